This is an optimization exercise on Yosys and OpenROAD, whose aim is small area and a short achievable clock period, not a production implementation.
In this exercise RTL edits were held to simulation tests only and were not proved equivalent to the original.
Order is by start time. A run may have started before the one above it ended, and the first run may already hold edits.
The series may have gaps, and a smaller design here may also do less where the tests do not look.
Power and IR drop assume default switching activity.

$ cat design/flow/config.mk
export PLATFORM = sky130hd
export DESIGN_NAME = lookahead_router
export DESIGN_NICKNAME = lookahead_router
export VERILOG_FILES = /design/flow/design.v
export SDC_FILE = /design/flow/constraint.sdc
export NUM_CORES = 4
export LEC_CHECK = 0
export CAP_MARGIN = 20
export CORE_MARGIN = 2
export CORE_UTILIZATION = 40
export SLEW_MARGIN = 20
$ cat design/flow/constraint.sdc
create_clock -name core_clock -period 9.0 [get_ports {clk}]
set_input_delay 1.8000 -clock core_clock [delete_from_list [all_inputs] [get_ports {clk}]]
set_output_delay 1.8000 -clock core_clock [all_outputs]
set_load 0.01 [all_outputs]
$ cat design/flow/run.sh
#!/bin/bash
# synth_recipe.tcl (not shown) runs the flow's synth.tcl, then flattens the netlist and writes it again
# the make line also repeats each setting of config.mk as NAME=value (left out here)
make -C /OpenROAD-flow-scripts/flow DESIGN_CONFIG=/design/flow/config.mk WORK_HOME=/design/flow/orfs CLKGATE_MAP_FILE= SYNTH_SCRIPT=/design/flow/synth_recipe.tcl finish
$ cat design/flow/design.v
`timescale 1ns/1ps
module router_input_queue (
  input  logic        clk,
  input  logic        rst,
  input  logic        wr_i,
  input  logic [33:0] data_i,
  input  logic        rd_i,
  output logic [33:0] data_o,
  output logic        empty_o,
  output logic        full_o
);
  localparam int queue_depth = 4;
  logic [33:0] mem [queue_depth];
  logic [1:0]  wr_ptr;
  logic [1:0]  rd_ptr;
  logic [2:0]  count;
  logic bypass;
  logic push;
  logic pop;
  assign empty_o = (count == 3'd0);
  assign full_o  = (count == 3'(queue_depth));
  assign bypass = empty_o & wr_i & rd_i;
  assign push   = wr_i & ~full_o & ~bypass;
  assign pop    = rd_i & ~empty_o;
  assign data_o = empty_o ? data_i : mem[rd_ptr];
  always_ff @(posedge clk) begin
    if (rst) begin
      wr_ptr <= '0;
      rd_ptr <= '0;
      count  <= '0;
    end else begin
      if (push) begin
        wr_ptr <= wr_ptr + 1'b1;
      end
      if (pop) begin
        rd_ptr <= rd_ptr + 1'b1;
      end
      case ({push, pop})
        2'b10:   count <= count + 1'b1;
        2'b01:   count <= count - 1'b1;
        default: count <= count;
      endcase
    end
  end
  always_ff @(posedge clk) begin
    if (push) begin
      mem[wr_ptr] <= data_i;
    end
  end
endmodule
`timescale 1ns/1ps
module xy_lookahead_route (
  input  logic [5:0] position_i,
  input  logic [5:0] destination_i,
  input  logic [4:0] route_i,
  output logic [4:0] next_route_o
);
  localparam logic [4:0] go_north = 5'b00001;
  localparam logic [4:0] go_south = 5'b00010;
  localparam logic [4:0] go_west  = 5'b00100;
  localparam logic [4:0] go_east  = 5'b01000;
  localparam logic [4:0] go_local = 5'b10000;
  logic [2:0] pos_x, pos_y, dst_x, dst_y, nb_x, nb_y;
  assign pos_x = position_i[5:3];
  assign pos_y = position_i[2:0];
  assign dst_x = destination_i[5:3];
  assign dst_y = destination_i[2:0];
  always_comb begin
    nb_x = pos_x;
    nb_y = pos_y;
    case (route_i)
      go_north: nb_y = pos_y - 1'b1;
      go_south: nb_y = pos_y + 1'b1;
      go_west:  nb_x = pos_x - 1'b1;
      go_east:  nb_x = pos_x + 1'b1;
      default: begin
        nb_x = pos_x;
        nb_y = pos_y;
      end
    endcase
  end
  always_comb begin
    if (route_i == go_local) begin
      next_route_o = go_local;
    end else if (dst_x > nb_x) begin
      next_route_o = go_east;
    end else if (dst_x < nb_x) begin
      next_route_o = go_west;
    end else if (dst_y > nb_y) begin
      next_route_o = go_south;
    end else if (dst_y < nb_y) begin
      next_route_o = go_north;
    end else begin
      next_route_o = go_local;
    end
  end
endmodule
`timescale 1ns/1ps
module router_input_port (
  input  logic        clk,
  input  logic        rst,
  input  logic [5:0]  position_i,
  input  logic [34:0] link_i,
  input  logic        pop_i,
  output logic [33:0] head_o,
  output logic        valid_o,
  output logic [4:0]  request_o,
  output logic [4:0]  next_route_o,
  output logic        stop_o
);
  logic       link_void;
  logic       empty;
  logic       full;
  logic       valid_head;
  logic       valid_tail;
  logic [4:0] saved_request;
  assign link_void = link_i[34];
  router_input_queue u_router_input_queue (
    .clk     (clk),
    .rst     (rst),
    .wr_i    (~link_void),
    .data_i  (link_i[33:0]),
    .rd_i    (pop_i),
    .data_o  (head_o),
    .empty_o (empty),
    .full_o  (full)
  );
  assign valid_o    = ~(empty & link_void);
  assign valid_head = valid_o & head_o[33];
  assign valid_tail = valid_o & head_o[32];
  always_ff @(posedge clk) begin
    if (rst) begin
      saved_request <= '0;
    end else if (valid_tail) begin
      saved_request <= '0;
    end else if (valid_head) begin
      saved_request <= head_o[4:0];
    end
  end
  assign request_o = valid_head ? head_o[4:0] : saved_request;
  xy_lookahead_route u_xy_lookahead_route (
    .position_i    (position_i),
    .destination_i (head_o[25:20]),
    .route_i       (head_o[4:0]),
    .next_route_o  (next_route_o)
  );
  assign stop_o = full;
endmodule
`timescale 1ns/1ps
module router_arbiter (
  input  logic       clk,
  input  logic       rst,
  input  logic [4:0] request_i,
  input  logic       fwd_head_i,
  input  logic       fwd_tail_i,
  output logic [4:0] grant_o,
  output logic       grant_valid_o
);
  localparam int num_ports = 5;
  logic [2:0] ptr_q;
  logic       locked_q;
  logic [4:0] held_q;
  logic [4:0] rr_grant;
  logic [2:0] grant_idx;
  always_comb begin : rr_search
    int   idx;
    logic found;
    rr_grant = '0;
    found    = 1'b0;
    for (int k = 0; k < num_ports; k++) begin
      idx = (int'(ptr_q) + k) % num_ports;
      if (!found && request_i[idx]) begin
        rr_grant[idx] = 1'b1;
        found         = 1'b1;
      end
    end
  end
  assign grant_o       = locked_q ? held_q : rr_grant;
  assign grant_valid_o = |grant_o;
  always_comb begin
    grant_idx = '0;
    for (int k = 0; k < num_ports; k++) begin
      if (grant_o[k]) begin
        grant_idx = 3'(k);
      end
    end
  end
  always_ff @(posedge clk) begin
    if (rst) begin
      ptr_q    <= '0;
      locked_q <= 1'b0;
      held_q   <= '0;
    end else if (fwd_tail_i) begin
      locked_q <= 1'b0;
      ptr_q    <= (grant_idx == 3'(num_ports - 1)) ? 3'd0 : grant_idx + 1'b1;
    end else if (fwd_head_i) begin
      locked_q <= 1'b1;
      held_q   <= grant_o;
    end
  end
endmodule
`timescale 1ns/1ps
module router_output_port #(
  parameter int out_port = 0
) (
  input  logic          clk,
  input  logic          rst,
  input  logic [169:0]  heads_i,
  input  logic [4:0]    valid_i,
  input  logic [24:0]   requests_i,
  input  logic [24:0]   next_routes_i,
  input  logic          stop_i,
  output logic [4:0]    pop_o,
  output logic [34:0]   link_o
);
  localparam int num_ports = 5;
  localparam logic fwd_head    = 1'b0;
  localparam logic fwd_payload = 1'b1;
  logic [4:0] req_vec;
  logic [4:0] grant;
  logic       grant_valid;
  logic       state_q;
  logic       state_d;
  logic [4:0] sel;
  logic [4:0] sel_q;
  logic [33:0] xbar_flit;
  logic        xbar_valid;
  logic [4:0]  xbar_next;
  logic [33:0] out_flit;
  logic        fwd;
  logic        fwd_is_head;
  logic        fwd_is_tail;
  logic        void_q;
  logic [33:0] flit_q;
  always_comb begin
    for (int k = 0; k < num_ports; k++) begin
      req_vec[k] = (k != out_port) ? requests_i[k*5 + out_port] : 1'b0;
    end
  end
  router_arbiter u_router_arbiter (
    .clk           (clk),
    .rst           (rst),
    .request_i     (req_vec),
    .fwd_head_i    (fwd_is_head),
    .fwd_tail_i    (fwd_is_tail),
    .grant_o       (grant),
    .grant_valid_o (grant_valid)
  );
  assign sel = (state_q == fwd_payload) ? sel_q :
               ((grant_valid & ~stop_i) ? grant : '0);
  always_comb begin : crossbar
    xbar_flit  = '0;
    xbar_valid = 1'b0;
    xbar_next  = '0;
    for (int k = 0; k < num_ports; k++) begin
      if (sel[k]) begin
        xbar_flit  = heads_i[k*34 +: 34];
        xbar_valid = valid_i[k];
        xbar_next  = next_routes_i[k*5 +: 5];
      end
    end
  end
  assign fwd         = xbar_valid & ~stop_i;
  assign fwd_is_head = fwd & xbar_flit[33];
  assign fwd_is_tail = fwd & xbar_flit[32];
  assign pop_o       = sel & {num_ports{fwd}};
  always_comb begin
    out_flit = xbar_flit;
    if (xbar_flit[33]) begin
      out_flit[4:0] = xbar_next;
    end
  end
  always_comb begin
    state_d = state_q;
    case (state_q)
      fwd_head:    if (fwd_is_head && !fwd_is_tail) state_d = fwd_payload;
      fwd_payload: if (fwd_is_tail) state_d = fwd_head;
      default:     state_d = fwd_head;
    endcase
  end
  always_ff @(posedge clk) begin
    if (rst) begin
      state_q <= fwd_head;
      sel_q   <= '0;
      void_q  <= 1'b1;
    end else begin
      state_q <= state_d;
      if (state_q == fwd_head && fwd_is_head) begin
        sel_q <= sel;
      end
      if (!stop_i) begin
        void_q <= ~fwd;
      end
    end
  end
  always_ff @(posedge clk) begin
    if (fwd) begin
      flit_q <= out_flit;
    end
  end
  assign link_o = {void_q, flit_q};
endmodule
`timescale 1ns/1ps
module lookahead_router (
  input  logic         clk,
  input  logic         rst,
  input  logic [5:0]   position_i,
  input  logic [174:0] link_i,
  output logic [4:0]   stop_o,
  output logic [174:0] link_o,
  input  logic [4:0]   stop_i
);
  localparam int num_ports = 5;
  logic [169:0] heads;
  logic [4:0]   valids;
  logic [24:0]  requests;
  logic [24:0]  next_routes;
  logic [24:0] pops;
  logic [4:0] pop_in;
  always_comb begin
    pop_in = '0;
    for (int o = 0; o < num_ports; o++) begin
      pop_in = pop_in | pops[o*5 +: 5];
    end
  end
  for (genvar i = 0; i < num_ports; i++) begin : g_input
    router_input_port u_router_input_port (
      .clk          (clk),
      .rst          (rst),
      .position_i   (position_i),
      .link_i       (link_i[i*35 +: 35]),
      .pop_i        (pop_in[i]),
      .head_o       (heads[i*34 +: 34]),
      .valid_o      (valids[i]),
      .request_o    (requests[i*5 +: 5]),
      .next_route_o (next_routes[i*5 +: 5]),
      .stop_o       (stop_o[i])
    );
  end
  for (genvar o = 0; o < num_ports; o++) begin : g_output
    router_output_port #(
      .out_port (o)
    ) u_router_output_port (
      .clk           (clk),
      .rst           (rst),
      .heads_i       (heads),
      .valid_i       (valids),
      .requests_i    (requests),
      .next_routes_i (next_routes),
      .stop_i        (stop_i[o]),
      .pop_o         (pops[o*5 +: 5]),
      .link_o        (link_o[o*35 +: 35])
    );
  end
endmodule
==> impl.org, run 1 <==
** Floorplan
- The die covers 0.1707 mm2.
- Std cell rows :: 150
- Core outline area :: 0.1667 mm2
- For this design the top-level I/O count stands at 368.
- Initial standard-cell utilization of the core :: 0.4017
- Die boundary width :: 413.1 um
- DIE HEIGHT :: 413.1 um

** Synth
- Share of the synthesized area in the top cell type :: 0.3812
- The cell area that synthesis handed to floorplanning was 0.06695 mm2.
- The share of the Yosys chip area taken by registers is 0.4246.
- Post-Synthesis Mean Instance Area :: 10.02 um2
- Largest area contributor in the synthesized netlist :: edfxtp_1
- EDFF count, synth :: 850
- The cell count after synthesis came out at 6684.
- For this run, the leading register cell type out of synthesis is edfxtp_1.
- Ranking of synthesized cells by area :: edfxtp_1, mux4_2, ha_1, dfxtp_1, mux2i_1
- Number of warnings issued by yosys :: 10
- The synthesized design contains 995 register bits.
- After synthesis, the netlist uses 141 different library cells.
- For this run, asynchronously set or reset flops after synthesis account for 0.

** Finish
- At the end of the flow, the number of nets in the layout was 7419.
- Post-route cell area :: 0.07754 mm2
- Commonest non-fill, non-tap cells in the layout :: edfxtp_1, nand2_1, a21oi_1
- In the final layout, the share of cells above drive strength 1 is 0.1154.
- Area Growth Syn to Fin :: 15.81%
- The library cell used most frequently in the layout, excluding fill and tap cells, is edfxtp_1.

** Worst setup path
- Delay of the slowest cell on the worst path :: 0.65 ns
- Startpoint type of the worst setup path :: flop
- Most used cell, CP :: ha_1
- The slowest stage of the critical path is the a211oi_1 cell.
- STA puts the critical path data required time at 9.64 ns.
- Data arrives at the worst endpoint at 8.87 ns.
- CP Max Fanout :: 9
- The critical path is of the flop to flop type.
- Endpoint type of the worst setup path :: flop

** Clock tree
- The clock drives 995 sinks.
- Number of CTS-inserted buffers :: 106
- Clock Path Buffers :: 3
- In this run the clock root is driven by a clkbuf_16.
- Clock latency on the worst-skew pair, taken at its later pin, is 0.77 ns.
- Number of levels in the clock H-tree :: 3
- Hold repair after CTS inserted 0 buffers.
- Clk pin slew, worst setup/hold paths :: 0.08 ns
- TritonCTS built the clock tree.

** Drt
- Dividing the detail-routed wire length by the instance count gives 26.74 um.
- DR DRC count :: 0
- The detail route stage leaves a number of antenna-violating nets equal to 0.
- Detailed Routing Iterations Pass 1 :: 8
- Detailed routing inserted a total of 58581 vias.
- The routed design has 248800 um of wire.
- In this run, the number of DRC markers left after iteration 0 of detailed routing was 7377.
- In the routed layout, each cell is associated on average with a via count of 6.294.

** Min path
- The worst hold path belongs to the class flop to flop.
- HP Start :: g_output[3].u_router_output_port.sel_q[1]

** STA
- Dividing the final minimum period by the clock period gives 0.9150.
- The count of endpoints failing hold in the final timing report is 0.
- Slew @ Worst Pin :: 1.160 ns
- On the final layout, the worst clock skew is 0.09763 ns.
- Finish-stage setup viols :: 0
- F_max :: 121.4 MHz
- The final-report max-slew violation count was 0.
- Max_slew headroom :: 0.2070
- Unrepaired setup endpoints after global routing :: false
- Across all setup checks in the final design, the least slack found is 0.7649 ns.
- On the final layout, the worst hold slack is 0.4512 ns.
- The routed design could run at a clock period as short as 8.235 ns.

** Global routing
- Antenna violations before repair :: 61
- Global routing finished with a remaining overflow of 0.
- In the global route stage, overall resource usage came out at 0.2804.
- The first global-routing pass estimated 361100 um of wire.
- Vias in the first global route :: 53904
- Entering global routing, the biggest net connects 71 pins.

** Placed design
- Buffers on Ports :: 367
- Setup slack after placement :: 0.5877 ns
- The HPWL after detailed placement is 184900 um.
- At the end of routability-driven placement, the weighted congestion stood at 0.9829.
- Post-detailed-placement cell area :: 0.07401 mm2

** Run
- Max-cap violations in this run came to 0.

** Status
- Status :: timing/DRC/antenna clean
## state kept, by name (all words and copies together) (netlist names), named ones only
name                                                     cells
g_input.u_router_input_port.u_router_input_queue.mem       680
g_output.u_router_output_port.sel_q                         25
g_output.u_router_output_port.u_router_arbiter.ptr_q        15
g_input.u_router_input_port.u_router_input_queue.count      15
g_input.u_router_input_port.u_router_input_queue.rd_ptr     10
g_output.u_router_output_port.void_q                         5
g_input.u_router_input_port.u_router_input_queue.wr_ptr     10
g_output.u_router_output_port.u_router_arbiter.locked_q      5
g_output.u_router_output_port.flit_q                       170
g_input.u_router_input_port.saved_request                   20
g_output.u_router_output_port.u_router_arbiter.held_q       25
g_output.u_router_output_port.state_q                        5
## cell usage after synthesis, types with 40 or more instances
| cell | number |
|---|---|
| edfxtp_1 | 850 |
| nand2_1 | 616 |
| nor2_1 | 472 |
| a21oi_1 | 468 |
| clkbuf_1 | 297 |
| o21ai_0 | 291 |
| inv_1 | 260 |
| mux2i_1 | 255 |
| ha_1 | 239 |
| a211oi_1 | 233 |
| mux4_2 | 150 |
| dfxtp_1 | 145 |
| nand3_1 | 144 |
| nor3_1 | 141 |
| a221oi_1 | 115 |
| and2_1 | 106 |
| nand2b_1 | 104 |
| nor2b_1 | 95 |
| and3_1 | 88 |
| a31oi_1 | 86 |
| o211ai_1 | 84 |
| xnor2_1 | 83 |
| buf_1 | 66 |
| nand4_1 | 65 |
| or3_1 | 60 |
| nor4_1 | 58 |
| mux2_2 | 54 |
| or2_2 | 54 |
| buf_2 | 45 |
| o31ai_1 | 44 |
| o22ai_1 | 40 |
| xor2_1 | 40 |
## cell families after synthesis
group                    share of synthesized area
multiplexers                               0.09860
other                                   0.00005601
flip-flops                                  0.4246
adder cells (fa/ha/maj)                    0.04721
AO/OA/AOI/OAI                               0.2042
XOR/XNOR                                   0.01633
buffers and inverters                      0.04294
AND/OR/NAND/NOR                             0.1661
## worst max-delay path: cells and delay by family (launching register included)
kind	cells	cell delay, ns
AOI/OAI and AO/OA	8	2.23
and+or+nand+nor	10	2.04
adders and majority gates	7	1.97
muxes	3	0.61
xor gates and xnor gates	2	0.51
buffers and inverters	5	0.37
DFF	1	0.34
## final timing paths
path / slack (ns) / cells after the start / to
min reg2reg: 0.45 / 2 / g_output[3].u_router_output_port.sel_q[1]
max: 0.76 / 35 / flop
min: 0.45 / 2 / g_output[3].u_router_output_port.sel_q[1]
max reg2reg: 0.76 / 35 / flop
## through the flow
stage / instances / util / TNS [ns]
final: 9307 / 0.4653 / 0
after global routing: 9301 / 0.4652 / 0
after CTS: 9283 / 0.4648 / 0
after detailed placement: 9081 / 0.4441 / 0
after global placement: 9081 / 0.4440 / 0
after floorplan: 6709 / - / -17.05
## routing by layer
| layer | track usage | up-vias | share of wire |
|---|---|---|---|
| li1 | - | 26395 | - |
| met1 | 0.3989 | 28774 | 0.43 |
| met2 | 0.4216 | 2911 | 0.44 |
| met3 | 0.05641 | 457 | 0.094 |
| met4 | 0.1009 | 44 | 0.037 |
| met5 | 0 | - | 0.0012 |
## repair_timing
| action | 4_1_cts | 5_1_grt |
|---|---|---|
| setup buffers | 0 | 0 |
| resized for setup | 0 | 1 |
| endpoints found under the setup margin | 0 | 1 |
## layout make-up
class / instances / area, um2
Tap cell: 2204 / 2758
Clock inverter: 59 / 611.8
Clock buffer: 143 / 2851
Timing Repair Buffer: 605 / 5783
Fill cell: 15549 / 89120
Inverter: 273 / 1025
Sequential cell: 995 / 28440
Multi-Input combinational cell: 5004 / 36010
Antenna cell: 24 / 60.06
Power of run 1 is not shown: the default activity estimate is doubtful for this run.
==> run 2, diff against run 1 <==
==> design/flow/design.v (replaced) <==
`timescale 1ns/1ps
module router_input_queue (
  input  logic        clk,
  input  logic        rst,
  input  logic        wr_i,
  input  logic [33:0] data_i,
  input  logic        rd_i,
  output logic [33:0] data_o,
  output logic        empty_o,
  output logic        full_o
);
  logic [33:0] mem [4];
  logic [3:0]  rd_oh;
  logic [1:0]  wr_ptr;
  logic [4:0]  cnt_oh;    
  logic push;
  logic pop;
  assign empty_o = cnt_oh[0];
  assign full_o  = cnt_oh[4];
  assign pop  = rd_i & ~empty_o;
  assign push = wr_i & ~full_o & ~(empty_o & rd_i);
  always_comb begin
    data_o = empty_o ? data_i : '0;
    for (int j = 0; j < 4; j++) begin
      data_o = data_o | ({34{rd_oh[j] & ~empty_o}} & mem[j]);
    end
  end
  always_ff @(posedge clk) begin
    if (rst) begin
      rd_oh  <= 4'b0001;
      wr_ptr <= '0;
      cnt_oh <= 5'b00001;
    end else begin
      if (pop) begin
        rd_oh <= {rd_oh[2:0], rd_oh[3]};
      end
      if (push) begin
        wr_ptr <= wr_ptr + 1'b1;
      end
      if (push & ~pop) begin
        cnt_oh <= {cnt_oh[3:0], 1'b0};
      end else if (pop & ~push) begin
        cnt_oh <= {1'b0, cnt_oh[4:1]};
      end
    end
  end
  always_ff @(posedge clk) begin
    if (wr_i & ~full_o) begin
      mem[wr_ptr] <= data_i;
    end
  end
endmodule
`timescale 1ns/1ps
module xy_lookahead_route #(
  parameter int out_port = 0
) (
  input  logic [5:0] position_i,
  input  logic [5:0] destination_i,
  output logic [4:0] next_route_o
);
  localparam logic [4:0] go_north = 5'b00001;
  localparam logic [4:0] go_south = 5'b00010;
  localparam logic [4:0] go_west  = 5'b00100;
  localparam logic [4:0] go_east  = 5'b01000;
  localparam logic [4:0] go_local = 5'b10000;
  logic [2:0] pos_x, pos_y, dst_x, dst_y, nb_x, nb_y;
  assign pos_x = position_i[5:3];
  assign pos_y = position_i[2:0];
  assign dst_x = destination_i[5:3];
  assign dst_y = destination_i[2:0];
  always_comb begin
    nb_x = pos_x;
    nb_y = pos_y;
    case (out_port)
      0: nb_y = pos_y - 1'b1;
      1: nb_y = pos_y + 1'b1;
      2: nb_x = pos_x - 1'b1;
      3: nb_x = pos_x + 1'b1;
      default: ;
    endcase
  end
  always_comb begin
    if (out_port == 4) begin
      next_route_o = go_local;
    end else if (dst_x > nb_x) begin
      next_route_o = go_east;
    end else if (dst_x < nb_x) begin
      next_route_o = go_west;
    end else if (dst_y > nb_y) begin
      next_route_o = go_south;
    end else if (dst_y < nb_y) begin
      next_route_o = go_north;
    end else begin
      next_route_o = go_local;
    end
  end
endmodule
`timescale 1ns/1ps
module router_input_port (
  input  logic        clk,
  input  logic        rst,
  input  logic [34:0] link_i,
  input  logic        pop_i,
  output logic [33:0] head_o,
  output logic        valid_o,
  output logic [4:0]  request_o,
  output logic        stop_o
);
  logic empty;
  router_input_queue u_router_input_queue (
    .clk     (clk),
    .rst     (rst),
    .wr_i    (~link_i[34]),
    .data_i  (link_i[33:0]),
    .rd_i    (pop_i),
    .data_o  (head_o),
    .empty_o (empty),
    .full_o  (stop_o)
  );
  assign valid_o = ~(empty & link_i[34]);
  assign request_o = {5{valid_o & head_o[33]}} & head_o[4:0];
endmodule
`timescale 1ns/1ps
module router_arbiter #(
  parameter int out_port = 0
) (
  input  logic       clk,
  input  logic       rst,
  input  logic [4:0] request_i,
  input  logic       fwd_head_i,
  input  logic       fwd_tail_i,
  output logic [4:0] grant_o
);
  localparam int np = 5;
  localparam int first = (out_port == 0) ? 1 : 0;
  logic [4:0] ptr_q;      
  logic       locked_q;
  logic [4:0] held_q;
  logic [4:0] req;
  logic [4:0] rr_grant;
  logic [4:0] ptr_d;
  always_comb begin
    req = request_i;
    req[out_port] = 1'b0;
  end
  logic [24:0] ahead;    
  always_comb begin
    for (int j = 0; j < np; j++) begin
      for (int k = 0; k < np; k++) begin
        ahead[j*np + k] = 1'b0;
        for (int d = 1; d < np; d++) begin
          if (d <= (j - k + np) % np) ahead[j*np + k] = ahead[j*np + k] | ptr_q[(k + d) % np];
        end
      end
    end
  end
  always_comb begin
    for (int k = 0; k < np; k++) begin
      rr_grant[k] = req[k];
      for (int j = 0; j < np; j++) begin
        if (j != k && j != out_port && k != out_port) begin
          rr_grant[k] = rr_grant[k] & ~(req[j] & ahead[j*np + k]);
        end
      end
    end
  end
  assign grant_o = locked_q ? held_q : rr_grant;
  always_comb begin
    ptr_d = '0;
    for (int k = 0; k < np; k++) begin
      if ((k + 1) % np == out_port) ptr_d[(k + 2) % np] = ptr_d[(k + 2) % np] | grant_o[k];
      else                          ptr_d[(k + 1) % np] = ptr_d[(k + 1) % np] | grant_o[k];
    end
  end
  always_ff @(posedge clk) begin
    if (rst) begin
      ptr_q    <= 5'(1 << first);
      locked_q <= 1'b0;
    end else if (fwd_tail_i) begin
      locked_q <= 1'b0;
      ptr_q    <= ptr_d;
    end else if (fwd_head_i) begin
      locked_q <= 1'b1;
    end
  end
  always_ff @(posedge clk) begin
    if (!locked_q) begin
      held_q <= rr_grant;
    end
  end
endmodule
`timescale 1ns/1ps
module router_output_port #(
  parameter int out_port = 0
) (
  input  logic          clk,
  input  logic          rst,
  input  logic [5:0]    position_i,
  input  logic [169:0]  heads_i,
  input  logic [4:0]    valid_i,
  input  logic [4:0]    requests_i,
  input  logic          stop_i,
  output logic [4:0]    pop_o,
  output logic [34:0]   link_o
);
  localparam int np = 5;
  logic [4:0]  grant;
  logic [33:0] xbar_flit;
  logic        xbar_valid;
  logic        fwd;
  logic        void_q;
  logic [33:0] flit_q;
  logic [4:0]  next_route;
  router_arbiter #(
    .out_port (out_port)
  ) u_router_arbiter (
    .clk        (clk),
    .rst        (rst),
    .request_i  (requests_i),
    .fwd_head_i (fwd & xbar_flit[33]),
    .fwd_tail_i (fwd & xbar_flit[32]),
    .grant_o    (grant)
  );
  always_comb begin
    xbar_flit  = '0;
    xbar_valid = 1'b0;
    for (int k = 0; k < np; k++) begin
      if (k != out_port) begin
        xbar_flit  = xbar_flit | ({34{grant[k]}} & heads_i[k*34 +: 34]);
        xbar_valid = xbar_valid | (grant[k] & valid_i[k]);
      end
    end
  end
  assign fwd = xbar_valid & ~stop_i;
  always_comb begin
    for (int k = 0; k < np; k++) begin
      pop_o[k] = (k != out_port) ? (grant[k] & valid_i[k] & ~stop_i) : 1'b0;
    end
  end
  always_ff @(posedge clk) begin
    if (rst) begin
      void_q <= 1'b1;
    end else if (!stop_i) begin
      void_q <= ~xbar_valid;
    end
  end
  always_ff @(posedge clk) begin
    if (!stop_i) begin
      flit_q <= xbar_flit;
    end
  end
  xy_lookahead_route #(
    .out_port (out_port)
  ) u_xy_lookahead_route (
    .position_i    (position_i),
    .destination_i (flit_q[25:20]),
    .next_route_o  (next_route)
  );
  assign link_o = {void_q, flit_q[33:5], flit_q[33] ? next_route : flit_q[4:0]};
endmodule
`timescale 1ns/1ps
module lookahead_router (
  input  logic         clk,
  input  logic         rst,
  input  logic [5:0]   position_i,
  input  logic [174:0] link_i,
  output logic [4:0]   stop_o,
  output logic [174:0] link_o,
  input  logic [4:0]   stop_i
);
  localparam int num_ports = 5;
  logic [169:0] heads;
  logic [4:0]   valids;
  logic [24:0]  requests;    
  logic [24:0]  req_by_out;  
  logic [24:0]  pops;        
  logic [4:0]   pop_in;
  logic [5:0]   position_q;
  always_ff @(posedge clk) begin
    position_q <= position_i;
  end
  always_comb begin
    pop_in = '0;
    for (int o = 0; o < num_ports; o++) begin
      pop_in = pop_in | pops[o*5 +: 5];
    end
    for (int o = 0; o < num_ports; o++) begin
      for (int i = 0; i < num_ports; i++) begin
        req_by_out[o*5 + i] = requests[i*5 + o];
      end
    end
  end
  for (genvar i = 0; i < num_ports; i++) begin : g_input
    router_input_port u_router_input_port (
      .clk       (clk),
      .rst       (rst),
      .link_i    (link_i[i*35 +: 35]),
      .pop_i     (pop_in[i]),
      .head_o    (heads[i*34 +: 34]),
      .valid_o   (valids[i]),
      .request_o (requests[i*5 +: 5]),
      .stop_o    (stop_o[i])
    );
  end
  for (genvar o = 0; o < num_ports; o++) begin : g_output
    router_output_port #(
      .out_port (o)
    ) u_router_output_port (
      .clk        (clk),
      .rst        (rst),
      .position_i (position_q),
      .heads_i    (heads),
      .valid_i    (valids),
      .requests_i (req_by_out[o*5 +: 5]),
      .stop_i     (stop_i[o]),
      .pop_o      (pops[o*5 +: 5]),
      .link_o     (link_o[o*35 +: 35])
    );
  end
endmodule
==> impl.org, run 2 <==
** Status
- Status :: timing/DRC/antenna clean

** Finish
- Fillcell total :: 9128 (-41%)
- The ratio of cells with drive above 1 in the final layout came to 0.09178 (-0.02363).
- Most common cell after layout, fill and taps aside :: edfxtp_1
- Area Growth Syn to Fin :: 17.95%
- Biggest registers after layout :: g_input.u_router_input_port.u_router_input_queue.mem (680), g_output.u_router_output_port.flit_q (170)
- The library cells used most frequently in the layout, excluding fill and tap cells, are edfxtp_1, clkdlybuf4s50_1, nand2_1.
- Register with the most flip-flops :: g_input.u_router_input_port.u_router_input_queue.mem
- Flip-flop count of the largest register after layout :: 680 (unchanged)
- Nets :: 3601 (-51%)

** Synth
- The average cell area after synthesis came to 13.09 um2 (+31%).
- The number of library cell types mapped by synthesis is 83 (-41%).
- The sequential element share of the synthesized area is 0.6691 (+0.2445).
- Number of standard cells after synthesis :: 3179 (-52%)
- The cell area after technology mapping came to 0.04162 mm2 (-38%).
- The number of enable flip-flop cells after synthesis was 850 (unchanged).
- Largest area contributor in the synthesized netlist :: edfxtp_1
- Yosys attributes the largest share of cell area to edfxtp_1, dfxtp_1, a22oi_1, nand2_1, buf_4.
- The synthesis warning total was 17 (+7).
- In the synthesized netlist, the cells that appear most often are edfxtp_1, nand2_1, a22oi_1, nor2_1, buf_4.
- The area share of the largest cell type after synthesis came to 0.6133 (+0.2320).
- Proportion of synthesized flip-flops having asynchronous set or reset :: 0 (unchanged)
- Synthesis-stage register bit count :: 966 (-2.9%)
- Most numerous cell in the Yosys netlist :: edfxtp_1
- Post-synth top flop :: edfxtp_1

** STA
- Max_slew headroom :: 0.1700 (-0.03695)
- Clock Skews :: 0.03574 ns (-0.06189 ns)
- The transition time at the pin with the least slew margin came to 1.232 ns (+0.07239 ns).
- The minimum period implied by the final worst setup slack came to 5.757 ns (-2.478 ns).
- The worst hold-check slack is 0.4507 ns (-0.0005890 ns).
- Total negative setup slack :: 0 ns (unchanged)
- Setup repair after global routing left no endpoint under its margin.
- Finish-stage setup viols :: 0 (unchanged)
- The fraction of the cycle the final worst path needs came to 0.6397 (-0.2753).
- F_max :: 173.7 MHz (+43%)
- The final-report max-slew violation count was 0 (unchanged).
- The count of endpoints failing hold in the final timing report came to 0 (unchanged).

** Clock tree
- In this run the clock root is driven by a clkbuf_16.
- The count of clock tree sinks was 966 (-2.9%).
- Clk pin slew, worst setup/hold paths :: 0.06 ns (-0.02 ns)
- Number of levels in the clock H-tree :: 3 (unchanged)
- Clock latency on the worst-skew pair :: 0.69 ns (-0.08 ns)
- Number of buffers added for setup after CTS :: 0 (unchanged)
- PostCTS Resize Cnt :: 0 (unchanged)
- The number of clock buffers inserted by TritonCTS came to 102 (-3.8%).
- Clock Path Buffers :: 3 (unchanged)
- Hold bufs inserted after CTS :: 0 (unchanged)
- TritonCTS clock tree :: built

** Floorplan
- The standard cell core area was 0.1033 mm2 (-38%).
- The number of top-level pins was 368 (unchanged).
- Die boundary width :: 326.6 um (-21%)
- Std cell rows :: 118 (-21%)
- The starting density of the core was 0.4027 (+0.0009897).
- Die Outline Area :: 0.1066 mm2 (-38%)
- The die height came to 326.6 um (-21%).

** Min path
- Class of the most critical hold timing path :: flop to flop
- Number of instances on the worst hold path :: 2 (unchanged)

** Worst setup path
- Crit path kind :: flop to output port
- Most used cell, CP :: ha_1
- The reg2reg setup slack came to 4.24 ns (+3.48 ns).
- The data arrival time of the critical path is 3.96 ns (-4.91 ns).
- Delay of the slowest cell on the worst path :: 0.91 ns (+0.26 ns)
- The worst setup path is launched from a flop.
- Broken down by cell family, the worst path's largest delay share belongs to compound AO/OA/AOI/OAI gates.
- Crit path cell chain :: inv_1 -> ha_1 -> ha_1 -> nor2b_1 -> o21a_1 -> o21ai_0 -> o32ai_1 -> clkdlybuf4s50_1
- STA classifies the critical path endpoint as an output port.
- The worst reg2reg path depth came to 13 (-63%).
- The buffers plus inverters on the worst setup path came to 2 (-3).
- Logic depth of the worst path, buffers included :: 8 (-77%)
- CP Max Fanout :: 4 (-5)
- WP data required :: 7.20 ns (-2.44 ns)
- Worst-path cell with the longest stage delay :: o32ai_1

** Global routing
- Total congestion overflow :: 0 (unchanged)
- The initial antenna violation count was 12 (-80%).
- Vias in the first global route :: 27309 (-49%)
- The global-route wire length before repair is 202000 um (-44%).
- Largest net degree at the start of global routing :: 57 (-20%)
- Global Route Usage Sum :: 0.2630 (-0.01745)

** Drt
- The iteration count of the initial detailed-routing pass is 9 (+1).
- The routed wire length per instance is 30.08 um (+13%).
- Detailed Route Iter0 Violations :: 4233 (-43%)
- DR vias/cell :: 6.069 (-3.6%)
- The total vias in the final route was 29291 (-50%).
- Total length of routed wires :: 145200 um (-42%)
- Number of nets with antenna violations after routing :: 0 (unchanged)
- DR DRC count :: 0 (unchanged)

** Placed design
- HPWL after DPL :: 98460 um (-47%)
- Buffers on Ports :: 367 (unchanged)
- Weighted congestion at the end of routability-driven global placement :: 0.9416 (-4.2%)

** Power and ir drop
- Logic pwr share :: 0.321
- Sequential group share of total power :: 0.412
- The share of total power dissipated in the clock network is 0.266.
- Of the total power, the share spent switching nets is 0.3594.
- VDD sags by at most 0.1423 mV.
- Net Sw Power :: 5.687 mW
- Internal Dissipation :: 10.14 mW
- Dividing total power by cell area gives a power density of 322.4 mW/mm2.
- Leakage power figure :: 16.90 nW

** Run
- The reported max-cap violation count was 0 (unchanged).
-- run 2: cell count changes in the layout (fill, tap and decap cells not counted), sizes merged, moves of 168 or more --
cell	before	now
a211oi	239	11
a21oi	477	111
a22oi	35	271
buf	239	71
ha	239	53
inv	272	79
mux2i	256	37
nand2	616	323
nor2	472	212
o21ai	305	35
-- run 2: cell type report --
| type | instances | area [um2] | area share |
|---|---|---|---|
| timing repair buffer | 442 | 4224 | 0.08604 |
| clock inverter | 66 | 685.7 | 0.01397 |
| sequential | 966 | 27850 | 0.5674 |
| multi-input combinational | 1769 | 11660 | 0.2376 |
| clock buffer | 121 | 2634 | 0.05365 |
| antenna | 3 | 7.507 | 0.0001529 |
| inverter | 79 | 296.5 | 0.006040 |
| tap | 1380 | 1727 | 0.03517 |
-- run 2: power by group through the flow --
stage               sequential (mW)  clock, mW  combinational, mW
global route                   6.55       4.42               5.28
CTS                            6.50       4.26               4.92
floorplan                      6.13          0               2.98
detailed placement             6.58          0               4.90
finish                         6.53       4.22               5.08
global placement               6.59          0               4.87
-- run 2: worst reg2reg max path, stage by stage (launching register included) --
cell and delay [ns]:
dfxtp_2 0.32, buf_4 0.48, a21oi_1 0.16, a22oi_2 0.79, a31o_2 0.32, o41a_2 0.84, o32a_1 0.31, o311ai_1 0.25
a21boi_1 0.40, ha_1 0.34, mux2i_1 0.22, nor2_1 0.05, a21oi_1 0.12, nor2_1 0.05
-- run 2: routing by layer --
layer / wire length (um) / GRT usage
met3: 18370 / 0.08884
met4: 7016 / 0.1148
met1: 57070 / 0.3586
met5: 69 / 0
met2: 62660 / 0.3812
-- run 2: how the worst max path moves through the flow --
stage                       endpoint  slack (ns)     startpoint
after floorplan                 flop        4.16     link_i[34]
after global placement          flop        3.01     link_i[68]
after detailed placement        flop        2.94    link_i[141]
after CTS                 link_o[70]        3.38  position_q[4]
after global routing      link_o[70]        3.07  position_q[3]
final                     link_o[70]        3.24  position_q[4]
-- run 2: metrics by stage --
stage	power (mW)	area [um2]	std cells	util	setup WS [ns]
floorplan	9.111	41620	3179	-	4.160
global placement	11.46	45670	4626	0.4419	3.005
detailed placement	11.48	45700	4631	0.4422	2.938
CTS	15.68	49020	4818	0.4743	3.381
global route	16.25	49090	4826	0.4750	3.071
finish	15.83	49090	4826	0.4750	3.243
-- run 2: kinds of logic (layout without fill, tap and decap cells) --
kind of cell             after synthesis  count (layout)  share of synthesized area
AND/OR/NAND/NOR                      755             755                    0.07894
AO/OA/AOI/OAI                        916             916                     0.1696
flip-flops                           966             966                     0.6691
multiplexers                          38              38                   0.009169
adder cells (fa/ha/maj)               53              53                    0.01593
buffers and inverters                444             708                    0.05582
other                                  0               3                          0
XOR/XNOR                               7               7                   0.001473
==> run 3, diff against run 2 <==
--- a/design/flow/design.v
+++ b/design/flow/design.v
@@ -13,18 +13,22 @@
   logic [3:0]  rd_oh;
   logic [1:0]  wr_ptr;
   logic [4:0]  cnt_oh;    
-  logic push;
   logic pop;
   assign empty_o = cnt_oh[0];
   assign full_o  = cnt_oh[4];
-  assign pop  = rd_i & ~empty_o;
-  assign push = wr_i & ~full_o & ~(empty_o & rd_i);
+  assign pop = rd_i & ~empty_o;
   always_comb begin
     data_o = empty_o ? data_i : '0;
     for (int j = 0; j < 4; j++) begin
       data_o = data_o | ({34{rd_oh[j] & ~empty_o}} & mem[j]);
     end
   end
+  logic [4:0] cnt_rd, cnt_nrd;
+  logic       push_rd, push_nrd;
+  assign push_nrd = wr_i & ~full_o;
+  assign push_rd  = wr_i & ~full_o & ~empty_o;
+  assign cnt_nrd  = push_nrd ? {cnt_oh[3:0], 1'b0} : cnt_oh;
+  assign cnt_rd   = empty_o ? cnt_oh : (push_rd ? cnt_oh : {1'b0, cnt_oh[4:1]});
   always_ff @(posedge clk) begin
     if (rst) begin
       rd_oh  <= 4'b0001;
@@ -34,14 +38,10 @@
       if (pop) begin
         rd_oh <= {rd_oh[2:0], rd_oh[3]};
       end
-      if (push) begin
+      if (rd_i ? push_rd : push_nrd) begin
         wr_ptr <= wr_ptr + 1'b1;
       end
-      if (push & ~pop) begin
-        cnt_oh <= {cnt_oh[3:0], 1'b0};
-      end else if (pop & ~push) begin
-        cnt_oh <= {1'b0, cnt_oh[4:1]};
-      end
+      cnt_oh <= rd_i ? cnt_rd : cnt_nrd;
     end
   end
   always_ff @(posedge clk) begin
@@ -51,11 +51,10 @@
   end
 endmodule
 `timescale 1ns/1ps
-module xy_lookahead_route #(
-  parameter int out_port = 0
-) (
+module xy_lookahead_route (
   input  logic [5:0] position_i,
   input  logic [5:0] destination_i,
+  input  logic [4:0] route_i,
   output logic [4:0] next_route_o
 );
   localparam logic [4:0] go_north = 5'b00001;
@@ -69,18 +68,11 @@
   assign dst_x = destination_i[5:3];
   assign dst_y = destination_i[2:0];
   always_comb begin
-    nb_x = pos_x;
-    nb_y = pos_y;
-    case (out_port)
-      0: nb_y = pos_y - 1'b1;
-      1: nb_y = pos_y + 1'b1;
-      2: nb_x = pos_x - 1'b1;
-      3: nb_x = pos_x + 1'b1;
-      default: ;
-    endcase
+    nb_x = route_i[3] ? pos_x + 1'b1 : (route_i[2] ? pos_x - 1'b1 : pos_x);
+    nb_y = route_i[1] ? pos_y + 1'b1 : (route_i[0] ? pos_y - 1'b1 : pos_y);
   end
   always_comb begin
-    if (out_port == 4) begin
+    if (route_i[4]) begin
       next_route_o = go_local;
     end else if (dst_x > nb_x) begin
       next_route_o = go_east;
@@ -99,6 +91,7 @@
 module router_input_port (
   input  logic        clk,
   input  logic        rst,
+  input  logic [5:0]  position_i,
   input  logic [34:0] link_i,
   input  logic        pop_i,
   output logic [33:0] head_o,
@@ -106,19 +99,28 @@
   output logic [4:0]  request_o,
   output logic        stop_o
 );
-  logic empty;
+  logic        empty;
+  logic [33:0] front;
+  logic [4:0]  next_route;
   router_input_queue u_router_input_queue (
     .clk     (clk),
     .rst     (rst),
     .wr_i    (~link_i[34]),
     .data_i  (link_i[33:0]),
     .rd_i    (pop_i),
-    .data_o  (head_o),
+    .data_o  (front),
     .empty_o (empty),
     .full_o  (stop_o)
   );
   assign valid_o = ~(empty & link_i[34]);
-  assign request_o = {5{valid_o & head_o[33]}} & head_o[4:0];
+  xy_lookahead_route u_xy_lookahead_route (
+    .position_i    (position_i),
+    .destination_i (front[25:20]),
+    .route_i       (front[4:0]),
+    .next_route_o  (next_route)
+  );
+  assign head_o = {front[33:5], front[33] ? next_route : front[4:0]};
+  assign request_o = {5{valid_o & front[33]}} & front[4:0];
 endmodule
 `timescale 1ns/1ps
 module router_arbiter #(
@@ -195,7 +197,6 @@
 ) (
   input  logic          clk,
   input  logic          rst,
-  input  logic [5:0]    position_i,
   input  logic [169:0]  heads_i,
   input  logic [4:0]    valid_i,
   input  logic [4:0]    requests_i,
@@ -210,7 +211,6 @@
   logic        fwd;
   logic        void_q;
   logic [33:0] flit_q;
-  logic [4:0]  next_route;
   router_arbiter #(
     .out_port (out_port)
   ) u_router_arbiter (
@@ -249,14 +249,7 @@
       flit_q <= xbar_flit;
     end
   end
-  xy_lookahead_route #(
-    .out_port (out_port)
-  ) u_xy_lookahead_route (
-    .position_i    (position_i),
-    .destination_i (flit_q[25:20]),
-    .next_route_o  (next_route)
-  );
-  assign link_o = {void_q, flit_q[33:5], flit_q[33] ? next_route : flit_q[4:0]};
+  assign link_o = {void_q, flit_q};
 endmodule
 `timescale 1ns/1ps
 module lookahead_router (
@@ -294,6 +287,7 @@
     router_input_port u_router_input_port (
       .clk       (clk),
       .rst       (rst),
+      .position_i (position_q),
       .link_i    (link_i[i*35 +: 35]),
       .pop_i     (pop_in[i]),
       .head_o    (heads[i*34 +: 34]),
@@ -308,7 +302,6 @@
     ) u_router_output_port (
       .clk        (clk),
       .rst        (rst),
-      .position_i (position_q),
       .heads_i    (heads),
       .valid_i    (valids),
       .requests_i (req_by_out[o*5 +: 5]),
==> design/flow/flow/run.sh (new file) <==
#!/bin/bash
# Standard ORFS layout with plain buffers on the ports (one per port, as the
# standard flow does) and a tighter setup target for the resizer.
set -euo pipefail
bash standard.sh \
  BUFFER_PORTS_ARGS="-buffer_cell sky130_fd_sc_hd__buf_2" \
  SETUP_SLACK_MARGIN=5 \
  finish > flow_make.log 2>&1
==> design/flow/standard.sh (new file) <==
#!/bin/bash
# synth_recipe.tcl (not shown) runs the flow's synth.tcl, then flattens the netlist and writes it again
# the make line also repeats each setting of config.mk as NAME=value (left out here)
make -C /OpenROAD-flow-scripts/flow DESIGN_CONFIG=/design/flow/config.mk WORK_HOME=/design/flow/orfs CLKGATE_MAP_FILE= SYNTH_SCRIPT=/design/flow/synth_recipe.tcl "${@:-finish}"
--- a/design/flow/config.mk
+++ b/design/flow/config.mk
@@ -8,4 +8,5 @@
 export CAP_MARGIN = 20
 export CORE_MARGIN = 2
 export CORE_UTILIZATION = 40
+export SETUP_SLACK_MARGIN = 5
 export SLEW_MARGIN = 20
removed: design/flow/run.sh
==> impl.org, run 3 <==
** Status
- Status :: timing/DRC/antenna clean

** Clock tree
- Clk pin slew, worst setup/hold paths :: 0.07 ns (about the same)
- Clock latency on the worst-skew pair :: 0.72 ns (+0.03 ns)
- The count of clock tree sinks was 966 (unchanged).
- The deepest level of the CTS H-tree is 3 (unchanged).
- Clock Path Buffers :: 3 (unchanged)
- Number of CTS-inserted buffers :: 102 (unchanged)
- The cell sitting at the root of the clock tree is a clkbuf_16.
- TritonCTS built the clock tree.

** Global routing
- Total congestion overflow :: 0 (unchanged)
- Largest net degree at the start of global routing :: 71 (+25%)
- The overall global routing resource usage is 0.2729 (+0.009948).
- The initial antenna violation count came to 38 (+26).
- The via count of the first global-routing pass came to 28758 (+5.3%).
- Global-route wire length before repair :: 210000 um (+4.0%)

** STA
- The post-route worst setup slack is 5.004 ns (+1.761 ns).
- The transition time at the pin with the least slew margin was 1.237 ns (+0.004639 ns).
- Clock Skews :: 0.06414 ns (+0.02840 ns)
- F_max :: 250.2 MHz (+44%)
- The worst slew slack as a fraction of its limit is 0.1756 (+0.005587).
- The post-route setup TNS was 0 ns (unchanged).
- Final count of pins violating max slew :: 0 (unchanged)
- Final hold violation count :: 0 (unchanged)
- Final critical delay including setup and external delays :: 3.996 ns (-1.761 ns)
- Unrepaired setup endpoints after global routing :: true
- Finish-stage setup viols :: 0 (unchanged)
- The fraction of the cycle the final worst path needs came to 0.4440 (-0.1956).

** Power and ir drop
- The overall power of the completed layout came to 15.61 mW (-1.4%).
- Power per cell area :: 312.9 mW/mm2 (-2.9%)
- The fraction of power spent switching nets is 0.3661 (+0.006713).
- IR Drop Worst-Case VDD :: 0.2107 mV (+48%)
- Internal Dissipation :: 9.895 mW (-2.4%)
- The clock share of power was 0.268 (+0.002).
- The net switching power figure is 5.714 mW (+0.47%).
- The sequential share of power is 0.408 (-0.004).
- The share of power burned in combinational logic came to 0.324 (+0.003).
- The reported leakage power was 17.81 nW (+5.4%).

** Drt
- Detailed Routing Iterations Pass 1 :: 14 (+5)
- Total length of routed wires :: 152500 um (+5.0%)
- DR DRC count :: 0 (unchanged)
- WL/cell :: 30.14 um (+0.20%)
- The vias per cell was 6.243 (+2.9%).
- The total vias in the final route was 31576 (+7.8%).
- Number of nets with antenna violations after routing :: 0 (unchanged)
- The number of violations reported at the end of detailed-routing iteration 0 is 4910 (+16%).

** Synth
- The area share of the largest cell type after synthesis was 0.6124 (-0.0008469).
- Mapped cell area :: 0.04168 mm2 (+0.14%)
- Synthesis-stage register bit count :: 966 (unchanged)
- Fraction of the yosys area taken by sequential cells :: 0.6681 (-0.0009239)
- Top cells by instance count after synthesis :: edfxtp_1, nand2_1, a22oi_1, clkbuf_1, nor2_1
- In the synthesized netlist the dominant register cell turns out to be edfxtp_1.
- Post-Synthesis Mean Instance Area :: 13.09 um2 (about the same)
- Distinct cells, synth :: 91 (+9.6%)
- Largest area contributor in the synthesized netlist :: edfxtp_1
- Number of standard cells after synthesis :: 3184 (+0.16%)
- The number of enable flip-flop cells after synthesis was 850 (unchanged).
- Number of warnings issued by yosys :: 13 (-4)
- By area the synthesized netlist is led by edfxtp_1, dfxtp_1, a22oi_1, nand2_1, a221oi_1.
- In the post-synthesis netlist, the cell with the most instances is edfxtp_1.
- The async set-or-reset flop fraction in the synthesized netlist was 0 (unchanged).

** Worst setup path
- Endpoint type of the worst setup path :: flop
- Delay of the slowest cell on the worst path :: 0.42 ns (-0.49 ns)
- Traced cell by cell, the critical path runs through buf_8 -> a221oi_4 -> and2_4 -> a22oi_2 -> o21ai_1 -> ha_1 -> nor2b_4 -> o21ai_1 -> nand2b_1 -> nand2b_1 -> o32ai_2 -> buf_4 -> a222oi_1 -> o21ai_1.
- The critical path is of the input port to flop type.
- The required time of the critical path is 9.41 ns (+2.21 ns).
- The worst-path maximum fanout came to 5 (+1).
- The buffers plus inverters on the worst setup path was 2 (unchanged).
- The data arrival time of the critical path came to 4.41 ns (+0.45 ns).
- Most used cell, CP :: o21ai_1
- The slowest stage of the critical path is the a221oi_4 cell.
- STA classifies the critical path startpoint as an input port.
- On the critical path the largest part of the delay comes from compound AO/OA/AOI/OAI gates.

** Placed design
- Setup slack after placement :: 3.579 ns (+0.6407 ns)
- Buffers on Ports :: 367 (unchanged)
- Cell Count Post-Placement :: 4787 (+3.4%)
- Weighted congestion at the end of routability-driven global placement :: 0.9934 (+5.5%)
- The HPWL after detailed placement was 102100 um (+3.7%).

** Finish
- The register with the most flip-flops in the final layout is g_input.u_router_input_port.u_router_input_queue.mem.
- The largest registers in the layout are g_input.u_router_input_port.u_router_input_queue.mem (680), g_output.u_router_output_port.flit_q (170).
- The number of cells in the finished layout apart from fillers was 5058 (+4.8%).
- Area Growth Syn to Fin :: 19.69%
- In the layout the commonest cells are edfxtp_1, buf_2, nand2_1.
- Flip-flop count of the largest register after layout :: 680 (unchanged)
- Leaving out fill and tap cells, the most frequent cell in the layout is edfxtp_1.
- The final standard cell utilization of the core is 0.4820 (+0.006987).
- Nets :: 3821 (+6.1%)
- Share of layout cells above drive strength 1 :: 0.2314 (+0.1396)

** Floorplan
- The starting density of the core was 0.4027 (about the same).
- The die span in x was 326.8 um (about the same).
- The standard cell core area was 0.1035 mm2 (+0.14%).
- The number of core rows is 118 (unchanged).
- DIE HEIGHT :: 326.8 um (about the same)
- Die Outline Area :: 0.1068 mm2 (+0.14%)
- Number of top-level pins :: 368 (unchanged)

** Run
- Total of max-cap violations :: 0 (unchanged)

** Min path
- The min-delay analysis places its worst path in the category flop to flop.
run 3: cell count changes after synthesis, sizes merged, moves of 15 or more:
| cell | before | now |
|---|---|---|
| o21ai | 35 | 128 |
| o22ai | 74 | 41 |
| buf | 217 | 77 |
| nor2 | 212 | 125 |
| a22oi | 271 | 312 |
| a221o | 52 | 33 |
| a211oi | 11 | 26 |
| nand3 | 69 | 96 |
| and2 | 36 | 53 |
| nand2 | 323 | 366 |
| o221ai | 58 | 30 |
| nand2b | 13 | 29 |
| a222oi | 10 | 80 |
| a21oi | 111 | 69 |
run 3: final timing paths:
check	start	end	slack (ns)	cells past startpoint
worst max-delay path	link_i[72]	g_output[4].u_router_output_port.flit_q[0]	5.00	14
worst min-delay path	flop	flop	0.46	2
worst max register to register	flop	g_output[0].u_router_output_port.flit_q[4]	5.08	16
worst min register to register	flop	flop	0.46	2
run 3: cell families (layout without fill, tap and decap cells):
group / Yosys count / after routing / synth area share
flip-flops: 966 / 966 / 0.6681
other: 0 / 13 / 0
adder cells (fa/ha/maj): 54 / 54 / 0.01621
buffers and inverters: 309 / 786 / 0.02987
AO/OA/AOI/OAI: 1004 / 1004 / 0.1854
AND/OR/NAND/NOR: 789 / 793 / 0.08625
XOR/XNOR: 30 / 30 / 0.006304
multiplexers: 32 / 32 / 0.007835
run 3: timing repair:
| action | CTS | global route |
|---|---|---|
| setup buffers | 16 | 36 |
| gates cloned | 5 | 6 |
| pin swaps | 6 | 23 |
| hold buffers | 0 | 0 |
| resized for setup | 54 | 118 |
| setup endpoints to repair | 169 | 102 |
run 3: per-stage QoR:
stage | hold WS, ns | area, um2
after floorplan | 0.4092 | 41830
after global placement | 0.4426 | 45140
after detailed placement | 0.4408 | 45150
after CTS | 0.4574 | 48890
after global routing | 0.4643 | 49870
final | 0.4561 | 49890
run 3: power by group through the flow:
stage,registers [mW],logic (mW),clock network [mW]
finish,6.37,5.05,4.19
CTS,6.34,4.62,4.23
global route,6.41,5.27,4.41
global placement,6.42,4.44,0
detailed placement,6.41,4.47,0
floorplan,6.30,2.51,0
run 3: area by class of cell:
| cell class | instances | area [um2] |
|---|---|---|
| Tap cell | 1380 | 1727 |
| Antenna cell | 13 | 32.53 |
| Sequential cell | 966 | 27860 |
| Timing Repair inverter | 2 | 16.27 |
| Inverter | 89 | 417.9 |
| Clock buffer | 134 | 2764 |
| Timing Repair Buffer | 505 | 3120 |
| Clock inverter | 56 | 573.1 |
| Fill cell | 9206 | 53610 |
| Multi-Input combinational cell | 1913 | 13370 |
run 3: tightest hold or removal path: stages (launching register included):
cell and delay, ns:
dfxtp_1 0.31, nand2_1 0.07, inv_1 0.05
run 3: layer usage:
metal  part of all wire  track usage
met5             0.0012            0
met4              0.054       0.1289
met3               0.13      0.07943
met2               0.42       0.3883
met1               0.39       0.3829
==> run 4, diff against run 3 <==
--- a/design/flow/design.v
+++ b/design/flow/design.v
@@ -129,29 +129,26 @@
   input  logic       clk,
   input  logic       rst,
   input  logic [4:0] request_i,
-  input  logic       fwd_head_i,
+  input  logic       fwd_i,
   input  logic       fwd_tail_i,
   output logic [4:0] grant_o
 );
   localparam int np = 5;
-  localparam int first = (out_port == 0) ? 1 : 0;
-  logic [4:0] ptr_q;      
-  logic       locked_q;
-  logic [4:0] held_q;
-  logic [4:0] req;
-  logic [4:0] rr_grant;
-  logic [4:0] ptr_d;
+  logic [4:0]  last_q;    
+  logic        locked_q;
+  logic [4:0]  req;
+  logic [4:0]  rr_grant;
+  logic [24:0] ahead;     
   always_comb begin
     req = request_i;
     req[out_port] = 1'b0;
   end
-  logic [24:0] ahead;    
   always_comb begin
     for (int j = 0; j < np; j++) begin
       for (int k = 0; k < np; k++) begin
         ahead[j*np + k] = 1'b0;
-        for (int d = 1; d < np; d++) begin
-          if (d <= (j - k + np) % np) ahead[j*np + k] = ahead[j*np + k] | ptr_q[(k + d) % np];
+        for (int d = 0; d < np; d++) begin
+          if (d < (j - k + np) % np) ahead[j*np + k] = ahead[j*np + k] | last_q[(k + d) % np];
         end
       end
     end
@@ -166,28 +163,14 @@
       end
     end
   end
-  assign grant_o = locked_q ? held_q : rr_grant;
-  always_comb begin
-    ptr_d = '0;
-    for (int k = 0; k < np; k++) begin
-      if ((k + 1) % np == out_port) ptr_d[(k + 2) % np] = ptr_d[(k + 2) % np] | grant_o[k];
-      else                          ptr_d[(k + 1) % np] = ptr_d[(k + 1) % np] | grant_o[k];
-    end
-  end
+  assign grant_o = locked_q ? last_q : rr_grant;
   always_ff @(posedge clk) begin
     if (rst) begin
-      ptr_q    <= 5'(1 << first);
+      last_q   <= 5'b10000;
       locked_q <= 1'b0;
-    end else if (fwd_tail_i) begin
-      locked_q <= 1'b0;
-      ptr_q    <= ptr_d;
-    end else if (fwd_head_i) begin
-      locked_q <= 1'b1;
-    end
-  end
-  always_ff @(posedge clk) begin
-    if (!locked_q) begin
-      held_q <= rr_grant;
+    end else if (fwd_i) begin
+      last_q   <= grant_o;
+      locked_q <= ~fwd_tail_i;
     end
   end
 endmodule
@@ -217,8 +200,8 @@
     .clk        (clk),
     .rst        (rst),
     .request_i  (requests_i),
-    .fwd_head_i (fwd & xbar_flit[33]),
-    .fwd_tail_i (fwd & xbar_flit[32]),
+    .fwd_i      (fwd),
+    .fwd_tail_i (xbar_flit[32]),
     .grant_o    (grant)
   );
   always_comb begin
==> design/flow/flow/run.sh (replaced) <==
#!/bin/bash
# Standard ORFS layout with plain buffers on the ports (one per port, as the
# standard flow does), a tighter setup target for the resizer and a clock
# tree built from smaller buffers without dummy loads.
set -euo pipefail
bash standard.sh \
  BUFFER_PORTS_ARGS="-buffer_cell sky130_fd_sc_hd__buf_2" \
  SLEW_MARGIN=40 CAP_MARGIN=30 \
  SETUP_SLACK_MARGIN=5.5 \
  CTS_ARGS="-sink_clustering_enable -repair_clock_nets -dont_use_dummy_load -buf_list sky130_fd_sc_hd__clkbuf_8" \
  finish > flow_make.log 2>&1
--- a/design/flow/config.mk
+++ b/design/flow/config.mk
@@ -5,8 +5,8 @@
 export SDC_FILE = /design/flow/constraint.sdc
 export NUM_CORES = 4
 export LEC_CHECK = 0
-export CAP_MARGIN = 20
+export CAP_MARGIN = 30
 export CORE_MARGIN = 2
 export CORE_UTILIZATION = 40
 export SETUP_SLACK_MARGIN = 5
-export SLEW_MARGIN = 20
+export SLEW_MARGIN = 40
==> impl.org, run 4 <==
** Status
- Status :: timing/DRC/antenna clean

** Clock tree
- Clock sink count :: 942 (-2.5%)
- Clk pin slew, worst setup/hold paths :: 0.06 ns (about the same)
- Clock latency on the worst-skew pair :: 0.85 ns (+0.13 ns)
- Library cell used as clock root buffer :: clkbuf_8
- Number of CTS-inserted buffers :: 159 (+56%)
- Clock Path Buffers :: 3 (unchanged)
- Hold bufs inserted after CTS :: 0 (unchanged)
- TritonCTS clock tree :: built
- Number of levels in the clock H-tree :: 4 (+1)

** Finish
- Sequential cell area in the final layout :: 0.02739 mm2 (-1.7%)
- Final cell utilization of the core :: 0.5095 (+0.02748)
- Commonest non-fill, non-tap cells in the layout :: edfxtp_1, nand2_1, buf_2
- The post-route standard cell area excluding fillers was 0.05176 mm2 (+3.8%).
- Biggest registers after layout :: g_input.u_router_input_port.u_router_input_queue.mem (680), g_output.u_router_output_port.flit_q (170), g_input.u_router_input_port.u_router_input_queue.cnt_oh (25)
- More flip-flops sit in one register than any other, and that register is g_input.u_router_input_port.u_router_input_queue.mem.
- The number of fill cells in the layout was 8748 (-5.0%).
- The area of combinational cells with multiple inputs is 0.01489 mm2 (+11%).
- Nets :: 4006 (+4.8%)
- Area Growth Syn to Fin :: 26.46%
- The ratio of cells with drive above 1 in the final layout is 0.3328 (+0.1014).
- Most common cell after layout, fill and taps aside :: edfxtp_1
- Flip-flop count of the largest register after layout :: 680 (unchanged)

** Drt
- The total wire length after detailed routing was 158700 um (+4.1%).
- The number of DRC violations after detailed routing is 0 (unchanged).
- The routed wire length per instance was 30.89 um (+2.5%).
- The iteration count of the initial detailed-routing pass came to 11 (-3).
- The post-route antenna net violation count is 0 (unchanged).
- The number of violations reported at the end of detailed-routing iteration 0 came to 4355 (-11%).
- Via count of the routed design :: 32205 (+2.0%)
- DR vias/cell :: 6.268 (+0.40%)

** Worst setup path
- Worst-path cell with the longest stage delay :: a221oi_4
- In this run the worst setup path begins at link_i[72].
- Arr. time, crit path :: 4.27 ns (-0.14 ns)
- The signal on the critical path passes through buf_8 -> a221oi_4 -> nor2_1 -> nand2_1 -> o21ai_1 -> o21bai_1 -> ha_1 -> nor2b_2 -> o21ai_1 -> nand2b_1 -> nand2b_1 -> nor2_4 -> a31oi_4 -> o22ai_1 -> a221o_1.
- Delay of the slowest cell on the worst path :: 0.32 ns (-0.10 ns)
- The worst-path maximum fanout was 4 (-1).
- The reg2reg setup slack came to 5.26 ns (+0.18 ns).
- The worst register-to-register path ends at g_output[3].u_router_output_port.flit_q[1].
- STA classifies the critical path endpoint as a flop.
- The most critical setup path has its endpoint at g_output[1].u_router_output_port.flit_q[0].
- The required time of the critical path is 9.53 ns (+0.12 ns).
- The critical path is of the input port to flop type.
- Startpoint type of the worst setup path :: input port
- Number of cells traversed by the worst register-to-register path :: 12 (-4)

** Synth
- In the post-synthesis netlist, the cell with the most instances is edfxtp_1.
- Largest area contributor in the synthesized netlist :: edfxtp_1
- After synthesis, the most frequently instantiated cells are edfxtp_1, nand2_1, a22oi_1, clkbuf_1, nor2_1.
- Ranking of synthesized cells by area :: edfxtp_1, a22oi_1, dfxtp_1, nand2_1, a221oi_1
- Fraction of the yosys area taken by sequential cells :: 0.6686 (about the same)
- Distinct cells, synth :: 93 (+2.2%)
- The cell area after technology mapping is 0.04093 mm2 (-1.8%).
- Number of standard cells after synthesis :: 3102 (-2.6%)
- Share of the synthesized area in the top cell type :: 0.6236 (+0.01121)
- Synthesis-stage register bit count :: 942 (-2.5%)
- Post-Synthesis Mean Instance Area :: 13.19 um2 (+0.80%)
- Number of warnings issued by yosys :: 13 (unchanged)
- In the synthesized netlist the dominant register cell turns out to be edfxtp_1.
- EDFF count, synth :: 850 (unchanged)
- The async set-or-reset flop fraction in the synthesized netlist came to 0 (unchanged).

** STA
- Finish-stage setup viols :: 0 (unchanged)
- The worst slew slack as a fraction of its limit is 0.2803 (+0.1047).
- Final critical delay including setup and external delays :: 3.738 ns (-0.2585 ns)
- Total negative setup slack :: 0 ns (unchanged)
- Unrepaired setup endpoints after global routing :: true
- The fraction of the cycle the final worst path needs is 0.4153 (-0.02872).
- The count of endpoints failing hold in the final timing report is 0 (unchanged).
- The transition time at the pin with the least slew margin was 1.070 ns (-0.1662 ns).
- Clock Skews :: 0.1047 ns (+0.04054 ns)
- Final count of pins violating max slew :: 0 (unchanged)
- The achievable clock frequency is 267.5 MHz (+6.9%).

** Min path
- Class of the most critical hold timing path :: flop to flop

** Floorplan
- The number of core rows is 117 (-0.85%).
- The die height came to 323.9 um (-0.89%).
- The starting density of the core is 0.4029 (about the same).
- Die Outline Area :: 0.1049 mm2 (-1.8%)
- Number of top-level pins :: 368 (unchanged)
- Core outline area :: 0.1016 mm2 (-1.8%)
- Die boundary width :: 323.9 um (-0.89%)

** Run
- The reported max-cap violation count came to 0 (unchanged).

** Power and ir drop
- Internal Dissipation :: 10.95 mW (+11%)
- Clock share of power :: 0.166 (-0.102)
- The overall power of the completed layout is 18.63 mW (+19%).
- The fraction of power spent switching nets is 0.4119 (+0.04584).
- The worst voltage drop across the vdd grid came to 0.1837 mV (-13%).
- Power per cell area :: 359.9 mW/mm2 (+15%)
- The reported leakage power was 18.53 nW (+4.0%).
- Net Sw Power :: 7.673 mW (+34%)
- Sequential group share of total power :: 0.369 (-0.039)
- Logic pwr share :: 0.465 (+0.141)

** Global routing
- Antenna violations before repair :: 28 (-26%)
- The pin count of the biggest net entering global routing came to 55 (-23%).
- The global-route wire length before repair is 214400 um (+2.1%).
- The overall global routing resource usage came to 0.2872 (+0.01427).
- Total congestion overflow :: 0 (unchanged)
- The via count of the first global-routing pass was 29550 (+2.8%).

** Placed design
- The placed cell area was 0.04577 mm2 (+1.4%).
- Weighted congestion at the end of routability-driven global placement :: 0.9819 (-1.2%)
- The HPWL after detailed placement came to 103800 um (+1.7%).
- Buffers on Ports :: 367 (unchanged)
[run 4: through the flow]
step	hold WS (ns)	std cells	worst slack, ns
CTS	0.5082	5012	5.358
global route	0.5268	5134	5.175
finish	0.5138	5138	5.262
global placement	0.4923	4721	3.921
floorplan	0.4391	3102	4.919
detailed placement	0.5002	4743	3.844
[run 4: worst min-delay path by stage]
stage	end	slack, ns	start	depth (start not counted)
after global placement	flop	0.49	flop	2
final	flop	0.51	flop	2
after floorplan	g_output[0].u_router_output_port.void_q	0.44	g_output[0].u_router_output_port.void_q	2
after CTS	flop	0.51	flop	2
after global routing	flop	0.53	flop	2
after detailed placement	flop	0.50	flop	2
[run 4: timing repair]
item / in CTS / in global routing
gates cloned: 11 / 12
setup buffers: 99 / 97
pin swaps: 50 / 105
endpoints found under the setup margin: 256 / 135
resized for setup: 139 / 211
[run 4: kinds of logic (layout without fill, tap and decap cells)]
kind of cell,Yosys count,after routing,synth area share
adders and majority gates,54,54,0.01651
buffers and inverters,272,927,0.02690
and+or+nand+nor,779,783,0.08385
AOI/OAI and AO/OA,1000,1001,0.1912
muxes,30,30,0.007612
DFF,942,942,0.6686
other,0,8,0
xor gates and xnor gates,25,25,0.005350
[run 4: critical path: cells and delay by family]
kind	cells	cell delay, ns
buffers and inverters	1	0.10
adder cells (fa/ha/maj)	1	0.30
AND/OR/NAND/NOR	6	0.65
AO/OA/AOI/OAI	7	1.40
[run 4: layer usage]
layer | global-route usage | vias up | part of all wire
met1 | 0.3831 | 15992 | 0.39
met3 | 0.09702 | 447 | 0.12
met4 | 0.1471 | 40 | 0.057
met2 | 0.4154 | 2031 | 0.43
met5 | 0 | - | 0.0015
li1 | - | 13695 | -
[run 4: power by group through the flow]
stage | clock network, mW | logic [mW] | registers, mW
detailed placement | 0 | 6.78 | 6.89
global route | 3.31 | 8.97 | 6.91
global placement | 0 | 6.67 | 6.89
CTS | 3.14 | 7.55 | 6.82
floorplan | 0 | 4.09 | 6.63
finish | 3.09 | 8.65 | 6.88
[run 4: area by class of cell]
| cell class | instances | share of cell area |
|---|---|---|
| antenna | 8 | 0.0003868 |
| timing repair inverter | 1 | 0.00009669 |
| inverter | 60 | 0.005028 |
| clock buffer | 159 | 0.04228 |
| multi-input combinational | 1893 | 0.2877 |
| timing repair buffer | 707 | 0.1024 |
| sequential | 942 | 0.5291 |
| tap | 1368 | 0.03307 |
==> run 5, diff against run 4 <==
--- a/design/flow/flow/run.sh
+++ b/design/flow/flow/run.sh
@@ -6,6 +6,6 @@
 bash standard.sh \
   BUFFER_PORTS_ARGS="-buffer_cell sky130_fd_sc_hd__buf_2" \
   SLEW_MARGIN=40 CAP_MARGIN=30 \
-  SETUP_SLACK_MARGIN=5.5 \
+  SETUP_SLACK_MARGIN=6 \
   CTS_ARGS="-sink_clustering_enable -repair_clock_nets -dont_use_dummy_load -buf_list sky130_fd_sc_hd__clkbuf_8" \
   finish > flow_make.log 2>&1
==> impl.org, run 5 <==
** Drt
- The iteration count of the initial detailed-routing pass came to 9 (-2).
- Total length of routed wires :: 171000 um (+7.8%)
- The number of violations reported at the end of detailed-routing iteration 0 was 5316 (+22%).
- Number of nets with antenna violations after routing :: 0 (unchanged)
- The vias per cell was 6.348 (+1.3%).
- The number of DRC violations after detailed routing is 0 (unchanged).
- WL/cell :: 32.14 um (+4.1%)
- The total vias in the final route came to 33770 (+4.9%).

** Power and ir drop
- The worst voltage drop across the vdd grid came to 0.1945 mV (+5.9%).
- Net Sw Power :: 8.690 mW (+13%)
- The internal power component was 12.37 mW (+13%).
- Logic pwr share :: 0.522 (+0.057)
- Clock share of power :: 0.149 (-0.017)
- Leakage power figure :: 20.22 nW (+9.1%)
- Power per cell area :: 376.7 mW/mm2 (+4.7%)
- PnR Total Power :: 21.06 mW (+13%)
- Fraction of power spent switching nets :: 0.4127 (+0.0007278)
- The sequential share of power was 0.329 (-0.040).

** Synth
- Mapped cell area :: 0.04093 mm2 (unchanged)
- The average cell area after synthesis is 13.19 um2 (unchanged).
- Top cells by instance count after synthesis :: edfxtp_1, nand2_1, a22oi_1, clkbuf_1, nor2_1
- By area the synthesized netlist is led by edfxtp_1, a22oi_1, dfxtp_1, nand2_1, a221oi_1.
- The most common cell in the synthesized netlist is edfxtp_1.
- The most used flip-flop cell after synthesis is edfxtp_1.
- Number of warnings issued by yosys :: 13 (unchanged)
- Distinct cells, synth :: 93 (unchanged)
- The biggest area contributor in the post-synthesis netlist is edfxtp_1.
- EDFF count, synth :: 850 (unchanged)
- Fraction of the yosys area taken by sequential cells :: 0.6686 (unchanged)
- The async set-or-reset flop fraction in the synthesized netlist was 0 (unchanged).
- The area share of the largest cell type after synthesis came to 0.6236 (unchanged).
- The post-synthesis sequential element count came to 942 (unchanged).
- The synthesized netlist cell count is 3102 (unchanged).

** Min path
- Class of the most critical hold timing path :: flop to flop
- The worst hold path depth came to 2 (unchanged).

** Worst setup path
- Reg2Reg Setup Slack :: 5.47 ns (+0.21 ns)
- Crit path kind :: input port to flop
- Delay of the slowest cell on the worst path :: 0.59 ns (+0.27 ns)
- Endpoint type of the worst setup path :: flop
- The worst-path maximum fanout is 6 (+2).
- Number of buffer and inverter stages on the critical path :: 8 (+7)
- Crit path cell chain :: buf_8 -> nand2b_4 -> a22oi_2 -> buf_6 -> buf_12 -> buf_6 -> nand2_4 -> a21oi_4 -> buf_4 -> buf_6 -> o41ai_4 -> buf_12 -> buf_8 -> a222oi_1 -> o21ai_1
- Broken down by cell family, the worst path's largest delay share belongs to compound AO/OA/AOI/OAI gates.
- The worst setup path is launched from an input port.
- Number of cells traversed by the worst register-to-register path :: 15 (+3)
- The critical path starts at link_i[69].
- Among the stages of the critical path, the cell type that occurs most often is buf_6.
- WP data required :: 9.56 ns (+0.03 ns)
- In this run the critical register-to-register path is captured at g_output[3].u_router_output_port.flit_q[3].
- Among all stages on the critical path, the largest delay is contributed by a222oi_1.
- The data arrival time of the critical path came to 4.24 ns (-0.03 ns).

** Finish
- Register with the most flip-flops :: g_input.u_router_input_port.u_router_input_queue.mem
- The ratio of cells with drive above 1 in the final layout is 0.4134 (+0.08059).
- Fillcell total :: 8254 (-5.6%)
- The library cell used most frequently in the layout, excluding fill and tap cells, is edfxtp_1.
- The largest registers in the layout are g_input.u_router_input_port.u_router_input_queue.mem (680), g_output.u_router_output_port.flit_q (170), g_input.u_router_input_port.u_router_input_queue.cnt_oh (25).
- The flip-flop count of the largest register, all copies and words added was 680 (unchanged).
- Sequential cell area in the final layout :: 0.02742 mm2 (+0.11%)
- Commonest non-fill, non-tap cells in the layout :: edfxtp_1, nand2_1, buf_2
- From synthesis to final layout, the design area changed by 36.59%.
- Area of combinational cells with multiple inputs :: 0.01618 mm2 (+8.7%)
- Nets :: 4187 (+4.5%)
- Final std cells w/o fill :: 5320 (+3.5%)

** Global routing
- The overall global routing resource usage is 0.3130 (+0.02579).
- Global-route wire length before repair :: 231700 um (+8.0%)
- The pin count of the biggest net entering global routing is 51 (-7.3%).
- The initial antenna violation count was 28 (unchanged).
- The total grt overflow was 0 (unchanged).
- Vias in the first global route :: 31657 (+7.1%)

** Run
- The reported max-cap violation count was 0 (unchanged).

** STA
- Clock Skews :: 0.1201 ns (+0.01539 ns)
- Crit share post-route :: 0.4086 (-0.006707)
- Slew @ Worst Pin :: 0.9885 ns (-0.08190 ns)
- Finish-stage setup viols :: 0 (unchanged)
- The count of endpoints failing hold in the final timing report came to 0 (unchanged).
- Final count of pins violating max slew :: 0 (unchanged)
- Unrepaired setup endpoints after global routing :: true
- Max_slew headroom :: 0.3341 (+0.05374)
- Total negative setup slack :: 0 ns (unchanged)
- The minimum period implied by the final worst setup slack was 3.677 ns (-0.06036 ns).
- The achievable clock frequency came to 271.9 MHz (+1.6%).

** Floorplan
- The area enclosed by the die boundary is 0.1049 mm2 (unchanged).
- The die height was 323.9 um (unchanged).
- Std cell rows :: 117 (unchanged)
- Initial standard-cell utilization of the core :: 0.4029 (unchanged)
- The number of top-level pins is 368 (unchanged).
- Die boundary width :: 323.9 um (unchanged)
- Core outline area :: 0.1016 mm2 (unchanged)

** Clock tree
- Hold bufs inserted after CTS :: 0 (unchanged)
- The number of clock buffers inserted by TritonCTS came to 159 (unchanged).
- Clock Path Buffers :: 3 (unchanged)
- TritonCTS clock tree :: built
- Library cell used as clock root buffer :: clkbuf_8
- The clock-pin transition on the worst setup and hold timing paths came to 0.06 ns (about the same).
- The count of clock tree sinks is 942 (unchanged).
- Number of levels in the clock H-tree :: 4 (unchanged)
- Clock latency on the worst-skew pair :: 0.88 ns (+0.03 ns)

** Placed design
- The count of input and output buffers came to 367 (unchanged).
- The final weighted congestion in routability-driven placement was 0.9759 (-0.61%).
- The HPWL after detailed placement was 103500 um (-0.31%).
- The count of placed standard cells including taps is 4727 (-0.34%).

** Status
- Status :: timing/DRC/antenna clean
-- run 5: changes by cell type in the layout (fill, tap and decap cells not counted), sizes merged --
cell / delta
buf: +178
clkinv: -1
a31oi: +1
inv: +1
o41a: +1
nand2b: +1
clkbuf: -2
nor2b: +3
a21boi: -1
diode: +1
-- run 5: worst max path at each step --
stage	end	slack (ns)	depth (start not counted)
detailed placement	flop	3.78	10
global placement	flop	3.84	10
CTS	g_output[3].u_router_output_port.flit_q[0]	5.44	15
floorplan	g_output[3].u_router_output_port.flit_q[0]	4.92	14
finish	g_output[2].u_router_output_port.flit_q[21]	5.32	15
global route	g_output[2].u_router_output_port.flit_q[0]	5.28	16
-- run 5: power groups by stage --
stage	combinational, mW	clock [mW]	sequential (mW)
3_3_place_gp	6.63	0	6.89
5_1_grt	11.3	3.34	6.95
6_report	11.0	3.14	6.93
4_1_cts	9.41	3.17	6.85
2_1_floorplan	4.15	0	6.62
3_5_place_dp	6.72	0	6.89
-- run 5: area by class of cell --
class / count / area share
Tap cell: 1368 / 0.03062
Inverter: 60 / 0.004812
Clock buffer: 159 / 0.03914
Multi-Input combinational cell: 1898 / 0.2894
Timing Repair inverter: 1 / 0.0002014
Antenna cell: 9 / 0.0004029
Timing Repair Buffer: 883 / 0.1450
Sequential cell: 942 / 0.4904
-- run 5: layer usage --
metal / vias up / share of wire / routed length (um) / track usage
li1: 14081 / - / - / -
met1: 16548 / 0.36 / 62300 / 0.3975
met2: 2369 / 0.43 / 72770 / 0.4511
met3: 734 / 0.13 / 23060 / 0.1237
met4: 38 / 0.073 / 12510 / 0.1830
met5: - / 0.0021 / 365 / 0.005093
-- run 5: kinds of logic (layout without fill, tap and decap cells) --
logic type	Yosys count	count (layout)	share of synthesized area
AO/OA/AOI/OAI	1000	1002	0.1912
flip-flops	942	942	0.6686
AND/OR/NAND/NOR	779	787	0.08385
buffers and inverters	272	1103	0.02690
adder cells (fa/ha/maj)	54	54	0.01651
multiplexers	30	30	0.007612
XOR/XNOR	25	25	0.005350
other	0	9	0
-- run 5: worst register-to-register path: cells and delay by family (launching register included) --
kind | cells | cell delay, ns
flip-flops | 1 | 0.38
buffers and inverters | 4 | 0.64
adder cells (fa/ha/maj) | 1 | 0.33
AO/OA/AOI/OAI | 6 | 1.46
AND/OR/NAND/NOR | 4 | 0.45
-- run 5: through the flow --
stage / worst slack (ns) / hold slack [ns] / utilization / area (um2)
floorplan: 4.919 / 0.4391 / - / 42390
global placement: 3.843 / 0.4903 / 0.4472 / 45430
detailed placement: 3.782 / 0.4978 / 0.4496 / 45680
CTS: 5.443 / 0.5067 / 0.5279 / 53640
global route: 5.279 / 0.5199 / 0.5501 / 55890
finish: 5.323 / 0.5067 / 0.5503 / 55900
-- run 5: what timing repair did --
item / CTS / global route
endpoints found under the hold margin: 0 / 0
pin swaps: 208 / 201
setup buffers: 278 / 89
setup endpoints to repair: 436 / 436
gates resized for setup: 582 / 276
cloned: 42 / 7
==> run 6, diff against run 5 <==
--- a/design/flow/flow/run.sh
+++ b/design/flow/flow/run.sh
@@ -5,7 +5,7 @@
 set -euo pipefail
 bash standard.sh \
   BUFFER_PORTS_ARGS="-buffer_cell sky130_fd_sc_hd__buf_2" \
-  SLEW_MARGIN=40 CAP_MARGIN=30 \
-  SETUP_SLACK_MARGIN=6 \
+  SLEW_MARGIN=40 CAP_MARGIN=30 CORE_UTILIZATION=50 PLACE_DENSITY=0.72 \
+  SETUP_SLACK_MARGIN=5.5 \
   CTS_ARGS="-sink_clustering_enable -repair_clock_nets -dont_use_dummy_load -buf_list sky130_fd_sc_hd__clkbuf_8" \
   finish > flow_make.log 2>&1
--- a/design/flow/config.mk
+++ b/design/flow/config.mk
@@ -7,6 +7,7 @@
 export LEC_CHECK = 0
 export CAP_MARGIN = 30
 export CORE_MARGIN = 2
-export CORE_UTILIZATION = 40
+export CORE_UTILIZATION = 50
+export PLACE_DENSITY = 0.72
 export SETUP_SLACK_MARGIN = 5
 export SLEW_MARGIN = 40
==> impl.org, run 6 <==
** Drt
- The total wire length after detailed routing is 153500 um (-10%).
- The number of violations reported at the end of detailed-routing iteration 0 is 5158 (-3.0%).
- DR vias/cell :: 6.841 (+7.8%)
- Via count of the routed design :: 33081 (-2.0%)
- WL/cell :: 31.75 um (-1.2%)
- The post-route antenna net violation count is 0 (unchanged).
- DR DRC count :: 0 (unchanged)
- Detailed Routing Iterations Pass 1 :: 10 (+1)

** Finish
- Commonest non-fill, non-tap cells in the layout :: edfxtp_1, nand2_1, buf_2
- Share of layout cells above drive strength 1 :: 0.3320 (-0.08139)
- The number of nets at the end of the flow is 4009 (-4.3%).
- Final std cells w/o fill :: 4836 (-9.1%)
- Flip-flop count of the largest register after layout :: 680 (unchanged)
- The register with the most flip-flops in the final layout is g_input.u_router_input_port.u_router_input_queue.mem.
- Area Growth Syn to Fin :: 25.47%
- The largest registers in the layout are g_input.u_router_input_port.u_router_input_queue.mem (680), g_output.u_router_output_port.flit_q (170), g_input.u_router_input_port.u_router_input_queue.cnt_oh (25).
- The library cell used most frequently in the layout, excluding fill and tap cells, is edfxtp_1.

** STA
- The fraction of the cycle the final worst path needs is 0.4324 (+0.02385).
- Clock Skews :: 0.1026 ns (-0.01744 ns)
- Final critical delay including setup and external delays :: 3.892 ns (+0.2147 ns)
- Finish-stage setup viols :: 0 (unchanged)
- The achievable clock frequency is 256.9 MHz (-5.5%).
- Setup repair after global routing could not meet its margin everywhere.
- The final-report max-slew violation count came to 0 (unchanged).
- Max_slew headroom :: 0.3891 (+0.05508)
- The post-route setup TNS was 0 ns (unchanged).
- Slew @ Worst Pin :: 0.9150 ns (-0.07343 ns)
- Final hold violation count :: 0 (unchanged)

** Synth
- The cell area after technology mapping came to 0.04093 mm2 (unchanged).
- Top cells by instance count after synthesis :: edfxtp_1, nand2_1, a22oi_1, clkbuf_1, nor2_1
- The area share of the largest cell type after synthesis was 0.6236 (unchanged).
- Proportion of synthesized flip-flops having asynchronous set or reset :: 0 (unchanged)
- Most numerous cell in the Yosys netlist :: edfxtp_1
- The synthesis warning total came to 13 (unchanged).
- The most used flip-flop cell after synthesis is edfxtp_1.
- The post-synthesis sequential element count is 942 (unchanged).
- The number of enable flip-flop cells after synthesis was 850 (unchanged).
- Ranking of synthesized cells by area :: edfxtp_1, a22oi_1, dfxtp_1, nand2_1, a221oi_1
- The average cell area after synthesis came to 13.19 um2 (unchanged).
- Number of standard cells after synthesis :: 3102 (unchanged)
- The number of library cell types mapped by synthesis was 93 (unchanged).
- Fraction of the yosys area taken by sequential cells :: 0.6686 (unchanged)
- Summed over all instances, the cell type with the most area after synthesis is edfxtp_1.

** Worst setup path
- The largest incremental delay on the critical path was 0.34 ns (-0.25 ns).
- Endpoint of the worst register-to-register path :: g_output[1].u_router_output_port.flit_q[0]
- Reg2Reg Setup Slack :: 5.24 ns (-0.23 ns)
- Startpoint type of the worst setup path :: input port
- Among the stages of the critical path, the cell type that occurs most often is nand2b_1.
- The data arrival time of the critical path was 4.40 ns (+0.16 ns).
- The worst reg2reg path depth was 18 (+3).
- WP data required :: 9.51 ns (-0.05 ns)
- Crit path cell chain :: buf_6 -> nand2b_4 -> o31a_1 -> nor2_2 -> nand2_1 -> o21ai_1 -> o21bai_1 -> ha_1 -> nor2b_4 -> o21ai_2 -> nand2b_1 -> nand2b_1 -> nor2_4 -> a31oi_4 -> o22ai_2 -> a221o_1
- The worst setup path is captured at a flop.
- Worst-path cell with the longest stage delay :: o31a_1
- CP Max Fanout :: 5 (-1)
- Crit path kind :: input port to flop

** Placed design
- Buffers on Ports :: 367 (unchanged)
- Cell Count Post-Placement :: 4437 (-6.1%)
- The final weighted congestion in routability-driven placement is 1.001 (+2.5%).
- The HPWL after detailed placement was 96610 um (-6.7%).

** Floorplan
- The standard cell core area was 0.08081 mm2 (-20%).
- Die Outline Area :: 0.08416 mm2 (-20%)
- The die height came to 290.1 um (-10%).
- Number of top-level pins :: 368 (unchanged)
- Die boundary width :: 290.1 um (-10%)
- The number of core rows is 104 (-11%).
- The starting density of the core was 0.5065 (+0.1036).

** Global routing
- Total congestion overflow :: 0 (unchanged)
- Largest net degree at the start of global routing :: 56 (+9.8%)
- The initial antenna violation count was 22 (-21%).
- The via count of the first global-routing pass came to 30692 (-3.0%).
- The global-route wire length before repair was 211900 um (-8.5%).
- Global Route Usage Sum :: 0.3458 (+0.03284)

** Clock tree
- The number of clock buffers inserted by TritonCTS came to 152 (-4.4%).
- Hold bufs inserted after CTS :: 0 (unchanged)
- The clock latency on the worst-skew pair came to 0.84 ns (-0.04 ns).
- Clk pin slew, worst setup/hold paths :: 0.06 ns (about the same)
- Library cell used as clock root buffer :: clkbuf_8
- Number of levels in the clock H-tree :: 4 (unchanged)
- TritonCTS clock tree :: built
- The count of clock tree sinks came to 942 (unchanged).
- Clock Path Buffers :: 3 (unchanged)

** Status
- The run finished with no timing, DRC or antenna violations.

** Power and ir drop
- IR Drop Worst-Case VDD :: 0.2741 mV (+41%)
- The reported leakage power was 18.54 nW (-8.3%).
- The ratio of total power to cell area was 362.9 mW/mm2 (-3.7%).

** Min path
- Number of instances on the worst hold path :: 2 (unchanged)
- In this run the worst hold path is classified as flop to flop.

** Run
- Total of max-cap violations :: 0 (unchanged)
[run 6: per-layer routing]
metal	vias to the layer above	GRT usage	share of wire
met2	2704	0.4978	0.42
met1	16098	0.4687	0.36
li1	13703	-	-
met3	554	0.1098	0.15
met4	22	0.1845	0.067
met5	-	0	0.00082
[run 6: timing repair]
item	4_1_cts	5_1_grt
gates resized for setup	175	180
setup buffers	118	82
pin swaps	73	79
endpoints found under the setup margin	253	127
gates cloned	16	8
[run 6: worst max-delay path by stage]
| stage | from | endpoint | slack [ns] |
|---|---|---|---|
| floorplan | link_i[3] | g_output[3].u_router_output_port.flit_q[0] | 4.92 |
| global placement | link_i[69] | flop | 3.73 |
| detailed placement | link_i[69] | flop | 3.70 |
| CTS | link_i[72] | g_output[0].u_router_output_port.flit_q[0] | 5.34 |
| global route | link_i[73] | g_output[1].u_router_output_port.flit_q[0] | 5.00 |
| finish | link_i[73] | g_output[1].u_router_output_port.flit_q[0] | 5.11 |
[run 6: stage by stage]
| step | worst slack [ns] | hold WS, ns | total power [mW] | utilization | cell area, um2 |
|---|---|---|---|---|---|
| 2_1_floorplan | 4.919 | 0.4391 | 10.72 | - | 42250 |
| 3_3_place_gp | 3.729 | 0.4882 | 13.39 | 0.5580 | 45090 |
| 3_5_place_dp | 3.696 | 0.4954 | 13.52 | 0.5614 | 45360 |
| 4_1_cts | 5.338 | 0.5023 | 17.51 | 0.6140 | 49620 |
| 5_1_grt | 4.998 | 0.5282 | 19.09 | 0.6354 | 51350 |
| 6_report | 5.108 | 0.4991 | 18.64 | 0.6355 | 51360 |
[run 6: area by class of cell]
class                           count  area (um2)
Tap cell                         1060        1326
Inverter                           60       261.5
Antenna cell                       11       27.53
Fill cell                        5925       29450
Timing Repair inverter              1       6.256
Sequential cell                   942       27390
Clock buffer                      152        2092
Timing Repair Buffer              715        5404
Multi-Input combinational cell   1895       14850
[run 6: power breakdown]
group / switching (mW) / total, mW / internal [mW]
Sequential: 0.726 / 6.79 / 6.07
Clock: 1.51 / 2.99 / 1.48
Combinational: 5.44 / 8.85 / 3.42
Total: 7.67 / 18.6 / 11.0
[run 6: worst max-delay path: cells and delay by family]
| family | cells | cell delay, ns |
|---|---|---|
| AOI/OAI and AO/OA | 7 | 1.43 |
| adders and majority gates | 1 | 0.34 |
| and+or+nand+nor | 7 | 0.75 |
| buffers and inverters | 1 | 0.08 |
[run 6: logic make-up (layout without fill, tap and decap cells)]
| kind of cell | Yosys count | in the layout | share of synthesized area |
|---|---|---|---|
| AO/OA/AOI/OAI | 1000 | 1004 | 0.1912 |
| XOR/XNOR | 25 | 25 | 0.005350 |
| adder cells (fa/ha/maj) | 54 | 54 | 0.01651 |
| buffers and inverters | 272 | 928 | 0.02690 |
| flip-flops | 942 | 942 | 0.6686 |
| multiplexers | 30 | 30 | 0.007612 |
| other | 0 | 11 | 0 |
| AND/OR/NAND/NOR | 779 | 782 | 0.08385 |
==> run 7, diff against run 6 <==
--- a/design/flow/design.v
+++ b/design/flow/design.v
@@ -10,38 +10,53 @@
   output logic        full_o
 );
   logic [33:0] mem [4];
-  logic [3:0]  rd_oh;
+  logic [1:0]  rd_ptr;
   logic [1:0]  wr_ptr;
-  logic [4:0]  cnt_oh;    
+  logic        empty_q;
+  logic        full_q;
+  logic [3:0]  rd_sel;
+  logic [1:0]  used;
+  logic        one_left;      
+  logic        three_held;    
   logic pop;
-  assign empty_o = cnt_oh[0];
-  assign full_o  = cnt_oh[4];
-  assign pop = rd_i & ~empty_o;
+  assign empty_o = empty_q;
+  assign full_o  = full_q;
+  assign pop = rd_i & ~empty_q;
   always_comb begin
-    data_o = empty_o ? data_i : '0;
     for (int j = 0; j < 4; j++) begin
-      data_o = data_o | ({34{rd_oh[j] & ~empty_o}} & mem[j]);
+      rd_sel[j] = ~empty_q & (rd_ptr == 2'(j));
+    end
+    data_o = empty_q ? data_i : '0;
+    for (int j = 0; j < 4; j++) begin
+      data_o = data_o | ({34{rd_sel[j]}} & mem[j]);
     end
   end
-  logic [4:0] cnt_rd, cnt_nrd;
-  logic       push_rd, push_nrd;
-  assign push_nrd = wr_i & ~full_o;
-  assign push_rd  = wr_i & ~full_o & ~empty_o;
-  assign cnt_nrd  = push_nrd ? {cnt_oh[3:0], 1'b0} : cnt_oh;
-  assign cnt_rd   = empty_o ? cnt_oh : (push_rd ? cnt_oh : {1'b0, cnt_oh[4:1]});
+  assign used       = wr_ptr - rd_ptr;
+  assign one_left   = (used == 2'd1);
+  assign three_held = (used == 2'd3);
+  logic push_rd, push_nrd;
+  logic empty_rd, empty_nrd, full_rd, full_nrd;
+  assign push_nrd  = wr_i & ~full_q;
+  assign push_rd   = wr_i & ~full_q & ~empty_q;
+  assign empty_nrd = empty_q & ~push_nrd;
+  assign empty_rd  = empty_q | (one_left & ~push_rd);
+  assign full_nrd  = full_q | (three_held & push_nrd);
+  assign full_rd   = 1'b0;
   always_ff @(posedge clk) begin
     if (rst) begin
-      rd_oh  <= 4'b0001;
-      wr_ptr <= '0;
-      cnt_oh <= 5'b00001;
+      rd_ptr  <= '0;
+      wr_ptr  <= '0;
+      empty_q <= 1'b1;
+      full_q  <= 1'b0;
     end else begin
       if (pop) begin
-        rd_oh <= {rd_oh[2:0], rd_oh[3]};
+        rd_ptr <= rd_ptr + 1'b1;
       end
       if (rd_i ? push_rd : push_nrd) begin
         wr_ptr <= wr_ptr + 1'b1;
       end
-      cnt_oh <= rd_i ? cnt_rd : cnt_nrd;
+      empty_q <= rd_i ? empty_rd : empty_nrd;
+      full_q  <= rd_i ? full_rd : full_nrd;
     end
   end
   always_ff @(posedge clk) begin
==> design/flow/flow/run.sh (replaced) <==
#!/bin/bash
# Standard ORFS layout with plain buffers on the ports (one per port, as the
# standard flow does), a tighter setup target for the resizer and a clock
# tree built from smaller buffers without dummy loads.
set -euo pipefail
bash standard.sh \
  BUFFER_PORTS_ARGS="-buffer_cell sky130_fd_sc_hd__buf_1" \
  SLEW_MARGIN=40 CAP_MARGIN=30 \
  SETUP_SLACK_MARGIN=5.5 \
  CTS_ARGS="-sink_clustering_enable -repair_clock_nets -dont_use_dummy_load -buf_list sky130_fd_sc_hd__clkbuf_8 -sink_clustering_size 12 -sink_clustering_max_diameter 45" \
  finish > flow_make.log 2>&1
--- a/design/flow/config.mk
+++ b/design/flow/config.mk
@@ -7,7 +7,6 @@
 export LEC_CHECK = 0
 export CAP_MARGIN = 30
 export CORE_MARGIN = 2
-export CORE_UTILIZATION = 50
-export PLACE_DENSITY = 0.72
+export CORE_UTILIZATION = 40
 export SETUP_SLACK_MARGIN = 5
 export SLEW_MARGIN = 40
==> impl.org, run 7 <==
** Synth
- The number of library cell types mapped by synthesis is 86 (-7.5%).
- The proportion of synthesized area in mux cells came to 0.005667 (-0.001944).
- The async set-or-reset flop fraction in the synthesized netlist is 0 (unchanged).
- EDFF count, synth :: 850 (unchanged)
- The post-synthesis simple-gate area fraction was 0.07786 (-0.005996).
- Synthesis-stage register bit count :: 917 (-2.7%)
- Most numerous cell in the Yosys netlist :: edfxtp_1
- The area share of the largest cell type after synthesis is 0.6318 (+0.008150).
- In the synthesized netlist the dominant register cell turns out to be edfxtp_1.
- Ranked by total cell area, the synthesized netlist is headed by edfxtp_1, a22oi_1, dfxtp_1, nand2_1, a221oi_1.
- The synthesis warning total was 13 (unchanged).
- Post-Synthesis Mean Instance Area :: 13.43 um2 (+1.8%)
- The synthesized-area fraction occupied by adder cells came to 0.02447 (+0.007958).
- The synthesized netlist cell count was 3009 (-3.0%).
- Summed over all instances, the cell type with the most area after synthesis is edfxtp_1.
- Top cells by instance count after synthesis :: edfxtp_1, nand2_1, a22oi_1, clkbuf_1, a221oi_1
- The synthesized-area fraction occupied by ao, oa, aoi and oai cells came to 0.1932 (+0.002065).
- Fraction of the yosys area taken by sequential cells :: 0.6650 (-0.003649)
- Largest family of logic cells by synthesized area :: compound AO/OA/AOI/OAI gates
- The cell area after technology mapping was 0.04040 mm2 (-1.3%).
- XOR/XNOR Fraction of Synth Area :: 0.006504 (+0.001154)

** Worst setup path
- Delay of the slowest cell on the worst path :: 0.34 ns (about the same)
- Among all stages on the critical path, the largest delay is contributed by o31a_1.
- Crit path kind :: input port to flop
- The data arrival time of the critical path is 4.29 ns (-0.11 ns).
- STA classifies the critical path startpoint as an input port.
- WP data required :: 9.47 ns (-0.04 ns)
- Crit path cell chain :: buf_8 -> nand2b_4 -> o31a_1 -> nor2_2 -> a211oi_2 -> ha_1 -> nor2b_4 -> o21ai_2 -> a21o_1 -> buf_4 -> nor3_2 -> a21oi_2 -> o22ai_1 -> a21oi_1 -> o21ai_1
- The worst-path maximum fanout came to 6 (+1).
- The worst setup path is captured at a flop.

** STA
- Unrepaired setup endpoints after global routing :: true
- The minimum period implied by the final worst setup slack was 3.816 ns (-0.07592 ns).
- The post-route worst setup slack is 5.184 ns (+0.07592 ns).
- The worst slew slack as a fraction of its limit was 0.3900 (+0.0008830).
- Total negative setup slack :: 0 ns (unchanged)
- Crit share post-route :: 0.4240 (-0.008436)
- The achievable clock frequency is 262.0 MHz (+2.0%).
- The count of endpoints failing hold in the final timing report came to 0 (unchanged).
- The final-report max-slew violation count was 0 (unchanged).
- Clock Skews :: 0.1352 ns (+0.03254 ns)
- Slew @ Worst Pin :: 0.9150 ns (-0.00007254 ns)
- The final number of setup-violating endpoints is 0 (unchanged).

** Run
- The reported max-cap violation count came to 0 (unchanged).

** Power and ir drop
- The ratio of total power to cell area came to 349.9 mW/mm2 (-3.6%).
- IR Drop Worst-Case VDD :: 0.1588 mV (-42%)
- The overall power of the completed layout is 17.67 mW (-5.2%).
- Leakage power figure :: 17.36 nW (-6.3%)

** Clock tree
- Number of CTS-inserted buffers :: 114 (-25%)
- Clock sink count :: 917 (-2.7%)
- Library cell used as clock root buffer :: clkbuf_8
- Clock Path Buffers :: 3 (unchanged)
- The clock-pin transition on the worst setup and hold timing paths came to 0.07 ns (about the same).
- TritonCTS built the clock tree.
- Clock latency on the worst-skew pair :: 0.83 ns (about the same)
- Number of levels in the clock H-tree :: 3 (-1)

** Drt
- The total wire length after detailed routing was 159300 um (+3.7%).
- DR DRC count :: 0 (unchanged)
- Number of nets with antenna violations after routing :: 0 (unchanged)
- Via count of the routed design :: 31869 (-3.7%)
- Detailed Route Iter0 Violations :: 4352 (-16%)
- Detailed Routing Iterations Pass 1 :: 9 (-1)
- The routed wire length per instance came to 31.97 um (+0.68%).
- DR vias/cell :: 6.397 (-6.5%)

** Finish
- Flip-flop count of the largest register after layout :: 680 (unchanged)
- Share of layout cells above drive strength 1 :: 0.2488 (-0.08323)
- The post-route standard cell area excluding fillers came to 0.05050 mm2 (-1.7%).
- Area Growth Syn to Fin :: 25.00%
- Counting flops per register, the top entry is g_input.u_router_input_port.u_router_input_queue.mem.
- Fillcell total :: 8649 (+46%)
- Nets :: 3943 (-1.6%)
- In the layout the commonest cells are edfxtp_1, nand2_1, buf_1.
- The largest registers in the layout are g_input.u_router_input_port.u_router_input_queue.mem (680), g_output.u_router_output_port.flit_q (170), g_output.u_router_output_port.u_router_arbiter.last_q (21).
- Leaving out fill and tap cells, the most frequent cell in the layout is edfxtp_1.

** Global routing
- Global Route Usage Sum :: 0.2913 (-0.05456)
- The global-route wire length before repair is 214800 um (+1.4%).
- Vias in the first global route :: 29387 (-4.3%)
- The total grt overflow is 0 (unchanged).
- The pin count of the biggest net entering global routing was 64 (+14%).
- The initial antenna violation count came to 24 (+9.1%).

** Floorplan
- The number of core rows was 116 (+12%).
- DIE HEIGHT :: 321.8 um (+11%)
- Number of top-level pins :: 368 (unchanged)
- The die span in x came to 321.8 um (+11%).
- Core outline area :: 0.1001 mm2 (+24%)
- The starting density of the core was 0.4034 (-0.1031).
- Die Outline Area :: 0.1036 mm2 (+23%)

** Placed design
- The HPWL after detailed placement is 102500 um (+6.1%).
- The post-place setup slack was 3.843 ns (+0.1474 ns).
- The final weighted congestion in routability-driven placement is 0.9945 (-0.60%).
- Buffers on Ports :: 367 (unchanged)
- The placed cell area came to 0.04477 mm2 (-1.3%).

** Min path
- The worst hold path belongs to the class flop to flop.

** Status
- The flow ran to the end and the layout has no timing, DRC or antenna violations.
run 7: cell count changes after synthesis, sizes merged, moves of 21 or more:
cell    change
o221ai     +24
o22a       +49
a221o      -28
nand3      -60
inv        +23
a221oi     +45
dfxtp      -25
nand2      -21
ha         +25
a22oi      -83
run 7: repair_timing:
action / 4_1_cts / 5_1_grt
endpoints found under the setup margin: 231 / 174
resized for setup: 222 / 213
hold endpoints to repair: 0 / 0
hold buffers: 0 / 0
setup buffers: 118 / 87
gates cloned: 14 / 8
pin swaps: 76 / 96
run 7: final timing paths:
kind / slack, ns / endpoint / start / cells past startpoint
worst max-delay path: 5.18 / g_output[4].u_router_output_port.flit_q[4] / link_i[38] / 15
worst min-delay path: 0.49 / g_output[0].u_router_output_port.void_q / g_output[0].u_router_output_port.void_q / 2
worst max register to register: 5.27 / g_output[4].u_router_output_port.flit_q[4] / position_q[3] / 15
worst min register to register: 0.49 / g_output[0].u_router_output_port.void_q / g_output[0].u_router_output_port.void_q / 2
run 7: routing by layer:
metal / GRT usage / vias up / share of wire
li1: - / 13412 / -
met4: 0.1631 / 28 / 0.069
met2: 0.4315 / 2121 / 0.43
met3: 0.1020 / 497 / 0.13
met5: 0 / - / 0.0011
met1: 0.3715 / 15811 / 0.37
run 7: critical path, delay by kind of cell:
kind                     cells  cell delay (ns)
buffers and inverters        2             0.20
AND/OR/NAND/NOR              4             0.40
AO/OA/AOI/OAI                8             1.60
adder cells (fa/ha/maj)      1             0.28
run 7: area by class of cell:
class / count / area, um2 / share of cell area
flip-flops and latches: 917 / 26910 / 0.5328
multi-input cells: 1827 / 14980 / 0.2966
repair buffers: 736 / 5077 / 0.1005
well taps: 1298 / 1624 / 0.03216
clock buffers: 114 / 1569 / 0.03107
inverters: 80 / 320.3 / 0.006343
diodes: 10 / 25.02 / 0.0004955
run 7: cell families after synthesis:
| family | Yosys count |
|---|---|
| buffers and inverters | 275 |
| xor gates and xnor gates | 30 |
| adders and majority gates | 79 |
| and+or+nand+nor | 708 |
| muxes | 20 |
| AOI/OAI and AO/OA | 980 |
| DFF | 917 |
run 7: where the power goes:
part / total (mW) / leakage, nW / internal [mW] / switching (mW)
Combinational: 8.59 / 8.02 / 3.16 / 5.44
Clock: 2.50 / 0.820 / 1.11 / 1.39
Sequential: 6.57 / 8.53 / 5.92 / 0.656
Total: 17.7 / 17.4 / 10.2 / 7.49
run 7: through the flow:
stage	hold slack [ns]	cells	utilization
final	0.4864	4982	0.5043
after global routing	0.5096	4979	0.5042
after CTS	0.4819	4872	0.4850
after detailed placement	0.4678	4626	0.4470
after global placement	0.4647	4604	0.4439
after floorplan	0.4478	3009	-
==> run 8, diff against run 7 <==
--- a/design/flow/flow/run.sh
+++ b/design/flow/flow/run.sh
@@ -6,6 +6,6 @@
 bash standard.sh \
   BUFFER_PORTS_ARGS="-buffer_cell sky130_fd_sc_hd__buf_1" \
   SLEW_MARGIN=40 CAP_MARGIN=30 \
-  SETUP_SLACK_MARGIN=5.5 \
+  SETUP_SLACK_MARGIN=5.25 \
   CTS_ARGS="-sink_clustering_enable -repair_clock_nets -dont_use_dummy_load -buf_list sky130_fd_sc_hd__clkbuf_8 -sink_clustering_size 12 -sink_clustering_max_diameter 45" \
   finish > flow_make.log 2>&1
==> impl.org, run 8 <==
** Placed design
- The HPWL after detailed placement came to 104100 um (+1.5%).
- The count of placed standard cells including taps is 4594 (-0.69%).
- Weighted congestion at the end of routability-driven global placement :: 1.066 (+7.2%)
- Buffers on Ports :: 367 (unchanged)

** STA
- Final critical delay including setup and external delays :: 3.779 ns (-0.03735 ns)
- Total negative setup slack :: 0 ns (unchanged)
- Final count of pins violating max slew :: 0 (unchanged)
- The transition time at the pin with the least slew margin came to 0.9561 ns (+0.04114 ns).
- The count of endpoints failing hold in the final timing report was 0 (unchanged).
- Crit share post-route :: 0.4199 (-0.004150)
- Max_slew headroom :: 0.3626 (-0.02743)
- The clock skew was 0.08293 ns (-0.05224 ns).
- F_max :: 264.6 MHz (+0.99%)
- Finish-stage setup viols :: 0 (unchanged)
- Unrepaired setup endpoints after global routing :: true

** Clock tree
- The number of clock buffers inserted by TritonCTS came to 115 (+0.88%).
- The count of clock tree sinks came to 917 (unchanged).
- TritonCTS built the clock tree.
- The clock-pin transition on the worst setup and hold timing paths came to 0.06 ns (about the same).
- The clock tree buffer depth came to 3 (unchanged).
- The tree is rooted in a clkbuf_8.
- Clock latency on the worst-skew pair :: 0.81 ns (-0.02 ns)
- Number of levels in the clock H-tree :: 3 (unchanged)

** Finish
- The library cell used most frequently in the layout, excluding fill and tap cells, is edfxtp_1.
- Counting flops per register, the top entry is g_input.u_router_input_port.u_router_input_queue.mem.
- In the final layout, the registers with the most flip-flops are g_input.u_router_input_port.u_router_input_queue.mem (680), g_output.u_router_output_port.flit_q (170), g_output.u_router_output_port.u_router_arbiter.last_q (21).
- The flip-flop count of the largest register, all copies and words added is 680 (unchanged).
- The number of cells in the finished layout apart from fillers came to 4862 (-2.4%).
- Share of layout cells above drive strength 1 :: 0.2040 (-0.04479)
- Commonest non-fill, non-tap cells in the layout :: edfxtp_1, nand2_1, buf_1
- The number of nets at the end of the flow was 3828 (-2.9%).
- The area growth from synthesis to layout is 20.51%.

** Synth
- Share of the synthesized area in the top cell type :: 0.6318 (unchanged)
- The synthesized netlist cell count was 3009 (unchanged).
- Post-Synthesis Mean Instance Area :: 13.43 um2 (unchanged)
- EDFF count, synth :: 850 (unchanged)
- Number of warnings issued by yosys :: 13 (unchanged)
- Top cells by instance count after synthesis :: edfxtp_1, nand2_1, a22oi_1, clkbuf_1, a221oi_1
- The async set-or-reset flop fraction in the synthesized netlist came to 0 (unchanged).
- Ranking of synthesized cells by area :: edfxtp_1, a22oi_1, dfxtp_1, nand2_1, a221oi_1
- Distinct cells, synth :: 86 (unchanged)
- Post-synth top flop :: edfxtp_1
- Largest area contributor in the synthesized netlist :: edfxtp_1
- The cell area after technology mapping was 0.04040 mm2 (unchanged).
- The sequential element share of the synthesized area is 0.6650 (unchanged).
- Synthesis-stage register bit count :: 917 (unchanged)
- Most numerous cell in the Yosys netlist :: edfxtp_1

** Min path
- The worst hold path depth came to 2 (unchanged).
- Class of the most critical hold timing path :: flop to flop

** Floorplan
- Number of top-level pins :: 368 (unchanged)
- The die span in x came to 321.8 um (unchanged).
- The die height came to 321.8 um (unchanged).
- Core outline area :: 0.1001 mm2 (unchanged)
- Std cell rows :: 116 (unchanged)
- The starting density of the core was 0.4034 (unchanged).
- The area enclosed by the die boundary is 0.1036 mm2 (unchanged).

** Global routing
- Global-route wire length before repair :: 212100 um (-1.3%)
- The total grt overflow came to 0 (unchanged).
- The pin count of the biggest net entering global routing was 53 (-17%).
- The initial antenna violation count is 17 (-29%).
- The via count of the first global-routing pass came to 28491 (-3.0%).
- The overall global routing resource usage is 0.2872 (-0.004114).

** Worst setup path
- By startpoint and endpoint, the worst setup path is classified as input port to flop.
- The data arrival time of the critical path is 4.30 ns (about the same).
- STA classifies the critical path endpoint as a flop.
- The largest incremental delay on the critical path is 0.32 ns (-0.02 ns).
- Number of cells traversed by the worst register-to-register path :: 16 (+1)
- In this design, the largest share of critical-path delay is due to compound AO/OA/AOI/OAI gates.
- CP Max Fanout :: 5 (-1)
- The buffers plus inverters on the worst setup path was 1 (-1).
- Startpoint type of the worst setup path :: input port
- WP data required :: 9.52 ns (+0.05 ns)
- The cell count along the critical path is 15 (unchanged).
- The signal on the critical path passes through buf_6 -> a22oi_2 -> nand3_4 -> nand2b_4 -> o2bb2ai_4 -> a21oi_2 -> ha_1 -> nor2b_1 -> o21ai_1 -> nand2b_2 -> nand2b_4 -> nor4bb_4 -> a21oi_2 -> o22ai_1 -> a211o_1.
- For this design, the slowest cell found on the critical path is ha_1.

** Drt
- Detailed Routing Iterations Pass 1 :: 9 (unchanged)
- The number of DRC violations after detailed routing was 0 (unchanged).
- The routed wire length per instance came to 32.44 um (+1.5%).
- Via count of the routed design :: 31034 (-2.6%)
- Detailed Route Iter0 Violations :: 4188 (-3.8%)
- The total wire length after detailed routing is 157700 um (-0.96%).
- Number of nets with antenna violations after routing :: 0 (unchanged)
- DR vias/cell :: 6.383 (-0.22%)

** Power and ir drop
- The ratio of total power to cell area came to 347.4 mW/mm2 (-0.73%).
- The reported leakage power was 16.45 nW (-5.3%).
- The worst voltage drop across the vdd grid was 0.1766 mV (+11%).

** Run
- Total of max-cap violations :: 0 (unchanged)

** Status
- Status :: timing/DRC/antenna clean
## run 8: worst min-delay path: cells and delay by family, from the launching register on
kind	cells	cell delay (ns)
multiplexers	1	0.06
AND/OR/NAND/NOR	1	0.06
flip-flops	1	0.33
## run 8: path summary, 6_finish.rpt
path	startpoint	slack, ns	endpoint
hold reg to reg	flop	0.49	flop
setup / recovery	link_i[108]	5.22	g_output[0].u_router_output_port.flit_q[1]
hold / removal	flop	0.49	flop
setup reg to reg	flop	5.25	g_output[4].u_router_output_port.flit_q[4]
## run 8: cells by family (layout without fill, tap and decap cells)
family	after synthesis	after routing	share of synthesized area
compound gates	980	981	0.1932
xor+xnor	30	30	0.006504
fa+ha+maj	79	79	0.02447
buf+inv	275	817	0.02731
flops	917	917	0.6650
mux	20	20	0.005667
other cells	0	5	0
simple gates	708	715	0.07786
## run 8: through the flow
step	hold slack, ns	instance area (um2)	setup WS, ns	utilization	total power, mW
detailed placement	0.4808	44220	3.836	0.4416	12.94
floorplan	0.4478	40770	4.959	-	9.997
finish	0.4914	48690	5.221	0.4862	16.91
CTS	0.4896	46980	5.102	0.4691	15.92
global placement	0.4630	43730	3.620	0.4367	12.83
global route	0.5188	48680	5.143	0.4861	17.39
## run 8: final cells by class
| cell class | instances | area (um2) |
|---|---|---|
| fill | 8791 | 51460 |
| sequential | 917 | 26910 |
| multi-input combinational | 1825 | 14400 |
| timing repair buffer | 622 | 3849 |
| tap | 1298 | 1624 |
| clock buffer | 115 | 1583 |
| inverter | 80 | 309.0 |
| antenna | 5 | 12.51 |
## run 8: per-layer routing
| layer | up-vias | global-route usage | part of all wire |
|---|---|---|---|
| met5 | - | 0 | 0.00086 |
| met4 | 22 | 0.1358 | 0.056 |
| met3 | 444 | 0.08130 | 0.12 |
| met2 | 2029 | 0.4329 | 0.43 |
| met1 | 15380 | 0.3826 | 0.39 |
| li1 | 13159 | - | - |
## run 8: what timing repair did
item                       4_1_cts  5_1_grt
gates resized for setup        119      213
hold buffers                     0        0
setup buffers                   55       75
pin swaps                       24       61
gates cloned                     4       11
setup endpoints to repair      214      161
## run 8: power breakdown
group | internal, mW | switching, mW | total (mW) | leakage (nW)
combinational | 2.65 | 5.04 | 7.70 | 7.10
sequential | 5.92 | 0.761 | 6.68 | 8.53
clock | 1.12 | 1.41 | 2.53 | 0.827
==> run 9, diff against run 8 <==
--- a/design/flow/flow/run.sh
+++ b/design/flow/flow/run.sh
@@ -6,6 +6,6 @@
 bash standard.sh \
   BUFFER_PORTS_ARGS="-buffer_cell sky130_fd_sc_hd__buf_1" \
   SLEW_MARGIN=40 CAP_MARGIN=30 \
-  SETUP_SLACK_MARGIN=5.25 \
+  SETUP_SLACK_MARGIN=5.0 \
   CTS_ARGS="-sink_clustering_enable -repair_clock_nets -dont_use_dummy_load -buf_list sky130_fd_sc_hd__clkbuf_8 -sink_clustering_size 12 -sink_clustering_max_diameter 45" \
   finish > flow_make.log 2>&1
==> impl.org, run 9 <==
** Global routing
- The pin count of the biggest net entering global routing is 64 (+21%).
- The initial antenna violation count came to 21 (+4).
- Vias in the first global route :: 28207 (-1.0%)
- Total congestion overflow :: 0 (unchanged)
- Global-route wire length before repair :: 210800 um (-0.60%)
- The overall global routing resource usage is 0.2844 (-0.002707).

** Worst setup path
- The worst-path maximum fanout is 29 (+24).
- Arr. time, crit path :: 4.39 ns (+0.09 ns)
- The buffers plus inverters on the worst setup path came to 2 (+1).
- Delay of the slowest cell on the worst path :: 0.66 ns (+0.34 ns)
- The worst setup path is launched from an input port.
- Among all stages on the critical path, the largest delay is contributed by o311ai_1.
- Broken down by cell family, the worst path's largest delay share belongs to compound AO/OA/AOI/OAI gates.
- Endpoint type of the worst setup path :: flop
- The setup path with the least slack is of type input port to flop.
- Reg2Reg Setup Slack :: 5.11 ns (-0.14 ns)
- Crit path cell chain :: buf_1 -> nand2b_1 -> a22o_1 -> o311ai_1 -> o31a_1 -> buf_4 -> o22ai_1 -> nor2_1 -> o21ai_0
- The required time of the critical path is 9.39 ns (-0.13 ns).

** Placed design
- The count of placed standard cells including taps is 4600 (+0.13%).
- The HPWL after detailed placement came to 102800 um (-1.2%).
- The post-place setup slack is 3.921 ns (+0.08598 ns).
- Buffers on Ports :: 367 (unchanged)
- The final weighted congestion in routability-driven placement was 1.025 (-3.8%).

** Synth
- Most numerous cell in the Yosys netlist :: edfxtp_1
- Ranking of synthesized cells by area :: edfxtp_1, a22oi_1, dfxtp_1, nand2_1, a221oi_1
- The synthesized netlist cell count was 3009 (unchanged).
- Largest area contributor in the synthesized netlist :: edfxtp_1
- The cell area after technology mapping came to 0.04040 mm2 (unchanged).
- Fraction of the yosys area taken by sequential cells :: 0.6650 (unchanged)
- The average cell area after synthesis was 13.43 um2 (unchanged).
- The post-synthesis sequential element count was 917 (unchanged).
- Among all flip-flop cells after synthesis, the most frequent one is edfxtp_1.
- The synthesis warning total came to 13 (unchanged).
- The commonest cells after synthesis are edfxtp_1, nand2_1, a22oi_1, clkbuf_1, a221oi_1.
- The async set-or-reset flop fraction in the synthesized netlist was 0 (unchanged).
- The number of enable flip-flop cells after synthesis is 850 (unchanged).
- Distinct cells, synth :: 86 (unchanged)
- The area share of the largest cell type after synthesis was 0.6318 (unchanged).

** Clock tree
- The deepest level of the CTS H-tree was 3 (unchanged).
- Clock Path Buffers :: 3 (unchanged)
- TritonCTS built the clock tree.
- The count of clock tree sinks is 917 (unchanged).
- Clock latency on the worst-skew pair :: 0.80 ns (about the same)
- Number of CTS-inserted buffers :: 116 (+0.87%)
- The tree is rooted in a clkbuf_8.
- The quantity of hold-fixing buffers added after cts was 0 (unchanged).
- The clock-pin transition on the worst setup and hold timing paths was 0.05 ns (about the same).

** STA
- Slew @ Worst Pin :: 0.8800 ns (-0.07614 ns)
- The post-route worst setup slack was 5.004 ns (-0.2170 ns).
- F_max :: 250.3 MHz (-5.4%)
- Clock Skews :: 0.08954 ns (+0.006609 ns)
- The count of endpoints failing hold in the final timing report came to 0 (unchanged).
- Total negative setup slack :: 0 ns (unchanged)
- Finish-stage setup viols :: 0 (unchanged)
- Final critical delay including setup and external delays :: 3.996 ns (+0.2170 ns)
- Setup repair after global routing left no endpoint under its margin.
- The fraction of the cycle the final worst path needs was 0.4440 (+0.02411).
- The worst slew slack as a fraction of its limit is 0.4072 (+0.04456).
- The final-report max-slew violation count was 0 (unchanged).

** Drt
- WL/cell :: 31.73 um (-2.2%)
- Via count of the routed design :: 30670 (-1.2%)
- DR vias/cell :: 6.418 (+0.54%)
- Number of nets with antenna violations after routing :: 0 (unchanged)
- Detailed Route Iter0 Violations :: 4159 (-0.69%)
- The total wire length after detailed routing is 151700 um (-3.9%).
- The number of DRC violations after detailed routing is 0 (unchanged).
- Detailed Routing Iterations Pass 1 :: 12 (+3)

** Status
- The flow ran to the end and the layout has no timing, DRC or antenna violations.

** Finish
- Biggest registers after layout :: g_input.u_router_input_port.u_router_input_queue.mem (680), g_output.u_router_output_port.flit_q (170), g_output.u_router_output_port.u_router_arbiter.last_q (21)
- The number of nets at the end of the flow was 3745 (-2.2%).
- The number of fill cells in the layout came to 8990 (+2.3%).
- Flip-flop count of the largest register after layout :: 680 (unchanged)
- Final std cells w/o fill :: 4779 (-1.7%)
- Area Growth Syn to Fin :: 15.58%
- Final cell utilization of the core :: 0.4663 (-0.01990)
- Leaving out fill and tap cells, the most frequent cell in the layout is edfxtp_1.
- Share of layout cells above drive strength 1 :: 0.1505 (-0.05353)
- In the layout the commonest cells are edfxtp_1, buf_1, nand2_1.
- The register with the most flip-flops in the final layout is g_input.u_router_input_port.u_router_input_queue.mem.

** Min path
- Class of the most critical hold timing path :: flop to flop

** Floorplan
- The die span in x is 321.8 um (unchanged).
- The number of core rows was 116 (unchanged).
- Core outline area :: 0.1001 mm2 (unchanged)
- The area enclosed by the die boundary is 0.1036 mm2 (unchanged).
- DIE HEIGHT :: 321.8 um (unchanged)
- Number of top-level pins :: 368 (unchanged)
- Initial standard-cell utilization of the core :: 0.4034 (unchanged)

** Power and ir drop
- IR Drop Worst-Case VDD :: 0.1932 mV (+9.4%)
- Leakage power figure :: 15.65 nW (-4.9%)
- The overall power of the completed layout is 16.04 mW (-5.1%).
- Power per cell area :: 343.6 mW/mm2 (-1.1%)

** Run
- Total of max-cap violations :: 0 (unchanged)
[run 9: changes by cell type in the layout (fill, tap and decap cells not counted), moves of 9 or more]
cell and change:
a221oi_4 -9, a221oi_1 +16, o21ai_0 +11, buf_12 -15
nor2b_4 -14, a22oi_1 +18, buf_4 -61, a22oi_2 -18
nor2b_2 +9, dfxtp_4 -9, buf_1 +15
[run 9: logic make-up (layout without fill, tap and decap cells)]
family / after synthesis / after routing / synth area share
AND/OR/NAND/NOR: 708 / 711 / 0.07786
flip-flops: 917 / 917 / 0.6650
buffers and inverters: 275 / 739 / 0.02731
AO/OA/AOI/OAI: 980 / 980 / 0.1932
XOR/XNOR: 30 / 30 / 0.006504
other: 0 / 5 / 0
multiplexers: 20 / 20 / 0.005667
adder cells (fa/ha/maj): 79 / 79 / 0.02447
[run 9: final timing paths]
kind | start | endpoint | depth (start not counted)
worst max-delay path | link_i[103] | g_output[0].u_router_output_port.flit_q[23] | 9
worst min-delay path | flop | flop | 2
worst max register to register | flop | g_output[2].u_router_output_port.flit_q[2] | 15
worst min register to register | flop | flop | 2
[run 9: tightest hold or removal path, delay by kind of cell, from the launching register on]
family | cells | cell delay (ns)
flops | 1 | 0.32
simple gates | 1 | 0.06
mux | 1 | 0.05
[run 9: layout make-up]
type / instances / area (um2) / area share
multi-input cells: 1820 / 13430 / 0.2876
inverters: 80 / 304.0 / 0.006511
well taps: 1298 / 1624 / 0.03478
diodes: 5 / 12.51 / 0.0002679
flip-flops and latches: 917 / 26880 / 0.5757
repair buffers: 543 / 2846 / 0.06096
clock buffers: 116 / 1597 / 0.03419
[run 9: power by group]
| group | internal [mW] | switching (mW) | total, mW |
|---|---|---|---|
| Combinational | 2.22 | 4.63 | 6.86 |
| Sequential | 5.92 | 0.725 | 6.64 |
| Clock | 1.13 | 1.41 | 2.54 |
| Total | 9.27 | 6.77 | 16.0 |
[run 9: layer usage]
layer / vias to the layer above / routed length (um) / track usage / share of wire
li1: 12967 / - / - / -
met1: 15300 / 57960 / 0.3761 / 0.38
met2: 1968 / 67760 / 0.4325 / 0.45
met3: 407 / 17500 / 0.07979 / 0.12
met4: 28 / 8188 / 0.1333 / 0.054
met5: - / 245 / 0.006147 / 0.0016
[run 9: timing repair]
item,in CTS,in global routing
resized for setup,49,98
gates cloned,3,0
endpoints found under the setup margin,84,119
setup buffers,19,29
pin swaps,9,10
[run 9: stage by stage]
| stage | instance area, um2 | hold slack [ns] |
|---|---|---|
| global route | 46690 | 0.5044 |
| finish | 46700 | 0.4817 |
| floorplan | 40540 | 0.4478 |
| CTS | 46030 | 0.4824 |
| detailed placement | 43940 | 0.4759 |
| global placement | 43610 | 0.4665 |
==> run 10, diff against run 9 <==
--- a/design/flow/flow/run.sh
+++ b/design/flow/flow/run.sh
@@ -6,6 +6,6 @@
 bash standard.sh \
   BUFFER_PORTS_ARGS="-buffer_cell sky130_fd_sc_hd__buf_1" \
   SLEW_MARGIN=40 CAP_MARGIN=30 \
-  SETUP_SLACK_MARGIN=5.0 \
+  SETUP_SLACK_MARGIN=5.25 TNS_END_PERCENT=50 \
   CTS_ARGS="-sink_clustering_enable -repair_clock_nets -dont_use_dummy_load -buf_list sky130_fd_sc_hd__clkbuf_8 -sink_clustering_size 12 -sink_clustering_max_diameter 45" \
   finish > flow_make.log 2>&1
==> impl.org, run 10 <==
** Drt
- Detailed Routing Iterations Pass 1 :: 7 (-5)
- DR vias/cell :: 6.345 (-1.1%)
- The number of violations reported at the end of detailed-routing iteration 0 is 4010 (-3.6%).
- Total length of routed wires :: 150400 um (-0.81%)
- The post-route antenna net violation count came to 0 (unchanged).
- WL/cell :: 31.18 um (-1.7%)
- Via count of the routed design :: 30606 (-0.21%)
- DR DRC count :: 0 (unchanged)

** Floorplan
- Core outline area :: 0.1001 mm2 (unchanged)
- The starting density of the core came to 0.4034 (unchanged).
- DIE HEIGHT :: 321.8 um (unchanged)
- Std cell rows :: 116 (unchanged)
- The die span in x was 321.8 um (unchanged).
- Number of top-level pins :: 368 (unchanged)
- The area enclosed by the die boundary came to 0.1036 mm2 (unchanged).

** Placed design
- Buffers on Ports :: 367 (unchanged)
- Setup slack after placement :: 3.909 ns (-0.01248 ns)
- The HPWL after detailed placement was 101200 um (-1.6%).
- The final weighted congestion in routability-driven placement came to 1.046 (+2.0%).

** Clock tree
- TritonCTS clock tree :: built
- The count of clock tree sinks is 917 (unchanged).
- The number of clock buffers inserted by TritonCTS came to 109 (-6.0%).
- The quantity of hold-fixing buffers added after cts was 0 (unchanged).
- The root buffer cell chosen for the clock tree is clkbuf_8.
- Clock Path Buffers :: 3 (unchanged)
- The clock-pin transition on the worst setup and hold timing paths is 0.08 ns (+0.03 ns).
- Number of levels in the clock H-tree :: 3 (unchanged)
- Clock latency on the worst-skew pair :: 0.79 ns (about the same)

** Synth
- Largest area contributor in the synthesized netlist :: edfxtp_1
- Distinct cells, synth :: 86 (unchanged)
- Ranking of synthesized cells by area :: edfxtp_1, a22oi_1, dfxtp_1, nand2_1, a221oi_1
- Fraction of the yosys area taken by sequential cells :: 0.6650 (unchanged)
- Number of warnings issued by yosys :: 13 (unchanged)
- The async set-or-reset flop fraction in the synthesized netlist is 0 (unchanged).
- The area share of the largest cell type after synthesis came to 0.6318 (unchanged).
- edfxtp_1 is the most common cell in the netlist.
- Post-synth top flop :: edfxtp_1
- The post-synthesis sequential element count was 917 (unchanged).
- By count the netlist is led by edfxtp_1, nand2_1, a22oi_1, clkbuf_1, a221oi_1.
- The synthesized netlist cell count came to 3009 (unchanged).
- Post-Synthesis Mean Instance Area :: 13.43 um2 (unchanged)
- Mapped cell area :: 0.04040 mm2 (unchanged)
- EDFF count, synth :: 850 (unchanged)

** Worst setup path
- Startpoint type of the worst setup path :: input port
- The worst-path maximum fanout is 5 (-83%).
- Crit path kind :: input port to flop
- WP data required :: 9.52 ns (+0.13 ns)
- Endpoint type of the worst setup path :: flop
- The reg2reg setup slack came to 5.25 ns (+0.14 ns).
- Arr. time, crit path :: 4.34 ns (-0.05 ns)

** STA
- Final hold violation count :: 0 (unchanged)
- Clock Skews :: 0.08135 ns (-0.008184 ns)
- Slew @ Worst Pin :: 0.9029 ns (+0.02291 ns)
- The final-report max-slew violation count came to 0 (unchanged).
- The worst slew slack as a fraction of its limit was 0.3940 (-0.01311).
- Final critical delay including setup and external delays :: 3.817 ns (-0.1788 ns)
- The achievable clock frequency came to 262.0 MHz (+4.7%).
- The fraction of the cycle the final worst path needs came to 0.4241 (-0.01987).
- The post-route setup TNS came to 0 ns (unchanged).
- The post-route worst setup slack was 5.183 ns (+0.1788 ns).
- Unrepaired setup endpoints after global routing :: true
- Finish-stage setup viols :: 0 (unchanged)

** Finish
- Area Growth Syn to Fin :: 18.75%
- The register with the most flip-flops in the final layout is g_input.u_router_input_port.u_router_input_queue.mem.
- Commonest non-fill, non-tap cells in the layout :: edfxtp_1, nand2_1, buf_1
- The flip-flop count of the largest register, all copies and words added was 680 (unchanged).
- The ratio of cells with drive above 1 in the final layout is 0.1912 (+0.04079).
- Final cell utilization of the core :: 0.4791 (+0.01281)
- The number of nets at the end of the flow is 3788 (+1.1%).
- The largest registers in the layout are g_input.u_router_input_port.u_router_input_queue.mem (680), g_output.u_router_output_port.flit_q (170), g_output.u_router_output_port.u_router_arbiter.last_q (21).
- Most common cell after layout, fill and taps aside :: edfxtp_1

** Global routing
- Largest net degree at the start of global routing :: 54 (-16%)
- Global-route wire length before repair :: 207700 um (-1.5%)
- The initial antenna violation count was 32 (+52%).
- Vias in the first global route :: 28071 (-0.48%)
- The overall global routing resource usage is 0.2792 (-0.005211).
- Total congestion overflow :: 0 (unchanged)

** Power and ir drop
- The worst voltage drop across the vdd grid was 0.1562 mV (-19%).
- Power per cell area :: 342.4 mW/mm2 (-0.33%)
- PnR Total Power :: 16.43 mW (+2.4%)
- Leakage power figure :: 16.18 nW (+3.4%)

** Run
- Total of max-cap violations :: 0 (unchanged)

** Status
- Status :: timing/DRC/antenna clean

** Min path
- The min-delay analysis places its worst path in the category flop to flop.
-- run 10: cell types whose count changed in the layout (fill, tap and decap cells not counted), moves of 8 or more --
cell	previous run	this run
a22oi_2	5	19
o21ai_0	70	60
nand2b_1	34	25
a221oi_4	7	16
a22oi_1	198	184
clkbuf_8	117	109
nand2b_4	3	11
buf_8	5	14
nor2b_1	25	16
nor2b_4	7	16
a221oi_1	112	101
buf_4	113	155
buf_1	362	347
-- run 10: worst paths after layout --
check | from | to | depth (start not counted)
hold reg to reg | flop | flop | 2
setup / recovery | link_i[72] | g_output[0].u_router_output_port.flit_q[1] | 15
hold / removal | flop | flop | 2
setup reg to reg | position_q[1] | g_output[0].u_router_output_port.flit_q[4] | 12
-- run 10: area by class of cell --
cell class,count,area [um2]
Antenna cell,7,17.52
Clock buffer,109,1500
Fill cell,8909,52170
Inverter,80,307.8
Multi-Input combinational cell,1819,14120
Sequential cell,917,26900
Tap cell,1298,1624
Timing Repair Buffer,594,3511
-- run 10: critical path, stage by stage --
cell and delay [ns]:
buf_6 0.11, a221oi_4 0.39, nor2b_4 0.25, buf_6 0.11, buf_4 0.09, xnor2_1 0.11
ha_2 0.18, nor2b_1 0.04, o21ai_1 0.15, nand2b_1 0.12, nand2_2 0.12, nor2_4 0.06
a32oi_4 0.36, o22ai_2 0.14, a211o_1 0.30
-- run 10: repair_timing --
action                                  CTS  global route
hold endpoints to repair                  0             0
endpoints found under the setup margin  174           101
pin swaps                                25            68
resized for setup                       125           197
setup buffers                            50            54
gates cloned                              2             2
-- run 10: through the flow --
step                      instances  cell area [um2]  hold slack, ns
after global routing           4821            47970          0.5145
after detailed placement       4597            44080          0.4707
after floorplan                3009            40690          0.4478
final                          4824            47980          0.4911
after global placement         4567            43670          0.4600
after CTS                      4758            46680          0.4859
-- run 10: logic make-up after synthesis --
| logic type | share of synthesized area |
|---|---|
| buffers and inverters | 0.02731 |
| muxes | 0.005667 |
| AOI/OAI and AO/OA | 0.1932 |
| adders and majority gates | 0.02447 |
| and+or+nand+nor | 0.07786 |
| DFF | 0.6650 |
| xor gates and xnor gates | 0.006504 |
-- run 10: power by group --
part | switching [mW] | internal [mW] | leakage, nW | total (mW)
Sequential | 0.709 | 5.92 | 8.53 | 6.63
Clock | 1.40 | 1.06 | 0.784 | 2.46
Combinational | 4.82 | 2.53 | 6.87 | 7.34
-- run 10: routing by layer --
metal	share of wire	track usage	vias up	routed length (um)
li1	-	-	13065	-
met2	0.44	0.4251	1993	66790
met1	0.38	0.3731	15079	57810
met4	0.056	0.1271	38	8359
met5	0.0015	0	-	233
met3	0.11	0.07495	431	17240
==> run 11, diff against run 10 <==
--- a/design/flow/design.v
+++ b/design/flow/design.v
@@ -70,13 +70,8 @@
   input  logic [5:0] position_i,
   input  logic [5:0] destination_i,
   input  logic [4:0] route_i,
-  output logic [4:0] next_route_o
+  output logic [3:0] cmp_o           
 );
-  localparam logic [4:0] go_north = 5'b00001;
-  localparam logic [4:0] go_south = 5'b00010;
-  localparam logic [4:0] go_west  = 5'b00100;
-  localparam logic [4:0] go_east  = 5'b01000;
-  localparam logic [4:0] go_local = 5'b10000;
   logic [2:0] pos_x, pos_y, dst_x, dst_y, nb_x, nb_y;
   assign pos_x = position_i[5:3];
   assign pos_y = position_i[2:0];
@@ -86,21 +81,7 @@
     nb_x = route_i[3] ? pos_x + 1'b1 : (route_i[2] ? pos_x - 1'b1 : pos_x);
     nb_y = route_i[1] ? pos_y + 1'b1 : (route_i[0] ? pos_y - 1'b1 : pos_y);
   end
-  always_comb begin
-    if (route_i[4]) begin
-      next_route_o = go_local;
-    end else if (dst_x > nb_x) begin
-      next_route_o = go_east;
-    end else if (dst_x < nb_x) begin
-      next_route_o = go_west;
-    end else if (dst_y > nb_y) begin
-      next_route_o = go_south;
-    end else if (dst_y < nb_y) begin
-      next_route_o = go_north;
-    end else begin
-      next_route_o = go_local;
-    end
-  end
+  assign cmp_o = route_i[4] ? 4'b0000 : {dst_x > nb_x, dst_x < nb_x, dst_y > nb_y, dst_y < nb_y};
 endmodule
 `timescale 1ns/1ps
 module router_input_port (
@@ -116,7 +97,7 @@
 );
   logic        empty;
   logic [33:0] front;
-  logic [4:0]  next_route;
+  logic [3:0]  next_cmp;
   router_input_queue u_router_input_queue (
     .clk     (clk),
     .rst     (rst),
@@ -132,9 +113,9 @@
     .position_i    (position_i),
     .destination_i (front[25:20]),
     .route_i       (front[4:0]),
-    .next_route_o  (next_route)
+    .cmp_o         (next_cmp)
   );
-  assign head_o = {front[33:5], front[33] ? next_route : front[4:0]};
+  assign head_o = {front[33:5], front[33] ? {1'b0, next_cmp} : front[4:0]};
   assign request_o = {5{valid_o & front[33]}} & front[4:0];
 endmodule
 `timescale 1ns/1ps
@@ -247,7 +228,21 @@
       flit_q <= xbar_flit;
     end
   end
-  assign link_o = {void_q, flit_q};
+  logic [4:0] next_route;
+  logic [3:0] c;
+  assign c = flit_q[3:0];
+  always_comb begin
+    if (out_port == 4) begin
+      next_route = 5'b10000;
+    end else begin
+      next_route[3] = c[3];
+      next_route[2] = c[2];
+      next_route[1] = ~c[3] & ~c[2] & c[1];
+      next_route[0] = ~c[3] & ~c[2] & c[0];
+      next_route[4] = ~(|c);
+    end
+  end
+  assign link_o = {void_q, flit_q[33:5], flit_q[33] ? next_route : flit_q[4:0]};
 endmodule
 `timescale 1ns/1ps
 module lookahead_router (
--- a/design/flow/flow/run.sh
+++ b/design/flow/flow/run.sh
@@ -6,6 +6,6 @@
 bash standard.sh \
   BUFFER_PORTS_ARGS="-buffer_cell sky130_fd_sc_hd__buf_1" \
   SLEW_MARGIN=40 CAP_MARGIN=30 \
-  SETUP_SLACK_MARGIN=5.25 TNS_END_PERCENT=50 \
+  SETUP_SLACK_MARGIN=5.25 \
   CTS_ARGS="-sink_clustering_enable -repair_clock_nets -dont_use_dummy_load -buf_list sky130_fd_sc_hd__clkbuf_8 -sink_clustering_size 12 -sink_clustering_max_diameter 45" \
   finish > flow_make.log 2>&1
==> impl.org, run 11 <==
** Status
- The run finished with no timing, DRC or antenna violations.

** STA
- Finish-stage setup viols :: 0 (unchanged)
- The achievable clock frequency came to 266.5 MHz (+1.7%).
- The count of endpoints failing hold in the final timing report was 0 (unchanged).
- Max_slew headroom :: 0.3697 (-0.02432)
- Final count of pins violating max slew :: 0 (unchanged)
- Slew @ Worst Pin :: 0.9374 ns (+0.03453 ns)
- The post-route setup TNS is 0 ns (unchanged).
- The worst hold-check slack is 0.4886 ns (-0.002514 ns).
- Crit share post-route :: 0.4169 (-0.007246)
- Setup repair after global routing could not meet its margin everywhere.
- The clock skew is 0.08101 ns (-0.0003410 ns).
- The minimum period implied by the final worst setup slack came to 3.752 ns (-0.06521 ns).

** Synth
- The average cell area after synthesis came to 12.69 um2 (-5.5%).
- By area the synthesized netlist is led by edfxtp_1, a22oi_1, nand2_1, dfxtp_1, buf_4.
- Most numerous cell in the Yosys netlist :: edfxtp_1
- Distinct cells, synth :: 93 (+8.1%)
- The area share of the largest cell type after synthesis is 0.6110 (-0.02079).
- Mapped cell area :: 0.04178 mm2 (+3.4%)
- The largest total area in the synthesized netlist belongs to edfxtp_1.
- The commonest cells after synthesis are edfxtp_1, nand2_1, nor2_1, a22oi_1, buf_4.
- The synthesized netlist cell count was 3292 (+9.4%).
- The sequential element share of the synthesized area came to 0.6431 (-0.02189).
- Number of warnings issued by yosys :: 13 (unchanged)
- The async set-or-reset flop fraction in the synthesized netlist is 0 (unchanged).
- Among all flip-flop cells after synthesis, the most frequent one is edfxtp_1.
- The number of enable flip-flop cells after synthesis came to 850 (unchanged).
- Synthesis-stage register bit count :: 917 (unchanged)

** Power and ir drop
- The share of power burned in combinational logic is 0.433 (-0.014).
- Fraction of power spent switching nets :: 0.4237 (+0.002418)
- Internal Dissipation :: 9.331 mW (-1.9%)
- The ratio of total power to cell area was 340.8 mW/mm2 (-0.47%).
- Clock share of power :: 0.156 (+0.006)
- Net Sw Power :: 6.861 mW (-0.89%)
- The reported leakage power came to 16.03 nW (-0.94%).
- The sequential share of power was 0.410 (+0.007).
- IR Drop Worst-Case VDD :: 0.1887 mV (+21%)

** Floorplan
- Core outline area :: 0.1035 mm2 (+3.3%)
- Number of top-level pins :: 368 (unchanged)
- The number of core rows came to 118 (+1.7%).
- The starting density of the core came to 0.4036 (about the same).
- The die span in x was 327.2 um (+1.7%).
- DIE HEIGHT :: 327.2 um (+1.7%)
- The area enclosed by the die boundary came to 0.1070 mm2 (+3.4%).

** Finish
- Flip-flop count of the largest register after layout :: 680 (unchanged)
- Final cell utilization of the core :: 0.4590 (-0.02007)
- Ranked by flip-flop count, first place goes to g_input.u_router_input_port.u_router_input_queue.mem.
- The ratio of cells with drive above 1 in the final layout came to 0.1637 (-0.02758).
- The largest registers in the layout are g_input.u_router_input_port.u_router_input_queue.mem (680), g_output.u_router_output_port.flit_q (170), g_output.u_router_output_port.u_router_arbiter.last_q (21).
- Commonest non-fill, non-tap cells in the layout :: edfxtp_1, nand2_1, buf_1
- Area Growth Syn to Fin :: 13.72%
- Post-route cell area :: 0.04751 mm2 (-0.98%)
- The number of cells in the finished layout apart from fillers was 5000 (+3.6%).
- Nets :: 3886 (+2.6%)
- Most common cell after layout, fill and taps aside :: edfxtp_1
- The number of fill cells in the layout came to 9340 (+4.8%).

** Worst setup path
- Worst-path cell with the longest stage delay :: a222oi_1
- The worst setup path is captured at a flop.
- Delay of the slowest cell on the worst path :: 0.51 ns (+0.12 ns)
- STA classifies the critical path startpoint as an input port.
- Traced cell by cell, the critical path runs through clkbuf_2 -> nand2b_1 -> o31a_1 -> nor2_2 -> a22o_1 -> a21oi_2 -> ha_1 -> nor2b_1 -> o21ai_1 -> nand2b_1 -> o22ai_2 -> a222oi_1 -> o21ai_1.
- Number of buffer and inverter stages on the critical path :: 1 (-2)
- Crit path kind :: input port to flop
- Worst path top cell family by delay :: compound AO/OA/AOI/OAI gates
- The data arrival time of the critical path is 4.25 ns (-0.09 ns).
- The required time of the critical path is 9.50 ns (-0.02 ns).
- The worst-path maximum fanout is 5 (unchanged).

** Clock tree
- The root buffer cell chosen for the clock tree is clkbuf_8.
- The number of clock buffers inserted by TritonCTS is 114 (+4.6%).
- Clock latency on the worst-skew pair :: 0.80 ns (about the same)
- Clk pin slew, worst setup/hold paths :: 0.08 ns (about the same)
- TritonCTS built the clock tree.
- The deepest level of the CTS H-tree came to 3 (unchanged).
- Hold bufs inserted after CTS :: 0 (unchanged)
- Clock Path Buffers :: 3 (unchanged)
- The count of clock tree sinks came to 917 (unchanged).

** Run
- The reported max-cap violation count is 0 (unchanged).

** Global routing
- The initial antenna violation count was 15 (-53%).
- The global-route wire length before repair was 212500 um (+2.3%).
- Global Route Usage Sum :: 0.2750 (-0.004278)
- The via count of the first global-routing pass was 28550 (+1.7%).
- The total grt overflow is 0 (unchanged).
- The pin count of the biggest net entering global routing was 62 (+15%).

** Drt
- Detailed Route Iter0 Violations :: 4132 (+3.0%)
- Total length of routed wires :: 153400 um (+2.0%)
- WL/cell :: 30.69 um (-1.6%)
- The iteration count of the initial detailed-routing pass came to 8 (+1).
- The vias per cell came to 6.268 (-1.2%).
- Via count of the routed design :: 31339 (+2.4%)
- Number of nets with antenna violations after routing :: 0 (unchanged)
- DR DRC count :: 0 (unchanged)

** Placed design
- The count of placed standard cells including taps is 4805 (+4.5%).
- The final weighted congestion in routability-driven placement came to 1.009 (-3.5%).
- The placed cell area is 0.04445 mm2 (+0.84%).
- The HPWL after detailed placement is 104100 um (+3.0%).
- The count of input and output buffers came to 367 (unchanged).

** Min path
- Class of the most critical hold timing path :: flop to flop
run 11: cell count changes in the layout (fill, tap and decap cells not counted), sizes merged, moves of 13 or more:
cell / before / now
nor2: 139 / 226
nand3: 25 / 52
o21ai: 83 / 139
o22a: 98 / 50
buf: 576 / 547
a22oi: 203 / 218
and2: 28 / 47
o221ai: 107 / 54
a222oi: 29 / 42
inv: 77 / 60
o22ai: 55 / 94
run 11: worst paths after layout:
check | startpoint | end | slack, ns | cells past startpoint
max | link_i[140] | g_output[3].u_router_output_port.flit_q[0] | 5.25 | 13
min | g_output[1].u_router_output_port.void_q | g_output[1].u_router_output_port.void_q | 0.49 | 2
max reg2reg | flop | g_output[3].u_router_output_port.flit_q[0] | 5.27 | 12
min reg2reg | g_output[1].u_router_output_port.void_q | g_output[1].u_router_output_port.void_q | 0.49 | 2
run 11: worst min-delay path: stages (launching register included):
cell and delay [ns]:
dfxtp_1 0.33, o21ai_0 0.07, nand2_1 0.06
run 11: power groups by stage:
| stage | clock [mW] | sequential (mW) | combinational [mW] |
|---|---|---|---|
| 6_report | 2.53 | 6.64 | 7.02 |
| 5_1_grt | 2.71 | 6.68 | 7.35 |
| 4_1_cts | 2.57 | 6.58 | 6.55 |
| 3_5_place_dp | 0 | 6.65 | 6.30 |
| 3_3_place_gp | 0 | 6.67 | 6.18 |
| 2_1_floorplan | 0 | 6.17 | 4.29 |
run 11: stage by stage:
stage | power [mW] | setup WS, ns
final | 16.19 | 5.248
after CTS | 15.70 | 5.240
after detailed placement | 12.95 | 3.864
after global placement | 12.85 | 3.909
after floorplan | 10.46 | 5.107
after global routing | 16.74 | 5.142
run 11: layer usage:
layer	up-vias	part of all wire	routed length [um]	track usage
met1	15627	0.39	60320	0.3714
met3	349	0.11	16430	0.06352
met4	20	0.045	6829	0.1075
li1	13346	-	-	-
met2	1997	0.45	69730	0.4305
met5	-	0.00090	138	0
run 11: cell type report:
class / count / area [um2] / area share
Sequential cell: 917 / 26880 / 0.5659
Antenna cell: 3 / 7.507 / 0.0001580
Timing Repair Buffer: 570 / 3189 / 0.06713
Clock buffer: 114 / 1569 / 0.03303
Tap cell: 1380 / 1727 / 0.03635
Multi-Input combinational cell: 1951 / 13870 / 0.2919
Inverter: 65 / 260.3 / 0.005478
run 11: cells by family (layout without fill, tap and decap cells):
kind of cell | Yosys count | after routing | synth area share
other cells | 0 | 3 | 0
flops | 917 | 917 | 0.6431
fa+ha+maj | 79 | 79 | 0.02366
xor+xnor | 30 | 30 | 0.006289
buf+inv | 425 | 749 | 0.05358
compound gates | 988 | 989 | 0.1810
mux | 20 | 20 | 0.005151
simple gates | 833 | 833 | 0.08718
run 11: repair_timing:
item                                    CTS  global route
setup buffers                            31            39
gates cloned                              0             3
resized for setup                        45           133
endpoints found under the setup margin  225           138
pin swaps                                12            43
==> run 12, diff against run 11 <==
==> design/flow/design.v: back to that of run 7 <==
--- a/design/flow/flow/run.sh
+++ b/design/flow/flow/run.sh
@@ -6,6 +6,6 @@
 bash standard.sh \
   BUFFER_PORTS_ARGS="-buffer_cell sky130_fd_sc_hd__buf_1" \
   SLEW_MARGIN=40 CAP_MARGIN=30 \
-  SETUP_SLACK_MARGIN=5.25 \
+  SETUP_SLACK_MARGIN=5.25 TNS_END_PERCENT=20 \
   CTS_ARGS="-sink_clustering_enable -repair_clock_nets -dont_use_dummy_load -buf_list sky130_fd_sc_hd__clkbuf_8 -sink_clustering_size 12 -sink_clustering_max_diameter 45" \
   finish > flow_make.log 2>&1
==> impl.org, run 12 <==
** Power and ir drop
- The share of power burned in combinational logic came to 0.449 (+0.016).
- Power per cell area :: 341.9 mW/mm2 (+0.33%)
- Fraction of power spent switching nets :: 0.4207 (-0.003007)
- The overall power of the completed layout is 16.49 mW (+1.8%).
- Leakage power figure :: 16.27 nW (+1.5%)
- The worst voltage drop across the vdd grid was 0.1823 mV (-3.4%).
- The net switching power figure was 6.938 mW (+1.1%).
- The internal power component was 9.552 mW (+2.4%).
- Sequential group share of total power :: 0.402 (-0.008)
- Clock share of power :: 0.150 (-0.006)

** Floorplan
- The number of top-level pins was 368 (unchanged).
- Initial standard-cell utilization of the core :: 0.4034 (about the same)
- Core outline area :: 0.1001 mm2 (-3.2%)
- Die Outline Area :: 0.1036 mm2 (-3.3%)
- Std cell rows :: 116 (-1.7%)
- DIE HEIGHT :: 321.8 um (-1.6%)
- The die span in x was 321.8 um (-1.6%).

** Worst setup path
- Startpoint type of the worst setup path :: flop
- The largest incremental delay on the critical path is 0.58 ns (+0.07 ns).
- STA classifies the critical path endpoint as a flop.
- Source of the worst register-to-register timing path :: position_q[4]
- Crit path kind :: flop to flop
- The worst-path maximum fanout was 7 (+2).
- The data arrival time of the critical path is 4.35 ns (+0.10 ns).
- Crit path cell chain :: inv_1 -> ha_2 -> inv_1 -> a22oi_1 -> a21boi_2 -> ha_1 -> nor2b_1 -> o21ai_1 -> nand2b_1 -> nor2b_4 -> nand2_2 -> o22ai_4 -> a222oi_1 -> o21ai_1
- WP data required :: 9.47 ns (-0.03 ns)
- In this run the worst setup path begins at position_q[4].
- Worst-path cell with the longest stage delay :: ha_2

** Drt
- The vias per cell was 6.351 (+1.3%).
- The post-route antenna net violation count is 0 (unchanged).
- The routed wire length per instance came to 31.62 um (+3.0%).
- The number of DRC violations after detailed routing was 0 (unchanged).
- Via count of the routed design :: 30681 (-2.1%)
- The number of violations reported at the end of detailed-routing iteration 0 came to 4456 (+7.8%).
- Total length of routed wires :: 152800 um (-0.45%)
- The iteration count of the initial detailed-routing pass is 9 (+1).

** STA
- Slew @ Worst Pin :: 1.011 ns (+0.07333 ns)
- Final critical delay including setup and external delays :: 3.878 ns (+0.1259 ns)
- Clock Skews :: 0.06809 ns (-0.01292 ns)
- The achievable clock frequency was 257.9 MHz (-3.2%).
- Unrepaired setup endpoints after global routing :: true
- The count of endpoints failing hold in the final timing report is 0 (unchanged).
- Max_slew headroom :: 0.3217 (-0.04807)
- Final count of pins violating max slew :: 0 (unchanged)
- Finish-stage setup viols :: 0 (unchanged)
- Crit share post-route :: 0.4308 (+0.01399)
- The post-route setup TNS is 0 ns (unchanged).

** Synth
- Proportion of synthesized flip-flops having asynchronous set or reset :: 0 (unchanged)
- Number of standard cells after synthesis :: 3009 (-8.6%)
- The sequential element share of the synthesized area came to 0.6650 (+0.02189).
- Largest area contributor in the synthesized netlist :: edfxtp_1
- Mapped cell area :: 0.04040 mm2 (-3.3%)
- Ranking of synthesized cells by area :: edfxtp_1, a22oi_1, dfxtp_1, nand2_1, a221oi_1
- Top cells by instance count after synthesis :: edfxtp_1, nand2_1, a22oi_1, clkbuf_1, a221oi_1
- Synthesis-stage register bit count :: 917 (unchanged)
- The average cell area after synthesis is 13.43 um2 (+5.8%).
- The most used flip-flop cell after synthesis is edfxtp_1.
- The number of library cell types mapped by synthesis was 86 (-7.5%).
- Number of warnings issued by yosys :: 13 (unchanged)
- Most numerous cell in the Yosys netlist :: edfxtp_1
- Share of the synthesized area in the top cell type :: 0.6318 (+0.02079)
- EDFF count, synth :: 850 (unchanged)

** Finish
- Final std cells w/o fill :: 4831 (-3.4%)
- Share of layout cells above drive strength 1 :: 0.1933 (+0.02964)
- Commonest non-fill, non-tap cells in the layout :: edfxtp_1, buf_1, nand2_1
- Post-route cell area :: 0.04822 mm2 (+1.5%)
- Area Growth Syn to Fin :: 19.36%
- The flip-flop count of the largest register, all copies and words added was 680 (unchanged).
- Final cell utilization of the core :: 0.4815 (+0.02252)
- Register with the most flip-flops :: g_input.u_router_input_port.u_router_input_queue.mem
- Leaving out fill and tap cells, the most frequent cell in the layout is edfxtp_1.
- Nets :: 3797 (-2.3%)
- Biggest registers after layout :: g_input.u_router_input_port.u_router_input_queue.mem (680), g_output.u_router_output_port.flit_q (170), g_output.u_router_output_port.u_router_arbiter.last_q (21)

** Placed design
- The count of input and output buffers is 367 (unchanged).
- The placed cell area was 0.04400 mm2 (-1.0%).
- HPWL after DPL :: 101300 um (-2.7%)
- The final weighted congestion in routability-driven placement is 1.025 (+1.6%).
- Cell Count Post-Placement :: 4592 (-4.4%)

** Global routing
- Vias in the first global route :: 28729 (+0.63%)
- The total grt overflow was 0 (unchanged).
- The overall global routing resource usage is 0.2827 (+0.007767).
- Largest net degree at the start of global routing :: 64 (+3.2%)
- The initial antenna violation count was 29 (+14).
- Global-route wire length before repair :: 210900 um (-0.75%)

** Clock tree
- The count of clock tree sinks came to 917 (unchanged).
- Clock Path Buffers :: 3 (unchanged)
- The clock latency on the worst-skew pair is 0.77 ns (-0.03 ns).
- Library cell used as clock root buffer :: clkbuf_8
- Number of CTS-inserted buffers :: 110 (-3.5%)
- Number of levels in the clock H-tree :: 3 (unchanged)
- The clock-pin transition on the worst setup and hold timing paths came to 0.08 ns (about the same).
- TritonCTS built the clock tree.

** Min path
- Class of the most critical hold timing path :: flop to flop

** Status
- Status :: timing/DRC/antenna clean

** Run
- Total of max-cap violations :: 0 (unchanged)
==> run 12: changes by cell type after synthesis, moves of 27 or more <==
cell,previous run,this run
buf_4,164,13
nor2_1,226,138
nand3_1,52,25
o21ai_0,137,81
o22ai_1,94,54
o22a_1,50,98
o221ai_1,52,107
==> run 12: worst paths after layout <==
check                                               endpoint  slack, ns  cells after the start
setup / recovery  g_output[4].u_router_output_port.flit_q[0]       5.12                     14
hold / removal                                          flop       0.50                      2
setup reg to reg  g_output[4].u_router_output_port.flit_q[0]       5.12                     14
hold reg to reg                                         flop       0.50                      2
==> run 12: cell families (layout without fill, tap and decap cells) <==
logic type | after synthesis | after routing | share of synthesized area
mux | 20 | 20 | 0.005667
xor+xnor | 30 | 30 | 0.006504
compound gates | 980 | 981 | 0.1932
buf+inv | 275 | 790 | 0.02731
fa+ha+maj | 79 | 79 | 0.02447
simple gates | 708 | 711 | 0.07786
flops | 917 | 917 | 0.6650
other cells | 0 | 5 | 0
==> run 12: timing repair <==
item,in CTS,in global routing
resized for setup,150,187
pin swaps,17,54
setup buffers,40,65
hold buffers,0,0
endpoints found under the setup margin,218,141
gates cloned,4,8
==> run 12: critical path: cells and delay by family, from the launching register on <==
kind                       cells  cell delay [ns]
buffers and inverters          2             0.52
adders and majority gates      2             0.83
and+or+nand+nor                4             0.47
AOI/OAI and AO/OA              6             1.29
DFF                            1             0.48
==> run 12: per-stage QoR <==
| step | hold slack (ns) | setup slack, ns |
|---|---|---|
| 4_1_cts | 0.4976 | 5.110 |
| 5_1_grt | 0.5240 | 5.052 |
| 6_report | 0.4964 | 5.122 |
| 3_3_place_gp | 0.4633 | 3.974 |
| 2_1_floorplan | 0.4478 | 4.959 |
| 3_5_place_dp | 0.4812 | 3.944 |
==> run 12: power by group through the flow <==
stage / clock network, mW / registers, mW / logic, mW
2_1_floorplan: 0 / 6.44 / 3.52
3_3_place_gp: 0 / 6.64 / 6.14
3_5_place_dp: 0 / 6.63 / 6.23
4_1_cts: 2.52 / 6.57 / 6.62
5_1_grt: 2.67 / 6.66 / 7.70
6_report: 2.47 / 6.62 / 7.40
==> run 12: routing by layer <==
metal | global-route usage | routed length (um) | vias to the layer above
li1 | - | - | 13082
met1 | 0.3730 | 59460 | 15203
met2 | 0.4376 | 68090 | 1945
met3 | 0.07715 | 16820 | 421
met4 | 0.1227 | 8184 | 30
met5 | 0 | 195 | -
==> run 12: final cells by class <==
cell class,instances,area (um2)
timing repair buffer,600,3620
tap,1298,1624
clock buffer,110,1514
multi-input combinational,1821,14240
sequential,917,26910
antenna,5,12.51
inverter,80,306.5
fill,8870,51920
==> run 13, diff against run 12 <==
--- a/design/flow/design.v
+++ b/design/flow/design.v
@@ -70,13 +70,8 @@
   input  logic [5:0] position_i,
   input  logic [5:0] destination_i,
   input  logic [4:0] route_i,
-  output logic [4:0] next_route_o
+  output logic [3:0] cmp_o           
 );
-  localparam logic [4:0] go_north = 5'b00001;
-  localparam logic [4:0] go_south = 5'b00010;
-  localparam logic [4:0] go_west  = 5'b00100;
-  localparam logic [4:0] go_east  = 5'b01000;
-  localparam logic [4:0] go_local = 5'b10000;
   logic [2:0] pos_x, pos_y, dst_x, dst_y, nb_x, nb_y;
   assign pos_x = position_i[5:3];
   assign pos_y = position_i[2:0];
@@ -86,21 +81,7 @@
     nb_x = route_i[3] ? pos_x + 1'b1 : (route_i[2] ? pos_x - 1'b1 : pos_x);
     nb_y = route_i[1] ? pos_y + 1'b1 : (route_i[0] ? pos_y - 1'b1 : pos_y);
   end
-  always_comb begin
-    if (route_i[4]) begin
-      next_route_o = go_local;
-    end else if (dst_x > nb_x) begin
-      next_route_o = go_east;
-    end else if (dst_x < nb_x) begin
-      next_route_o = go_west;
-    end else if (dst_y > nb_y) begin
-      next_route_o = go_south;
-    end else if (dst_y < nb_y) begin
-      next_route_o = go_north;
-    end else begin
-      next_route_o = go_local;
-    end
-  end
+  assign cmp_o = route_i[4] ? 4'b0000 : {dst_x > nb_x, dst_x < nb_x, dst_y > nb_y, dst_y < nb_y};
 endmodule
 `timescale 1ns/1ps
 module router_input_port (
@@ -116,7 +97,7 @@
 );
   logic        empty;
   logic [33:0] front;
-  logic [4:0]  next_route;
+  logic [3:0]  next_cmp;
   router_input_queue u_router_input_queue (
     .clk     (clk),
     .rst     (rst),
@@ -132,9 +113,9 @@
     .position_i    (position_i),
     .destination_i (front[25:20]),
     .route_i       (front[4:0]),
-    .next_route_o  (next_route)
+    .cmp_o         (next_cmp)
   );
-  assign head_o = {front[33:5], front[33] ? next_route : front[4:0]};
+  assign head_o = {front[33:5], front[33] ? {1'b0, next_cmp} : front[4:0]};
   assign request_o = {5{valid_o & front[33]}} & front[4:0];
 endmodule
 `timescale 1ns/1ps
@@ -146,7 +127,10 @@
   input  logic [4:0] request_i,
   input  logic       fwd_i,
   input  logic       fwd_tail_i,
-  output logic [4:0] grant_o
+  output logic [4:0] grant_o,
+  output logic [4:0] rr_grant_o,
+  output logic [4:0] last_o,
+  output logic       locked_o
 );
   localparam int np = 5;
   logic [4:0]  last_q;    
@@ -178,7 +162,10 @@
       end
     end
   end
-  assign grant_o = locked_q ? last_q : rr_grant;
+  assign grant_o    = locked_q ? last_q : rr_grant;
+  assign rr_grant_o = rr_grant;
+  assign last_o     = last_q;
+  assign locked_o   = locked_q;
   always_ff @(posedge clk) begin
     if (rst) begin
       last_q   <= 5'b10000;
@@ -204,6 +191,11 @@
 );
   localparam int np = 5;
   logic [4:0]  grant;
+  logic [4:0]  rr_grant;
+  logic [4:0]  last;
+  logic        locked;
+  logic        any_req;
+  logic        held_valid;
   logic [33:0] xbar_flit;
   logic        xbar_valid;
   logic        fwd;
@@ -217,22 +209,34 @@
     .request_i  (requests_i),
     .fwd_i      (fwd),
     .fwd_tail_i (xbar_flit[32]),
-    .grant_o    (grant)
+    .grant_o    (grant),
+    .rr_grant_o (rr_grant),
+    .last_o     (last),
+    .locked_o   (locked)
   );
   always_comb begin
-    xbar_flit  = '0;
-    xbar_valid = 1'b0;
+    xbar_flit = '0;
     for (int k = 0; k < np; k++) begin
       if (k != out_port) begin
-        xbar_flit  = xbar_flit | ({34{grant[k]}} & heads_i[k*34 +: 34]);
-        xbar_valid = xbar_valid | (grant[k] & valid_i[k]);
+        xbar_flit = xbar_flit | ({34{grant[k]}} & heads_i[k*34 +: 34]);
       end
     end
   end
-  assign fwd = xbar_valid & ~stop_i;
   always_comb begin
+    any_req    = 1'b0;
+    held_valid = 1'b0;
     for (int k = 0; k < np; k++) begin
-      pop_o[k] = (k != out_port) ? (grant[k] & valid_i[k] & ~stop_i) : 1'b0;
+      if (k != out_port) begin
+        any_req    = any_req | requests_i[k];
+        held_valid = held_valid | (last[k] & valid_i[k]);
+      end
+    end
+  end
+  assign xbar_valid = locked ? held_valid : any_req;
+  assign fwd        = xbar_valid & ~stop_i;
+  always_comb begin
+    for (int k = 0; k < np; k++) begin
+      pop_o[k] = (k != out_port) ? (~stop_i & (locked ? last[k] & valid_i[k] : rr_grant[k])) : 1'b0;
     end
   end
   always_ff @(posedge clk) begin
@@ -247,7 +251,21 @@
       flit_q <= xbar_flit;
     end
   end
-  assign link_o = {void_q, flit_q};
+  logic [4:0] next_route;
+  logic [3:0] c;
+  assign c = flit_q[3:0];
+  always_comb begin
+    if (out_port == 4) begin
+      next_route = 5'b10000;
+    end else begin
+      next_route[3] = c[3];
+      next_route[2] = c[2];
+      next_route[1] = ~c[3] & ~c[2] & c[1];
+      next_route[0] = ~c[3] & ~c[2] & c[0];
+      next_route[4] = ~(|c);
+    end
+  end
+  assign link_o = {void_q, flit_q[33:5], flit_q[33] ? next_route : flit_q[4:0]};
 endmodule
 `timescale 1ns/1ps
 module lookahead_router (
--- a/design/flow/flow/run.sh
+++ b/design/flow/flow/run.sh
@@ -6,6 +6,6 @@
 bash standard.sh \
   BUFFER_PORTS_ARGS="-buffer_cell sky130_fd_sc_hd__buf_1" \
   SLEW_MARGIN=40 CAP_MARGIN=30 \
-  SETUP_SLACK_MARGIN=5.25 TNS_END_PERCENT=20 \
+  SETUP_SLACK_MARGIN=5.25 TNS_END_PERCENT=50 \
   CTS_ARGS="-sink_clustering_enable -repair_clock_nets -dont_use_dummy_load -buf_list sky130_fd_sc_hd__clkbuf_8 -sink_clustering_size 12 -sink_clustering_max_diameter 45" \
   finish > flow_make.log 2>&1
==> impl.org, run 13 <==
** Worst setup path
- The cell count along the critical path is 9 (-5).
- Crit path kind :: input port to flop
- Number of buffer and inverter stages on the critical path :: 1 (-1)
- Worst path top cell family by delay :: compound AO/OA/AOI/OAI gates
- The worst-path maximum fanout was 13 (+6).
- Delay of the slowest cell on the worst path :: 0.50 ns (-0.08 ns)
- WP data required :: 9.62 ns (+0.15 ns)
- Endpoint type of the worst setup path :: flop
- The worst register-to-register path ends at g_output[0].u_router_output_port.flit_q[23].
- In this run the worst setup path begins at link_i[34].
- Worst-path cell with the longest stage delay :: a2111oi_1
- The critical path goes through buf_1 -> nand2b_1 -> a22o_4 -> o311a_1 -> o211a_1 -> a2111oi_1 -> and4_2 -> o21a_1 -> mux2_1.
- The worst setup path is launched from an input port.
- Number of cells traversed by the worst register-to-register path :: 12 (-2)
- The data arrival time of the critical path was 4.38 ns (+0.03 ns).
- The reg2reg setup slack came to 5.38 ns (+0.26 ns).

** STA
- The worst slew slack as a fraction of its limit was 0.4113 (+0.08963).
- Total negative setup slack :: 0 ns (unchanged)
- The clock skew came to 0.1305 ns (+0.06243 ns).
- The final number of setup-violating endpoints is 0 (unchanged).
- Setup repair after global routing could not meet its margin everywhere.
- Crit share post-route :: 0.4171 (-0.01378)
- Final count of pins violating max slew :: 0 (unchanged)
- Final hold violation count :: 0 (unchanged)
- The achievable clock frequency was 266.4 MHz (+3.3%).
- The transition time at the pin with the least slew margin is 0.8823 ns (-0.1284 ns).
- The minimum period implied by the final worst setup slack is 3.754 ns (-0.1240 ns).
- Min setup slack post-route :: 5.246 ns (+0.1240 ns)

** Synth
- Most numerous cell in the Yosys netlist :: edfxtp_1
- Mapped cell area :: 0.04155 mm2 (+2.8%)
- Among all flip-flop cells after synthesis, the most frequent one is edfxtp_1.
- Largest area contributor in the synthesized netlist :: edfxtp_1
- EDFF count, synth :: 850 (unchanged)
- The synthesized netlist cell count came to 3245 (+7.8%).
- Sorting the synthesized cells by how often they occur yields edfxtp_1, nand2_1, a22oi_1, buf_4, a222oi_1.
- Synthesis-stage register bit count :: 917 (unchanged)
- Ranked by total cell area, the synthesized netlist is headed by edfxtp_1, a22oi_1, nand2_1, a222oi_1, dfxtp_1.
- Fraction of the yosys area taken by sequential cells :: 0.6466 (-0.01832)
- The number of library cell types mapped by synthesis came to 83 (-3.5%).
- Number of warnings issued by yosys :: 13 (unchanged)
- The area share of the largest cell type after synthesis came to 0.6144 (-0.01741).
- The async set-or-reset flop fraction in the synthesized netlist was 0 (unchanged).
- The average cell area after synthesis came to 12.80 um2 (-4.6%).

** Floorplan
- The number of core rows was 118 (+1.7%).
- The number of top-level pins was 368 (unchanged).
- The die span in x came to 326.3 um (+1.4%).
- The starting density of the core is 0.4026 (-0.0008506).
- DIE HEIGHT :: 326.3 um (+1.4%)
- The area enclosed by the die boundary was 0.1065 mm2 (+2.8%).
- The standard cell core area is 0.1032 mm2 (+3.1%).

** Placed design
- Setup slack after placement :: 3.933 ns (-0.01106 ns)
- Buffers on Ports :: 367 (unchanged)
- The HPWL after detailed placement came to 99760 um (-1.5%).
- The final weighted congestion in routability-driven placement is 0.9582 (-6.5%).
- Post-detailed-placement cell area :: 0.04370 mm2 (-0.69%)

** Power and ir drop
- The reported leakage power is 15.72 nW (-3.4%).
- Logic pwr share :: 0.394 (-0.055)
- The ratio of total power to cell area was 316.8 mW/mm2 (-7.4%).
- The sequential share of power came to 0.437 (+0.035).
- The fraction of power spent switching nets was 0.4107 (-0.01004).
- IR Drop Worst-Case VDD :: 0.1648 mV (-9.6%)
- Net Sw Power :: 6.033 mW (-13%)
- Internal Dissipation :: 8.657 mW (-9.4%)
- The clock share of power came to 0.169 (+0.019).

** Global routing
- The met3 demand-to-capacity share in global routing was 0.08447 (+0.007316).
- The pin count of the biggest net entering global routing is 66 (+3.1%).
- The fraction of met2 tracks used by global routing is 0.4066 (-0.03106).
- Global-route wire length before repair :: 206200 um (-2.2%)
- The global routing stage identified its most utilized layer as met2.
- M1 GR Usage :: 0.3531 (-0.01990)
- Antenna violations before repair :: 27 (-6.9%)
- The total grt overflow was 0 (unchanged).
- The via count of the first global-routing pass came to 28107 (-2.2%).
- Global Route Usage Sum :: 0.2679 (-0.01480)

** Run
- Total of max-cap violations :: 0 (unchanged)

** Finish
- The final standard cell utilization of the core came to 0.4493 (-0.03219).
- Biggest registers after layout :: g_input.u_router_input_port.u_router_input_queue.mem (680), g_output.u_router_output_port.flit_q (170), g_output.u_router_output_port.u_router_arbiter.last_q (21)
- The ratio of cells with drive above 1 in the final layout was 0.1265 (-0.06681).
- The flip-flop count of the largest register, all copies and words added came to 680 (unchanged).
- Area Growth Syn to Fin :: 11.62%
- Commonest non-fill, non-tap cells in the layout :: edfxtp_1, nand2_1, buf_1
- Register with the most flip-flops :: g_input.u_router_input_port.u_router_input_queue.mem
- The library cell used most frequently in the layout, excluding fill and tap cells, is edfxtp_1.
- Post-route cell area :: 0.04637 mm2 (-3.8%)
- Nets :: 3779 (-0.47%)

** Clock tree
- TritonCTS built the clock tree.
- The count of clock tree sinks came to 917 (unchanged).
- The tree is rooted in a clkbuf_8.
- Clock Path Buffers :: 3 (unchanged)
- Hold bufs inserted after CTS :: 0 (unchanged)
- Number of levels in the clock H-tree :: 3 (unchanged)
- Number of CTS-inserted buffers :: 111 (+0.91%)
- The clock-pin transition on the worst setup and hold timing paths was 0.08 ns (about the same).
- Clock latency on the worst-skew pair :: 0.81 ns (+0.04 ns)

** Drt
- Total length of routed wires :: 148100 um (-3.0%)
- DR vias/cell :: 6.178 (-2.7%)
- The post-route antenna net violation count was 0 (unchanged).
- The routed wire length per instance came to 30.24 um (-4.4%).
- The number of DRC violations after detailed routing is 0 (unchanged).
- The number of violations reported at the end of detailed-routing iteration 0 came to 5758 (+29%).
- The total vias in the final route was 30265 (-1.4%).
- Detailed Routing Iterations Pass 1 :: 17 (+8)

** Min path
- Class of the most critical hold timing path :: flop to flop

** Status
- The run finished with no timing, DRC or antenna violations.
## run 13: through the flow
step | hold WS, ns | cells | total power, mW
after floorplan | 0.4162 | 3245 | 9.661
after global routing | 0.5094 | 4898 | 15.20
after CTS | 0.4613 | 4841 | 14.27
final | 0.4574 | 4899 | 14.69
after global placement | 0.4298 | 4705 | 11.66
after detailed placement | 0.4512 | 4707 | 11.72
## run 13: area by class of cell
type / instances / area (um2)
fillers: 9424 / 56830
well taps: 1380 / 1727
flip-flops and latches: 917 / 26890
diodes: 9 / 22.52
multi-input cells: 1870 / 13090
repair buffers: 509 / 2720
inverters: 103 / 396.6
clock buffers: 111 / 1528
## run 13: worst min-delay path by stage
stage	start	endpoint	slack (ns)	cells past startpoint
finish	flop	flop	0.46	2
global route	flop	flop	0.51	2
CTS	flop	flop	0.46	2
detailed placement	flop	flop	0.45	2
global placement	flop	flop	0.43	2
floorplan	flop	flop	0.42	2
## run 13: logic make-up (layout without fill, tap and decap cells)
| kind of cell | count (synthesis) | after routing | share of synthesized area |
|---|---|---|---|
| buffers and inverters | 461 | 723 | 0.05725 |
| AND/OR/NAND/NOR | 850 | 852 | 0.09279 |
| adder cells (fa/ha/maj) | 79 | 79 | 0.02379 |
| XOR/XNOR | 31 | 31 | 0.006535 |
| flip-flops | 917 | 917 | 0.6466 |
| multiplexers | 30 | 30 | 0.007649 |
| AO/OA/AOI/OAI | 877 | 878 | 0.1653 |
| other | 0 | 9 | 0 |
## run 13: repair_timing
action,4_1_cts,5_1_grt
cloned,3,3
setup buffers,20,45
setup endpoints to repair,114,127
pin swaps,6,24
resized for setup,30,97
## run 13: power by group through the flow
stage	logic [mW]	registers [mW]	clock network (mW)
floorplan	3.69	5.97	0
global placement	5.18	6.48	0
detailed placement	5.24	6.47	0
CTS	5.36	6.38	2.53
global route	6.08	6.45	2.68
finish	5.79	6.42	2.48
## run 13: worst reg2reg max path: stages, from the launching register on
cell      delay (ns)
dfxtp_2         0.37
inv_1           0.10
ha_2            0.28
a222oi_1        0.33
buf_4           0.18
buf_4           0.11
a22o_1          0.35
nor3_1          0.12
a2111o_1        0.42
o21ai_4         0.19
buf_4           0.51
a222oi_1        0.20
nand2_1         0.19
## run 13: routing by layer
metal	part of all wire	routed length, um
met3	0.13	18820
met1	0.38	55580
met2	0.45	66600
met4	0.047	7026
met5	0.00072	107
==> run 14, diff against run 13 <==
--- a/design/flow/flow/run.sh
+++ b/design/flow/flow/run.sh
@@ -5,7 +5,7 @@
 set -euo pipefail
 bash standard.sh \
   BUFFER_PORTS_ARGS="-buffer_cell sky130_fd_sc_hd__buf_1" \
-  SLEW_MARGIN=40 CAP_MARGIN=30 \
+  SLEW_MARGIN=40 CAP_MARGIN=30 GPL_ROUTABILITY_DRIVEN=0 \
   SETUP_SLACK_MARGIN=5.25 TNS_END_PERCENT=50 \
   CTS_ARGS="-sink_clustering_enable -repair_clock_nets -dont_use_dummy_load -buf_list sky130_fd_sc_hd__clkbuf_8 -sink_clustering_size 12 -sink_clustering_max_diameter 45" \
   finish > flow_make.log 2>&1
--- a/design/flow/config.mk
+++ b/design/flow/config.mk
@@ -8,5 +8,6 @@
 export CAP_MARGIN = 30
 export CORE_MARGIN = 2
 export CORE_UTILIZATION = 40
+export GPL_ROUTABILITY_DRIVEN = 0
 export SETUP_SLACK_MARGIN = 5
 export SLEW_MARGIN = 40
==> impl.org, run 14 <==
** Status
- Status :: timing/DRC/antenna clean

** Drt
- The routed wire length per instance is 30.28 um (+0.14%).
- Detailed Route Iter0 Violations :: 5440 (-5.5%)
- The vias per cell was 6.230 (+0.85%).
- DR DRC count :: 0 (unchanged)
- Detailed Routing Iterations Pass 1 :: 12 (-5)
- The total wire length after detailed routing was 148000 um (-0.11%).
- Via count of the routed design :: 30448 (+0.60%)
- Number of nets with antenna violations after routing :: 0 (unchanged)

** Global routing
- The pin count of the biggest net entering global routing was 65 (-1.5%).
- The initial antenna violation count came to 19 (-30%).
- The global-route wire length before repair is 205000 um (-0.60%).
- Vias in the first global route :: 28317 (+0.75%)
- The total grt overflow was 0 (unchanged).
- Global Route Usage Sum :: 0.2663 (-0.001604)

** Synth
- Largest family of logic cells by synthesized area :: compound AO/OA/AOI/OAI gates
- The synthesized-area fraction occupied by adder cells was 0.02379 (unchanged).
- Post-synth top flop :: edfxtp_1
- The cell area after technology mapping was 0.04155 mm2 (unchanged).
- The number of library cell types mapped by synthesis came to 83 (unchanged).
- Fraction of the yosys area taken by sequential cells :: 0.6466 (unchanged)
- Synthesized-area fraction occupied by and/or/nand/nor cells :: 0.09279 (unchanged)
- Multiplexer share of the synthesized area :: 0.007649 (unchanged)
- Share of the synthesized area in compound gates (AO/OA/AOI/OAI) :: 0.1653 (unchanged)
- Share of the synthesized area in the top cell type :: 0.6144 (unchanged)
- Post-Synthesis Mean Instance Area :: 12.80 um2 (unchanged)
- Ranking of synthesized cells by area :: edfxtp_1, a22oi_1, nand2_1, a222oi_1, dfxtp_1
- The synthesis warning total is 13 (unchanged).
- Synthesis-stage register bit count :: 917 (unchanged)
- Largest area contributor in the synthesized netlist :: edfxtp_1
- The async set-or-reset flop fraction in the synthesized netlist is 0 (unchanged).
- Top cells by instance count after synthesis :: edfxtp_1, nand2_1, a22oi_1, buf_4, a222oi_1
- The synthesized netlist cell count came to 3245 (unchanged).
- The share of the synthesized netlist area taken by xor and xnor gates came to 0.006535 (unchanged).
- Among all cell types in the netlist, the one instantiated most often is edfxtp_1.
- EDFF count, synth :: 850 (unchanged)

** Clock tree
- The number of clock buffers inserted by TritonCTS is 112 (+0.90%).
- Library cell used as clock root buffer :: clkbuf_8
- The clock tree buffer depth was 3 (unchanged).
- Clock sink count :: 917 (unchanged)
- TritonCTS clock tree :: built
- Hold bufs inserted after CTS :: 0 (unchanged)
- Number of levels in the clock H-tree :: 3 (unchanged)
- Clock latency on the worst-skew pair :: 0.82 ns (about the same)
- Clk pin slew, worst setup/hold paths :: 0.07 ns (about the same)

** Power and ir drop
- Internal Dissipation :: 8.631 mW (-0.30%)
- IR Drop Worst-Case VDD :: 0.1705 mV (+3.5%)
- Sequential group share of total power :: 0.436 (about the same)
- Clock share of power :: 0.171 (+0.002)
- Net Sw Power :: 6.045 mW (+0.20%)
- PnR Total Power :: 14.68 mW (about the same)
- The ratio of total power to cell area is 316.5 mW/mm2 (about the same).
- The share of power burned in combinational logic is 0.393 (about the same).
- Fraction of power spent switching nets :: 0.4119 (+0.001209)
- Leakage power figure :: 15.67 nW (-0.30%)

** STA
- Final count of pins violating max slew :: 0 (unchanged)
- The final number of setup-violating endpoints is 0 (unchanged).
- Total negative setup slack :: 0 ns (unchanged)
- Final critical delay including setup and external delays :: 3.798 ns (+0.04410 ns)
- Min setup slack post-route :: 5.202 ns (-0.04410 ns)
- F_max :: 263.3 MHz (-1.2%)
- Unrepaired setup endpoints after global routing :: true
- The clock skew is 0.1212 ns (-0.009374 ns).
- The transition time at the pin with the least slew margin is 0.8297 ns (-0.05261 ns).
- Final hold violation count :: 0 (unchanged)
- The fraction of the cycle the final worst path needs came to 0.4220 (+0.004900).
- Max_slew headroom :: 0.4444 (+0.03310)

** Worst setup path
- CP Max Fanout :: 35 (+22)
- Endpoint type of the worst setup path :: flop
- Crit path kind :: input port to flop
- The worst setup path is launched from an input port.
- The required time of the critical path was 9.71 ns (+0.09 ns).
- Arr. time, crit path :: 4.51 ns (+0.13 ns)

** Min path
- The worst hold path belongs to the class flop to flop.

** Finish
- Nets :: 3765 (-0.37%)
- Most common cell after layout, fill and taps aside :: edfxtp_1
- Share of layout cells above drive strength 1 :: 0.1244 (-0.002068)
- Fillcell total :: 9466 (+0.45%)
- Flip-flop count of the largest register after layout :: 680 (unchanged)
- The area growth from synthesis to layout is 11.62% (about the same).
- Final std cells w/o fill :: 4887 (-0.24%)
- In the layout the commonest cells are edfxtp_1, nand2_1, buf_1.
- Post-route cell area :: 0.04637 mm2 (about the same)
- Biggest registers after layout :: g_input.u_router_input_port.u_router_input_queue.mem (680), g_output.u_router_output_port.flit_q (170), g_output.u_router_output_port.u_router_arbiter.last_q (21)
- Sequential cell area in the final layout :: 0.02689 mm2 (about the same)
- The area of combinational cells with multiple inputs is 0.01314 mm2 (+0.42%).
- Register with the most flip-flops :: g_input.u_router_input_port.u_router_input_queue.mem

** Floorplan
- Std cell rows :: 118 (unchanged)
- DIE HEIGHT :: 326.3 um (unchanged)
- The standard cell core area was 0.1032 mm2 (unchanged).
- The starting density of the core is 0.4026 (unchanged).
- The area enclosed by the die boundary came to 0.1065 mm2 (unchanged).
- The die span in x was 326.3 um (unchanged).
- The number of top-level pins was 368 (unchanged).

** Placed design
- The count of placed standard cells including taps is 4707 (unchanged).
- The placed cell area came to 0.04373 mm2 (about the same).
- HPWL after DPL :: 99870 um (+0.10%)
- Buffers on Ports :: 367 (unchanged)
- Setup slack after placement :: 4.021 ns (+0.08787 ns)

** Run
- The reported max-cap violation count was 0 (unchanged).
-- run 14: metrics by stage --
step,utilization,hold WS (ns)
6_report,0.4493,0.4527
5_1_grt,0.4493,0.4906
4_1_cts,0.4417,0.4472
3_5_place_dp,0.4237,0.4361
3_3_place_gp,0.4224,0.4266
2_1_floorplan,-,0.4162
-- run 14: final timing paths --
path / startpoint / endpoint / slack (ns) / cells past startpoint
max: link_i[139] / flop / 5.20 / 11
min: flop / flop / 0.45 / 2
max reg2reg: flop / flop / 5.29 / 13
min reg2reg: flop / flop / 0.45 / 2
-- run 14: logic make-up (layout without fill, tap and decap cells) --
logic type	count (synthesis)	in the layout
muxes	30	30
other	0	11
AOI/OAI and AO/OA	877	877
xor gates and xnor gates	31	31
and+or+nand+nor	850	853
buffers and inverters	461	709
DFF	917	917
adders and majority gates	79	79
-- run 14: layout make-up --
type                    instances  share of cell area
flip-flops and latches        917              0.5798
multi-input cells            1870              0.2834
repair buffers                494             0.05715
well taps                    1380             0.03723
clock buffers                 112             0.03324
inverters                     103            0.008553
diodes                         11           0.0005936
-- run 14: repair_timing --
action / 4_1_cts / 5_1_grt
gates cloned: 2 / 4
setup buffers: 19 / 31
pin swaps: 5 / 28
setup endpoints to repair: 98 / 118
resized for setup: 36 / 108
-- run 14: metal layers --
metal / part of all wire / vias to the layer above / GRT usage
li1: - / 13022 / -
met1: 0.37 / 14958 / 0.3467
met2: 0.45 / 2085 / 0.4048
met3: 0.13 / 369 / 0.08702
met4: 0.051 / 14 / 0.1210
met5: 0.00064 / - / 0
-- run 14: worst max-delay path, stage by stage --
cell,delay [ns]
buf_1,0.14
nand2b_1,0.20
a22oi_2,0.15
buf_4,0.19
buf_4,0.15
o311ai_1,0.09
nor4_1,0.67
a21o_1,0.14
buf_4,0.46
a222oi_1,0.24
a32o_1,0.26
-- run 14: power groups by stage --
stage / sequential [mW] / clock [mW] / combinational, mW
final: 6.40 / 2.51 / 5.76
after global routing: 6.43 / 2.70 / 6.03
after CTS: 6.36 / 2.55 / 5.36
after detailed placement: 6.44 / 0 / 5.24
after global placement: 6.45 / 0 / 5.18
after floorplan: 5.97 / 0 / 3.69
==> run 15, diff against run 14 <==
--- a/design/flow/flow/run.sh
+++ b/design/flow/flow/run.sh
@@ -5,7 +5,7 @@
 set -euo pipefail
 bash standard.sh \
   BUFFER_PORTS_ARGS="-buffer_cell sky130_fd_sc_hd__buf_1" \
-  SLEW_MARGIN=40 CAP_MARGIN=30 GPL_ROUTABILITY_DRIVEN=0 \
-  SETUP_SLACK_MARGIN=5.25 TNS_END_PERCENT=50 \
+  SLEW_MARGIN=40 CAP_MARGIN=30 \
+  SETUP_SLACK_MARGIN=5.5 TNS_END_PERCENT=50 \
   CTS_ARGS="-sink_clustering_enable -repair_clock_nets -dont_use_dummy_load -buf_list sky130_fd_sc_hd__clkbuf_8 -sink_clustering_size 12 -sink_clustering_max_diameter 45" \
   finish > flow_make.log 2>&1
--- a/design/flow/config.mk
+++ b/design/flow/config.mk
@@ -8,6 +8,5 @@
 export CAP_MARGIN = 30
 export CORE_MARGIN = 2
 export CORE_UTILIZATION = 40
-export GPL_ROUTABILITY_DRIVEN = 0
 export SETUP_SLACK_MARGIN = 5
 export SLEW_MARGIN = 40
==> impl.org, run 15 <==
** Clock tree
- Number of CTS-inserted buffers :: 112 (unchanged)
- Clk pin slew, worst setup/hold paths :: 0.07 ns (about the same)
- Clock sink count :: 917 (unchanged)
- TritonCTS clock tree :: built
- The deepest level of the CTS H-tree was 3 (unchanged).
- The clock tree buffer depth was 3 (unchanged).
- The clock latency on the worst-skew pair was 0.82 ns (about the same).
- The tree is rooted in a clkbuf_8.

** Drt
- DR vias/cell :: 6.211 (-0.32%)
- WL/cell :: 30.54 um (+0.87%)
- The total vias in the final route was 31090 (+2.1%).
- Number of nets with antenna violations after routing :: 0 (unchanged)
- Total length of routed wires :: 152900 um (+3.3%)
- DR DRC count :: 0 (unchanged)
- Detailed Routing Iterations Pass 1 :: 15 (+3)
- The number of violations reported at the end of detailed-routing iteration 0 is 5317 (-2.3%).

** Worst setup path
- Logic depth of the worst path, buffers included :: 3 (-8)
- The data arrival time of the critical path is 1.90 ns (-2.61 ns).
- Startpoint type of the worst setup path :: flop
- Crit path cell chain :: nor4_2 -> mux2_4 -> buf_6
- Worst-path cell with the longest stage delay :: edfxtp_1
- Worst path top cell family by delay :: flip-flops
- Crit path kind :: flop to output port
- WP data required :: 7.20 ns (-2.51 ns)
- CP Max Fanout :: 2 (-94%)
- The largest incremental delay on the critical path is 0.48 ns (-0.19 ns).
- The worst reg2reg path depth was 11 (-2).
- The worst setup path is captured at an output port.
- The buffers plus inverters on the worst setup path came to 1 (-3).

** STA
- Slew @ Worst Pin :: 0.8575 ns (+0.02784 ns)
- Unrepaired setup endpoints after global routing :: true
- Finish-stage setup viols :: 0 (unchanged)
- Max_slew headroom :: 0.4257 (-0.01865)
- Min setup slack post-route :: 5.304 ns (+0.1020 ns)
- The post-route setup TNS is 0 ns (unchanged).
- Worst hold slack across all endpoints :: 0.4492 ns (-0.003409 ns)
- The achievable clock frequency came to 270.6 MHz (+2.8%).
- The minimum period implied by the final worst setup slack came to 3.696 ns (-0.1020 ns).
- Final hold violation count :: 0 (unchanged)
- The fraction of the cycle the final worst path needs came to 0.4106 (-0.01133).
- The final-report max-slew violation count came to 0 (unchanged).
- The clock skew was 0.1291 ns (+0.007912 ns).

** Placed design
- The HPWL after detailed placement was 101300 um (+1.4%).
- Setup slack after placement :: 3.728 ns (-0.2935 ns)
- The count of input and output buffers is 367 (unchanged).
- Weighted congestion at the end of routability-driven global placement :: 0.9601
- Cell Count Post-Placement :: 4707 (unchanged)

** Synth
- Summed over all instances, the cell type with the most area after synthesis is edfxtp_1.
- The async set-or-reset flop fraction in the synthesized netlist is 0 (unchanged).
- Share of the synthesized area in compound gates (AO/OA/AOI/OAI) :: 0.1653 (unchanged)
- The number of library cell types mapped by synthesis is 83 (unchanged).
- EDFF count, synth :: 850 (unchanged)
- The post-synthesis sequential element count is 917 (unchanged).
- Post-synth top flop :: edfxtp_1
- XOR/XNOR Fraction of Synth Area :: 0.006535 (unchanged)
- The synthesis warning total came to 13 (unchanged).
- Ranking of synthesized cells by area :: edfxtp_1, a22oi_1, nand2_1, a222oi_1, dfxtp_1
- Fraction of the yosys area taken by sequential cells :: 0.6466 (unchanged)
- After synthesis, the largest family of logic cells by area is compound AO/OA/AOI/OAI gates.
- Share of synthesized cell area in full adder, half adder and majority cells :: 0.02379 (unchanged)
- Synthesized-area fraction occupied by and/or/nand/nor cells :: 0.09279 (unchanged)
- Yosys instantiated no cell more often than edfxtp_1.
- Post-Synthesis Mean Instance Area :: 12.80 um2 (unchanged)
- The proportion of synthesized area in mux cells came to 0.007649 (unchanged).
- Share of the synthesized area in the top cell type :: 0.6144 (unchanged)
- Top cells by instance count after synthesis :: edfxtp_1, nand2_1, a22oi_1, buf_4, a222oi_1
- Number of standard cells after synthesis :: 3245 (unchanged)
- Mapped cell area :: 0.04155 mm2 (unchanged)

** Run
- Total of max-cap violations :: 0 (unchanged)

** Global routing
- Global Route Usage Sum :: 0.2720 (+0.005643)
- Vias in the first global route :: 28760 (+1.6%)
- Largest net degree at the start of global routing :: 60 (-7.7%)
- Total congestion overflow :: 0 (unchanged)
- The global-route wire length before repair was 209400 um (+2.1%).
- The initial antenna violation count was 16 (-3).

** Floorplan
- The number of core rows is 118 (unchanged).
- Die Outline Area :: 0.1065 mm2 (unchanged)
- The standard cell core area came to 0.1032 mm2 (unchanged).
- The die span in x came to 326.3 um (unchanged).
- The starting density of the core was 0.4026 (unchanged).
- The die height came to 326.3 um (unchanged).
- Number of top-level pins :: 368 (unchanged)

** Finish
- Fillcell total :: 9288 (-1.9%)
- Register with the most flip-flops :: g_input.u_router_input_port.u_router_input_queue.mem
- Biggest registers after layout :: g_input.u_router_input_port.u_router_input_queue.mem (680), g_output.u_router_output_port.flit_q (170), g_output.u_router_output_port.u_router_arbiter.last_q (21)
- Most common cell after layout, fill and taps aside :: edfxtp_1
- Relative to the synthesized area, the layout overhead comes to 16.72%.
- The number of cells in the finished layout apart from fillers was 5006 (+2.4%).
- Share of layout cells above drive strength 1 :: 0.1898 (+0.06535)
- The area of combinational cells with multiple inputs was 0.01389 mm2 (+5.7%).
- Sequential cell area in the final layout :: 0.02690 mm2 (about the same)
- The flip-flop count of the largest register, all copies and words added is 680 (unchanged).
- The top cell types in the final layout, fill and taps aside, are edfxtp_1, nand2_1, buf_1.
- The final standard cell utilization of the core was 0.4699 (+0.02055).
- Nets :: 3889 (+3.3%)

** Power and ir drop
- The reported leakage power came to 16.72 nW (+6.7%).
- The ratio of total power to cell area is 319.4 mW/mm2 (+0.93%).
- The worst voltage drop across the vdd grid is 0.1615 mV (-5.2%).

** Min path
- The min-delay analysis places its worst path in the category flop to flop.
- The worst hold path depth was 2 (unchanged).

** Status
- The flow ran to the end and the layout has no timing, DRC or antenna violations.
## run 15: changes by cell type in the layout (fill, tap and decap cells not counted), moves of 10 or more
cell / delta
buf_6: +33
o21ai_1: +10
nor2b_4: +11
buf_2: +14
o21ai_0: -15
buf_4: +90
buf_1: -36
## run 15: timing repair
action / CTS / global route
setup endpoints to repair: 235 / 179
pin swaps: 30 / 105
hold buffers: 0 / 0
setup buffers: 75 / 94
gates resized for setup: 147 / 265
gates cloned: 8 / 4
## run 15: area by class of cell
cell class | count | share of cell area
Tap cell | 1380 | 0.03561
Antenna cell | 6 | 0.0003096
Clock buffer | 112 | 0.03179
Multi-Input combinational cell | 1873 | 0.2865
Sequential cell | 917 | 0.5547
Timing Repair Buffer | 615 | 0.08275
Inverter | 103 | 0.008308
## run 15: worst paths after layout
| kind | slack, ns | from | endpoint |
|---|---|---|---|
| setup reg to reg | 5.44 | flop | flop |
| setup / recovery | 5.30 | g_output[2].u_router_output_port.flit_q[3] | link_o[74] |
| hold / removal | 0.45 | flop | flop |
| hold reg to reg | 0.45 | flop | flop |
## run 15: power breakdown
group          switching [mW]  internal [mW]  leakage [nW]  total (mW)
clock                    1.42           1.09         0.805        2.51
combinational            4.24           2.31          7.39        6.56
sequential              0.700           5.73          8.53        6.43
total                    6.36           9.13          16.7        15.5
## run 15: per-layer routing
layer  up-vias  wire length [um]  track usage
met2      2088             69210       0.4174
met1     15351             57220       0.3556
met4        10              7313       0.1195
met3       365             19080      0.08374
li1      13276                 -            -
met5         -                66            0
## run 15: kinds of logic (layout without fill, tap and decap cells)
kind of cell | count (synthesis) | count (layout)
compound gates | 877 | 879
xor+xnor | 31 | 31
fa+ha+maj | 79 | 79
buf+inv | 461 | 830
flops | 917 | 917
mux | 30 | 30
other cells | 0 | 6
simple gates | 850 | 854
## run 15: tightest hold or removal path: stages (launching register included)
cell and delay (ns):
dfxtp_1 0.31, nand2_1 0.05, nand2_1 0.04
## run 15: stage by stage
stage               power, mW  instance area, um2
floorplan               9.731               42010
global placement        11.71               43670
detailed placement      11.77               43840
CTS                     14.62               46680
global route            15.94               48490
finish                  15.49               48490
==> run 16, diff against run 15 <==
--- a/design/flow/flow/run.sh
+++ b/design/flow/flow/run.sh
@@ -6,6 +6,6 @@
 bash standard.sh \
   BUFFER_PORTS_ARGS="-buffer_cell sky130_fd_sc_hd__buf_1" \
   SLEW_MARGIN=40 CAP_MARGIN=30 \
-  SETUP_SLACK_MARGIN=5.5 TNS_END_PERCENT=50 \
+  SETUP_SLACK_MARGIN=5.0 TNS_END_PERCENT=50 \
   CTS_ARGS="-sink_clustering_enable -repair_clock_nets -dont_use_dummy_load -buf_list sky130_fd_sc_hd__clkbuf_8 -sink_clustering_size 12 -sink_clustering_max_diameter 45" \
   finish > flow_make.log 2>&1
==> impl.org, run 16 <==
** Status
- The flow ran to the end and the layout has no timing, DRC or antenna violations.

** STA
- The worst slew slack as a fraction of its limit came to 0.4311 (+0.005329).
- The post-route setup TNS is 0 ns (unchanged).
- Final hold violation count :: 0 (unchanged)
- The clock skew was 0.1161 ns (-0.01299 ns).
- Setup repair after global routing left no endpoint under its margin.
- Min setup slack post-route :: 5.053 ns (-0.2512 ns)
- Slew @ Worst Pin :: 0.8526 ns (-0.004874 ns)
- Final count of pins violating max slew :: 0 (unchanged)
- F_max :: 253.4 MHz (-6.4%)
- The final number of setup-violating endpoints came to 0 (unchanged).
- Final critical delay including setup and external delays :: 3.947 ns (+0.2512 ns)
- Crit share post-route :: 0.4386 (+0.02791)

** Global routing
- The initial antenna violation count was 19 (+3).
- The global-route wire length before repair is 205000 um (-2.1%).
- Global Route Usage Sum :: 0.2663 (-0.005680)
- Total congestion overflow :: 0 (unchanged)
- The pin count of the biggest net entering global routing came to 65 (+8.3%).
- Vias in the first global route :: 27945 (-2.8%)

** Worst setup path
- The endpoint identified for the worst register-to-register timing path is g_output[4].u_router_output_port.flit_q[25].
- By startpoint and endpoint, the worst setup path is classified as input port to flop.
- The most critical setup path has its startpoint at link_i[139].
- The worst reg2reg path depth came to 10 (-1).
- The critical path goes through clkbuf_2 -> nand2b_1 -> a22o_1 -> o22ai_2 -> o22ai_1 -> nand3_1 -> nand2_1 -> buf_4 -> a222oi_1 -> o21ai_0.
- CP Max Fanout :: 29 (+27)
- Worst-path cell with the longest stage delay :: a222oi_1
- Number of buffer and inverter stages on the critical path :: 2 (+1)
- The required time of the critical path was 9.44 ns (+2.24 ns).
- The data arrival time of the critical path was 4.39 ns (+2.49 ns).
- The reg2reg setup slack is 5.11 ns (-0.33 ns).
- The cell count along the critical path came to 10 (+7).
- The largest incremental delay on the critical path came to 0.66 ns (+0.18 ns).
- Startpoint type of the worst setup path :: input port
- On the critical path the largest part of the delay comes from compound AO/OA/AOI/OAI gates.
- The worst setup path is captured at a flop.

** Drt
- Detailed Routing Iterations Pass 1 :: 12 (-3)
- The vias per cell was 6.197 (-0.22%).
- Number of nets with antenna violations after routing :: 0 (unchanged)
- The number of violations reported at the end of detailed-routing iteration 0 is 5180 (-2.6%).
- WL/cell :: 30.35 um (-0.62%)
- Total length of routed wires :: 147100 um (-3.8%)
- The total vias in the final route is 30025 (-3.4%).
- The number of DRC violations after detailed routing is 0 (unchanged).

** Finish
- Compared with the post-synthesis result, the final layout area differs by 9.369%.
- Most common cell after layout, fill and taps aside :: edfxtp_1
- Share of layout cells above drive strength 1 :: 0.09774 (-0.09203)
- Biggest registers after layout :: g_input.u_router_input_port.u_router_input_queue.mem (680), g_output.u_router_output_port.flit_q (170), g_output.u_router_output_port.u_router_arbiter.last_q (21)
- Commonest non-fill, non-tap cells in the layout :: edfxtp_1, nand2_1, buf_1
- Area of combinational cells with multiple inputs :: 0.01269 mm2 (-8.6%)
- Sequential cell area in the final layout :: 0.02688 mm2 (about the same)
- Fillcell total :: 9516 (+2.5%)
- Register with the most flip-flops :: g_input.u_router_input_port.u_router_input_queue.mem
- The flip-flop count of the largest register, all copies and words added was 680 (unchanged).
- Nets :: 3727 (-4.2%)

** Min path
- Class of the most critical hold timing path :: flop to flop
- Number of instances on the worst hold path :: 2 (unchanged)

** Synth
- For this run, the leading register cell type out of synthesis is edfxtp_1.
- The number of library cell types mapped by synthesis came to 83 (unchanged).
- Largest area contributor in the synthesized netlist :: edfxtp_1
- The average cell area after synthesis was 12.80 um2 (unchanged).
- The cell area after technology mapping came to 0.04155 mm2 (unchanged).
- Number of warnings issued by yosys :: 13 (unchanged)
- Most numerous cell in the Yosys netlist :: edfxtp_1
- The number of enable flip-flop cells after synthesis was 850 (unchanged).
- The synthesized netlist cell count was 3245 (unchanged).
- The async set-or-reset flop fraction in the synthesized netlist came to 0 (unchanged).
- The post-synthesis sequential element count was 917 (unchanged).
- Ranking of synthesized cells by area :: edfxtp_1, a22oi_1, nand2_1, a222oi_1, dfxtp_1
- The sequential element share of the synthesized area is 0.6466 (unchanged).
- The commonest cells after synthesis are edfxtp_1, nand2_1, a22oi_1, buf_4, a222oi_1.
- The area share of the largest cell type after synthesis was 0.6144 (unchanged).

** Floorplan
- DIE HEIGHT :: 326.3 um (unchanged)
- Die Outline Area :: 0.1065 mm2 (unchanged)
- Core outline area :: 0.1032 mm2 (unchanged)
- Number of top-level pins :: 368 (unchanged)
- Die boundary width :: 326.3 um (unchanged)
- The starting density of the core came to 0.4026 (unchanged).
- Std cell rows :: 118 (unchanged)

** Power and ir drop
- Clock share of power :: 0.176 (+0.014)
- The worst voltage drop across the vdd grid came to 0.1492 mV (-7.7%).
- The sequential share of power was 0.445 (+0.030).
- Fraction of power spent switching nets :: 0.4134 (+0.002940)
- Internal Dissipation :: 8.475 mW (-7.2%)
- Leakage power figure :: 15.28 nW (-8.6%)
- The ratio of total power to cell area was 317.9 mW/mm2 (-0.47%).
- Logic pwr share :: 0.379 (-0.044)
- The net switching power figure came to 5.972 mW (-6.1%).

** Clock tree
- TritonCTS clock tree :: built
- Clock sink count :: 917 (unchanged)
- Library cell used as clock root buffer :: clkbuf_8
- Number of levels in the clock H-tree :: 3 (unchanged)
- Clock latency on the worst-skew pair :: 0.80 ns (-0.02 ns)
- Clk pin slew, worst setup/hold paths :: 0.06 ns (about the same)
- Number of CTS-inserted buffers :: 115 (+2.7%)
- Clock Path Buffers :: 3 (unchanged)

** Placed design
- Setup slack after placement :: 4.139 ns (+0.4112 ns)
- HPWL after DPL :: 100900 um (-0.35%)
- The count of input and output buffers is 367 (unchanged).
- Weighted congestion at the end of routability-driven global placement :: 0.9565 (-0.37%)

** Run
- Total of max-cap violations :: 0 (unchanged)
[run 16: cell types whose count changed in the layout (fill, tap and decap cells not counted), sizes merged]
cell	previous run	this run
buf	594	453
a21o	5	4
diode	6	7
bufbuf	4	0
inv	102	103
clkbuf	129	117
clkinvlp	1	0
and4	2	1
a31o	15	14
nor2b	57	55
[run 16: cell families after synthesis]
| kind of cell | count (synthesis) | synth area share |
|---|---|---|
| compound gates | 877 | 0.1653 |
| xor+xnor | 31 | 0.006535 |
| fa+ha+maj | 79 | 0.02379 |
| buf+inv | 461 | 0.05725 |
| flops | 917 | 0.6466 |
| mux | 30 | 0.007649 |
| simple gates | 850 | 0.09279 |
[run 16: worst max path at each step]
stage          slack, ns                                          end
6_report            5.05  g_output[2].u_router_output_port.flit_q[11]
5_1_grt             4.96   g_output[2].u_router_output_port.flit_q[3]
4_1_cts             4.94   g_output[2].u_router_output_port.flit_q[3]
3_5_place_dp        4.14                                         flop
3_3_place_gp        4.12                                         flop
2_1_floorplan       4.97   g_output[4].u_router_output_port.flit_q[1]
[run 16: per-stage QoR]
step	total power, mW	instances	instance area (um2)	utilization	hold slack, ns
6_report	14.45	4845	45440	0.4403	0.4458
5_1_grt	14.91	4844	45440	0.4403	0.4733
4_1_cts	14.19	4825	45190	0.4379	0.4441
3_5_place_dp	11.67	4709	43550	0.4220	0.4350
3_3_place_gp	11.61	4704	43420	0.4208	0.4282
2_1_floorplan	9.554	3245	41580	-	0.4162
[run 16: area by class of cell]
type	instances	share of cell area
inverters	103	0.008784
flip-flops and latches	917	0.5916
multi-input cells	1868	0.2793
well taps	1380	0.03800
repair buffers	455	0.04709
clock buffers	115	0.03483
diodes	7	0.0003855
[run 16: worst min-delay path: stages (launching register included)]
cell and delay [ns]:
dfxtp_1 0.31, nand2_1 0.05, nand2_1 0.05
[run 16: timing repair]
| action | in CTS | in global routing |
|---|---|---|
| hold buffers | 0 | 0 |
| cloned | 1 | 0 |
| pin swaps | 0 | 8 |
| setup buffers | 0 | 12 |
| endpoints found under the setup margin | 20 | 103 |
| resized for setup | 8 | 47 |
| endpoints found under the hold margin | 0 | 0 |
[run 16: power by group through the flow]
stage          logic, mW  clock network [mW]  registers, mW
2_1_floorplan       3.58                   0           5.97
3_3_place_gp        5.14                   0           6.47
3_5_place_dp        5.20                   0           6.47
4_1_cts             5.23                2.57           6.39
5_1_grt             5.74                2.72           6.45
6_report            5.48                2.54           6.43
[run 16: per-layer routing]
metal | part of all wire | GRT usage
met4 | 0.052 | 0.1181
met3 | 0.12 | 0.07900
met1 | 0.38 | 0.3482
met2 | 0.45 | 0.4104
met5 | 0.00075 | 0
==> run 17, diff against run 16 <==
--- a/design/flow/design.v
+++ b/design/flow/design.v
@@ -18,10 +18,8 @@
   logic [1:0]  used;
   logic        one_left;      
   logic        three_held;    
-  logic pop;
   assign empty_o = empty_q;
   assign full_o  = full_q;
-  assign pop = rd_i & ~empty_q;
   always_comb begin
     for (int j = 0; j < 4; j++) begin
       rd_sel[j] = ~empty_q & (rd_ptr == 2'(j));
@@ -42,6 +40,10 @@
   assign empty_rd  = empty_q | (one_left & ~push_rd);
   assign full_nrd  = full_q | (three_held & push_nrd);
   assign full_rd   = 1'b0;
+  logic [1:0] rd_ptr_rd, wr_ptr_rd, wr_ptr_nrd;
+  assign rd_ptr_rd  = empty_q ? rd_ptr : rd_ptr + 1'b1;
+  assign wr_ptr_rd  = push_rd ? wr_ptr + 1'b1 : wr_ptr;
+  assign wr_ptr_nrd = push_nrd ? wr_ptr + 1'b1 : wr_ptr;
   always_ff @(posedge clk) begin
     if (rst) begin
       rd_ptr  <= '0;
@@ -49,12 +51,8 @@
       empty_q <= 1'b1;
       full_q  <= 1'b0;
     end else begin
-      if (pop) begin
-        rd_ptr <= rd_ptr + 1'b1;
-      end
-      if (rd_i ? push_rd : push_nrd) begin
-        wr_ptr <= wr_ptr + 1'b1;
-      end
+      rd_ptr  <= rd_i ? rd_ptr_rd : rd_ptr;
+      wr_ptr  <= rd_i ? wr_ptr_rd : wr_ptr_nrd;
       empty_q <= rd_i ? empty_rd : empty_nrd;
       full_q  <= rd_i ? full_rd : full_nrd;
     end
--- a/design/flow/flow/run.sh
+++ b/design/flow/flow/run.sh
@@ -6,6 +6,6 @@
 bash standard.sh \
   BUFFER_PORTS_ARGS="-buffer_cell sky130_fd_sc_hd__buf_1" \
   SLEW_MARGIN=40 CAP_MARGIN=30 \
-  SETUP_SLACK_MARGIN=5.0 TNS_END_PERCENT=50 \
+  SETUP_SLACK_MARGIN=5.25 TNS_END_PERCENT=50 \
   CTS_ARGS="-sink_clustering_enable -repair_clock_nets -dont_use_dummy_load -buf_list sky130_fd_sc_hd__clkbuf_8 -sink_clustering_size 12 -sink_clustering_max_diameter 45" \
   finish > flow_make.log 2>&1
==> impl.org, run 17 <==
** Finish
- The largest registers in the layout are g_input.u_router_input_port.u_router_input_queue.mem (680), g_output.u_router_output_port.flit_q (170), g_output.u_router_output_port.u_router_arbiter.last_q (21).
- Leaving out fill and tap cells, the most frequent cell in the layout is edfxtp_1.
- Share of layout cells above drive strength 1 :: 0.1463 (+0.04851)
- Leaving out fill and tap cells, the most frequent cells in the layout are edfxtp_1, buf_1, nand2_1.
- Flip-flop count of the largest register after layout :: 680 (unchanged)
- Nets :: 3886 (+4.3%)
- Register with the most flip-flops :: g_input.u_router_input_port.u_router_input_queue.mem
- The post-route standard cell area excluding fillers came to 0.04730 mm2 (+4.1%).
- Fillcell total :: 9401 (-1.2%)
- Area Growth Syn to Fin :: 13.16%

** Floorplan
- DIE HEIGHT :: 327.3 um (+0.30%)
- The starting density of the core is 0.4033 (+0.0007182).
- The number of top-level pins is 368 (unchanged).
- The standard cell core area came to 0.1036 mm2 (+0.43%).
- Die Outline Area :: 0.1071 mm2 (+0.60%)
- Die boundary width :: 327.3 um (+0.30%)
- Std cell rows :: 118 (unchanged)

** Clock tree
- The number of clock buffers inserted by TritonCTS is 114 (-0.87%).
- Number of levels in the clock H-tree :: 3 (unchanged)
- Clock latency on the worst-skew pair :: 0.82 ns (+0.02 ns)
- The clock-pin transition on the worst setup and hold timing paths was 0.07 ns (about the same).
- TritonCTS clock tree :: built
- Hold bufs inserted after CTS :: 0 (unchanged)
- Clock Path Buffers :: 3 (unchanged)
- Clock sink count :: 917 (unchanged)
- Library cell used as clock root buffer :: clkbuf_8

** Synth
- The average cell area after synthesis was 12.72 um2 (-0.65%).
- The sequential element share of the synthesized area is 0.6427 (-0.003910).
- The number of enable flip-flop cells after synthesis is 850 (unchanged).
- The synthesis warning total came to 13 (unchanged).
- Share of the synthesized area in the top cell type :: 0.6107 (-0.003715)
- Synthesized-area fraction occupied by and/or/nand/nor cells :: 0.08735 (-0.005440)
- Synthesis-stage register bit count :: 917 (unchanged)
- Post-synth top flop :: edfxtp_1
- The share of the synthesized netlist area taken by xor and xnor gates came to 0.006496 (-0.00003952).
- Largest family of logic cells by synthesized area :: compound AO/OA/AOI/OAI gates
- Distinct cells, synth :: 90 (+8.4%)
- The async set-or-reset flop fraction in the synthesized netlist was 0 (unchanged).
- Mapped cell area :: 0.04180 mm2 (+0.61%)
- Number of standard cells after synthesis :: 3286 (+1.3%)
- Ranking of synthesized cells by area :: edfxtp_1, a22oi_1, dfxtp_1, buf_4, nand2_1
- Top cells by instance count after synthesis :: edfxtp_1, nand2_1, nor2_1, a22oi_1, buf_4
- The biggest area contributor in the post-synthesis netlist is edfxtp_1.
- The synthesized-area fraction occupied by adder cells was 0.02365 (-0.0001439).
- The proportion of synthesized area in mux cells came to 0.006556 (-0.001094).
- The synthesized-area fraction occupied by ao, oa, aoi and oai cells was 0.1765 (+0.01112).
- Most numerous cell in the Yosys netlist :: edfxtp_1

** STA
- The fraction of the cycle the final worst path needs was 0.4196 (-0.01896).
- The final-report max-slew violation count was 0 (unchanged).
- The worst slew slack as a fraction of its limit came to 0.4258 (-0.005293).
- F_max :: 264.8 MHz (+4.5%)
- Slew @ Worst Pin :: 0.8523 ns (-0.0003046 ns)
- Clock Skews :: 0.1315 ns (+0.01547 ns)
- Final hold violation count :: 0 (unchanged)
- The post-route setup TNS was 0 ns (unchanged).
- Final critical delay including setup and external delays :: 3.776 ns (-0.1707 ns)
- Finish-stage setup viols :: 0 (unchanged)
- Unrepaired setup endpoints after global routing :: true

** Worst setup path
- The worst reg2reg path depth is 13 (+3).
- Reg2Reg Setup Slack :: 5.32 ns (+0.21 ns)
- The endpoint identified for the worst register-to-register timing path is g_output[0].u_router_output_port.flit_q[1].
- The data arrival time of the critical path is 1.98 ns (-2.41 ns).
- The largest incremental delay on the critical path came to 0.54 ns (-0.12 ns).
- Endpoint type of the worst setup path :: output port
- Crit path kind :: flop to output port
- WP data required :: 7.20 ns (-2.24 ns)
- The signal on the critical path passes through nor4_2 -> mux2_2 -> buf_1.
- Worst-path cell with the longest stage delay :: edfxtp_1
- STA classifies the critical path startpoint as a flop.
- CP Max Fanout :: 2 (-93%)

** Drt
- The vias per cell is 6.096 (-1.6%).
- Total length of routed wires :: 148400 um (+0.92%)
- The number of DRC violations after detailed routing came to 0 (unchanged).
- The iteration count of the initial detailed-routing pass came to 10 (-2).
- Number of nets with antenna violations after routing :: 0 (unchanged)
- The number of violations reported at the end of detailed-routing iteration 0 was 4260 (-18%).
- The total vias in the final route was 30493 (+1.6%).
- WL/cell :: 29.67 um (-2.2%)

** Global routing
- The global-route wire length before repair is 206900 um (+0.91%).
- Global Route Usage Sum :: 0.2666 (+0.0003243)
- The total grt overflow was 0 (unchanged).
- The pin count of the biggest net entering global routing is 55 (-15%).
- The via count of the first global-routing pass came to 28257 (+1.1%).
- The initial antenna violation count is 15 (-4).

** Power and ir drop
- IR Drop Worst-Case VDD :: 0.1584 mV (+6.2%)
- Leakage power figure :: 16.17 nW (+5.8%)
- Power per cell area :: 330.1 mW/mm2 (+3.8%)
- PnR Total Power :: 15.61 mW (+8.1%)

** Min path
- Number of instances on the worst hold path :: 2 (unchanged)
- In this run the worst hold path is classified as flop to flop.

** Run
- Total of max-cap violations :: 0 (unchanged)

** Placed design
- The final weighted congestion in routability-driven placement was 0.9792 (+2.4%).
- The count of input and output buffers came to 367 (unchanged).
- Post-detailed-placement cell area :: 0.04455 mm2 (+2.3%)
- The HPWL after detailed placement came to 102000 um (+1.1%).

** Status
- The run finished with no timing, DRC or antenna violations.
==> run 17: cell count changes after synthesis, moves of 31 or more <==
| cell | previous run | this run |
|---|---|---|
| a222oi_1 | 161 | 33 |
| o221ai_1 | 6 | 79 |
| a221o_1 | 35 | 4 |
| a221oi_1 | 29 | 140 |
| nand3_1 | 134 | 66 |
| nand2_1 | 434 | 336 |
| o21ai_0 | 108 | 74 |
| a21oi_1 | 51 | 84 |
| nor2_1 | 78 | 229 |
| a2bb2oi_1 | 6 | 39 |
| a22oi_1 | 298 | 219 |
==> run 17: metrics by stage <==
stage          setup slack (ns)  utilization  cells  hold WS (ns)
6_report                  5.224       0.4563   5002        0.4702
5_1_grt                   5.107       0.4563   5000        0.4817
4_1_cts                   5.179       0.4494   4955        0.4712
3_5_place_dp              4.105       0.4299   4811        0.4599
3_3_place_gp              3.913       0.4256   4789        0.4536
2_1_floorplan             5.064            -   3286        0.4360
==> run 17: how the worst max path moves through the flow <==
stage | from | depth (start not counted) | end
floorplan | link_i[140] | 13 | g_output[0].u_router_output_port.flit_q[1]
CTS | g_output[1].u_router_output_port.flit_q[2] | 3 | link_o[39]
global placement | link_i[69] | 9 | g_output[0].u_router_output_port.flit_q[28]
detailed placement | link_i[68] | 11 | g_output[0].u_router_output_port.flit_q[7]
global route | link_i[108] | 15 | g_output[4].u_router_output_port.flit_q[3]
finish | g_output[0].u_router_output_port.flit_q[1] | 3 | link_o[4]
==> run 17: repair_timing <==
action / 4_1_cts / 5_1_grt
setup endpoints to repair: 163 / 157
gates cloned: 6 / 1
resized for setup: 38 / 81
pin swaps: 8 / 14
endpoints found under the hold margin: 0 / 0
setup buffers: 24 / 39
==> run 17: where the power goes <==
part / total [mW] / internal [mW] / switching, mW
Clock: 2.52 / 1.11 / 1.41
Sequential: 6.54 / 5.83 / 0.712
Combinational: 6.55 / 2.20 / 4.36
Total: 15.6 / 9.14 / 6.48
==> run 17: logic make-up (layout without fill, tap and decap cells) <==
group,after synthesis,count (layout)
AOI/OAI and AO/OA,961,961
DFF,917,917
and+or+nand+nor,824,830
buffers and inverters,449,774
adders and majority gates,79,79
xor gates and xnor gates,31,31
muxes,25,25
other,0,5
==> run 17: area by class of cell <==
class / instances / area, um2 / area share
Inverter: 96 / 374.1 / 0.007910
Multi-Input combinational cell: 1926 / 13590 / 0.2873
Tap cell: 1380 / 1727 / 0.03651
Timing Repair Buffer: 564 / 3142 / 0.06642
Sequential cell: 917 / 26880 / 0.5684
Clock buffer: 114 / 1569 / 0.03317
Antenna cell: 5 / 12.51 / 0.0002645
==> run 17: per-layer routing <==
layer,vias up,routed length [um],track usage,part of all wire
met5,-,123,0,0.00083
met4,18,7512,0.1196,0.051
met3,337,15990,0.06419,0.11
met2,1937,67530,0.4149,0.45
met1,14948,57260,0.3543,0.39
li1,13253,-,-,-
==> run 17: worst max-delay path: cells and delay by family (launching register included) <==
family / cells / cell delay, ns
buffers and inverters: 1 / 0.15
multiplexers: 1 / 0.19
AND/OR/NAND/NOR: 1 / 0.28
flip-flops: 1 / 0.54
==> run 18, diff against run 17 <==
--- a/design/flow/flow/run.sh
+++ b/design/flow/flow/run.sh
@@ -6,6 +6,6 @@
 bash standard.sh \
   BUFFER_PORTS_ARGS="-buffer_cell sky130_fd_sc_hd__buf_1" \
   SLEW_MARGIN=40 CAP_MARGIN=30 \
-  SETUP_SLACK_MARGIN=5.25 TNS_END_PERCENT=50 \
+  SETUP_SLACK_MARGIN=5.4 TNS_END_PERCENT=50 \
   CTS_ARGS="-sink_clustering_enable -repair_clock_nets -dont_use_dummy_load -buf_list sky130_fd_sc_hd__clkbuf_8 -sink_clustering_size 12 -sink_clustering_max_diameter 45" \
   finish > flow_make.log 2>&1
==> impl.org, run 18 <==
** Power and ir drop
- The worst voltage drop across the vdd grid came to 0.1572 mV (-0.74%).
- The overall power of the completed layout was 16.01 mW (+2.5%).
- Leakage power figure :: 16.67 nW (+3.1%)
- Power per cell area :: 331.1 mW/mm2 (+0.30%)

** Finish
- The library cell used most frequently in the layout, excluding fill and tap cells, is edfxtp_1.
- Share of layout cells above drive strength 1 :: 0.1758 (+0.02954)
- Biggest registers after layout :: g_input.u_router_input_port.u_router_input_queue.mem (680), g_output.u_router_output_port.flit_q (170), g_output.u_router_output_port.u_router_arbiter.last_q (21)
- The flip-flop count of the largest register, all copies and words added was 680 (unchanged).
- Commonest non-fill, non-tap cells in the layout :: edfxtp_1, buf_1, nand2_1
- Register with the most flip-flops :: g_input.u_router_input_port.u_router_input_queue.mem
- The post-route standard cell area excluding fillers came to 0.04836 mm2 (+2.2%).
- From synthesis to final layout, the design area changed by 15.69%.
- The number of nets at the end of the flow was 3938 (+1.3%).

** Clock tree
- The clock tree buffer depth was 3 (unchanged).
- Clock sink count :: 917 (unchanged)
- Clk pin slew, worst setup/hold paths :: 0.07 ns (about the same)
- The deepest level of the CTS H-tree came to 3 (unchanged).
- TritonCTS built the clock tree.
- The number of clock buffers inserted by TritonCTS is 110 (-3.5%).
- Clock latency on the worst-skew pair :: 0.81 ns (about the same)
- Library cell used as clock root buffer :: clkbuf_8

** Global routing
- The via count of the first global-routing pass came to 28664 (+1.4%).
- Total congestion overflow :: 0 (unchanged)
- The pin count of the biggest net entering global routing was 55 (unchanged).
- The initial antenna violation count was 20 (+5).
- Global-route wire length before repair :: 209500 um (+1.3%)
- Global Route Usage Sum :: 0.2701 (+0.003465)

** STA
- Crit share post-route :: 0.4128 (-0.006824)
- Final count of pins violating max slew :: 0 (unchanged)
- Total negative setup slack :: 0 ns (unchanged)
- Slew @ Worst Pin :: 1.123 ns (+0.2705 ns)
- Clock Skews :: 0.1398 ns (+0.008216 ns)
- Worst hold slack across all endpoints :: 0.4715 ns (+0.001355 ns)
- Max_slew headroom :: 0.2504 (-0.1754)
- The final number of setup-violating endpoints came to 0 (unchanged).
- The count of endpoints failing hold in the final timing report came to 0 (unchanged).
- Final critical delay including setup and external delays :: 3.715 ns (-0.06142 ns)
- F_max :: 269.2 MHz (+1.7%)
- Unrepaired setup endpoints after global routing :: true

** Synth
- Most numerous cell in the Yosys netlist :: edfxtp_1
- Largest area contributor in the synthesized netlist :: edfxtp_1
- Number of warnings issued by yosys :: 13 (unchanged)
- The number of enable flip-flop cells after synthesis was 850 (unchanged).
- Ranked by instance count, the synthesized netlist is headed by edfxtp_1, nand2_1, nor2_1, a22oi_1, buf_4.
- The sequential element share of the synthesized area was 0.6427 (unchanged).
- In the post-synthesis netlist, the biggest area contributors are edfxtp_1, a22oi_1, dfxtp_1, buf_4, nand2_1.
- The average cell area after synthesis came to 12.72 um2 (unchanged).
- Distinct cells, synth :: 90 (unchanged)
- The cell area after technology mapping was 0.04180 mm2 (unchanged).
- The synthesized netlist cell count is 3286 (unchanged).
- The post-synthesis sequential element count came to 917 (unchanged).
- The area share of the largest cell type after synthesis came to 0.6107 (unchanged).
- Post-synth top flop :: edfxtp_1
- The async set-or-reset flop fraction in the synthesized netlist is 0 (unchanged).

** Drt
- Total length of routed wires :: 151100 um (+1.8%)
- The number of DRC violations after detailed routing came to 0 (unchanged).
- The vias per cell came to 6.102 (about the same).
- The total vias in the final route came to 30839 (+1.1%).
- WL/cell :: 29.90 um (+0.78%)
- Number of nets with antenna violations after routing :: 0 (unchanged)
- The number of violations reported at the end of detailed-routing iteration 0 is 4491 (+5.4%).
- Detailed Routing Iterations Pass 1 :: 13 (+3)

** Placed design
- The placed cell area came to 0.04462 mm2 (+0.14%).
- HPWL after DPL :: 102500 um (+0.48%)
- The final weighted congestion in routability-driven placement is 0.9850 (+0.59%).
- Buffers on Ports :: 367 (unchanged)

** Floorplan
- The die height was 327.3 um (unchanged).
- Die Outline Area :: 0.1071 mm2 (unchanged)
- The number of top-level pins came to 368 (unchanged).
- Core outline area :: 0.1036 mm2 (unchanged)
- Die boundary width :: 327.3 um (unchanged)
- The starting density of the core is 0.4033 (unchanged).
- Std cell rows :: 118 (unchanged)

** Worst setup path
- The worst setup path is launched from an input port.
- Number of cells traversed by the worst register-to-register path :: 18 (+5)
- Arr. time, crit path :: 4.27 ns (+2.29 ns)
- The worst-path maximum fanout is 5 (+3).
- Crit path kind :: input port to flop
- Reg2Reg Setup Slack :: 5.34 ns (+0.02 ns)
- STA classifies the critical path endpoint as a flop.
- The required time of the critical path is 9.55 ns (+2.35 ns).
- Endpoint of the worst register-to-register path :: g_output[0].u_router_output_port.flit_q[3]

** Run
- The reported max-cap violation count is 0 (unchanged).

** Status
- The run finished with no timing, DRC or antenna violations.

** Min path
- Number of instances on the worst hold path :: 2 (unchanged)
- The tightest min-delay check is of the flop to flop type.
-- run 18: cells by family (layout without fill, tap and decap cells) --
kind of cell	count (synthesis)	after routing	synth area share
compound gates	961	961	0.1765
fa+ha+maj	79	79	0.02365
buf+inv	449	824	0.05675
other cells	0	5	0
flops	917	917	0.6427
mux	25	27	0.006555
xor+xnor	31	31	0.006496
simple gates	824	830	0.08735
-- run 18: what timing repair did --
| action | 4_1_cts | 5_1_grt |
|---|---|---|
| pin swaps | 21 | 50 |
| gates resized for setup | 90 | 191 |
| endpoints found under the setup margin | 204 | 153 |
| hold buffers | 0 | 0 |
| cloned | 7 | 6 |
| setup buffers | 56 | 50 |
-- run 18: cell type report --
class,instances,area (um2)
Clock buffer,110,1514
Timing Repair Buffer,618,3791
Fill cell,9363,55290
Multi-Input combinational cell,1928,14040
Inverter,96,375.4
Tap cell,1380,1727
Sequential cell,917,26900
Antenna cell,5,12.51
-- run 18: power by group --
| part | internal, mW | switching, mW | leakage (nW) |
|---|---|---|---|
| sequential | 5.83 | 0.685 | 8.53 |
| clock | 1.07 | 1.39 | 0.791 |
| combinational | 2.47 | 4.56 | 7.36 |
| total | 9.37 | 6.64 | 16.7 |
-- run 18: worst max-delay path by stage --
stage                                                           from                                           to  slack [ns]  depth (start not counted)
after detailed placement                                 link_i[103]                                         flop        4.15                          9
after global routing                                            flop   g_output[0].u_router_output_port.flit_q[3]        5.19                         18
after floorplan                                          link_i[140]   g_output[0].u_router_output_port.flit_q[1]        5.06                         13
after global placement                                    link_i[34]  g_output[3].u_router_output_port.flit_q[32]        4.07                          9
after CTS                 g_output[0].u_router_output_port.flit_q[2]                                    link_o[4]        5.26                          3
final                                                    link_i[108]   g_output[0].u_router_output_port.flit_q[3]        5.29                         15
-- run 18: per-layer routing --
metal	GRT usage	share of wire	up-vias
li1	-	-	13382
met1	0.3540	0.38	15229
met2	0.4322	0.46	1879
met3	0.06540	0.11	333
met4	0.1075	0.045	16
met5	0	0.00076	-
-- run 18: critical path, cell delays in order --
cell and delay, ns:
buf_8 0.10, a22oi_2 0.22, nand3_4 0.19, nand2b_4 0.21
o2bb2ai_4 0.17, a21oi_2 0.06, ha_1 0.33, nor2b_4 0.13
o21ai_2 0.11, nand2b_1 0.09, and4_4 0.16, a21oi_4 0.26
buf_6 0.15, nor2_2 0.03, a211o_1 0.25
-- run 18: per-stage QoR --
stage | instances | util | setup slack (ns)
6_report | 5054 | 0.4666 | 5.285
5_1_grt | 5054 | 0.4666 | 5.192
4_1_cts | 4991 | 0.4542 | 5.262
3_5_place_dp | 4818 | 0.4305 | 4.152
3_3_place_gp | 4797 | 0.4266 | 4.073
2_1_floorplan | 3286 | - | 5.064

==> what the ideal ports hide <==
The results above use ideal ports. As a check the final layouts listed here were re-extracted and re-timed, cells and wires unchanged.
Step 1 assumes that a clkbuf_16 drives the clock port and a buf_2 every other input.
Step 2 adds t to the input delays and takes it off the output delays; t is the mean of the earliest and latest rising clock arrival at the registers after step 1. Input paths then give back, and output paths get back, about the clock's delay inside the block.
Slacks: ideal ports / drivers / drivers and shift; pairs: ideal ports / drivers.
run	shift t [ns]	setup WS [ns]	worst hold slack (ns)	worst data-port slew with drivers (ns)	pins driven straight from the clock port
run 1	0.809	0.765 / 0.765 / 0.340	0.451 / 0.451 / 0.451	0.19	1
run 2	0.742	3.243 / 3.170 / 2.627	0.451 / 0.451 / 0.451	0.11	1
run 3	0.760	5.004 / 5.019 / 4.258	0.456 / 0.456 / 0.456	0.13	1
run 4	0.869	5.262 / 5.264 / 4.396	0.514 / 0.514 / 0.514	0.13	1
run 5	0.890	5.323 / 5.287 / 4.397	0.507 / 0.507 / 0.507	0.13	1
run 6	0.856	5.108 / 5.075 / 4.220	0.499 / 0.499 / 0.499	0.12	1
run 7	0.824	5.184 / 5.132 / 4.308	0.486 / 0.486 / 0.486	0.14	1
run 8	0.841	5.221 / 5.155 / 4.314	0.491 / 0.491 / 0.491	0.15	1
run 9	0.826	5.004 / 4.992 / 4.166	0.482 / 0.482 / 0.482	0.16	1
run 10	0.823	5.183 / 5.195 / 4.372	0.491 / 0.491 / 0.491	0.18	1
run 11	0.829	5.248 / 5.225 / 4.414	0.489 / 0.489 / 0.489	0.17	1
run 12	0.809	5.122 / 5.051 / 4.242	0.496 / 0.496 / 0.496	0.18	1
run 13	0.822	5.246 / 5.182 / 4.456	0.457 / 0.457 / 0.457	0.15	1
run 14	0.822	5.202 / 5.138 / 4.397	0.453 / 0.453 / 0.453	0.13	1
run 15	0.832	5.304 / 5.231 / 4.535	0.449 / 0.449 / 0.449	0.13	1
run 16	0.810	5.053 / 5.069 / 4.259	0.446 / 0.446 / 0.446	0.14	1
run 17	0.820	5.224 / 5.155 / 4.407	0.470 / 0.470 / 0.470	0.13	1
run 18	0.813	5.285 / 5.226 / 4.501	0.472 / 0.472 / 0.472	0.13	1
After both steps setup and hold are still met in every run listed. The setup slack of run 5, which loses most, moves by -0.036 ns with the drivers and by -0.926 ns with both steps.
